Source: an optimization exercise on an open RTL-to-GDS flow (aim: small area). Production flows keep margins and buffers that such runs may drop. Where RTL was checked, it was by simulation tests only, not by an equivalence proof against the original. The runs stand in the order in which they began. Some may have run side by side, so a run need not build on the results above it, and the first need not be the original design. Some runs may be left out. An edit can pass the tests and still lose a function that they never use. The RTL of runs 3 to 6, 16, 17, 21 and 24 was laid out without a check of its function.

==> constraint.sdc <==
create_clock -name core_clock -period 15.0 [get_ports {clk}]
set_input_delay 3.0000 -clock core_clock [delete_from_list [all_inputs] [get_ports {clk}]]
set_output_delay 3.0000 -clock core_clock [all_outputs]
set_load 0.01 [all_outputs]
==> config.mk <==
export PLATFORM = sky130hd
export DESIGN_NAME = quadrature_position_speed_tracker
export DESIGN_NICKNAME = quadrature_position_speed_tracker
export VERILOG_FILES = /design/flow/design.v
export SDC_FILE = /design/flow/constraint.sdc
export NUM_CORES = 4
export LEC_CHECK = 0
export CAP_MARGIN = 20
export CORE_MARGIN = 2
export CORE_UTILIZATION = 40
export PLACE_DENSITY = 0.6
export SLEW_MARGIN = 20
==> run.sh <==
#!/bin/bash
# synth_recipe.tcl (not shown) runs the flow's synth.tcl, then flattens the netlist and writes it again
# the make line also repeats each setting of config.mk as NAME=value (left out here)
make -C /OpenROAD-flow-scripts/flow DESIGN_CONFIG=/design/flow/config.mk WORK_HOME=/design/flow/orfs CLKGATE_MAP_FILE= SYNTH_SCRIPT=/design/flow/synth_recipe.tcl finish
==> design.v <==
package qpst_pkg;
  localparam logic [1:0] OP_SPEED = 2'd0;
  localparam logic [1:0] OP_INDEX = 2'd1;
  localparam logic [1:0] OP_CLEAR = 2'd2;
  localparam logic [1:0] OP_POS   = 2'd3;
  localparam int CFG_INDEX_W = 2;
  localparam logic [CFG_INDEX_W-1:0] CFG_CPR      = 2'd0;
  localparam logic [CFG_INDEX_W-1:0] CFG_POLE     = 2'd1;
  localparam logic [CFG_INDEX_W-1:0] CFG_RPM_GAIN = 2'd2;
  localparam logic [CFG_INDEX_W-1:0] CFG_RPS_GAIN = 2'd3;
  localparam logic [20:0] CPR_RESET      = 21'd4096;
  localparam logic [7:0]  POLE_RESET     = 8'd1;
  localparam logic [31:0] RPM_GAIN_RESET = 32'd96000;
  localparam logic [31:0] RPS_GAIN_RESET = 32'd1600;
  typedef struct packed {
    logic [1:0]  operation;
    logic [15:0] counter_value;
  } in_t;
  typedef struct packed {
    logic signed [31:0] total_count;
    logic signed [15:0] delta_count;
    logic               direction;
    logic signed [31:0] shaft_rpm;
    logic signed [31:0] shaft_rps;
    logic [15:0]        mech_angle;
    logic [15:0]        elec_angle;
    logic [31:0]        index_count;
  } out_t;
  typedef enum logic [3:0] {
    CMD_NONE,
    CMD_UPDATE,
    CMD_MUL_RPM,
    CMD_MUL_RPS,
    CMD_SAT_RPS,
    CMD_DIV_INIT,
    CMD_MOD_STEP,
    CMD_FIX,
    CMD_FRAC_STEP,
    CMD_ELEC
  } cmd_t;
  typedef struct packed {
    cmd_t cmd;
    logic accept;
    logic load_out;
  } ctl_t;
  typedef struct packed {
    logic [1:0] op;
    logic       cpr_zero;
  } sts_t;
endpackage
module qpst_ctrl (
  input  logic             clk,
  input  logic             rst,
  input  logic             sample_valid,
  output logic             sample_ready,
  output logic             result_valid,
  input  logic             result_ready,
  input  qpst_pkg::sts_t   sts,
  output qpst_pkg::ctl_t   ctl
);
  localparam int MOD_CYCLES  = 16;
  localparam int FRAC_CYCLES = 8;
  localparam int CNT_W       = $clog2(MOD_CYCLES);
  localparam logic [CNT_W-1:0] MOD_LAST  = CNT_W'(MOD_CYCLES - 1);
  localparam logic [CNT_W-1:0] FRAC_LAST = CNT_W'(FRAC_CYCLES - 1);
  typedef enum logic [3:0] {
    S_IDLE,
    S_UPDATE,
    S_MUL_RPM,
    S_MUL_RPS,
    S_SAT_RPS,
    S_DIV_INIT,
    S_MOD,
    S_FIX,
    S_FRAC,
    S_ELEC,
    S_DONE
  } state_t;
  state_t           state;
  logic [CNT_W-1:0] cnt;
  assign sample_ready = (state == S_IDLE) && !rst;
  always_comb begin
    ctl.accept   = sample_valid && sample_ready;
    ctl.load_out = (state == S_DONE) && (!result_valid || result_ready);
    case (state)
      S_UPDATE:   ctl.cmd = qpst_pkg::CMD_UPDATE;
      S_MUL_RPM:  ctl.cmd = qpst_pkg::CMD_MUL_RPM;
      S_MUL_RPS:  ctl.cmd = qpst_pkg::CMD_MUL_RPS;
      S_SAT_RPS:  ctl.cmd = qpst_pkg::CMD_SAT_RPS;
      S_DIV_INIT: ctl.cmd = qpst_pkg::CMD_DIV_INIT;
      S_MOD:      ctl.cmd = qpst_pkg::CMD_MOD_STEP;
      S_FIX:      ctl.cmd = qpst_pkg::CMD_FIX;
      S_FRAC:     ctl.cmd = qpst_pkg::CMD_FRAC_STEP;
      S_ELEC:     ctl.cmd = qpst_pkg::CMD_ELEC;
      default:    ctl.cmd = qpst_pkg::CMD_NONE;
    endcase
  end
  always_ff @(posedge clk) begin
    if (rst) begin
      state        <= S_IDLE;
      cnt          <= '0;
      result_valid <= 1'b0;
    end else begin
      if (ctl.load_out) begin
        result_valid <= 1'b1;
      end else if (result_ready) begin
        result_valid <= 1'b0;
      end
      case (state)
        S_IDLE: begin
          if (ctl.accept) begin
            state <= S_UPDATE;
          end
        end
        S_UPDATE: begin
          state <= (sts.op == qpst_pkg::OP_SPEED) ? S_MUL_RPM : S_DIV_INIT;
        end
        S_MUL_RPM: state <= S_MUL_RPS;
        S_MUL_RPS: state <= S_SAT_RPS;
        S_SAT_RPS: state <= S_DIV_INIT;
        S_DIV_INIT: begin
          cnt   <= '0;
          state <= sts.cpr_zero ? S_ELEC : S_MOD;
        end
        S_MOD: begin
          if (cnt == MOD_LAST) begin
            cnt   <= '0;
            state <= S_FIX;
          end else begin
            cnt <= cnt + 1'b1;
          end
        end
        S_FIX: state <= S_FRAC;
        S_FRAC: begin
          if (cnt == FRAC_LAST) begin
            cnt   <= '0;
            state <= S_ELEC;
          end else begin
            cnt <= cnt + 1'b1;
          end
        end
        S_ELEC: state <= S_DONE;
        S_DONE: begin
          if (ctl.load_out) begin
            state <= S_IDLE;
          end
        end
        default: state <= S_IDLE;
      endcase
    end
  end
endmodule
module qpst_dpath #(
  parameter int COUNTER_WIDTH = 16
) (
  input  logic                             clk,
  input  logic                             rst,
  input  qpst_pkg::ctl_t                   ctl,
  output qpst_pkg::sts_t                   sts,
  input  qpst_pkg::in_t                    sample,
  input  logic                             cfg_we,
  input  logic [qpst_pkg::CFG_INDEX_W-1:0] cfg_index,
  input  logic [31:0]                      cfg_data,
  output qpst_pkg::out_t                   result
);
  localparam int SW = (COUNTER_WIDTH < 16) ? COUNTER_WIDTH : 16;
  logic [20:0] cpr;
  logic [7:0]  pp;
  logic [31:0] rpm_gain;
  logic [31:0] rps_gain;
  logic [1:0]    op;
  logic [SW-1:0] cur;
  logic [SW-1:0] prev;
  logic [31:0]   total;
  logic [15:0]   last_delta;
  logic          dir;
  logic [31:0]   rpm;
  logic [31:0]   rps;
  logic [31:0]   index_pulses;
  logic [31:0] mag;
  logic        neg;
  logic [63:0] prod;
  logic        tneg;
  logic [31:0] dvd;
  logic [20:0] rem;
  logic [15:0] quo;
  logic [15:0] elec;
  logic [COUNTER_WIDTH-1:0] diff;
  logic [31:0]              dx;
  logic                     b1;
  logic                     b0;
  logic [21:0]              s1;
  logic [21:0]              s2;
  function automatic logic [21:0] div_step(input logic [20:0] r, input logic b,
                                           input logic [20:0] c);
    logic [21:0] t;
    logic [21:0] d;
    t = {r, b};
    d = t - {1'b0, c};
    if (t >= {1'b0, c}) begin
      div_step = {1'b1, d[20:0]};
    end else begin
      div_step = {1'b0, t[20:0]};
    end
  endfunction
  function automatic logic [31:0] sat_speed(input logic [63:0] p, input logic n);
    logic [63:0] q;
    q = (p + 64'd128) >> 8;
    if (n) begin
      if (q >= 64'h0000_0000_8000_0000) begin
        sat_speed = 32'h8000_0000;
      end else begin
        sat_speed = 32'd0 - q[31:0];
      end
    end else begin
      if (q > 64'h0000_0000_7FFF_FFFF) begin
        sat_speed = 32'h7FFF_FFFF;
      end else begin
        sat_speed = q[31:0];
      end
    end
  endfunction
  assign diff = COUNTER_WIDTH'(cur) - COUNTER_WIDTH'(prev);
  assign dx   = 32'($signed(diff));
  assign b1 = (ctl.cmd == qpst_pkg::CMD_MOD_STEP) ? dvd[31] : 1'b0;
  assign b0 = (ctl.cmd == qpst_pkg::CMD_MOD_STEP) ? dvd[30] : 1'b0;
  assign s1 = div_step(rem, b1, cpr);
  assign s2 = div_step(s1[20:0], b0, cpr);
  assign sts.op       = op;
  assign sts.cpr_zero = (cpr == '0);
  always_ff @(posedge clk) begin
    if (rst) begin
      cpr      <= qpst_pkg::CPR_RESET;
      pp       <= qpst_pkg::POLE_RESET;
      rpm_gain <= qpst_pkg::RPM_GAIN_RESET;
      rps_gain <= qpst_pkg::RPS_GAIN_RESET;
    end else if (cfg_we) begin
      case (cfg_index)
        qpst_pkg::CFG_CPR:      cpr      <= cfg_data[20:0];
        qpst_pkg::CFG_POLE:     pp       <= cfg_data[7:0];
        qpst_pkg::CFG_RPM_GAIN: rpm_gain <= cfg_data;
        qpst_pkg::CFG_RPS_GAIN: rps_gain <= cfg_data;
        default: ;
      endcase
    end
  end
  always_ff @(posedge clk) begin
    if (rst) begin
      prev         <= '0;
      total        <= '0;
      last_delta   <= '0;
      dir          <= 1'b0;
      rpm          <= '0;
      rps          <= '0;
      index_pulses <= '0;
    end else begin
      case (ctl.cmd)
        qpst_pkg::CMD_UPDATE: begin
          case (op)
            qpst_pkg::OP_SPEED: begin
              last_delta <= dx[15:0];
              total      <= total + dx;
              prev       <= cur;
              dir        <= dx[31];
            end
            qpst_pkg::OP_INDEX: begin
              index_pulses <= index_pulses + 32'd1;
            end
            qpst_pkg::OP_CLEAR: begin
              prev         <= '0;
              total        <= '0;
              last_delta   <= '0;
              rpm          <= '0;
              rps          <= '0;
              index_pulses <= '0;
            end
            default: begin
              total <= total + dx;
              prev  <= cur;
            end
          endcase
        end
        qpst_pkg::CMD_MUL_RPS: rpm <= sat_speed(prod, neg);
        qpst_pkg::CMD_SAT_RPS: rps <= sat_speed(prod, neg);
        default: ;
      endcase
    end
  end
  always_ff @(posedge clk) begin
    if (ctl.accept) begin
      op  <= sample.operation;
      cur <= sample.counter_value[SW-1:0];
    end
    case (ctl.cmd)
      qpst_pkg::CMD_UPDATE: begin
        neg <= dx[31];
        mag <= dx[31] ? (32'd0 - dx) : dx;
      end
      qpst_pkg::CMD_MUL_RPM: prod <= mag * rpm_gain;
      qpst_pkg::CMD_MUL_RPS: prod <= mag * rps_gain;
      qpst_pkg::CMD_DIV_INIT: begin
        tneg <= total[31];
        dvd  <= total[31] ? (32'd0 - total) : total;
        rem  <= '0;
        quo  <= '0;
      end
      qpst_pkg::CMD_MOD_STEP: begin
        dvd <= {dvd[29:0], 2'b00};
        rem <= s2[20:0];
      end
      qpst_pkg::CMD_FIX: begin
        if (tneg && (rem != '0)) begin
          rem <= cpr - rem;
        end
      end
      qpst_pkg::CMD_FRAC_STEP: begin
        rem <= s2[20:0];
        quo <= {quo[13:0], s1[21], s2[21]};
      end
      qpst_pkg::CMD_ELEC: elec <= 16'(quo * pp);
      default: ;
    endcase
    if (ctl.load_out) begin
      result.total_count <= total;
      result.delta_count <= last_delta;
      result.direction   <= dir;
      result.shaft_rpm   <= rpm;
      result.shaft_rps   <= rps;
      result.mech_angle  <= quo;
      result.elec_angle  <= elec;
      result.index_count <= index_pulses;
    end
  end
endmodule
module quadrature_position_speed_tracker (
  input  logic                             clk,
  input  logic                             rst,
  input  logic                             sample_valid,
  output logic                             sample_ready,
  input  logic [1:0]                       sample_op,
  input  logic [15:0]                      sample_count,
  output logic                             result_valid,
  input  logic                             result_ready,
  output logic [31:0]                      result_total_count,
  output logic [15:0]                      result_delta_count,
  output logic                             result_direction,
  output logic [31:0]                      result_shaft_rpm,
  output logic [31:0]                      result_shaft_rps,
  output logic [15:0]                      result_mech_angle,
  output logic [15:0]                      result_elec_angle,
  output logic [31:0]                      result_index_count,
  input  logic                             cfg_valid,
  output logic                             cfg_ready,
  input  logic [1:0]                       cfg_index,
  input  logic [31:0]                      cfg_data
);
  localparam int COUNTER_WIDTH = 16;
  qpst_pkg::ctl_t ctl;
  qpst_pkg::sts_t sts;
  qpst_pkg::in_t  sample;
  qpst_pkg::out_t result;
  logic           cfg_we;
  assign sample.operation     = sample_op;
  assign sample.counter_value = sample_count;
  assign result_total_count = result.total_count;
  assign result_delta_count = result.delta_count;
  assign result_direction   = result.direction;
  assign result_shaft_rpm   = result.shaft_rpm;
  assign result_shaft_rps   = result.shaft_rps;
  assign result_mech_angle  = result.mech_angle;
  assign result_elec_angle  = result.elec_angle;
  assign result_index_count = result.index_count;
  assign cfg_ready = !rst;
  assign cfg_we    = cfg_valid && cfg_ready;
  qpst_ctrl u_ctrl (
    .clk          (clk),
    .rst          (rst),
    .sample_valid (sample_valid),
    .sample_ready (sample_ready),
    .result_valid (result_valid),
    .result_ready (result_ready),
    .sts          (sts),
    .ctl          (ctl)
  );
  qpst_dpath #(
    .COUNTER_WIDTH (COUNTER_WIDTH)
  ) u_dpath (
    .clk       (clk),
    .rst       (rst),
    .ctl       (ctl),
    .sts       (sts),
    .sample    (sample),
    .cfg_we    (cfg_we),
    .cfg_index (cfg_index),
    .cfg_data  (cfg_data),
    .result    (result)
  );
endmodule
==> summary.md, run 1 <==
| Metric | Value |
|---|---|
| Status | `no timing/DRC/antenna violations` |
| Drc violations | `0` |
| Crit path kind | `register to register` |
| Slew Viols, Final | `0` |
| Most frequent cells in the layout | `inv_1 (1603), fa_1 (1425), nand2_1 (1004)` |
| Unrepaired setup endpoints after global routing | `no` |
| Area share of the largest cell type after synthesis | `0.340` |
| Vias in the first global route | `65600` |
| Seq/Total Area, Yosys | `0.191` |
| Ys flop type | `edfxtp_1` |
| CP endpoint kind | `register` |
| Clk pin slew, worst setup/hold paths | `about 80 ps` |
| Final Wtd Congestion | `just over 0.9` |
| Crit-path max FO | `70` |
| Post-Synthesis Net Count | `~11000` |
| Syn Inst Count | `8825` |
| Clock sink total | `approximately 620` |
| Shortest period the worst path allows | `~9900 ps` |
| Worst Path Required | `15390 ps` |
| Clk buf depth | `3` |
| CTS tree | `done` |
| Syn Area/Cell | `9.52 um2` |
| Number of max-cap violations | `0` |
| Die area | `roughly 210000 um2` |
| Post-DP HPWL | `192 mm` |
| H-Tree Depth | `3` |
| Sum Neg Setup Slack | `0 ps` |
| Final setup fails | `0` |
| Commonest non-fill, non-tap cell in the layout | `inv_1` |
| WL/cell | `roughly 21 um` |
| Yosys warnings | `2` |
| Final net count | `roughly 11000` |
| Post-synth EDFFs | `356` |
| Setup crit start kind | `register` |
| Pre-Repair DR Iteration Count | `5` |
| CP arrival | `~10000 ps` |
| Clock Skews | `~44 ps` |
| Post-synth ARST share | `0` |
| Starting Density | `0.402` |
| Fraction of layout cells with a size suffix above 1 | `0.0323` |
| Via count | `roughly 62000` |
| Dominant cells by area after synthesis | `fa_1 (34%), edfxtp_1 (13%), ha_1 (9.9%)` |
| Area Overhead vs Synth | `9.19%` |
| Total GRT Usage | `0.228` |
| Routed Wire Length | `242 mm` |
| Vias per cell | `around 5.3` |
| Grt ovf | `0` |
| First-pass GRT wire length | `between 300 and 400 mm` |
| Endpoints failing hold | `0` |
| Max Fclk | `between 0.1 and 0.15 GHz` |
| Post-CTS setup repair buffer count | `0` |
| Cts bufs inserted | `a little under 70` |
| Tcrit/Tclk final | `0.662` |
| Synth Cell Area | `between 80000 and 90000 um2` |
| IO Pins | `237` |
| Slew Limit Headroom | `0.146` |
| Hold WC Path Type | `register to register` |
| Worst-Margin Slew | `roughly 1300 ps` |
| Post-synthesis cell type count | `roughly 90` |
| CTS Hold Bufs | `0` |
| Largest area contributor in the netlist | `fa_1` |
| 1st-iter DRT viols | `between 4000 and 5000` |
| Row count | `168` |
| Port Buffer Count | `236` |
| Die H | `between 400 and 500 um` |
| Post-CTS sizing | `0` |
| CTS root buffer | `clkbuf_16` |
| Core area | `around 210000 um2` |
| Pin count of the biggest net entering global routing | `80` |
| Final ANT Viol Nets | `0` |
| Initial antenna violation count | `12` |
| Number of synthesized register bits | `about 620` |
| Worst skew pair latency | `700 ps` |
| Die W | `between 400 and 500 um` |
-- flip-flops by register name, indices dropped and copies added, names as in the netlist, 17 cells and up --
signal	flops
u_dpath.dvd	32
u_dpath.result	177
u_dpath.rem	21
u_dpath.mag	17
u_dpath.index_pulses	32
u_dpath.total	32
u_dpath.cpr	21
u_dpath.rpm_gain	32
u_dpath.prod	57
u_dpath.rps_gain	32
u_dpath.rps	32
u_dpath.rpm	32
-- per-layer routing --
layer  share of wire  routed length, um  track usage  up-vias
li1                -                  -            -    28000
met1            0.43             104000        0.303    31300
met2            0.47             114000        0.380     2006
met3           0.073              17600       0.0409      379
met4           0.028               6860       0.0660        4
met5         0.00011                 27            0        -
-- logic make-up (layout without fill, tap and decap cells) --
| group | after synthesis | count (layout) | synth area share |
|---|---|---|---|
| buffers and inverters | 1979 | 2072 | 0.0890 |
| other | 1 | 8 | 0.0000446 |
| adder cells (fa/ha/maj) | 2089 | 2089 | 0.438 |
| multiplexers | 52 | 52 | 0.00639 |
| AO/OA/AOI/OAI | 1154 | 1154 | 0.0867 |
| flip-flops | 623 | 623 | 0.191 |
| XOR/XNOR | 341 | 341 | 0.0355 |
| AND/OR/NAND/NOR | 2586 | 2586 | 0.153 |
-- area by class of cell --
type	count	area [um2]
clock inverter	39	498
timing repair buffer	340	3140
antenna	7	17.5
fill	20100	117000
multi-input combinational	6223	60600
clock buffer	89	1930
inverter	1604	6020
sequential	623	16000
tap	2805	3510
-- path summary, 6_finish.rpt --
| path | startpoint | to | slack, ps | depth (start not counted) |
|---|---|---|---|---|
| setup / recovery | u_dpath.mag[16]$_SDFFCE_PP0P_ | u_dpath.prod[63]$_DFFE_PP_ | 5060 | 27 |
| setup reg to reg | u_dpath.mag[16]$_SDFFCE_PP0P_ | u_dpath.prod[63]$_DFFE_PP_ | 5060 | 27 |
| hold reg to reg | u_dpath.elec[3]$_DFFE_PN_ | u_dpath.result[35]$_DFFE_PP_ | 420 | 0 |
| hold / removal | u_dpath.elec[3]$_DFFE_PN_ | u_dpath.result[35]$_DFFE_PP_ | 420 | 0 |
-- cells in the mapped netlist, types with 27 or more instances --
| master | count |
|---|---|
| nand3_1 | 117 |
| edfxtp_1 | 356 |
| xor2_1 | 167 |
| mux2i_1 | 39 |
| xnor2_1 | 174 |
| a21o_1 | 110 |
| a22oi_1 | 82 |
| nand2b_1 | 43 |
| fa_1 | 1425 |
| a31oi_1 | 32 |
| o31ai_1 | 27 |
| inv_1 | 1603 |
| and3_1 | 52 |
| clkbuf_1 | 344 |
| or3_1 | 30 |
| and2_1 | 737 |
| a21oi_1 | 390 |
| nand4_1 | 60 |
| dfxtp_1 | 267 |
| nor2_1 | 323 |
| o21bai_1 | 38 |
| o21ai_0 | 206 |
| o21a_1 | 37 |
| nor3_1 | 61 |
| o21ai_1 | 29 |
| ha_1 | 664 |
| nor2b_1 | 44 |
| nor4_1 | 29 |
| nand2_1 | 1005 |
-- worst max-delay path: stages (launching register included) --
cell,delay [ps]
edfxtp_1,330
buf_4,710
nand2_1,310
inv_1,230
fa_1,440
inv_1,170
fa_1,530
fa_1,580
inv_1,50
fa_1,470
inv_1,50
fa_1,510
fa_1,440
fa_1,550
inv_1,60
fa_1,540
inv_1,50
ha_1,380
a21oi_1,210
o21ai_0,170
a2111oi_2,740
o211ai_1,280
a21oi_1,730
nor2_1,220
a21boi_0,380
o21ai_0,180
xnor2_1,180
o211ai_1,110
-- per-stage QoR --
step	utilization	hold slack, ps	worst slack, ps	instances	instance area [um2]
global route	0.439	424	4560	11700	91700
finish	0.439	417	5060	11700	91700
detailed placement	0.427	405	5190	11600	89300
CTS	0.439	417	5110	11700	91700
global placement	0.427	404	5380	11600	89300
floorplan	-	400	3350	8825	84000
Power of run 1 is left out: the tool's default activity adds up to more than one toggle a clock period on the data nets, which glitch-free logic cannot reach.
==> inputs of run 2 (changes only) <==
==> design.v (replaced) <==
module quadrature_position_speed_tracker (
  input  logic        clk,
  input  logic        rst,
  input  logic        sample_valid,
  output logic        sample_ready,
  input  logic [1:0]  sample_op,
  input  logic [15:0] sample_count,
  output logic        result_valid,
  input  logic        result_ready,
  output logic [31:0] result_total_count,
  output logic [15:0] result_delta_count,
  output logic        result_direction,
  output logic [31:0] result_shaft_rpm,
  output logic [31:0] result_shaft_rps,
  output logic [15:0] result_mech_angle,
  output logic [15:0] result_elec_angle,
  output logic [31:0] result_index_count,
  input  logic        cfg_valid,
  output logic        cfg_ready,
  input  logic [1:0]  cfg_index,
  input  logic [31:0] cfg_data
);
  logic [20:0] cpr;
  logic [7:0]  pp;
  logic [31:0] rpm_gain;
  logic [31:0] rps_gain;
  logic [31:0] total;
  logic [15:0] delta;
  logic        dir;
  logic [31:0] rpm;
  logic [31:0] rps;
  logic [31:0] index;
  logic [15:0] mech;
  logic [15:0] elec;
  logic        busy;
  logic [5:0]  cnt;
  logic [20:0] rem;
  logic [7:0]  hi;
  assign cfg_ready = !rst;
  assign result_total_count = total;
  assign result_delta_count = delta;
  assign result_direction   = dir;
  assign result_shaft_rpm   = rpm;
  assign result_shaft_rps   = rps;
  assign result_mech_angle  = mech;
  assign result_elec_angle  = elec;
  assign result_index_count = index;
  wire start = sample_valid && !busy && (!result_valid || result_ready);
  wire last  = busy && (cnt == 6'd47);
  assign sample_ready = last;
  wire op_speed = (sample_op == 2'd0);
  wire op_index = (sample_op == 2'd1);
  wire op_clear = (sample_op == 2'd2);
  wire op_pos   = (sample_op == 2'd3);
  wire [16:0] sdiff = {1'b0, sample_count} - {1'b0, total[15:0]};
  wire [15:0] step  = sdiff[15:0];
  wire        bor   = sdiff[16];
  wire [15:0] thi   = total[31:16] + {{15{step[15] & !bor}}, step[15] ^ bor};
  wire        upd  = start;
  wire        clr  = rst || (upd && op_clear);
  always_ff @(posedge clk) begin
    if (rst) begin
      cpr      <= 21'd4096;
      pp       <= 8'd1;
      rpm_gain <= 32'd96000;
      rps_gain <= 32'd1600;
    end else if (cfg_valid) begin
      case (cfg_index)
        2'd0: cpr      <= cfg_data[20:0];
        2'd1: pp       <= cfg_data[7:0];
        2'd2: rpm_gain <= cfg_data;
        default: rps_gain <= cfg_data;
      endcase
    end
  end
  wire        mul_on  = busy && op_speed && !cnt[5];
  wire [3:0]  mi      = cnt[3:0];
  wire        msel    = cnt[4];
  wire        mbit    = delta[mi];
  wire        mlast   = (mi == 4'd15);
  wire        mneg    = delta[15];
  wire [31:0] g       = msel ? rpm_gain : rps_gain;
  wire [31:0] x       = rpm;
  wire [31:0] mb      = mbit ? (mlast ? ~g : g) : 32'd0;
  wire        mcin    = (mbit && mlast) || (mneg ? (mi < 4'd7) : (mi == 4'd7));
  wire [32:0] msum    = {1'b0, hi, x[31:8]} + {1'b0, mb} + {32'd0, mcin};
  wire        mtop    = (mbit && mlast) ? ~msum[32] : msum[32];
  wire [32:0] s       = {mtop, msum[31:0]};
  wire [31:0] znext   = {s[24:0], x[7:1]};
  wire        fits    = (s[32:24] == 9'h000) || (s[32:24] == 9'h1FF);
  wire [31:0] mres    = mlast ? (fits ? znext : {s[32], {31{!s[32]}}}) : znext;
  always_ff @(posedge clk) begin
    if (upd || (mul_on && mlast)) hi <= 8'd0;
    else if (mul_on) hi <= s[32:25];
  end
  wire        tneg    = total[31];
  wire        frac    = cnt[5];
  wire        dbit    = frac ? tneg : (total[~cnt[4:0]] ^ tneg);
  wire [21:0] dt      = {rem, dbit};
  wire [22:0] dd      = {1'b0, dt} - {2'b00, cpr};
  wire        ge      = !dd[22];
  wire [20:0] rnext   = ge ? dd[20:0] : dt[20:0];
  wire        qbit    = (ge ^ tneg) && (cpr != 21'd0);
  wire [15:0] enext   = {elec[14:0], 1'b0} + (qbit ? {8'd0, pp} : 16'd0);
  always_ff @(posedge clk) begin
    if (upd) rem <= 21'd0;
    else if (busy) rem <= rnext;
    if (busy && frac) begin
      mech <= {mech[14:0], qbit};
      elec <= enext;
    end else if (upd) begin
      elec <= 16'd0;
    end
  end
  always_ff @(posedge clk) begin
    if (clr) begin
      total <= 32'd0;
      delta <= 16'd0;
      index <= 32'd0;
    end else if (upd) begin
      if (op_speed || op_pos) begin
        total <= {thi, sample_count};
      end
      if (op_speed) delta <= step;
      if (op_index) index <= index + 32'd1;
    end
    if (rst) dir <= 1'b0;
    else if (upd && op_speed) dir <= step[15];
    if (clr || (upd && op_speed)) begin
      rpm <= 32'd0;
      rps <= 32'd0;
    end else if (mul_on) begin
      if (mlast && !msel) begin
        rps <= mres;
        rpm <= 32'd0;
      end else begin
        rpm <= mres;
      end
    end
  end
  always_ff @(posedge clk) begin
    if (rst) begin
      busy         <= 1'b0;
      result_valid <= 1'b0;
    end else begin
      if (start) busy <= 1'b1;
      else if (last) busy <= 1'b0;
      if (last) result_valid <= 1'b1;
      else if (result_ready) result_valid <= 1'b0;
    end
    if (start) cnt <= 6'd0;
    else if (busy) cnt <= cnt + 6'd1;
  end
endmodule
==> run 2 against run 1 <==
Effect of this change:
- still clean
- sequential share of layout area grew 14 points
- register-to-register slack better by 2100 ps
- cell count fell by 76%
- area after synthesis fell by 80%
- synthesized cell count down 77%
- non-clock buffer count shrank 80
- critical path depth is 1 lower
- clock skew fell by 16 ps
==> summary.md, run 2 <==
| Metric | Value |
|---|---|
| Status | `no timing/DRC/antenna violations` |
| # fillers | `3945 (-80%)` |
| Row count | `74 (-56%)` |
| Final core utilization | `0.507 (+0.0684)` |
| H-Tree Depth | `2 (-1)` |
| Port Buffer Count | `236 (unchanged)` |
| Post-synth top cells | `nand2_1 (357), dfxtp_1 (275), a21oi_1 (236), nor2_1 (156), o21ai_0 (101)` |
| WHS Path Cells | `0 (unchanged)` |
| Final ANT Viol Nets | `0 (unchanged)` |
| Worst Path Required | `15470 ps (+80 ps)` |
| Post-DP HPWL | `34.8 mm (-82%)` |
| Endpoints failing hold | `0 (unchanged)` |
| Clk pin slew, worst setup/hold paths | `60 ps (-20 ps)` |
| Via count | `15000 (-76%)` |
| Post-synth ARST share | `0 (unchanged)` |
| R2r worst-path depth | `35 (+30%)` |
| Die area | `43200 um2 (-80%)` |
| Slew Viols, Final | `0 (unchanged)` |
| Worst skew pair latency | `570 ps (-130 ps)` |
| First-pass GRT wire length | `76.9 mm (-80%)` |
| Post-Synthesis Net Count | `2185 (-80%)` |
| Shortest period the worst path allows | `8830 ps (-1110 ps)` |
| Syn Inst Count | `2025 (-77%)` |
| Commonest non-fill, non-tap cell in the layout | `nand2_1` |
| Register area | `6470 um2 (-60%)` |
| Vias in the first global route | `14400 (-78%)` |
| Syn Area/Cell | `8.21 um2 (-14%)` |
| Multi-input gate area | `9530 um2 (-84%)` |
| CTS root buffer | `clkbuf_16` |
| CTS tree | `done` |
| Fraction of layout cells with a size suffix above 1 | `0.0508 (+0.0185)` |
| Starting Density | `0.406 (+0.00465)` |
| Grt ovf | `0 (unchanged)` |
| Cell with the most instances after synthesis | `nand2_1` |
| Worst-Margin Slew | `868 ps (-411 ps)` |
| Number of max-cap violations | `0 (unchanged)` |
| Pin count of the biggest net entering global routing | `81 (+1.3%)` |
| WL/cell | `17.4 um (-16%)` |
| Die W | `208 um (-55%)` |
| Hold WC Path Type | `register to register` |
| Dpl ws | `5650 ps (+462 ps)` |
| CP arrival | `9290 ps (-1040 ps)` |
| Post-synthesis cell type count | `69 (-24%)` |
| Max Fclk | `0.113 GHz (+13%)` |
| Vias per cell | `5.40 (+2.8%)` |
| Initial antenna violation count | `5 (-7)` |
| Placed cell areas | `19500 um2 (-78%)` |
| Clock Skews | `27.5 ps (-16.4 ps)` |
| Setup crit start kind | `input port` |
| Synth Cell Area | `16600 um2 (-80%)` |
| CP endpoint kind | `register` |
| Critical Path Start | `sample_count[1]` |
| Tcrit/Tclk final | `0.588 (-0.0740)` |
| Clock sink total | `307 (-51%)` |
| Unrepaired setup endpoints after global routing | `no` |
| Hold Path Origin | `mech[5]$_DFFE_PP_` |
| Yosys warnings | `1 (-1)` |
| Routed Wire Length | `48.5 mm (-80%)` |
| Worst r2r src | `cnt[0]$_SDFFE_PP0P_` |
| Most frequent cells in the layout | `nand2_1 (356), dfxtp_1 (274), a21oi_1 (235), clkdlybuf4s50_1 (235), nor2_1 (153)` |
| Slack of the critical path | `6170 ps (+1110 ps)` |
| IO Pins | `237 (unchanged)` |
| Total GRT Usage | `0.217 (-0.0113)` |
| Crit-path max FO | `15 (-79%)` |
| Drc violations | `0 (unchanged)` |
| Post-CTS sizing | `0 (unchanged)` |
| Largest area contributor in the netlist | `dfxtp_1` |
| Post-CTS setup repair buffer count | `0 (unchanged)` |
| Final net count | `2378 (-78%)` |
| Final setup fails | `0 (unchanged)` |
| Crit path kind | `input port to register` |
| Sum Neg Setup Slack | `0 ps (unchanged)` |
| Area Overhead vs Synth | `24.8%` |
| Core area | `40900 um2 (-80%)` |
| Pre-Repair DR Iteration Count | `5 (unchanged)` |
| Fin area | `20700 um2 (-77%)` |
| Final Wtd Congestion | `0.859 (-8.1%)` |
| CTS Hold Bufs | `0 (unchanged)` |
| Area share of the largest cell type after synthesis | `0.331 (-0.00850)` |
| Ys flop type | `dfxtp_1` |
| Number of synthesized register bits | `307 (-51%)` |
| 1st-iter DRT viols | `875 (-82%)` |
| Clk buf depth | `3 (unchanged)` |
| Cts bufs inserted | `37 (-46%)` |
| Seq/Total Area, Yosys | `0.389 (+0.198)` |
| Die H | `208 um (-55%)` |
| Post-synth EDFFs | `32 (-91%)` |
| Dominant cells by area after synthesis | `dfxtp_1 (33%), nand2_1 (8.1%), ha_1 (7.3%)` |
| Slew Limit Headroom | `0.416 (+0.270)` |
-- run 2: kinds of logic (layout without fill, tap and decap cells) --
family | after synthesis | after routing | share of synthesized area
muxes | 60 | 60 | 0.0406
other | 0 | 2 | 0
DFF | 307 | 307 | 0.389
adders and majority gates | 103 | 103 | 0.0802
buffers and inverters | 181 | 401 | 0.0419
and+or+nand+nor | 745 | 745 | 0.198
xor gates and xnor gates | 134 | 134 | 0.0710
AOI/OAI and AO/OA | 495 | 495 | 0.179
-- run 2: layer usage --
layer | vias up | global-route usage | part of all wire
li1 | 7470 | - | -
met1 | 7105 | 0.279 | 0.45
met2 | 366 | 0.361 | 0.46
met3 | 65 | 0.0539 | 0.064
met4 | 6 | 0.0599 | 0.020
met5 | - | 0 | 0.00080
-- run 2: final timing paths --
path                            end  slack [ps]
max reg2reg  elec[13]$_SDFFCE_PN0P_        7130
max          total[30]$_SDFFE_PP0P_        6170
min reg2reg       mech[6]$_DFFE_PP_         450
min               mech[6]$_DFFE_PP_         450
-- run 2: through the flow --
step,hold slack (ps),instances
finish,452,2779
global placement,434,2711
floorplan,436,2025
detailed placement,439,2711
global route,467,2777
CTS,455,2777
-- run 2: layout make-up --
| class | count | share of cell area |
|---|---|---|
| clock inverter | 10 | 0.00748 |
| timing repair buffer | 260 | 0.122 |
| tap | 532 | 0.0321 |
| clock buffer | 56 | 0.0534 |
| inverter | 75 | 0.0136 |
| antenna | 2 | 0.000241 |
| multi-input combinational | 1537 | 0.459 |
| sequential | 307 | 0.312 |
-- run 2: critical path: stages --
cell and delay, ps:
clkdlybuf4s50_1 450, ha_1 300, nor2b_1 120, o21ai_0 200, a21oi_1 120, o21a_1 190
o21ai_0 280, a21oi_1 170, o31ai_1 370, o21ai_0 210, a31oi_1 390, xnor2_1 170
ha_1 550, inv_1 230, fa_1 460, nor2b_1 160, o21ai_0 120, a21boi_0 230
o21ai_0 130, a21boi_0 280, o21ai_0 140, a21o_1 190, a21oi_1 210, a31oi_1 120
or3_1 310, a31oi_1 150
Power of run 2 is not shown: the default activity estimate is doubtful for this run.
==> inputs of run 3 (changes only) <==
==> design.v (replaced) <==
module qpst_rca #(
  parameter int W = 8
) (
  input  logic [W-1:0] a,
  input  logic [W-1:0] b,
  input  logic         ci,
  output logic [W-1:0] s,
  output logic         co
);
  logic [W:0] c;
  assign c[0] = ci;
  for (genvar i = 0; i < W; i++) begin : g_bit
    assign s[i]   = a[i] ^ b[i] ^ c[i];
    assign c[i+1] = (a[i] & b[i]) | (c[i] & (a[i] ^ b[i]));
  end
  assign co = c[W];
endmodule
module quadrature_position_speed_tracker (
  input  logic        clk,
  input  logic        rst,
  input  logic        sample_valid,
  output logic        sample_ready,
  input  logic [1:0]  sample_op,
  input  logic [15:0] sample_count,
  output logic        result_valid,
  input  logic        result_ready,
  output logic [31:0] result_total_count,
  output logic [15:0] result_delta_count,
  output logic        result_direction,
  output logic [31:0] result_shaft_rpm,
  output logic [31:0] result_shaft_rps,
  output logic [15:0] result_mech_angle,
  output logic [15:0] result_elec_angle,
  output logic [31:0] result_index_count,
  input  logic        cfg_valid,
  output logic        cfg_ready,
  input  logic [1:0]  cfg_index,
  input  logic [31:0] cfg_data
);
  logic [20:0] cpr;
  logic [7:0]  pp;
  logic [31:0] rpm_gain;
  logic [31:0] rps_gain;
  logic [31:0] total;
  logic [15:0] delta;
  logic        dir;
  logic [31:0] rpm;
  logic [31:0] rps;
  logic [31:0] index;
  logic [15:0] mech;    
  logic [20:0] rem;     
  logic        busy;
  logic [5:0]  cnt;
  logic        icy;     
  assign cfg_ready = !rst;
  assign result_total_count = total;
  assign result_delta_count = delta;
  assign result_direction   = dir;
  assign result_shaft_rpm   = rpm;
  assign result_shaft_rps   = rps;
  assign result_mech_angle  = mech;
  assign result_elec_angle  = rem[15:0];
  assign result_index_count = index;
  wire start = sample_valid && !busy && (!result_valid || result_ready);
  wire last  = busy && (cnt == 6'd55);
  assign sample_ready = last;
  wire op_speed = (sample_op == 2'd0);
  wire op_index = (sample_op == 2'd1);
  wire op_clear = (sample_op == 2'd2);
  wire op_pos   = (sample_op == 2'd3);
  wire upd = start;
  wire clr = rst || (upd && op_clear);
  always_ff @(posedge clk) begin
    if (rst) begin
      cpr      <= 21'd4096;
      pp       <= 8'd1;
      rpm_gain <= 32'd96000;
      rps_gain <= 32'd1600;
    end else if (cfg_valid) begin
      case (cfg_index)
        2'd0: cpr      <= cfg_data[20:0];
        2'd1: pp       <= cfg_data[7:0];
        2'd2: rpm_gain <= cfg_data;
        default: rps_gain <= cfg_data;
      endcase
    end
  end
  wire [15:0] step;
  wire        nbor;
  qpst_rca #(16) u_step (.a(sample_count), .b(~total[15:0]), .ci(1'b1), .s(step), .co(nbor));
  wire        bor = !nbor;
  wire [15:0] thi;
  qpst_rca #(16) u_thi (.a(total[31:16]), .b({16{step[15] & !bor}}), .ci(bor & !step[15]),
                        .s(thi), .co());
  wire        mul_on = busy && op_speed && !cnt[5];
  wire [3:0]  mi     = cnt[3:0];
  wire        msel   = cnt[4];
  wire        mbit   = delta[mi];
  wire        mlast  = (mi == 4'd15);
  wire        mneg   = delta[15];
  wire [31:0] g      = msel ? rpm_gain : rps_gain;
  wire [31:0] mb     = mbit ? (mlast ? ~g : g) : 32'd0;
  wire        mcin   = (mbit && mlast) || (mneg ? (mi < 4'd7) : (mi == 4'd7));
  wire [31:0] msum;
  wire        mco;
  qpst_rca #(32) u_mul (.a({mech[7:0], rpm[31:8]}), .b(mb), .ci(mcin), .s(msum), .co(mco));
  wire        mtop   = (mbit && mlast) ? !mco : mco;
  wire [32:0] s      = {mtop, msum};
  wire [31:0] znext  = {s[24:0], rpm[7:1]};
  wire        fits   = (s[32:24] == 9'h000) || (s[32:24] == 9'h1FF);
  wire [31:0] mres   = (mlast && !fits) ? {s[32], {31{!s[32]}}} : znext;
  wire        tneg   = total[31];
  wire        frac   = (cnt[5:4] == 2'b10);
  wire        ephase = (cnt[5:4] == 2'b11);
  wire        dbit   = cnt[5] ? (tneg && !cnt[4]) : (total[~cnt[4:0]] ^ tneg);
  wire        ppbit  = pp[~cnt[2:0]];
  wire [21:0] dt     = {rem, dbit};
  wire [21:0] db     = ephase ? {6'd0, mech & {16{ppbit}}} : {1'b1, ~cpr};
  wire [21:0] dd;
  wire        ge;
  qpst_rca #(22) u_div (.a(dt), .b(db), .ci(!ephase), .s(dd), .co(ge));
  wire [20:0] rnext  = (ge || ephase) ? dd[20:0] : dt[20:0];
  wire        qbit   = (ge ^ tneg) && (cpr != 21'd0);
  always_ff @(posedge clk) begin
    if (upd || (busy && cnt == 6'd47)) rem <= 21'd0;
    else if (busy) rem <= rnext;
    if (upd) mech[7:0] <= 8'd0;
    else if (mul_on) mech[7:0] <= mlast ? 8'd0 : s[32:25];
    else if (busy && frac) mech <= {mech[14:0], qbit};
  end
  wire irot = busy && op_index && !cnt[5];
  always_ff @(posedge clk) begin
    if (clr) begin
      total <= 32'd0;
      delta <= 16'd0;
    end else if (upd) begin
      if (op_speed || op_pos) total <= {thi, sample_count};
      if (op_speed) delta <= step;
    end
    if (clr) index <= 32'd0;
    else if (irot) index <= {index[0] ^ icy, index[31:1]};
    if (upd) icy <= 1'b1;
    else if (irot) icy <= icy & index[0];
    if (rst) dir <= 1'b0;
    else if (upd && op_speed) dir <= step[15];
    if (clr || (upd && op_speed) || (mul_on && mlast && !msel)) rpm <= 32'd0;
    else if (mul_on) rpm <= mres;
    if (clr) rps <= 32'd0;
    else if (mul_on && mlast && !msel) rps <= mres;
  end
  always_ff @(posedge clk) begin
    if (rst) begin
      busy         <= 1'b0;
      result_valid <= 1'b0;
    end else begin
      if (start) busy <= 1'b1;
      else if (last) busy <= 1'b0;
      if (last) result_valid <= 1'b1;
      else if (result_ready) result_valid <= 1'b0;
    end
    if (start) cnt <= 6'd0;
    else if (busy) cnt <= cnt + 6'd1;
  end
endmodule
==> run 3 against run 2 <==
Effect of this change:
- cell count shrank 20%
- utilization is 2.4 points higher
- first-iteration DRC count is 23% lower
- still clean on timing, DRC and antenna
- die area fell by 17%
- maximum frequency fell by 39%
==> summary.md, run 3 <==
| Metric | Value |
|---|---|
| Largest area contributor in the netlist | `dfxtp_1` |
| Clock Skews | `28.5 ps (+0.998 ps)` |
| Worst-Margin Slew | `1020 ps (+148 ps)` |
| Hold WC Path Type | `register to register` |
| Area Overhead vs Synth | `32.0%` |
| CP Buf/Inv Count | `4 (+2)` |
| Unrepaired setup endpoints after global routing | `no` |
| Final setup fails | `0 (unchanged)` |
| Number of synthesized register bits | `284 (-7.5%)` |
| Synth Cell Area | `13800 um2 (-17%)` |
| Final ANT Viol Nets | `0 (unchanged)` |
| Ys flop type | `dfxtp_1` |
| Commonest non-fill, non-tap cell in the layout | `nand2_1` |
| WHS Endpoint | `rpm_gain[22]$_SDFFE_PP0P_` |
| Seq/Total Area, Yosys | `0.418 (+0.0289)` |
| Cts bufs inserted | `34 (-8.1%)` |
| WL/cell | `17.2 um (-1.5%)` |
| Core area | `34300 um2 (-16%)` |
| Placed cell areas | `16900 um2 (-13%)` |
| Crit path kind | `input port to register` |
| Max Fclk | `0.0686 GHz (-39%)` |
| Port Buffer Count | `236 (unchanged)` |
| Sum Neg Setup Slack | `0 ps (unchanged)` |
| Post-synth top cells | `nand2_1 (351), dfxtp_1 (276), a21oi_1 (188), nor2_1 (94)` |
| Post-synth EDFFs | `8 (-75%)` |
| Dpl ws | `-646 ps (-6290 ps)` |
| Cell mode on critical path | `fa_2` |
| R2r endpoint | `rpm[25]$_SDFFE_PP0P_` |
| Syn Area/Cell | `9.10 um2 (+11%)` |
| Final Wtd Congestion | `0.811 (-5.6%)` |
| Vias per cell | `5.12 (-5.3%)` |
| Area share of the largest cell type after synthesis | `0.400 (+0.0693)` |
| IO Pins | `237 (unchanged)` |
| Endpoints failing hold | `0 (unchanged)` |
| R2r worst-path depth | `49 (+40%)` |
| Grt ovf | `0 (unchanged)` |
| H-Tree Depth | `2 (unchanged)` |
| Most frequent cells in the layout | `nand2_1 (351), dfxtp_1 (272), clkdlybuf4s50_1 (233)` |
| Die W | `190 um (-8.7%)` |
| Die H | `190 um (-8.7%)` |
| Worst R2R Setup Slack | `550 ps (-6580 ps)` |
| Pre-Repair DR Iteration Count | `5 (unchanged)` |
| Tcrit/Tclk final | `0.972 (+0.383)` |
| First-pass GRT wire length | `61.2 mm (-20%)` |
| Row count | `68 (-8.1%)` |
| Fin area | `18200 um2 (-12%)` |
| Syn Inst Count | `1516 (-25%)` |
| Slew Limit Headroom | `0.323 (-0.0930)` |
| CTS root buffer | `clkbuf_16` |
| Slack of the critical path | `424 ps (-5750 ps)` |
| Hold WS | `453 ps (+0.732 ps)` |
| Slew Viols, Final | `0 (unchanged)` |
| CTS tree | `done` |
| Initial antenna violation count | `0 (-5)` |
| Clk pin slew, worst setup/hold paths | `60 ps (about the same)` |
| Crit-path max FO | `3 (-12)` |
| # fillers | `3146 (-20%)` |
| Number of max-cap violations | `0 (unchanged)` |
| Dominant cells by area after synthesis | `dfxtp_1 (40%), fa_1 (12%), nand2_1 (9.5%)` |
| Via count | `11300 (-25%)` |
| Shortest period the worst path allows | `14580 ps (+5750 ps)` |
| Total GRT Usage | `0.211 (-0.00606)` |
| Worst skew pair latency | `530 ps (-40 ps)` |
| Cell with the most instances after synthesis | `nand2_1` |
| Post-Synthesis Net Count | `1663 (-24%)` |
| Die area | `36000 um2 (-17%)` |
| Post-synthesis cell type count | `54 (-22%)` |
| Final net count | `1881 (-21%)` |
| Post-DP HPWL | `26.9 mm (-23%)` |
| Worst r2r src | `cnt[2]$_SDFFE_PP0P_` |
| Routed Wire Length | `38.1 mm (-21%)` |
| CP arrival | `15020 ps (+5730 ps)` |
| Starting Density | `0.402 (-0.00386)` |
| Clock sink total | `284 (-7.5%)` |
| Hold Path Origin | `rpm_gain[22]$_SDFFE_PP0P_` |
| Clk buf depth | `3 (unchanged)` |
| WHS Path Cells | `2 (+2)` |
| Pin count of the biggest net entering global routing | `85 (+4.9%)` |
| Worst Path Required | `15440 ps (-30 ps)` |
| Status | `no timing/DRC/antenna violations` |
| Yosys warnings | `1 (unchanged)` |
| Fraction of layout cells with a size suffix above 1 | `0.127 (+0.0766)` |
| CP endpoint kind | `register` |
| Post-synth ARST share | `0 (unchanged)` |
| 1st-iter DRT viols | `670 (-23%)` |
| Drc violations | `0 (unchanged)` |
| Slowest stage delay, CP | `580 ps (+30 ps)` |
| Setup crit start kind | `input port` |
| Delay-heaviest family, CP | `adder cells` |
| Critical path's slowest cell | `fa_2` |
| Vias in the first global route | `11100 (-23%)` |
-- run 3: changes by cell type after synthesis, moves of 19 or more --
cell      delta
nor2_1      -62
a221o_1     +56
buf_4       +19
edfxtp_1    -24
fa_1        +77
ha_1        -90
a21o_1      -24
o21ai_0     -90
xnor2_1     -50
xor2_1      -45
nand3_1     -56
a21oi_1     -48
-- run 3: routing by layer --
layer	vias to the layer above	routed length, um	share of wire	global-route usage
met5	-	0	0	0
met4	0	843	0.022	0.0537
met3	53	2470	0.065	0.0450
met2	310	17600	0.46	0.345
met1	5436	17200	0.45	0.285
li1	5534	-	-	-
-- run 3: repair_timing --
action,in CTS,in global routing
cloned,1,0
setup buffers,1,0
resized for setup,24,3
pin swaps,4,10
hold buffers,0,0
endpoints found under the setup margin,63,59
-- run 3: how the worst max path moves through the flow --
stage	to	depth (start not counted)	start
finish	total[31]$_SDFFE_PP0P_	39	sample_count[0]
global route	rpm[28]$_SDFFE_PP0P_	49	cnt[2]$_SDFFE_PP0P_
CTS	total[31]$_SDFFE_PP0P_	39	sample_count[0]
detailed placement	total[31]$_SDFFE_PP0P_	39	sample_count[0]
global placement	total[31]$_SDFFE_PP0P_	39	sample_count[0]
floorplan	total[31]$_SDFFE_PP0P_	38	sample_count[0]
-- run 3: final cells by class --
cell class                      count  area [um2]  share of cell area
Clock inverter                     13         213              0.0117
Tap cell                          455         569              0.0313
Inverter                           62         233              0.0128
Timing Repair Buffer              308        2980               0.164
Sequential cell                   284        5770               0.317
Clock buffer                       48        1010              0.0552
Multi-Input combinational cell   1044        7440               0.408
Antenna cell                        1        2.50            0.000137
-- run 3: cell families after synthesis --
group	synth area share
buf+inv	0.0597
mux	0.0582
fa+ha+maj	0.127
compound gates	0.150
flops	0.418
xor+xnor	0.0261
simple gates	0.162
-- run 3: worst min-delay path: stages, from the launching register on --
cell and delay [ps]:
dfxtp_1 300, nand2_1 50, a21oi_1 50
-- run 3: per-stage QoR --
step                      cells   util
after CTS                  2214  0.531
after detailed placement   2151  0.492
final                      2215  0.531
after floorplan            1516      -
after global placement     2151  0.492
after global routing       2214  0.531
Power of run 3 is not shown: the default activity estimate is doubtful for this run.
==> inputs of run 4 (changes only) <==
--- a/config.mk
+++ b/config.mk
@@ -7,6 +7,7 @@
 export LEC_CHECK = 0
 export CAP_MARGIN = 20
 export CORE_MARGIN = 2
-export CORE_UTILIZATION = 40
-export PLACE_DENSITY = 0.6
+export CORE_UTILIZATION = 65
+export CTS_BUF_LIST = sky130_fd_sc_hd__clkbuf_4
+export PLACE_DENSITY = 0.75
 export SLEW_MARGIN = 20
==> run 4 against run 3 <==
Effect of this change:
- still clean
- non-clock buffer count down 2
- design area down 2.7%
- cell count down 5.3%
- register-to-register slack worse by 150 ps
- clock skew up 25 ps
- critical endpoint is now rpm[13]$_SDFFE_PP0P_
==> summary.md, run 4 <==
| Metric | Value |
|---|---|
| # fillers | `1298 (-59%)` |
| Yosys warnings | `1 (unchanged)` |
| Row count | `53 (-22%)` |
| Status | `no timing/DRC/antenna violations` |
| Dominant cells by area after synthesis | `dfxtp_1 (40%), fa_1 (12%), nand2_1 (9.5%)` |
| Register area | `5770 um2 (about the same)` |
| Vias per cell | `5.75 (+12%)` |
| Hold WC Path Type | `register to register` |
| Largest area contributor in the netlist | `dfxtp_1` |
| 1st-iter DRT viols | `832 (+24%)` |
| Max Fclk | `0.0685 GHz (-0.14%)` |
| Dpl ws | `-712 ps (-65.4 ps)` |
| Post-DP HPWL | `25.1 mm (-6.6%)` |
| IO Pins | `237 (unchanged)` |
| Worst R2R Setup Slack | `400 ps (-150 ps)` |
| Area share of the largest cell type after synthesis | `0.400 (unchanged)` |
| Via count | `12100 (+6.4%)` |
| Post-synth EDFFs | `8 (unchanged)` |
| Initial antenna violation count | `1 (+1)` |
| Multi-input gate area | `7450 um2 (+0.12%)` |
| Crit-path max FO | `15 (+12)` |
| H-Tree Depth | `3 (+1)` |
| Final setup fails | `0 (unchanged)` |
| Cell mode on critical path | `fa_2` |
| Critical path's slowest cell | `or4b_4` |
| Fraction of layout cells with a size suffix above 1 | `0.153 (+0.0260)` |
| Commonest non-fill, non-tap cell in the layout | `nand2_1` |
| Shortest period the worst path allows | `14600 ps (+21.0 ps)` |
| Worst skew pair latency | `680 ps (+150 ps)` |
| CTS tree | `done` |
| Ys flop type | `dfxtp_1` |
| Slew Limit Headroom | `0.376 (+0.0529)` |
| Non-filler instance count after layout | `2097 (-5.3%)` |
| Post-synth ARST share | `0 (unchanged)` |
| Post-synth top cells | `nand2_1 (351), dfxtp_1 (276), a21oi_1 (188), nor2_1 (94)` |
| Post-synthesis cell type count | `54 (unchanged)` |
| First-pass GRT wire length | `58.5 mm (-4.4%)` |
| Worst Path Required | `15590 ps (+150 ps)` |
| Clk pin slew, worst setup/hold paths | `60 ps (about the same)` |
| Die W | `150 um (-21%)` |
| Core area | `21000 um2 (-39%)` |
| WL/cell | `17.8 um (+3.4%)` |
| Final Wtd Congestion | `0.910 (+12%)` |
| Slew Viols, Final | `0 (unchanged)` |
| Final net count | `1918 (+2.0%)` |
| Final ANT Viol Nets | `0 (unchanged)` |
| Die H | `150 um (-21%)` |
| Synth Cell Area | `13800 um2 (unchanged)` |
| Cts bufs inserted | `73 (+110%)` |
| Drc violations | `0 (unchanged)` |
| Tcrit/Tclk final | `0.973 (+0.00140)` |
| Sum Neg Setup Slack | `0 ps (unchanged)` |
| Total GRT Usage | `0.328 (+0.117)` |
| Slowest stage delay, CP | `520 ps (-60 ps)` |
| Crit path kind | `register to register` |
| Routed Wire Length | `37.2 mm (-2.2%)` |
| Starting Density | `0.659 (+0.256)` |
| Unrepaired setup endpoints after global routing | `yes` |
| CP arrival | `15190 ps (+170 ps)` |
| Port Buffer Count | `236 (unchanged)` |
| Grt ovf | `0 (unchanged)` |
| Clock sink total | `284 (unchanged)` |
| Slack of the critical path | `403 ps (-21.0 ps)` |
| Cell with the most instances after synthesis | `nand2_1` |
| CTS root buffer | `clkbuf_4` |
| Die area | `22400 um2 (-38%)` |
| Clock Skews | `53.3 ps (+24.8 ps)` |
| Number of synthesized register bits | `284 (unchanged)` |
| Cells after DPL | `1967 (-8.6%)` |
| Post-Synthesis Net Count | `1663 (unchanged)` |
| Seq/Total Area, Yosys | `0.418 (unchanged)` |
| Setup crit start kind | `register` |
| Most frequent cells in the layout | `nand2_1 (351), dfxtp_1 (273), clkdlybuf4s50_1 (233)` |
| Pin count of the biggest net entering global routing | `85 (unchanged)` |
| Pre-Repair DR Iteration Count | `5 (unchanged)` |
| Endpoints failing hold | `0 (unchanged)` |
| Area Overhead vs Synth | `28.4%` |
| Worst-Margin Slew | `936 ps (-79.3 ps)` |
| Syn Inst Count | `1516 (unchanged)` |
| Final core utilization | `0.846 (+0.315)` |
| Vias in the first global route | `11900 (+6.6%)` |
| CP endpoint kind | `register` |
| Syn Area/Cell | `9.10 um2 (unchanged)` |
| Number of max-cap violations | `0 (unchanged)` |
| Clk buf depth | `3 (unchanged)` |
run 4: cell count changes in the layout (fill, tap and decap cells not counted), moves of 2 or more:
cell,before,now
buf_4,66,61
bufinv_16,5,2
clkbuf_1,6,0
clkbuf_16,36,0
clkbuf_4,0,107
clkbuf_8,6,0
clkinv_1,2,17
clkinv_2,6,0
clkinv_8,2,0
inv_1,58,56
inv_2,2,4
run 4: cells by family (layout without fill, tap and decap cells):
kind of cell / Yosys count / count (layout) / share of synthesized area
and+or+nand+nor: 535 / 535 / 0.162
AOI/OAI and AO/OA: 317 / 317 / 0.150
DFF: 284 / 284 / 0.418
buffers and inverters: 188 / 492 / 0.0597
adders and majority gates: 90 / 90 / 0.127
muxes: 63 / 63 / 0.0582
xor gates and xnor gates: 39 / 39 / 0.0261
other: 0 / 2 / 0
run 4: final cells by class:
cell class              instances  area share
diodes                          2    0.000282
clock buffers                 107      0.0453
clock inverters                17     0.00657
inverters                      62      0.0131
multi-input cells            1044       0.420
flip-flops and latches        284       0.326
well taps                     275      0.0194
repair buffers                306       0.169
run 4: final timing paths:
check                           cells past startpoint                         to                      start
worst min register to register                      2  rps_gain[19]$_SDFFE_PP0P_  rps_gain[19]$_SDFFE_PP0P_
worst max register to register                     49       rpm[13]$_SDFFE_PP0P_        cnt[2]$_SDFFE_PP0P_
worst min-delay path                                2  rps_gain[19]$_SDFFE_PP0P_  rps_gain[19]$_SDFFE_PP0P_
worst max-delay path                               49       rpm[13]$_SDFFE_PP0P_        cnt[2]$_SDFFE_PP0P_
run 4: per-layer routing:
metal	part of all wire	routed length (um)	up-vias	track usage
li1	-	-	5649	-
met1	0.39	14600	5815	0.401
met2	0.50	18600	518	0.564
met3	0.077	2850	76	0.0662
met4	0.032	1200	0	0.143
met5	0	0	-	0
run 4: worst max-delay path: cells and delay by family, from the launching register on:
| family | cells | cell delay, ps |
|---|---|---|
| flip-flops | 1 | 390 |
| adder cells (fa/ha/maj) | 32 | 10790 |
| multiplexers | 2 | 840 |
| buffers and inverters | 6 | 730 |
| AND/OR/NAND/NOR | 5 | 1040 |
| AO/OA/AOI/OAI | 4 | 730 |
run 4: metrics by stage:
stage	hold WS, ps	cell area, um2
floorplan	433	13900
global placement	441	16600
detailed placement	446	16600
CTS	454	17700
global route	470	17700
finish	453	17700
run 4: repair_timing:
| action | CTS | global route |
|---|---|---|
| endpoints found under the hold margin | 0 | 0 |
| pin swaps | 6 | 21 |
| gates cloned | 2 | 0 |
| endpoints found under the setup margin | 63 | 64 |
| setup buffers | 2 | 0 |
| hold buffers | 0 | 0 |
| resized for setup | 22 | 9 |
Power of run 4 is not shown: the default activity estimate is doubtful for this run.
==> inputs of run 5 (changes only) <==
==> flow/run.sh (new file) <==
#!/bin/bash
# The standard layout (standard.sh), with smaller cells where the standard flow's defaults
# pick larger ones: buf_1 port buffers, clkbuf_4 clock tree without dummy loads, and power
# (size) recovery on paths with positive slack after global routing.
set -euo pipefail
export BUFFER_PORTS_ARGS="-buffer_cell sky130_fd_sc_hd__buf_1"
export CTS_ARGS="-sink_clustering_enable -repair_clock_nets -buf_list sky130_fd_sc_hd__clkbuf_4 -dont_use_dummy_load"
export RECOVER_POWER=100
bash standard.sh \
  "BUFFER_PORTS_ARGS=$BUFFER_PORTS_ARGS" \
  "CTS_ARGS=$CTS_ARGS" \
  "RECOVER_POWER=$RECOVER_POWER" \
  finish > standard.log 2>&1
==> standard.sh (new file) <==
#!/bin/bash
# synth_recipe.tcl (not shown) runs the flow's synth.tcl, then flattens the netlist and writes it again
# the make line also repeats each setting of config.mk as NAME=value (left out here)
make -C /OpenROAD-flow-scripts/flow DESIGN_CONFIG=/design/flow/config.mk WORK_HOME=/design/flow/orfs CLKGATE_MAP_FILE= SYNTH_SCRIPT=/design/flow/synth_recipe.tcl "${@:-finish}"
--- a/config.mk
+++ b/config.mk
@@ -8,6 +8,5 @@
 export CAP_MARGIN = 20
 export CORE_MARGIN = 2
 export CORE_UTILIZATION = 65
-export CTS_BUF_LIST = sky130_fd_sc_hd__clkbuf_4
 export PLACE_DENSITY = 0.75
 export SLEW_MARGIN = 20
removed: run.sh
==> run 5 against run 4 <==
Effect of this change:
- the layout now fails its checks (capacitance limit, slew limit)
- via count shrank 1.9%
- design area decreased by 11%
- area after synthesis is the same
- non-clock buffer count rose by 2
- register-to-register slack improved by 97 ps
- synthesized cell count stayed put
- worst hold slack got worse by 21 ps
- utilization decreased by 9.2 points
- largest cell class unchanged
==> summary.md, run 5 <==
| Metric | Value |
|---|---|
| Grt ovf | `0 (unchanged)` |
| Pin count of the biggest net entering global routing | `85 (unchanged)` |
| Final Wtd Congestion | `0.951 (+4.6%)` |
| Final setup fails | `0 (unchanged)` |
| CTS tree | `done` |
| Post-Synthesis Net Count | `1663 (unchanged)` |
| Crit-path max FO | `3 (-12)` |
| CP arrival | `15220 ps (+30 ps)` |
| Setup crit start kind | `input port` |
| Final core utilization | `0.754 (-0.0920)` |
| Die W | `150 um (unchanged)` |
| Most frequent cells in the layout | `nand2_1 (351), dfxtp_1 (274), buf_1 (235)` |
| Status | `finished with violations` |
| 1st-iter DRT viols | `739 (-11%)` |
| Area share of the largest cell type after synthesis | `0.400 (unchanged)` |
| Worst Path Required | `15560 ps (-30 ps)` |
| R2r worst-path depth | `49 (unchanged)` |
| Tcrit/Tclk final | `0.978 (+0.00463)` |
| Crit path kind | `input port to register` |
| Vias in the first global route | `11600 (-2.5%)` |
| CP endpoint kind | `register` |
| Syn Area/Cell | `9.10 um2 (unchanged)` |
| Starting Density | `0.659 (unchanged)` |
| Initial antenna violation count | `2 (+1)` |
| Sum Neg Setup Slack | `0 ps (unchanged)` |
| Clk buf depth | `3 (unchanged)` |
| Largest area contributor in the netlist | `dfxtp_1` |
| Worst r2r src | `cnt[2]$_SDFFE_PP0P_` |
| Worst skew pair latency | `670 ps (about the same)` |
| Clock Skews | `81.9 ps (+28.6 ps)` |
| Slew Limit Headroom | `-1.56 (-1.94)` |
| Area Overhead vs Synth | `14.5%` |
| Number of synthesized register bits | `284 (unchanged)` |
| Pre-Repair DR Iteration Count | `7 (+2)` |
| Syn Inst Count | `1516 (unchanged)` |
| Cell mode on critical path | `fa_2` |
| Fraction of layout cells with a size suffix above 1 | `0.124 (-0.0298)` |
| Worst-Margin Slew | `3840 ps (+2910 ps)` |
| Critical path's slowest cell | `fa_2` |
| Routed Wire Length | `35.4 mm (-4.8%)` |
| H-Tree Depth | `3 (unchanged)` |
| Post-synth EDFFs | `8 (unchanged)` |
| Final ANT Viol Nets | `0 (unchanged)` |
| Max Fclk | `0.0682 GHz (-0.47%)` |
| Die H | `150 um (unchanged)` |
| Endpoints failing hold | `0 (unchanged)` |
| Hold WC Path Type | `register to register` |
| R2r endpoint | `rpm[16]$_SDFFE_PP0P_` |
| First-pass GRT wire length | `56.8 mm (-2.9%)` |
| Total GRT Usage | `0.317 (-0.0114)` |
| Non-filler instance count after layout | `2050 (-2.2%)` |
| Row count | `53 (unchanged)` |
| Die area | `22400 um2 (unchanged)` |
| CP endpoint | `total[31]$_SDFFE_PP0P_` |
| Port Buffer Count | `236 (unchanged)` |
| Vias per cell | `5.77 (+0.30%)` |
| Drc violations | `0 (unchanged)` |
| Failed Checks | `capacitance limit, slew limit` |
| Post-DP HPWL | `24.5 mm (-2.5%)` |
| Slew Viols, Final | `227 (+227)` |
| Dominant cells by area after synthesis | `dfxtp_1 (40%), fa_1 (12%), nand2_1 (9.5%)` |
| Via count | `11800 (-1.9%)` |
| Core area | `21000 um2 (unchanged)` |
| Critical Path Start | `sample_count[0]` |
| Clk pin slew, worst setup/hold paths | `60 ps (about the same)` |
| Commonest non-fill, non-tap cell in the layout | `nand2_1` |
| Seq/Total Area, Yosys | `0.418 (unchanged)` |
| Synth Cell Area | `13800 um2 (unchanged)` |
| Clock sink total | `284 (unchanged)` |
| Post-synth ARST share | `0 (unchanged)` |
| WL/cell | `17.3 um (-2.7%)` |
| IO Pins | `237 (unchanged)` |
| Cts bufs inserted | `75 (+2.7%)` |
| Post-synth top cells | `nand2_1 (351), dfxtp_1 (276), a21oi_1 (188), nor2_1 (94)` |
| CTS root buffer | `clkbuf_4` |
| Post-synthesis cell type count | `54 (unchanged)` |
| Ys flop type | `dfxtp_1` |
| Final net count | `1922 (+0.21%)` |
| Unrepaired setup endpoints after global routing | `no` |
| Slowest stage delay, CP | `620 ps (+100 ps)` |
| Number of max-cap violations | `3 (+3)` |
| Shortest period the worst path allows | `14670 ps (+69.4 ps)` |
| Yosys warnings | `1 (unchanged)` |
| Worst R2R Setup Slack | `500 ps (+100 ps)` |
| Cell with the most instances after synthesis | `nand2_1` |
| Cells after DPL | `1968 (+0.051%)` |
run 5: layout make-up:
type                            count  area (um2)
Tap cell                          275         344
Fill cell                        1601        5160
Inverter                           62         233
Timing Repair Buffer              308        1470
Clock buffer                       75         563
Multi-Input combinational cell   1044        7410
Antenna cell                        2        5.00
Sequential cell                   284        5770
run 5: worst min path at each step:
stage	startpoint	endpoint	slack (ps)	depth (start not counted)
6_report	index[14]$_SDFFE_PP0P_	index[13]$_SDFFE_PP0P_	430	2
5_1_grt	index[22]$_SDFFE_PP0P_	index[21]$_SDFFE_PP0P_	460	2
4_1_cts	index[14]$_SDFFE_PP0P_	index[13]$_SDFFE_PP0P_	430	2
3_5_place_dp	rps_gain[29]$_SDFFE_PP0P_	rps_gain[29]$_SDFFE_PP0P_	450	2
3_3_place_gp	rps_gain[17]$_SDFFE_PP0P_	rps_gain[17]$_SDFFE_PP0P_	440	2
2_1_floorplan	pp[1]$_SDFFE_PP0P_	pp[1]$_SDFFE_PP0P_	430	2
run 5: repair_timing:
action | in CTS | in global routing
endpoints found under the hold margin | 0 | 0
endpoints found under the setup margin | 62 | 31
gates cloned | 2 | 0
hold buffers | 0 | 0
setup buffers | 3 | 0
pin swaps | 4 | 6
resized for setup | 23 | 4
run 5: through the flow:
step	cell area, um2	hold slack (ps)	setup slack, ps
final	15800	432	334
after global routing	15800	459	33.9
after CTS	15900	425	51.4
after detailed placement	15200	447	-563
after global placement	15200	441	-415
after floorplan	13900	433	-13.4
run 5: per-layer routing:
layer	wire (um)	GRT usage	vias up	part of all wire
met5	0	0	-	0
met4	1380	0.140	0	0.039
met3	2910	0.0780	99	0.082
met2	17000	0.525	464	0.48
met1	14100	0.394	5658	0.40
li1	-	-	5602	-
run 5: cells by family (layout without fill, tap and decap cells):
group,Yosys count,count (layout),synth area share
adder cells (fa/ha/maj),90,90,0.127
other,0,2,0
AND/OR/NAND/NOR,535,535,0.162
flip-flops,284,284,0.418
multiplexers,63,63,0.0582
AO/OA/AOI/OAI,317,317,0.150
buffers and inverters,188,445,0.0597
XOR/XNOR,39,39,0.0261
run 5: critical path, delay by kind of cell:
kind / cells / cell delay, ps
buf+inv: 4 / 240
xor+xnor: 1 / 130
fa+ha+maj: 31 / 11340
simple gates: 2 / 360
compound gates: 1 / 140
Power of run 5 is not shown: the default activity estimate is doubtful for this run.
==> inputs of run 6 (changes only) <==
==> flow/run.sh (replaced) <==
#!/bin/bash
# The standard layout (standard.sh), with smaller cells where the standard flow's defaults
# pick larger ones: buf_1 port buffers and a clkbuf_4 clock tree without dummy loads.
set -euo pipefail
export BUFFER_PORTS_ARGS="-buffer_cell sky130_fd_sc_hd__buf_1"
export CTS_ARGS="-sink_clustering_enable -repair_clock_nets -buf_list sky130_fd_sc_hd__clkbuf_4 -dont_use_dummy_load"
bash standard.sh \
  "BUFFER_PORTS_ARGS=$BUFFER_PORTS_ARGS" \
  "CTS_ARGS=$CTS_ARGS" \
  finish > standard.log 2>&1
==> run 6 against run 5 <==
Effect of this change:
- the run now finishes clean
- cell count unchanged
- critical path depth unchanged
- setup slack improved by 46 ps
- critical endpoint unchanged
- sequential share of layout area down 0.25 points
- non-clock buffer count is the same
==> summary.md, run 6 <==
| Metric | Value |
|---|---|
| Final core utilization | `0.759 (+0.00561)` |
| 1st-iter DRT viols | `686 (-7.2%)` |
| Worst-Margin Slew | `960 ps (-2880 ps)` |
| Multi-input gate area | `7440 um2 (+0.44%)` |
| IO Pins | `237 (unchanged)` |
| Worst skew pair latency | `670 ps (about the same)` |
| Endpoints failing hold | `0 (unchanged)` |
| Crit path kind | `input port to register` |
| Port Buffer Count | `236 (unchanged)` |
| Clk buf depth | `3 (unchanged)` |
| Post-synth EDFFs | `8 (unchanged)` |
| Hold WC Path Type | `register to register` |
| Routed Wire Length | `35.3 mm (-0.40%)` |
| Register area | `5780 um2 (about the same)` |
| Number of max-cap violations | `0 (-3)` |
| Critical path's slowest cell | `fa_2` |
| Crit-path max FO | `3 (unchanged)` |
| # fillers | `1584 (-1.1%)` |
| Slowest stage delay, CP | `620 ps (about the same)` |
| Worst Path Required | `15600 ps (+40 ps)` |
| Slew Limit Headroom | `0.360 (+1.92)` |
| Post-synth top cells | `nand2_1 (351), dfxtp_1 (276), a21oi_1 (188), nor2_1 (94)` |
| Initial antenna violation count | `2 (unchanged)` |
| Slew Viols, Final | `0 (-100%)` |
| H-Tree Depth | `3 (unchanged)` |
| Dpl ws | `-563 ps (unchanged)` |
| CP arrival | `15220 ps (about the same)` |
| CTS tree | `done` |
| Clk pin slew, worst setup/hold paths | `60 ps (about the same)` |
| Area share of the largest cell type after synthesis | `0.400 (unchanged)` |
| Number of synthesized register bits | `284 (unchanged)` |
| Via count | `11800 (+0.025%)` |
| Pre-Repair DR Iteration Count | `5 (-2)` |
| Grt ovf | `0 (unchanged)` |
| Tcrit/Tclk final | `0.975 (-0.00306)` |
| Most frequent cells in the layout | `nand2_1 (351), dfxtp_1 (272), buf_1 (235)` |
| Shortest period the worst path allows | `14620 ps (-46.0 ps)` |
| Setup crit start kind | `input port` |
| CTS Hold Bufs | `0 (unchanged)` |
| Starting Density | `0.659 (unchanged)` |
| Final Wtd Congestion | `0.951 (unchanged)` |
| WL/cell | `17.2 um (-0.40%)` |
| Post-DP HPWL | `24.5 mm (unchanged)` |
| Commonest non-fill, non-tap cell in the layout | `nand2_1` |
| Die W | `150 um (unchanged)` |
| Cells after DPL | `1968 (unchanged)` |
| Post-synth ARST share | `0 (unchanged)` |
| Largest area contributor in the netlist | `dfxtp_1` |
| CP endpoint kind | `register` |
| CTS root buffer | `clkbuf_4` |
| Max Fclk | `0.0684 GHz (+0.31%)` |
| Area Overhead vs Synth | `15.3%` |
| Syn Area/Cell | `9.10 um2 (unchanged)` |
| Cts bufs inserted | `75 (unchanged)` |
| Cell with the most instances after synthesis | `nand2_1` |
| Hold WS | `433 ps (+0.412 ps)` |
| Fraction of layout cells with a size suffix above 1 | `0.139 (+0.0152)` |
| Die H | `150 um (unchanged)` |
| Final net count | `1922 (unchanged)` |
| Final ANT Viol Nets | `0 (unchanged)` |
| Vias per cell | `5.77 (about the same)` |
| Total GRT Usage | `0.317 (unchanged)` |
| Pin count of the biggest net entering global routing | `85 (unchanged)` |
| Non-filler instance count after layout | `2050 (unchanged)` |
| Clock sink total | `284 (unchanged)` |
| Drc violations | `0 (unchanged)` |
| Vias in the first global route | `11600 (unchanged)` |
| Cell mode on critical path | `fa_2` |
| Die area | `22400 um2 (unchanged)` |
| Syn Inst Count | `1516 (unchanged)` |
| Ys flop type | `dfxtp_1` |
| Row count | `53 (unchanged)` |
| Post-Synthesis Net Count | `1663 (unchanged)` |
| Slack of the critical path | `380 ps (+46.0 ps)` |
| Clock Skews | `82.7 ps (+0.735 ps)` |
| Core area | `21000 um2 (unchanged)` |
| Dominant cells by area after synthesis | `dfxtp_1 (40%), fa_1 (12%), nand2_1 (9.5%)` |
| Unrepaired setup endpoints after global routing | `no` |
| Synth Cell Area | `13800 um2 (unchanged)` |
| Delay-heaviest family, CP | `adder cells` |
| Seq/Total Area, Yosys | `0.418 (unchanged)` |
| Post-synthesis cell type count | `54 (unchanged)` |
| Yosys warnings | `1 (unchanged)` |
| First-pass GRT wire length | `56.8 mm (unchanged)` |
| Final setup fails | `0 (unchanged)` |
| Status | `no timing/DRC/antenna violations` |
| CP Buf/Inv Count | `4 (unchanged)` |
==> run 6: cell counts after synthesis <==
Identical to the previous run, type by type.
==> run 6: final timing paths <==
| check | to | slack [ps] | cells after the start | startpoint |
|---|---|---|---|---|
| hold reg to reg | index[13]$_SDFFE_PP0P_ | 430 | 2 | index[14]$_SDFFE_PP0P_ |
| hold / removal | index[13]$_SDFFE_PP0P_ | 430 | 2 | index[14]$_SDFFE_PP0P_ |
| setup reg to reg | rpm[16]$_SDFFE_PP0P_ | 460 | 49 | cnt[2]$_SDFFE_PP0P_ |
| setup / recovery | total[31]$_SDFFE_PP0P_ | 380 | 39 | sample_count[0] |
==> run 6: final cells by class <==
| class | instances | area share |
|---|---|---|
| inverter | 62 | 0.0146 |
| antenna | 2 | 0.000315 |
| sequential | 284 | 0.363 |
| multi-input combinational | 1044 | 0.468 |
| clock buffer | 75 | 0.0354 |
| timing repair buffer | 308 | 0.0975 |
| tap | 275 | 0.0216 |
==> run 6: kinds of logic after synthesis <==
kind of cell | count (synthesis) | share of synthesized area
buf+inv | 188 | 0.0597
simple gates | 535 | 0.162
flops | 284 | 0.418
compound gates | 317 | 0.150
fa+ha+maj | 90 | 0.127
mux | 63 | 0.0582
xor+xnor | 39 | 0.0261
==> run 6: what timing repair did <==
action | in CTS | in global routing
gates resized for setup | 23 | 4
gates cloned | 2 | 0
endpoints found under the hold margin | 0 | 0
pin swaps | 4 | 6
setup buffers | 3 | 0
endpoints found under the setup margin | 62 | 31
==> run 6: worst register-to-register path: cells and delay by family, from the launching register on <==
kind                     cells  cell delay, ps
adder cells (fa/ha/maj)     32           10760
AND/OR/NAND/NOR              5            1010
flip-flops                   1             390
buffers and inverters        6             740
AO/OA/AOI/OAI                4             740
multiplexers                 2             830
==> run 6: per-stage QoR <==
step / area, um2 / TNS, ps
2_1_floorplan: 13900 / -13.4
3_3_place_gp: 15200 / -19710
3_5_place_dp: 15200 / -27560
4_1_cts: 15900 / 0
5_1_grt: 15900 / 0
6_report: 15900 / 0
==> run 6: metal layers <==
layer | share of wire | wire, um | global-route usage | vias to the layer above
met1 | 0.40 | 14100 | 0.394 | 5656
met3 | 0.081 | 2860 | 0.0780 | 102
li1 | - | - | - | 5607
met4 | 0.040 | 1400 | 0.140 | 0
met5 | 0 | 0 | 0 | -
met2 | 0.48 | 17000 | 0.525 | 461
Power of run 6 is not shown: the default activity estimate is doubtful for this run.
==> inputs of run 7 (changes only) <==
--- a/design.v
+++ b/design.v
@@ -70,20 +70,16 @@
   wire op_pos   = (sample_op == 2'd3);
   wire upd = start;
   wire clr = rst || (upd && op_clear);
+  wire [31:0] rst32 = {32{rst}};
+  wire [31:0] wd_cpr = (cfg_data & ~rst32) | (32'd4096  & rst32);
+  wire [31:0] wd_pp  = (cfg_data & ~rst32) | (32'd1     & rst32);
+  wire [31:0] wd_rpm = (cfg_data & ~rst32) | (32'd96000 & rst32);
+  wire [31:0] wd_rps = (cfg_data & ~rst32) | (32'd1600  & rst32);
   always_ff @(posedge clk) begin
-    if (rst) begin
-      cpr      <= 21'd4096;
-      pp       <= 8'd1;
-      rpm_gain <= 32'd96000;
-      rps_gain <= 32'd1600;
-    end else if (cfg_valid) begin
-      case (cfg_index)
-        2'd0: cpr      <= cfg_data[20:0];
-        2'd1: pp       <= cfg_data[7:0];
-        2'd2: rpm_gain <= cfg_data;
-        default: rps_gain <= cfg_data;
-      endcase
-    end
+    if (rst || (cfg_valid && cfg_index == 2'd0)) cpr      <= wd_cpr[20:0];
+    if (rst || (cfg_valid && cfg_index == 2'd1)) pp       <= wd_pp[7:0];
+    if (rst || (cfg_valid && cfg_index == 2'd2)) rpm_gain <= wd_rpm;
+    if (rst || (cfg_valid && cfg_index == 2'd3)) rps_gain <= wd_rps;
   end
   wire [15:0] step;
   wire        nbor;
==> flow/run.sh (replaced) <==
#!/bin/bash
# The standard layout (standard.sh), with smaller cells where the standard flow's defaults
# pick larger ones: buf_1 port buffers, and a clock tree of larger clusters on one buffer
# type, without dummy loads.
set -euo pipefail
export BUFFER_PORTS_ARGS="-buffer_cell sky130_fd_sc_hd__buf_1"
export CTS_ARGS="-sink_clustering_enable -repair_clock_nets -buf_list sky130_fd_sc_hd__clkbuf_16 -sink_clustering_size 32 -sink_clustering_max_diameter 80 -dont_use_dummy_load"
bash standard.sh \
  "BUFFER_PORTS_ARGS=$BUFFER_PORTS_ARGS" \
  "CTS_ARGS=$CTS_ARGS" \
  finish > standard.log 2>&1
--- a/config.mk
+++ b/config.mk
@@ -5,8 +5,8 @@
 export SDC_FILE = /design/flow/constraint.sdc
 export NUM_CORES = 4
 export LEC_CHECK = 0
-export CAP_MARGIN = 20
+export CAP_MARGIN = 0
 export CORE_MARGIN = 2
 export CORE_UTILIZATION = 65
 export PLACE_DENSITY = 0.75
-export SLEW_MARGIN = 20
+export SLEW_MARGIN = 0
==> run 7 against run 6 <==
Effect of this change:
- still clean
- critical path depth is the same
- area after synthesis fell by 0.92%
- clock skew fell by 43 ps
- global-route usage fell by 4.0 points
- die area is 0.89% lower
- via count down 17%
- worst hold slack gained 11 ps
- largest cell class is now sequential cells
==> summary.md, run 7 <==
| Metric | Value |
|---|---|
| Status | `no timing/DRC/antenna violations` |
| CTS root buffer | `clkbuf_16` |
| Cell with the most instances after synthesis | `dfxtp_1` |
| Endpoints failing hold | `0 (unchanged)` |
| 1st-iter DRT viols | `734 (+7.0%)` |
| Post-Synthesis Net Count | `1415 (-15%)` |
| Area Overhead vs Synth | `13.4%` |
| Worst-Margin Slew | `1240 ps (+275 ps)` |
| Yosys warnings | `1 (unchanged)` |
| Seq/Total Area, Yosys | `0.490 (+0.0719)` |
| Syn Area/Cell | `10.8 um2 (+18%)` |
| Max Fclk | `0.0677 GHz (-1.0%)` |
| Number of synthesized register bits | `284 (unchanged)` |
| Pin count of the biggest net entering global routing | `81 (-4.7%)` |
| CTS tree | `done` |
| Post-synth ARST share | `0 (unchanged)` |
| Port Buffer Count | `236 (unchanged)` |
| Row count | `53 (unchanged)` |
| Cts bufs inserted | `14 (-81%)` |
| H-Tree Depth | `1 (-2)` |
| Worst skew pair latency | `500 ps (-170 ps)` |
| Vias per cell | `5.61 (-2.7%)` |
| Via count | `9828 (-17%)` |
| Die H | `149 um (-0.44%)` |
| Slew Limit Headroom | `0.175 (-0.184)` |
| IO Pins | `237 (unchanged)` |
| Clk pin slew, worst setup/hold paths | `120 ps (+60 ps)` |
| Number of max-cap violations | `0 (unchanged)` |
| Sum Neg Setup Slack | `0 ps (unchanged)` |
| Final Wtd Congestion | `0.921 (-3.2%)` |
| Hold Path Origin | `index[17]$_SDFFE_PP0P_` |
| Area share of the largest cell type after synthesis | `0.268 (-0.132)` |
| Most frequent cells in the layout | `buf_1 (234), dfxtp_1 (181), nand2_1 (165)` |
| Grt ovf | `0 (unchanged)` |
| Clk buf depth | `3 (unchanged)` |
| Placed cell areas | `15000 um2 (-0.80%)` |
| Worst Path Required | `15400 ps (-200 ps)` |
| Fin area | `15500 um2 (-2.6%)` |
| Core area | `20800 um2 (-0.63%)` |
| Crit path kind | `input port to register` |
| Drc violations | `0 (unchanged)` |
| N_diodes | `0 (-2)` |
| R2r worst-path depth | `45 (-8.2%)` |
| Setup crit start kind | `input port` |
| Hold WS | `444 ps (+11.0 ps)` |
| Dominant cells by area after synthesis | `dfxtp_1 (27%), edfxtp_1 (22%), fa_1 (12%)` |
| Slew Viols, Final | `0 (unchanged)` |
| Final ANT Viol Nets | `0 (unchanged)` |
| Synth Cell Area | `13700 um2 (-0.92%)` |
| Largest area contributor in the netlist | `dfxtp_1` |
| Slowest stage delay, CP | `600 ps (-20 ps)` |
| Cell mode on critical path | `fa_2` |
| Clock Skews | `39.5 ps (-43.2 ps)` |
| CP arrival | `15180 ps (-40 ps)` |
| Starting Density | `0.657 (-0.00187)` |
| # fillers | `1546 (-2.4%)` |
| Worst R2R Setup Slack | `550 ps (+90 ps)` |
| Cells after DPL | `1737 (-12%)` |
| Hold WC Path Type | `register to register` |
| Non-filler instance count after layout | `1751 (-15%)` |
| Post-CTS setup repair buffer count | `0 (-3)` |
| Syn Inst Count | `1268 (-16%)` |
| Total GRT Usage | `0.277 (-0.0400)` |
| Routed Wire Length | `31.2 mm (-12%)` |
| Initial antenna violation count | `0 (-2)` |
| Tcrit/Tclk final | `0.985 (+0.0101)` |
| Post-DP HPWL | `22.6 mm (-7.5%)` |
| Post-synth EDFFs | `101 (+93)` |
| CP endpoint kind | `register` |
| WL/cell | `17.8 um (+3.5%)` |
| Worst r2r src | `cnt[0]$_SDFFE_PP0P_` |
| WHS Path Cells | `2 (unchanged)` |
| Fraction of layout cells with a size suffix above 1 | `0.120 (-0.0188)` |
| Unrepaired setup endpoints after global routing | `yes` |
| R2r endpoint | `rpm[9]$_SDFFE_PP0P_` |
| Shortest period the worst path allows | `14770 ps (+151 ps)` |
| Clock sink total | `284 (unchanged)` |
| Die area | `22200 um2 (-0.89%)` |
| Final setup fails | `0 (unchanged)` |
| Pre-Repair DR Iteration Count | `5 (unchanged)` |
| Post-synth top cells | `dfxtp_1 (183), nand2_1 (165), nor2_1 (138), edfxtp_1 (101), a21oi_1 (95)` |
| Critical path's slowest cell | `fa_2` |
| Crit-path max FO | `3 (unchanged)` |
| WHS Endpoint | `index[16]$_SDFFE_PP0P_` |
| First-pass GRT wire length | `48.6 mm (-14%)` |
| Vias in the first global route | `9389 (-19%)` |
| Commonest non-fill, non-tap cell in the layout | `buf_1` |
| Final net count | `1625 (-15%)` |
| Ys flop type | `dfxtp_1` |
| Post-synthesis cell type count | `51 (-5.6%)` |
| Die W | `149 um (-0.44%)` |
==> run 7: cell types whose count changed after synthesis, moves of 24 or more <==
cell	delta
edfxtp_1	+93
a221o_1	-31
nor2_1	+44
a21oi_1	-93
dfxtp_1	-93
clkbuf_1	-24
nand2_1	-186
o2bb2ai_1	+31
nor2b_1	+32
==> run 7: worst max path at each step <==
stage | slack [ps] | endpoint | depth (start not counted) | startpoint
5_1_grt | -90 | total[31]$_SDFFE_PP0P_ | 39 | sample_count[0]
3_3_place_gp | -310 | rpm[17]$_SDFFE_PP0P_ | 45 | cnt[0]$_SDFFE_PP0P_
3_5_place_dp | -510 | rpm[22]$_SDFFE_PP0P_ | 45 | cnt[0]$_SDFFE_PP0P_
2_1_floorplan | -30 | total[31]$_SDFFE_PP0P_ | 38 | sample_count[0]
6_report | 230 | total[31]$_SDFFE_PP0P_ | 39 | sample_count[0]
4_1_cts | 20 | rpm[9]$_SDFFE_PP0P_ | 45 | cnt[0]$_SDFFE_PP0P_
==> run 7: metal layers <==
layer | GRT usage | share of wire | wire length [um]
met5 | 0 | 0 | 0
met4 | 0.0929 | 0.036 | 1120
met3 | 0.0532 | 0.066 | 2070
met2 | 0.451 | 0.47 | 14700
met1 | 0.378 | 0.42 | 13300
==> run 7: cell type report <==
type	instances	area, um2	area share
multi-input cells	824	6490	0.419
flip-flops and latches	284	6700	0.432
well taps	275	344	0.0222
clock buffers	14	350	0.0226
inverters	60	230	0.0148
repair buffers	294	1390	0.0895
==> run 7: timing repair <==
| action | CTS | global route |
|---|---|---|
| setup endpoints to repair | 63 | 64 |
| hold buffers | 0 | 0 |
| resized for setup | 11 | 25 |
| pin swaps | 0 | 0 |
==> run 7: critical path: cells and delay by family <==
family	cells	cell delay (ps)
compound gates	1	130
fa+ha+maj	31	11320
buf+inv	4	210
xor+xnor	1	150
simple gates	2	360
==> run 7: metrics by stage <==
stage	setup WS (ps)	utilization
after floorplan	-33.1	-
after global placement	-305	0.723
after detailed placement	-505	0.723
after CTS	17.6	0.741
after global routing	-88.7	0.745
final	229	0.745
==> run 7: kinds of logic after synthesis <==
group                    share of synthesized area
AO/OA/AOI/OAI                                0.111
XOR/XNOR                                    0.0262
adder cells (fa/ha/maj)                      0.128
buffers and inverters                       0.0523
flip-flops                                   0.490
multiplexers                                0.0697
AND/OR/NAND/NOR                              0.123
Power of run 7 is not shown: the default activity estimate is doubtful for this run.
==> inputs of run 8 (changes only) <==
==> flow/run.sh (replaced) <==
#!/bin/bash
# The standard layout (standard.sh), with smaller cells where the standard flow's defaults
# pick larger ones: buf_1 port buffers, and a clock tree of larger clusters on one buffer
# type, without dummy loads.
set -euo pipefail
export BUFFER_PORTS_ARGS="-buffer_cell sky130_fd_sc_hd__buf_1"
export CTS_ARGS="-sink_clustering_enable -repair_clock_nets -buf_list sky130_fd_sc_hd__clkbuf_8 -sink_clustering_size 16 -sink_clustering_max_diameter 60 -dont_use_dummy_load"
bash standard.sh \
  "BUFFER_PORTS_ARGS=$BUFFER_PORTS_ARGS" \
  "CTS_ARGS=$CTS_ARGS" \
  finish > standard.log 2>&1
==> run 8 against run 7 <==
Effect of this change:
- still clean
- non-clock buffer count unchanged
- sequential share of layout area barely moved
- critical path depth unchanged
- critical path type unchanged
==> summary.md, run 8 <==
| Metric | Value |
|---|---|
| Pre-Repair DR Iteration Count | `5 (unchanged)` |
| Final net count | `1635 (+0.62%)` |
| Clk pin slew, worst setup/hold paths | `100 ps (-20 ps)` |
| Post-synth ARST share | `0 (unchanged)` |
| Post-synth EDFFs | `101 (unchanged)` |
| Crit path kind | `input port to register` |
| Hold WC Path Type | `register to register` |
| Post-synthesis cell type count | `51 (unchanged)` |
| Synth Cell Area | `13700 um2 (unchanged)` |
| Clk buf depth | `3 (unchanged)` |
| Clock sink total | `284 (unchanged)` |
| Fin area | `15500 um2 (about the same)` |
| Post-Synthesis Net Count | `1415 (unchanged)` |
| Die H | `149 um (unchanged)` |
| Seq/Total Area, Yosys | `0.490 (unchanged)` |
| Number of synthesized register bits | `284 (unchanged)` |
| Final setup fails | `0 (unchanged)` |
| Tcrit/Tclk final | `0.980 (-0.00523)` |
| Core area | `20800 um2 (unchanged)` |
| Final Wtd Congestion | `0.921 (unchanged)` |
| Cell mode on critical path | `fa_2` |
| Critical path's slowest cell | `fa_2` |
| CP arrival | `15180 ps (about the same)` |
| CTS Hold Bufs | `0 (unchanged)` |
| Most frequent cells in the layout | `buf_1 (234), dfxtp_1 (181), nand2_1 (165)` |
| Setup crit start kind | `input port` |
| Drc violations | `0 (unchanged)` |
| Slew Viols, Final | `0 (unchanged)` |
| Dominant cells by area after synthesis | `dfxtp_1 (27%), edfxtp_1 (22%), fa_1 (12%)` |
| Die area | `22200 um2 (unchanged)` |
| Total GRT Usage | `0.278 (+0.00173)` |
| Worst skew pair latency | `560 ps (+60 ps)` |
| Placed cell areas | `15000 um2 (unchanged)` |
| Vias per cell | `5.62 (+0.17%)` |
| CTS tree | `done` |
| Ys flop type | `dfxtp_1` |
| Pin count of the biggest net entering global routing | `81 (unchanged)` |
| WL/cell | `17.7 um (-0.86%)` |
| Worst-Margin Slew | `1240 ps (+4.08 ps)` |
| # fillers | `1537 (-0.58%)` |
| Unrepaired setup endpoints after global routing | `yes` |
| Worst Path Required | `15480 ps (+80 ps)` |
| Slew Limit Headroom | `0.173 (-0.00272)` |
| Starting Density | `0.657 (unchanged)` |
| Slowest stage delay, CP | `600 ps (about the same)` |
| CTS root buffer | `clkbuf_8` |
| Die W | `149 um (unchanged)` |
| Yosys warnings | `1 (unchanged)` |
| Fraction of layout cells with a size suffix above 1 | `0.127 (+0.00660)` |
| Crit-path max FO | `3 (unchanged)` |
| Status | `no timing/DRC/antenna violations` |
| Syn Inst Count | `1268 (unchanged)` |
| Max Fclk | `0.0681 GHz (+0.53%)` |
| Cts bufs inserted | `24 (+10)` |
| Post-DP HPWL | `22.6 mm (unchanged)` |
| Via count | `9901 (+0.74%)` |
| Vias in the first global route | `9398 (+0.096%)` |
| IO Pins | `237 (unchanged)` |
| Row count | `53 (unchanged)` |
| Syn Area/Cell | `10.8 um2 (unchanged)` |
| Port Buffer Count | `236 (unchanged)` |
| Number of max-cap violations | `0 (unchanged)` |
| H-Tree Depth | `1 (unchanged)` |
| Shortest period the worst path allows | `14690 ps (-78.5 ps)` |
| Cell with the most instances after synthesis | `dfxtp_1` |
| Post-synth top cells | `dfxtp_1 (183), nand2_1 (165), nor2_1 (138), edfxtp_1 (101), a21oi_1 (95)` |
| Largest area contributor in the netlist | `dfxtp_1` |
| 1st-iter DRT viols | `684 (-6.8%)` |
| Area share of the largest cell type after synthesis | `0.268 (unchanged)` |
| First-pass GRT wire length | `48.7 mm (+0.24%)` |
| Grt ovf | `0 (unchanged)` |
| Endpoints failing hold | `0 (unchanged)` |
| Commonest non-fill, non-tap cell in the layout | `buf_1` |
| Clock Skews | `43.8 ps (+4.36 ps)` |
| Routed Wire Length | `31.1 mm (-0.29%)` |
| CP endpoint kind | `register` |
| Area Overhead vs Synth | `13.3% (about the same)` |
| Final ANT Viol Nets | `0 (unchanged)` |
| N_diodes | `0 (unchanged)` |
| Initial antenna violation count | `0 (unchanged)` |
run 8: changes by cell type in the layout (fill, tap and decap cells not counted):
cell	before	now
clkbuf_16	14	0
o2bb2ai_2	0	1
o2bb2ai_1	31	30
clkbuf_8	0	24
run 8: final timing paths:
check	start	to	slack (ps)	cells after the start
max reg2reg	cnt[0]$_SDFFE_PP0P_	rpm[12]$_SDFFE_PP0P_	550	45
min	index[11]$_SDFFE_PP0P_	index[10]$_SDFFE_PP0P_	470	2
min reg2reg	index[11]$_SDFFE_PP0P_	index[10]$_SDFFE_PP0P_	470	2
max	sample_count[0]	total[31]$_SDFFE_PP0P_	310	39
run 8: area by class of cell:
cell class                 count  area [um2]  area share
sequential                   284        6700       0.433
multi-input combinational    824        6500       0.419
timing repair buffer         294        1390      0.0896
tap                          275         344      0.0222
clock buffer                  24         330      0.0213
inverter                      60         230      0.0149
run 8: stage by stage:
step / worst slack (ps) / setup TNS, ps / std cells / util / hold WS (ps)
2_1_floorplan: -33.1 / -33.1 / 1268 / - / 445
3_3_place_gp: -305 / -16990 / 1737 / 0.723 / 451
3_5_place_dp: -505 / -30270 / 1737 / 0.723 / 457
4_1_cts: 13.8 / 0 / 1761 / 0.740 / 470
5_1_grt: -11.7 / -11.7 / 1761 / 0.744 / 489
6_report: 307 / 0 / 1761 / 0.744 / 468
run 8: metal layers:
metal	track usage	vias to the layer above	share of wire
li1	-	4748	-
met1	0.379	4746	0.42
met2	0.447	353	0.48
met3	0.0581	54	0.077
met4	0.103	0	0.032
met5	0	-	0
run 8: cells by family after synthesis:
logic type | synth area share
simple gates | 0.123
mux | 0.0697
buf+inv | 0.0523
fa+ha+maj | 0.128
flops | 0.490
compound gates | 0.111
xor+xnor | 0.0262
run 8: what timing repair did:
action / in CTS / in global routing
setup endpoints to repair: 63 / 64
resized for setup: 11 / 26
hold endpoints to repair: 0 / 0
setup buffers: 0 / 0
run 8: critical path: cells and delay by family:
family,cells,cell delay [ps]
xor+xnor,1,150
simple gates,2,350
buf+inv,4,210
compound gates,1,130
fa+ha+maj,31,11320
Power of run 8 is not shown: the default activity estimate is doubtful for this run.
==> inputs of run 9 (changes only) <==
--- a/config.mk
+++ b/config.mk
@@ -7,6 +7,6 @@
 export LEC_CHECK = 0
 export CAP_MARGIN = 0
 export CORE_MARGIN = 2
-export CORE_UTILIZATION = 65
-export PLACE_DENSITY = 0.75
+export CORE_UTILIZATION = 80
+export PLACE_DENSITY = 0.85
 export SLEW_MARGIN = 0
==> run 9 against run 8 <==
Effect of this change:
- still clean
- flip-flop and latch count did not move
- critical path depth did not move
- register-to-register slack got worse by 240 ps
- worst hold slack improved by 9.0 ps
- die area fell by 18%
- utilization rose by 19 points
==> summary.md, run 9 <==
| Metric | Value |
|---|---|
| Worst Path Required | `15490 ps (about the same)` |
| Via count | `11600 (+17%)` |
| Crit-path max FO | `3 (unchanged)` |
| Post-synth EDFFs | `101 (unchanged)` |
| Endpoints failing hold | `0 (unchanged)` |
| Final ANT Viol Nets | `0 (unchanged)` |
| Syn Area/Cell | `10.8 um2 (unchanged)` |
| Cell mode on critical path | `fa_2` |
| Initial antenna violation count | `0 (unchanged)` |
| Die W | `135 um (-9.6%)` |
| Unrepaired setup endpoints after global routing | `yes` |
| Vias in the first global route | `11300 (+20%)` |
| Dpl ws | `-1330 ps (-823 ps)` |
| Slowest stage delay, CP | `600 ps (about the same)` |
| Port Buffer Count | `236 (unchanged)` |
| Post-Synthesis Net Count | `1415 (unchanged)` |
| Routed Wire Length | `40.8 mm (+31%)` |
| Final setup fails | `0 (unchanged)` |
| Cell with the most instances after synthesis | `dfxtp_1` |
| Setup crit start kind | `input port` |
| Starting Density | `0.822 (+0.165)` |
| Final net count | `1641 (+0.37%)` |
| Post-DP HPWL | `25.4 mm (+12%)` |
| Post-synthesis cell type count | `51 (unchanged)` |
| CTS root buffer | `clkbuf_8` |
| Most frequent cells in the layout | `buf_1 (234), dfxtp_1 (181), nand2_1 (165)` |
| Row count | `47 (-11%)` |
| Post-synth ARST share | `0 (unchanged)` |
| H-Tree Depth | `1 (unchanged)` |
| Synth Cell Area | `13700 um2 (unchanged)` |
| Ys flop type | `dfxtp_1` |
| Fraction of layout cells with a size suffix above 1 | `0.132 (+0.00552)` |
| Final Wtd Congestion | `0.982 (+6.6%)` |
| Vias per cell | `6.75 (+20%)` |
| Sum Neg Setup Slack | `0 ps (unchanged)` |
| Number of synthesized register bits | `284 (unchanged)` |
| Die area | `18200 um2 (-18%)` |
| Die H | `135 um (-9.6%)` |
| CP arrival | `15350 ps (+170 ps)` |
| Status | `no timing/DRC/antenna violations` |
| Hold WC Path Type | `register to register` |
| Yosys warnings | `1 (unchanged)` |
| Commonest non-fill, non-tap cell in the layout | `buf_1` |
| Critical path's slowest cell | `fa_2` |
| Worst skew pair latency | `580 ps (+20 ps)` |
| First-pass GRT wire length | `60.4 mm (+24%)` |
| Slack of the critical path | `143 ps (-164 ps)` |
| Tcrit/Tclk final | `0.990 (+0.0110)` |
| Pre-Repair DR Iteration Count | `6 (+1)` |
| Max Fclk | `0.0673 GHz (-1.1%)` |
| Grt ovf | `0 (unchanged)` |
| Clock Skews | `42.1 ps (-1.70 ps)` |
| Area share of the largest cell type after synthesis | `0.268 (unchanged)` |
| CTS Hold Bufs | `0 (unchanged)` |
| Largest area contributor in the netlist | `dfxtp_1` |
| Slew Viols, Final | `0 (unchanged)` |
| Clk buf depth | `3 (unchanged)` |
| 1st-iter DRT viols | `1352 (+98%)` |
| Core area | `16600 um2 (-20%)` |
| Pin count of the biggest net entering global routing | `82 (+1.2%)` |
| Seq/Total Area, Yosys | `0.490 (unchanged)` |
| Shortest period the worst path allows | `14860 ps (+164 ps)` |
| N_diodes | `0 (unchanged)` |
| Slew Limit Headroom | `0.0746 (-0.0981)` |
| Area Overhead vs Synth | `13.4%` |
| CTS tree | `done` |
| Drc violations | `0 (unchanged)` |
| WL/cell | `23.9 um (+35%)` |
| Register area | `6700 um2 (unchanged)` |
| Clk pin slew, worst setup/hold paths | `100 ps (about the same)` |
| Number of max-cap violations | `0 (unchanged)` |
| Multi-input gate area | `6550 um2 (+0.75%)` |
| # fillers | `566 (-63%)` |
| Syn Inst Count | `1268 (unchanged)` |
| Dominant cells by area after synthesis | `dfxtp_1 (27%), edfxtp_1 (22%), fa_1 (12%)` |
| Clock sink total | `284 (unchanged)` |
| Cts bufs inserted | `21 (-13%)` |
| Worst-Margin Slew | `1370 ps (+134 ps)` |
| IO Pins | `237 (unchanged)` |
| Crit path kind | `input port to register` |
| Post-synth top cells | `dfxtp_1 (183), nand2_1 (165), nor2_1 (138), edfxtp_1 (101), a21oi_1 (95)` |
| Total GRT Usage | `0.433 (+0.154)` |
| CP endpoint kind | `register` |
==> run 9: cell counts after synthesis <==
Identical to the previous run, type by type.
==> run 9: layout make-up <==
cell class | count | area share
timing repair buffer | 301 | 0.0947
tap | 220 | 0.0177
sequential | 284 | 0.432
inverter | 60 | 0.0147
multi-input combinational | 826 | 0.422
clock buffer | 21 | 0.0186
==> run 9: final timing paths <==
kind                          startpoint                     end  slack, ps  cells past startpoint
hold / removal    index[24]$_SDFFE_PP0P_  index[24]$_SDFFE_PP0P_        480                      2
setup reg to reg     cnt[0]$_SDFFE_PP0P_    rps[30]$_SDFFE_PP0P_        310                     47
hold reg to reg   index[24]$_SDFFE_PP0P_  index[24]$_SDFFE_PP0P_        480                      2
setup / recovery         sample_count[0]  total[31]$_SDFFE_PP0P_        140                     39
==> run 9: through the flow <==
stage	utilization	instance area (um2)	hold slack [ps]	std cells
floorplan	-	13800	445	1268
global placement	0.900	15000	451	1684
detailed placement	0.900	15000	459	1684
CTS	0.926	15400	472	1709
global route	0.932	15500	483	1712
finish	0.932	15500	477	1712
==> run 9: cell families (layout without fill, tap and decap cells) <==
kind of cell	after synthesis	after routing	share of synthesized area
buffers and inverters	160	382	0.0523
flip-flops	284	284	0.490
adder cells (fa/ha/maj)	90	90	0.128
multiplexers	76	76	0.0697
AND/OR/NAND/NOR	389	391	0.123
AO/OA/AOI/OAI	229	229	0.111
XOR/XNOR	40	40	0.0262
==> run 9: repair_timing <==
item	in CTS	in global routing
setup buffers	1	2
pin swaps	3	1
gates cloned	3	0
gates resized for setup	23	21
setup endpoints to repair	63	65
==> run 9: per-layer routing <==
layer	global-route usage	wire (um)	vias to the layer above	share of wire
met4	0.253	2940	0	0.072
met5	0	0	-	0
met1	0.511	13300	5506	0.32
li1	-	-	4745	-
met2	0.740	20000	1061	0.49
met3	0.0867	4600	247	0.11
==> run 9: critical path: cells and delay by family <==
| kind | cells | cell delay, ps |
|---|---|---|
| adders and majority gates | 31 | 11420 |
| and+or+nand+nor | 2 | 380 |
| AOI/OAI and AO/OA | 1 | 180 |
| buffers and inverters | 4 | 210 |
| xor gates and xnor gates | 1 | 150 |
Power of run 9 is not shown: the default activity estimate is doubtful for this run.
==> inputs of run 10 (changes only) <==
--- a/config.mk
+++ b/config.mk
@@ -7,6 +7,6 @@
 export LEC_CHECK = 0
 export CAP_MARGIN = 0
 export CORE_MARGIN = 2
-export CORE_UTILIZATION = 80
-export PLACE_DENSITY = 0.85
+export CORE_UTILIZATION = 90
+export PLACE_DENSITY = 0.95
 export SLEW_MARGIN = 0
==> run 10 against run 9 <==
Effect of this change:
- the run now fails in global placement
- area after synthesis did not move
- synthesized cell count stayed put
==> summary.md, run 10 <==
| Metric | Value |
|---|---|
| Post-synth EDFFs | `101 (unchanged)` |
| Die H | `127 um (-5.6%)` |
| Status | `did not finish` |
| Error msg | `[ERROR GPL-0301] Utilization 100.313 % exceeds 100%.` |
| Row count | `45 (-4.3%)` |
| Cell with the most instances after synthesis | `dfxtp_1` |
| Yosys warnings | `1 (unchanged)` |
| Syn Inst Count | `1268 (unchanged)` |
| Post-synth top cells | `dfxtp_1 (183), nand2_1 (165), nor2_1 (138), edfxtp_1 (101), a21oi_1 (95)` |
| Starting Density | `0.910 (+0.0879)` |
| Stopping stage | `global placement` |
| Syn Area/Cell | `10.8 um2 (unchanged)` |
| Number of synthesized register bits | `284 (unchanged)` |
| IO Pins | `237 (unchanged)` |
| Ys flop type | `dfxtp_1` |
| Largest area contributor in the netlist | `dfxtp_1` |
| Post-Synthesis Net Count | `1415 (unchanged)` |
| Die W | `127 um (-5.6%)` |
| Post-synthesis cell type count | `51 (unchanged)` |
| Port Buffer Count | `236 (unchanged)` |
| Area share of the largest cell type after synthesis | `0.268 (unchanged)` |
| Dominant cells by area after synthesis | `dfxtp_1 (27%), edfxtp_1 (22%), fa_1 (12%)` |
| Post-synth ARST share | `0 (unchanged)` |
| Seq/Total Area, Yosys | `0.490 (unchanged)` |
| Synth Cell Area | `13700 um2 (unchanged)` |
run 10: cell counts after synthesis:
No cell type changed its count.
run 10: cells by family after synthesis:
| logic type | Yosys count | synth area share |
|---|---|---|
| mux | 76 | 0.0697 |
| buf+inv | 160 | 0.0523 |
| simple gates | 389 | 0.123 |
| fa+ha+maj | 90 | 0.128 |
| compound gates | 229 | 0.111 |
| xor+xnor | 40 | 0.0262 |
| flops | 284 | 0.490 |
==> inputs of run 11 (changes only) <==
==> flow/run.sh (replaced) <==
#!/bin/bash
# The standard layout (standard.sh), with these changes:
#  - synthesis: synth_recipe.tcl unchanged except that abc maps the combinational logic with an
#    area-oriented script (flow/abc_area.script); the registers are untouched by abc;
#  - buf_1 port buffers;
#  - a clock tree of clkbuf_8 clusters of up to 16 sinks, without dummy loads.
set -euo pipefail
here=$(pwd)
sed "s#^source \$::env(SCRIPTS_DIR)/synth.tcl#source $here/flow/abc_override.tcl\nsource \$::env(SCRIPTS_DIR)/synth.tcl#" \
  synth_recipe.tcl > area_synth.tcl
export MY_ABC_SCRIPT="$here/flow/abc_area.script"
export BUFFER_PORTS_ARGS="-buffer_cell sky130_fd_sc_hd__buf_1"
export CTS_ARGS="-sink_clustering_enable -repair_clock_nets -buf_list sky130_fd_sc_hd__clkbuf_8 -sink_clustering_size 16 -sink_clustering_max_diameter 60 -dont_use_dummy_load"
bash standard.sh \
  "SYNTH_SCRIPT=$here/area_synth.tcl" \
  "BUFFER_PORTS_ARGS=$BUFFER_PORTS_ARGS" \
  "CTS_ARGS=$CTS_ARGS" \
  finish > standard.log 2>&1
==> flow/abc_area.script (new file) <==
&get -n
&st
&dch
&nf -R 1000
&put
topo
dnsize -c
==> flow/abc_override.tcl (new file) <==
# replace the abc script that synth.tcl hands to abc with $::env(MY_ABC_SCRIPT)

proc abc {args} {
  set out {}
  set skip 0
  foreach a $args {
    if {$skip} { lappend out $::env(MY_ABC_SCRIPT); set skip 0; continue }
    if {$a eq "-script"} { set skip 1 }
    lappend out $a
  }
  puts "abc override: $out"
  yosys abc {*}$out
}
--- a/config.mk
+++ b/config.mk
@@ -7,6 +7,6 @@
 export LEC_CHECK = 0
 export CAP_MARGIN = 0
 export CORE_MARGIN = 2
-export CORE_UTILIZATION = 90
-export PLACE_DENSITY = 0.95
+export CORE_UTILIZATION = 65
+export PLACE_DENSITY = 0.75
 export SLEW_MARGIN = 0
==> run 11 against run 10 <==
Effect of this change:
- synthesized cell count shrank 3.7%
- the run now finishes clean
- area after synthesis shrank 3.9%
==> summary.md, run 11 <==
| Metric | Value |
|---|---|
| Status | `no timing/DRC/antenna violations` |
| Final ANT Viol Nets | `0` |
| WL/cell | `17.7 um` |
| Largest area contributor in the netlist | `dfxtp_1` |
| Post-Synthesis Net Count | `1368 (-3.3%)` |
| Final setup fails | `0` |
| Worst Path Required | `roughly 15000 ps` |
| Worst R2R Setup Slack | `approximately 560 ps` |
| Core area | `around 20000 um2` |
| Fraction of layout cells with a size suffix above 1 | `0.111` |
| Critical Path Start | `sample_count[0]` |
| CP arrival | `15050 ps` |
| Setup crit start kind | `input port` |
| H-Tree Depth | `1` |
| Pin count of the biggest net entering global routing | `67` |
| Grt ovf | `0` |
| Clk buf depth | `3` |
| Cts bufs inserted | `24` |
| CP endpoint kind | `register` |
| Post-synth EDFFs | `101 (unchanged)` |
| Clock Skews | `roughly 57 ps` |
| Number of max-cap violations | `0` |
| Commonest non-fill, non-tap cell in the layout | `buf_1` |
| Cell with the most instances after synthesis | `a21oi_1` |
| Max Fclk | `roughly 0.068 GHz` |
| Slew Viols, Final | `0` |
| Endpoints failing hold | `0` |
| Routed Wire Length | `about 31 mm` |
| Drc violations | `0` |
| Post-synth ARST share | `0 (unchanged)` |
| Vias in the first global route | `roughly 10000` |
| Hold Path Origin | `index[16]$_SDFFE_PP0P_` |
| CTS root buffer | `clkbuf_8` |
| Number of synthesized register bits | `284 (unchanged)` |
| WHS Path Cells | `2` |
| Syn Area/Cell | `10.8 um2 (-0.18%)` |
| Post-DP HPWL | `between 20 and 25 mm` |
| Ys flop type | `dfxtp_1` |
| IO Pins | `237 (unchanged)` |
| Tcrit/Tclk final | `0.974` |
| Worst skew pair latency | `550 ps` |
| Die area | `around 21000 um2` |
| Clock sink total | `between 200 and 300` |
| Critical path's slowest cell | `fa_1` |
| Row count | `52 (+16%)` |
| Clk pin slew, worst setup/hold paths | `roughly 90 ps` |
| Post-synthesis cell type count | `38 (-25%)` |
| Slew Limit Headroom | `0.244` |
| Crit-path max FO | `3` |
| Yosys warnings | `1 (unchanged)` |
| Dominant cells by area after synthesis | `dfxtp_1 (28%), edfxtp_1 (23%), fa_1 (13%)` |
| Hold WC Path Type | `register to register` |
| Pre-Repair DR Iteration Count | `5` |
| Most frequent cells in the layout | `buf_1 (235), a21oi_1 (189), dfxtp_1 (181)` |
| Port Buffer Count | `236 (unchanged)` |
| CTS tree | `done` |
| CTS Hold Bufs | `0` |
| Via count | `about 10000` |
| 1st-iter DRT viols | `751` |
| Worst r2r src | `cnt[0]$_SDFFE_PP0P_` |
| Worst-Margin Slew | `about 1100 ps` |
| Initial antenna violation count | `0` |
| Synth Cell Area | `13100 um2 (-3.9%)` |
| R2r worst-path depth | `48` |
| Post-synth top cells | `a21oi_1 (203), dfxtp_1 (183), o21ai_0 (164), nor2_1 (107), edfxtp_1 (101)` |
| Crit path kind | `input port to register` |
| Total GRT Usage | `0.294` |
| Final Wtd Congestion | `roughly 0.90` |
| Syn Inst Count | `1221 (-3.7%)` |
| Die H | `146 um (+15%)` |
| Area Overhead vs Synth | `16.3%` |
| Final net count | `1658` |
| Final core utilization | `0.763` |
| Shortest period the worst path allows | `~15000 ps` |
| # fillers | `1447` |
| R2r endpoint | `rpm[29]$_SDFFE_PP0P_` |
| Slowest stage delay, CP | `roughly 600 ps` |
| Die W | `146 um (+15%)` |
| WHS Endpoint | `index[16]$_SDFFE_PP0P_` |
| First-pass GRT wire length | `approximately 50 mm` |
| Seq/Total Area, Yosys | `0.509 (+0.0198)` |
| Cell mode on critical path | `fa_2` |
| Area share of the largest cell type after synthesis | `0.279 (+0.0108)` |
| Starting Density | `0.656 (-0.254)` |
| Vias per cell | `5.73` |
## run 11: area by class of cell
| cell class | count | area, um2 | area share |
|---|---|---|---|
| antenna | 1 | 2.50 | 0.000164 |
| sequential | 284 | 6700 | 0.438 |
| multi-input combinational | 862 | 6370 | 0.417 |
| clock buffer | 24 | 330 | 0.0216 |
| inverter | 57 | 215 | 0.0141 |
| tap | 270 | 338 | 0.0221 |
| timing repair buffer | 282 | 1330 | 0.0867 |
## run 11: repair_timing
item,in CTS,in global routing
resized for setup,2,23
cloned,0,3
setup buffers,0,4
setup endpoints to repair,16,64
pin swaps,0,4
## run 11: per-layer routing
metal,vias up,global-route usage,part of all wire
li1,4856,-,-
met4,0,0.0859,0.026
met5,-,0,0
met1,4908,0.405,0.41
met2,372,0.485,0.49
met3,63,0.0525,0.073
## run 11: critical path: cells and delay by family
| kind | cells | cell delay, ps |
|---|---|---|
| xor gates and xnor gates | 1 | 150 |
| adders and majority gates | 31 | 11220 |
| AOI/OAI and AO/OA | 2 | 230 |
| buffers and inverters | 4 | 290 |
| and+or+nand+nor | 2 | 130 |
## run 11: worst max-delay path by stage
stage                        endpoint  slack (ps)  cells past startpoint
5_1_grt           rps[7]$_SDFFE_PP0P_          -3                     49
6_report       total[31]$_SDFFE_PP0P_         390                     40
4_1_cts          rpm[28]$_SDFFE_PP0P_          20                     48
2_1_floorplan  total[31]$_SDFFE_PP0P_          20                     39
3_3_place_gp   total[31]$_SDFFE_PP0P_         -60                     40
3_5_place_dp   total[31]$_SDFFE_PP0P_        -180                     40
## run 11: cells by family after synthesis
| family | share of synthesized area |
|---|---|
| AOI/OAI and AO/OA | 0.154 |
| and+or+nand+nor | 0.0991 |
| DFF | 0.509 |
| adders and majority gates | 0.133 |
| buffers and inverters | 0.0266 |
| muxes | 0.0524 |
| xor gates and xnor gates | 0.0253 |
## run 11: stage by stage
stage	setup WS, ps	instance area [um2]	setup TNS (ps)	std cells	hold WS [ps]
2_1_floorplan	24.9	13300	0	1221	445
3_3_place_gp	-64.4	14800	-64.4	1748	453
3_5_place_dp	-184	14800	-187	1748	457
4_1_cts	21.1	15100	0	1772	469
5_1_grt	-2.97	15300	-5.27	1779	489
6_report	390	15300	0	1780	469
Power of run 11 is not shown: the default activity estimate is doubtful for this run.
==> inputs of run 12 (changes only) <==
--- a/design.v
+++ b/design.v
@@ -52,6 +52,7 @@
   logic        busy;
   logic [5:0]  cnt;
   logic        icy;     
+  logic        mbq;     
   assign cfg_ready = !rst;
   assign result_total_count = total;
   assign result_delta_count = delta;
@@ -91,7 +92,9 @@
   wire        mul_on = busy && op_speed && !cnt[5];
   wire [3:0]  mi     = cnt[3:0];
   wire        msel   = cnt[4];
-  wire        mbit   = delta[mi];
+  wire        mbit   = mbq;
+  wire [5:0]  cnt_n  = cnt + 6'd1;
+  always_ff @(posedge clk) mbq <= upd ? step[0] : delta[cnt_n[3:0]];
   wire        mlast  = (mi == 4'd15);
   wire        mneg   = delta[15];
   wire [31:0] g      = msel ? rpm_gain : rps_gain;
@@ -155,6 +158,6 @@
       else if (result_ready) result_valid <= 1'b0;
     end
     if (start) cnt <= 6'd0;
-    else if (busy) cnt <= cnt + 6'd1;
+    else if (busy) cnt <= cnt_n;
   end
 endmodule
==> run 12 against run 11 <==
Effect of this change:
- sequential share of layout area is 0.62 points higher
- non-clock buffer count is 18 lower
- first-iteration DRC count is 15% lower
- via count is 0.15% higher
- cell count is 0.73% higher
- worst hold slack better by 3.1 ps
- design area is 1.1% lower
- largest cell class unchanged
- highest routed layer is now met5
==> summary.md, run 12 <==
| Metric | Value |
|---|---|
| Via count | `10200 (+0.15%)` |
| Area Overhead vs Synth | `14.1%` |
| Hold WC Path Type | `register to register` |
| Pre-Repair DR Iteration Count | `5 (unchanged)` |
| Crit path kind | `input port to register` |
| CTS root buffer | `clkbuf_8` |
| IO Pins | `237 (unchanged)` |
| Grt ovf | `0 (unchanged)` |
| Slew Limit Headroom | `0.149 (-0.0943)` |
| Register area | `6720 um2 (+0.26%)` |
| Shortest period the worst path allows | `14640 ps (+34.2 ps)` |
| Starting Density | `0.659 (+0.00273)` |
| Syn Area/Cell | `10.6 um2 (-1.9%)` |
| Number of max-cap violations | `0 (unchanged)` |
| Post-synth EDFFs | `101 (unchanged)` |
| Post-synth top cells | `dfxtp_1 (184), a21oi_1 (180), o21ai_0 (172), nor2_1 (124), nand2_1 (112)` |
| # fillers | `1504 (+3.9%)` |
| Final setup fails | `0 (unchanged)` |
| Post-DP HPWL | `20.9 mm (-2.5%)` |
| Worst-Margin Slew | `1260 ps (+128 ps)` |
| Synth Cell Area | `13200 um2 (+0.74%)` |
| Drc violations | `0 (unchanged)` |
| Final net count | `1672 (+0.84%)` |
| Worst skew pair latency | `560 ps (about the same)` |
| Clock sink total | `285 (+0.35%)` |
| Core area | `20100 um2 (+0.32%)` |
| Status | `no timing/DRC/antenna violations` |
| First-pass GRT wire length | `49.1 mm (-3.2%)` |
| N_diodes | `0 (-1)` |
| Clk pin slew, worst setup/hold paths | `100 ps (about the same)` |
| Vias per cell | `5.70 (-0.58%)` |
| Row count | `52 (unchanged)` |
| WL/cell | `17.2 um (-2.8%)` |
| Number of synthesized register bits | `285 (+0.35%)` |
| Post-Synthesis Net Count | `1401 (+2.4%)` |
| Dominant cells by area after synthesis | `dfxtp_1 (28%), edfxtp_1 (23%), fa_1 (13%)` |
| Slack of the critical path | `356 ps (-34.2 ps)` |
| Final Wtd Congestion | `0.838 (-6.9%)` |
| Post-synthesis cell type count | `36 (-5.3%)` |
| Most frequent cells in the layout | `buf_1 (235), dfxtp_1 (182), a21oi_1 (173)` |
| Seq/Total Area, Yosys | `0.507 (-0.00224)` |
| CTS Hold Bufs | `0 (unchanged)` |
| Post-CTS setup repair buffer count | `0 (unchanged)` |
| Cells after DPL | `1770 (+1.3%)` |
| Vias in the first global route | `9790 (-1.3%)` |
| Cts bufs inserted | `23 (-4.2%)` |
| Dpl ws | `-303 ps (-119 ps)` |
| Total GRT Usage | `0.281 (-0.0126)` |
| Worst Path Required | `15420 ps (-20 ps)` |
| Syn Inst Count | `1254 (+2.7%)` |
| Die area | `21500 um2 (+0.73%)` |
| H-Tree Depth | `1 (unchanged)` |
| Final ANT Viol Nets | `0 (unchanged)` |
| Routed Wire Length | `30.8 mm (-2.1%)` |
| Area share of the largest cell type after synthesis | `0.278 (-0.000542)` |
| Critical path's slowest cell | `fa_2` |
| Non-filler instance count after layout | `1793 (+0.73%)` |
| Port Buffer Count | `236 (unchanged)` |
| Multi-input gate area | `6350 um2 (-0.31%)` |
| Slew Viols, Final | `0 (unchanged)` |
| Endpoints failing hold | `0 (unchanged)` |
| Setup crit start kind | `input port` |
| Initial antenna violation count | `2 (+2)` |
| Commonest non-fill, non-tap cell in the layout | `buf_1` |
| 1st-iter DRT viols | `642 (-15%)` |
| Yosys warnings | `1 (unchanged)` |
| Ys flop type | `dfxtp_1` |
| Die W | `147 um (+0.36%)` |
| Slowest stage delay, CP | `600 ps (about the same)` |
| CP arrival | `15070 ps (+20 ps)` |
| Post-synth ARST share | `0 (unchanged)` |
| Sum Neg Setup Slack | `0 ps (unchanged)` |
| Largest area contributor in the netlist | `dfxtp_1` |
| Fraction of layout cells with a size suffix above 1 | `0.0926 (-0.0188)` |
| Max Fclk | `0.0683 GHz (-0.23%)` |
| Cell mode on critical path | `fa_2` |
| CP endpoint kind | `register` |
| Clk buf depth | `3 (unchanged)` |
| Die H | `147 um (+0.36%)` |
| Crit-path max FO | `3 (unchanged)` |
| Clock Skews | `37.0 ps (-20.4 ps)` |
| Cell with the most instances after synthesis | `dfxtp_1` |
| Tcrit/Tclk final | `0.976 (+0.00228)` |
| Pin count of the biggest net entering global routing | `66 (-1.5%)` |
| CTS tree | `done` |
==> run 12: cell count changes after synthesis, sizes merged, moves of 8 or more <==
| cell | delta |
|---|---|
| a21oi | -23 |
| clkinv | +14 |
| nand2 | +21 |
| nor2 | +17 |
| o21ai | +8 |
| xnor2 | +16 |
| xor2 | -23 |
==> run 12: cell families after synthesis <==
group,count (synthesis),share of synthesized area
adders and majority gates,90,0.132
AOI/OAI and AO/OA,392,0.154
buffers and inverters,89,0.0303
xor gates and xnor gates,31,0.0205
muxes,51,0.0521
and+or+nand+nor,316,0.104
DFF,285,0.507
==> run 12: worst paths after layout <==
check / from / to / slack [ps] / depth (start not counted)
max: sample_count[0] / total[31]$_SDFFE_PP0P_ / 360 / 40
min: index[23]$_SDFFE_PP0P_ / index[23]$_SDFFE_PP0P_ / 470 / 2
min reg2reg: index[23]$_SDFFE_PP0P_ / index[23]$_SDFFE_PP0P_ / 470 / 2
max reg2reg: cnt[1]$_SDFFE_PP0P_ / rpm[5]$_SDFFE_PP0P_ / 570 / 43
==> run 12: through the flow <==
step	hold WS, ps	util	cell area (um2)
after floorplan	445	-	13300
after global placement	452	0.730	14700
after detailed placement	459	0.730	14700
after CTS	472	0.746	15000
after global routing	487	0.752	15100
final	472	0.752	15100
==> run 12: worst max-delay path, delay by kind of cell <==
family,cells,cell delay [ps]
adders and majority gates,31,11310
buffers and inverters,4,270
and+or+nand+nor,2,120
xor gates and xnor gates,1,150
AOI/OAI and AO/OA,2,200
==> run 12: repair_timing <==
item,in CTS,in global routing
setup endpoints to repair,0,65
endpoints found under the hold margin,0,0
resized for setup,0,40
==> run 12: layout make-up <==
type	count	area share
inverter	71	0.0177
tap	270	0.0224
multi-input combinational	880	0.420
timing repair buffer	264	0.0739
clock buffer	23	0.0209
sequential	285	0.445
==> run 12: metal layers <==
layer  vias up  GRT usage  part of all wire  routed length (um)
met2       320      0.461              0.49               15000
met5         -          0           0.00084                  26
met4         4     0.0689             0.023                 707
met1      4926      0.392              0.42               13100
li1       4903          -                 -                   -
met3        61     0.0553             0.066                2030
Power of run 12 is not shown: the default activity estimate is doubtful for this run.
==> inputs of run 13 (changes only) <==
--- a/config.mk
+++ b/config.mk
@@ -7,6 +7,6 @@
 export LEC_CHECK = 0
 export CAP_MARGIN = 0
 export CORE_MARGIN = 2
-export CORE_UTILIZATION = 65
-export PLACE_DENSITY = 0.75
+export CORE_UTILIZATION = 55
+export PLACE_DENSITY = 0.65
 export SLEW_MARGIN = 0
==> run 13 against run 12 <==
Effect of this change:
- routed wire length rose by 4.7%
- register-to-register slack improved by 140 ps
- non-clock buffer count rose by 4
- critical endpoint unchanged
- worst hold slack got worse by 8.3 ps
- die area rose by 18%
- clock-buffer cell count rose by 4
- still clean
- global-route usage fell by 2.9 points
- utilization fell by 11 points
- cell count rose by 3.2%
==> summary.md, run 13 <==
| Metric | Value |
|---|---|
| Area share of the largest cell type after synthesis | `0.278 (unchanged)` |
| Register area | `6720 um2 (unchanged)` |
| Pin count of the biggest net entering global routing | `80 (+21%)` |
| WL/cell | `17.5 um (+1.5%)` |
| Unrepaired setup endpoints after global routing | `no` |
| Post-Synthesis Net Count | `1401 (unchanged)` |
| Final ANT Viol Nets | `0 (unchanged)` |
| Synth Cell Area | `13200 um2 (unchanged)` |
| CTS root buffer | `clkbuf_8` |
| Most frequent cells in the layout | `buf_1 (235), dfxtp_1 (182), a21oi_1 (175)` |
| Vias in the first global route | `9689 (-1.0%)` |
| Slew Viols, Final | `0 (unchanged)` |
| Final net count | `1680 (+0.48%)` |
| Clk buf depth | `3 (unchanged)` |
| Commonest non-fill, non-tap cell in the layout | `buf_1` |
| 1st-iter DRT viols | `618 (-3.7%)` |
| Clock sink total | `285 (unchanged)` |
| Multi-input gate area | `6310 um2 (-0.71%)` |
| Die W | `159 um (+8.5%)` |
| Max Fclk | `0.0685 GHz (+0.27%)` |
| Final setup fails | `0 (unchanged)` |
| Slowest stage delay, CP | `620 ps (+20 ps)` |
| Core area | `23500 um2 (+17%)` |
| Dominant cells by area after synthesis | `dfxtp_1 (28%), edfxtp_1 (23%), fa_1 (13%)` |
| Clk pin slew, worst setup/hold paths | `100 ps (about the same)` |
| IO Pins | `237 (unchanged)` |
| Largest area contributor in the netlist | `dfxtp_1` |
| Crit path kind | `input port to register` |
| Ys flop type | `dfxtp_1` |
| Critical path's slowest cell | `fa_1` |
| Number of max-cap violations | `0 (unchanged)` |
| Number of synthesized register bits | `285 (unchanged)` |
| Initial antenna violation count | `0 (-2)` |
| Non-filler instance count after layout | `1850 (+3.2%)` |
| Pre-Repair DR Iteration Count | `5 (unchanged)` |
| Row count | `56 (+7.7%)` |
| Crit path depth | `40 (unchanged)` |
| WHS Path Cells | `2 (unchanged)` |
| Starting Density | `0.562 (-0.0962)` |
| CTS Hold Bufs | `0 (unchanged)` |
| Port Buffer Count | `236 (unchanged)` |
| Drc violations | `0 (unchanged)` |
| Final Wtd Congestion | `0.806 (-3.9%)` |
| CTS tree | `done` |
| Yosys warnings | `1 (unchanged)` |
| CP Buf/Inv Count | `4 (unchanged)` |
| N_diodes | `0 (unchanged)` |
| Syn Area/Cell | `10.6 um2 (unchanged)` |
| First-pass GRT wire length | `51.8 mm (+5.3%)` |
| Crit-path max FO | `3 (unchanged)` |
| Syn Inst Count | `1254 (unchanged)` |
| Post-DP HPWL | `22.2 mm (+6.0%)` |
| Clock Skews | `54.2 ps (+17.1 ps)` |
| Area Overhead vs Synth | `14.9%` |
| Cell mode on critical path | `fa_2` |
| Setup crit start kind | `input port` |
| Cell with the most instances after synthesis | `dfxtp_1` |
| Status | `no timing/DRC/antenna violations` |
| Die area | `25300 um2 (+18%)` |
| Grt ovf | `0 (unchanged)` |
| Endpoints failing hold | `0 (unchanged)` |
| Die H | `159 um (+8.5%)` |
| Post-synth top cells | `dfxtp_1 (184), a21oi_1 (180), o21ai_0 (172), nor2_1 (124), nand2_1 (112)` |
| Hold WC Path Type | `register to register` |
| Fraction of layout cells with a size suffix above 1 | `0.0888 (-0.00375)` |
| Tcrit/Tclk final | `0.974 (-0.00264)` |
| Post-synthesis cell type count | `36 (unchanged)` |
| Worst skew pair latency | `590 ps (+30 ps)` |
| Worst R2R Setup Slack | `710 ps (+140 ps)` |
| R2r worst-path depth | `43 (unchanged)` |
| CP arrival | `15060 ps (about the same)` |
| Via count | `10100 (-0.64%)` |
| Worst-Margin Slew | `1200 ps (-62.4 ps)` |
| Post-synth EDFFs | `101 (unchanged)` |
| Vias per cell | `5.49 (-3.7%)` |
| H-Tree Depth | `1 (unchanged)` |
| # fillers | `2104 (+40%)` |
| Post-synth ARST share | `0 (unchanged)` |
| Cts bufs inserted | `27 (+17%)` |
| Shortest period the worst path allows | `14600 ps (-39.6 ps)` |
| Cells after DPL | `1821 (+2.9%)` |
| CP endpoint kind | `register` |
| Total GRT Usage | `0.252 (-0.0292)` |
| Seq/Total Area, Yosys | `0.507 (unchanged)` |
| Worst Path Required | `15450 ps (+30 ps)` |
| Slew Limit Headroom | `0.200 (+0.0505)` |
| Delay-heaviest family, CP | `adder cells` |
| Routed Wire Length | `32.3 mm (+4.7%)` |
==> run 13: cell counts after synthesis <==
Identical to the previous run, type by type.
==> run 13: metal layers <==
layer,vias to the layer above,global-route usage,routed length [um]
met3,51,0.0503,2050
li1,4935,-,-
met4,0,0.0669,899
met5,-,0,0
met2,280,0.424,15700
met1,4883,0.336,13700
==> run 13: cells by family after synthesis <==
family          after synthesis  share of synthesized area
compound gates              392                      0.154
simple gates                316                      0.104
flops                       285                      0.507
fa+ha+maj                    90                      0.132
buf+inv                      89                     0.0303
mux                          51                     0.0521
xor+xnor                     31                     0.0205
==> run 13: worst min-delay path: cells and delay by family, from the launching register on <==
family | cells | cell delay [ps]
DFF | 1 | 330
and+or+nand+nor | 1 | 60
AOI/OAI and AO/OA | 1 | 60
==> run 13: layout make-up <==
type | instances | share of cell area
clock buffers | 27 | 0.0244
well taps | 319 | 0.0262
repair buffers | 268 | 0.0752
inverters | 71 | 0.0176
multi-input cells | 880 | 0.415
flip-flops and latches | 285 | 0.442
==> run 13: what timing repair did <==
| action | CTS | global route |
|---|---|---|
| pin swaps | 0 | 3 |
| setup buffers | 0 | 2 |
| setup endpoints to repair | 1 | 64 |
| resized for setup | 1 | 22 |
==> run 13: worst paths after layout <==
path,startpoint,endpoint
setup / recovery,sample_count[0],total[31]$_SDFFE_PP0P_
hold / removal,index[26]$_SDFFE_PP0P_,index[25]$_SDFFE_PP0P_
setup reg to reg,cnt[0]$_SDFFE_PP0P_,rpm[23]$_SDFFE_PP0P_
hold reg to reg,index[26]$_SDFFE_PP0P_,index[25]$_SDFFE_PP0P_
==> run 13: stage by stage <==
step,worst slack (ps),instance area (um2),hold WS (ps),utilization,TNS (ps)
floorplan,-28.3,13300,445,-,-28.3
global placement,-128,14700,451,0.626,-128
detailed placement,-254,14700,460,0.626,-325
CTS,21.7,15100,466,0.642,0
global route,7.38,15200,488,0.646,0
finish,395,15200,464,0.646,0
Power of run 13 is not shown: the default activity estimate is doubtful for this run.
==> inputs of run 14 (changes only) <==
--- a/config.mk
+++ b/config.mk
@@ -7,6 +7,7 @@
 export LEC_CHECK = 0
 export CAP_MARGIN = 0
 export CORE_MARGIN = 2
-export CORE_UTILIZATION = 55
-export PLACE_DENSITY = 0.65
+export CORE_UTILIZATION = 65
+export GPL_TIMING_DRIVEN = 0
+export PLACE_DENSITY = 0.75
 export SLEW_MARGIN = 0
==> run 14 against run 13 <==
Effect of this change:
- still clean
- routed wire length is 2.5% higher
- maximum frequency down 0.45%
- setup slack lost 66 ps
- utilization is 13 points higher
- design area is 2.0% higher
- first-iteration DRC count is 32% higher
- via count up 3.7%
- clock skew shrank 3.6 ps
- register-to-register slack lost 270 ps
- highest routed layer is now met5
==> summary.md, run 14 <==
| Metric | Value |
|---|---|
| Status | `no timing/DRC/antenna violations` |
| CP endpoint kind | `register` |
| 1st-iter DRT viols | `813 (+32%)` |
| Setup crit start kind | `input port` |
| Pin count of the biggest net entering global routing | `65 (-19%)` |
| Most frequent cells in the layout | `buf_1 (235), dfxtp_1 (177), a21oi_1 (171)` |
| R2r worst-path depth | `44 (+2.3%)` |
| Crit path kind | `input port to register` |
| Max Fclk | `0.0682 GHz (-0.45%)` |
| Area Overhead vs Synth | `17.2%` |
| Cts bufs inserted | `23 (-15%)` |
| Synth Cell Area | `13200 um2 (unchanged)` |
| Final ANT Viol Nets | `0 (unchanged)` |
| Row count | `52 (-7.1%)` |
| Post-synth EDFFs | `101 (unchanged)` |
| Post-synth ARST share | `0 (unchanged)` |
| Cells after DPL | `1771 (-2.7%)` |
| WHS Path Cells | `2 (unchanged)` |
| Slew Viols, Final | `0 (unchanged)` |
| Die H | `147 um (-7.8%)` |
| Number of synthesized register bits | `285 (unchanged)` |
| Non-filler instance count after layout | `1818 (-1.7%)` |
| CP arrival | `15150 ps (+90 ps)` |
| Fraction of layout cells with a size suffix above 1 | `0.108 (+0.0191)` |
| Syn Inst Count | `1254 (unchanged)` |
| Grt ovf | `0 (unchanged)` |
| Via count | `10500 (+3.7%)` |
| # fillers | `1399 (-34%)` |
| Largest area contributor in the netlist | `dfxtp_1` |
| First-pass GRT wire length | `51.1 mm (-1.2%)` |
| Area share of the largest cell type after synthesis | `0.278 (unchanged)` |
| Cell mode on critical path | `fa_2` |
| Commonest non-fill, non-tap cell in the layout | `buf_1` |
| Routed Wire Length | `33.1 mm (+2.5%)` |
| IO Pins | `237 (unchanged)` |
| Shortest period the worst path allows | `14670 ps (+65.8 ps)` |
| Slowest stage delay, CP | `630 ps (about the same)` |
| Syn Area/Cell | `10.6 um2 (unchanged)` |
| Critical path's slowest cell | `fa_2` |
| Die W | `147 um (-7.8%)` |
| Unrepaired setup endpoints after global routing | `no` |
| Vias in the first global route | `9966 (+2.9%)` |
| Cell with the most instances after synthesis | `dfxtp_1` |
| Worst-Margin Slew | `1310 ps (+109 ps)` |
| Clk buf depth | `3 (unchanged)` |
| Yosys warnings | `1 (unchanged)` |
| Seq/Total Area, Yosys | `0.507 (unchanged)` |
| Clk pin slew, worst setup/hold paths | `90 ps (about the same)` |
| Initial antenna violation count | `1 (+1)` |
| Dominant cells by area after synthesis | `dfxtp_1 (28%), edfxtp_1 (23%), fa_1 (13%)` |
| Total GRT Usage | `0.296 (+0.0441)` |
| Vias per cell | `5.79 (+5.6%)` |
| Number of max-cap violations | `0 (unchanged)` |
| Die area | `21500 um2 (-15%)` |
| H-Tree Depth | `1 (unchanged)` |
| Drc violations | `0 (unchanged)` |
| Post-synthesis cell type count | `36 (unchanged)` |
| Clock sink total | `285 (unchanged)` |
| Worst Path Required | `15480 ps (+30 ps)` |
| Endpoints failing hold | `0 (unchanged)` |
| Starting Density | `0.659 (+0.0962)` |
| Final core utilization | `0.772 (+0.126)` |
| CTS tree | `done` |
| Clock Skews | `50.5 ps (-3.63 ps)` |
| WL/cell | `18.2 um (+4.3%)` |
| Slew Limit Headroom | `0.118 (-0.0819)` |
| Final Wtd Congestion | `0.816 (+1.2%)` |
| Final setup fails | `0 (unchanged)` |
| CTS root buffer | `clkbuf_8` |
| Ys flop type | `dfxtp_1` |
| Tcrit/Tclk final | `0.978 (+0.00439)` |
| Port Buffer Count | `236 (unchanged)` |
| Pre-Repair DR Iteration Count | `6 (+1)` |
| Post-DP HPWL | `21.3 mm (-3.9%)` |
| Final net count | `1697 (+1.0%)` |
| N_diodes | `0 (unchanged)` |
| Worst skew pair latency | `550 ps (-40 ps)` |
| Post-synth top cells | `dfxtp_1 (184), a21oi_1 (180), o21ai_0 (172), nor2_1 (124), nand2_1 (112)` |
| Post-Synthesis Net Count | `1401 (unchanged)` |
| Hold WC Path Type | `register to register` |
| Core area | `20100 um2 (-15%)` |
| Crit-path max FO | `3 (unchanged)` |
## run 14: cell counts after synthesis
Identical to the previous run, type by type.
## run 14: worst max-delay path: cells and delay by family
family	cells	cell delay (ps)
and+or+nand+nor	2	190
AOI/OAI and AO/OA	2	190
xor gates and xnor gates	1	140
buffers and inverters	4	260
adders and majority gates	31	11370
## run 14: layout make-up
cell class / instances / area (um2) / share of cell area
Buffer: 18 / 135 / 0.00871
Clock buffer: 23 / 317 / 0.0204
Inverter: 71 / 268 / 0.0173
Multi-Input combinational cell: 887 / 6500 / 0.419
Sequential cell: 285 / 6740 / 0.434
Tap cell: 270 / 338 / 0.0218
Timing Repair Buffer: 264 / 1220 / 0.0789
## run 14: repair_timing
item,CTS,global route
hold buffers,0,0
setup endpoints to repair,66,65
setup buffers,7,9
resized for setup,18,33
pin swaps,1,9
cloned,2,5
## run 14: cell families (layout without fill, tap and decap cells)
group / after synthesis / after routing / share of synthesized area
AO/OA/AOI/OAI: 392 / 395 / 0.154
AND/OR/NAND/NOR: 316 / 320 / 0.104
XOR/XNOR: 31 / 31 / 0.0205
flip-flops: 285 / 285 / 0.507
adder cells (fa/ha/maj): 90 / 90 / 0.132
multiplexers: 51 / 51 / 0.0521
buffers and inverters: 89 / 376 / 0.0303
## run 14: worst paths after layout
path	start	to	slack (ps)
worst max-delay path	sample_count[0]	total[31]$_SDFFE_PP0P_	330
worst min register to register	index[5]$_SDFFE_PP0P_	index[5]$_SDFFE_PP0P_	470
worst max register to register	cnt[3]$_SDFFE_PP0P_	rps[3]$_SDFFE_PP0P_	440
worst min-delay path	index[5]$_SDFFE_PP0P_	index[5]$_SDFFE_PP0P_	470
## run 14: metal layers
metal | GRT usage | part of all wire | routed length, um | vias to the layer above
met5 | 0 | 0.00033 | 11 | -
met4 | 0.0840 | 0.026 | 857 | 2
met3 | 0.0661 | 0.087 | 2870 | 60
met2 | 0.495 | 0.49 | 16100 | 390
met1 | 0.394 | 0.40 | 13200 | 5099
li1 | - | - | - | 4978
## run 14: metrics by stage
step           TNS, ps  setup slack, ps  area, um2  hold WS, ps
4_1_cts              0             2.34      15200          471
5_1_grt              0             16.7      15500          494
3_3_place_gp    -80300            -1420      14600          454
3_5_place_dp    -83940            -1390      14800          460
6_report             0              330      15500          473
2_1_floorplan    -28.3            -28.3      13300          445
Power of run 14 is not shown: the default activity estimate is doubtful for this run.
==> inputs of run 15 (changes only) <==
--- a/design.v
+++ b/design.v
@@ -53,6 +53,8 @@
   logic [5:0]  cnt;
   logic        icy;     
   logic        mbq;     
+  logic        tinc;    
+  logic        tdec;    
   assign cfg_ready = !rst;
   assign result_total_count = total;
   assign result_delta_count = delta;
@@ -87,14 +89,14 @@
   qpst_rca #(16) u_step (.a(sample_count), .b(~total[15:0]), .ci(1'b1), .s(step), .co(nbor));
   wire        bor = !nbor;
   wire [15:0] thi;
-  qpst_rca #(16) u_thi (.a(total[31:16]), .b({16{step[15] & !bor}}), .ci(bor & !step[15]),
-                        .s(thi), .co());
+  qpst_rca #(16) u_thi (.a(total[31:16]), .b({16{tdec}}), .ci(tinc), .s(thi), .co());
+  wire        first = busy && (cnt == 6'd63);
   wire        mul_on = busy && op_speed && !cnt[5];
   wire [3:0]  mi     = cnt[3:0];
   wire        msel   = cnt[4];
   wire        mbit   = mbq;
   wire [5:0]  cnt_n  = cnt + 6'd1;
-  always_ff @(posedge clk) mbq <= upd ? step[0] : delta[cnt_n[3:0]];
+  always_ff @(posedge clk) mbq <= delta[cnt_n[3:0]];
   wire        mlast  = (mi == 4'd15);
   wire        mneg   = delta[15];
   wire [31:0] g      = msel ? rpm_gain : rps_gain;
@@ -121,7 +123,7 @@
   wire [20:0] rnext  = (ge || ephase) ? dd[20:0] : dt[20:0];
   wire        qbit   = (ge ^ tneg) && (cpr != 21'd0);
   always_ff @(posedge clk) begin
-    if (upd || (busy && cnt == 6'd47)) rem <= 21'd0;
+    if (busy && cnt[5] && (cnt[3:0] == 4'hF)) rem <= 21'd0;   
     else if (busy) rem <= rnext;
     if (upd) mech[7:0] <= 8'd0;
     else if (mul_on) mech[7:0] <= mlast ? 8'd0 : s[32:25];
@@ -133,11 +135,17 @@
       total <= 32'd0;
       delta <= 16'd0;
     end else if (upd) begin
-      if (op_speed || op_pos) total <= {thi, sample_count};
+      if (op_speed || op_pos) total[15:0] <= sample_count;
       if (op_speed) delta <= step;
+    end else if (first) begin
+      total[31:16] <= thi;
     end
     if (clr) index <= 32'd0;
     else if (irot) index <= {index[0] ^ icy, index[31:1]};
+    if (upd) begin
+      tinc <= (op_speed || op_pos) && bor && !step[15];
+      tdec <= (op_speed || op_pos) && step[15] && !bor;
+    end
     if (upd) icy <= 1'b1;
     else if (irot) icy <= icy & index[0];
     if (rst) dir <= 1'b0;
@@ -157,7 +165,7 @@
       if (last) result_valid <= 1'b1;
       else if (result_ready) result_valid <= 1'b0;
     end
-    if (start) cnt <= 6'd0;
+    if (start) cnt <= 6'd63;
     else if (busy) cnt <= cnt_n;
   end
 endmodule
--- a/config.mk
+++ b/config.mk
@@ -8,6 +8,5 @@
 export CAP_MARGIN = 0
 export CORE_MARGIN = 2
 export CORE_UTILIZATION = 65
-export GPL_TIMING_DRIVEN = 0
 export PLACE_DENSITY = 0.75
 export SLEW_MARGIN = 0
==> run 15 against run 14 <==
Effect of this change:
- global-route usage fell by 1.2 points
- flip-flop and latch count grew 2
- clock-buffer cell count up 1
- synthesized cell count is 0.48% higher
- cell count down 1.3%
- setup slack better by 280 ps
- highest routed layer unchanged
==> summary.md, run 15 <==
| Metric | Value |
|---|---|
| Unrepaired setup endpoints after global routing | `no` |
| Crit-path max FO | `32 (+29)` |
| Core area | `20200 um2 (+0.32%)` |
| Clock sink total | `287 (+0.70%)` |
| Slowest stage delay, CP | `480 ps (-150 ps)` |
| Number of synthesized register bits | `287 (+0.70%)` |
| Slew Limit Headroom | `0.227 (+0.109)` |
| Die area | `21600 um2 (+0.43%)` |
| Seq/Total Area, Yosys | `0.510 (+0.00227)` |
| Setup crit start kind | `register` |
| CP arrival | `14860 ps (-290 ps)` |
| Clk pin slew, worst setup/hold paths | `100 ps (about the same)` |
| Crit path kind | `register to register` |
| R2r worst-path depth | `43 (-2.3%)` |
| Post-Synthesis Net Count | `1407 (+0.43%)` |
| WHS Path Cells | `2 (unchanged)` |
| Sum Neg Setup Slack | `0 ps (unchanged)` |
| Die W | `147 um (+0.21%)` |
| Delay-heaviest family, CP | `adder cells` |
| Syn Area/Cell | `10.6 um2 (about the same)` |
| CP endpoint kind | `register` |
| Slack of the critical path | `612 ps (+283 ps)` |
| Clk buf depth | `3 (unchanged)` |
| Hold WC Path Type | `register to register` |
| 1st-iter DRT viols | `787 (-3.2%)` |
| Ys flop type | `dfxtp_1` |
| Syn Inst Count | `1260 (+0.48%)` |
| CTS tree | `done` |
| Cts bufs inserted | `24 (+4.3%)` |
| Busiest grt layer | `met2` |
| Grt ovf | `0 (unchanged)` |
| IO Pins | `237 (unchanged)` |
| Largest area contributor in the netlist | `dfxtp_1` |
| Post-CTS setup repair buffer count | `0 (-7)` |
| Final net count | `1673 (-1.4%)` |
| Shortest period the worst path allows | `14390 ps (-283 ps)` |
| Dpl ws | `8.59 ps (+1400 ps)` |
| Max Fclk | `0.0695 GHz (+2.0%)` |
| Pre-Repair DR Iteration Count | `5 (-1)` |
| Area Overhead vs Synth | `13.0%` |
| Status | `no timing/DRC/antenna violations` |
| N_diodes | `0 (unchanged)` |
| Worst-Margin Slew | `1160 ps (-149 ps)` |
| WL/cell | `17.3 um (-4.8%)` |
| Commonest non-fill, non-tap cell in the layout | `buf_1` |
| Post-synth ARST share | `0 (unchanged)` |
| Dominant cells by area after synthesis | `dfxtp_1 (28%), edfxtp_1 (23%), fa_1 (12%)` |
| Total GRT Usage | `0.285 (-0.0115)` |
| Vias per cell | `5.70 (-1.6%)` |
| Synth Cell Area | `13300 um2 (+0.44%)` |
| Cell with the most instances after synthesis | `a21oi_1` |
| Fraction of layout cells with a size suffix above 1 | `0.0571 (-0.0508)` |
| Most frequent cells in the layout | `buf_1 (235), a21oi_1 (190), dfxtp_1 (181)` |
| Cell mode on critical path | `fa_1` |
| Endpoints failing hold | `0 (unchanged)` |
| Final setup fails | `0 (unchanged)` |
| CTS Hold Bufs | `0 (unchanged)` |
| Yosys warnings | `1 (unchanged)` |
| Post-DP HPWL | `21.6 mm (+1.2%)` |
| # fillers | `1476 (+5.5%)` |
| Post-synth top cells | `a21oi_1 (194), dfxtp_1 (184), o21ai_0 (158), nand2_1 (143), edfxtp_1 (103)` |
| CTS root buffer | `clkbuf_8` |
| Global routing usage on met2 | `0.440 (-0.0554)` |
| Area share of the largest cell type after synthesis | `0.277 (-0.00123)` |
| Critical path's slowest cell | `fa_2` |
| Port Buffer Count | `236 (unchanged)` |
| First-pass GRT wire length | `49.5 mm (-3.2%)` |
| Slew Viols, Final | `0 (unchanged)` |
| Hold WS | `466 ps (-7.57 ps)` |
| Clock Skews | `42.6 ps (-7.96 ps)` |
| Row count | `52 (unchanged)` |
| Number of max-cap violations | `0 (unchanged)` |
| Routed Wire Length | `31.1 mm (-6.0%)` |
| Drc violations | `0 (unchanged)` |
| Tcrit/Tclk final | `0.959 (-0.0188)` |
| Vias in the first global route | `9379 (-5.9%)` |
| Final ANT Viol Nets | `0 (unchanged)` |
| Initial antenna violation count | `1 (unchanged)` |
| Pin count of the biggest net entering global routing | `66 (+1.5%)` |
| Worst Path Required | `15480 ps (about the same)` |
| Die H | `147 um (+0.21%)` |
| Post-synthesis cell type count | `35 (-2.8%)` |
| Met1 Use GR | `0.425 (+0.0311)` |
| Starting Density | `0.659 (+0.000791)` |
| CP Buf/Inv Count | `2 (-2)` |
| Worst skew pair latency | `550 ps (about the same)` |
| Post-synth EDFFs | `103 (+2.0%)` |
| Final Wtd Congestion | `0.962 (+18%)` |
| Via count | `10200 (-2.9%)` |
| Crit path depth | `43 (+7.5%)` |
| H-Tree Depth | `1 (unchanged)` |
| Routing usage on met3 | `0.0587 (-0.00745)` |
[run 15: cell types whose count changed in the layout (fill, tap and decap cells not counted), sizes merged, moves of 4 or more]
cell	change
o21ai	-14
nor2	-28
nand2	+31
a21oi	+14
buf	-25
clkinv	+4
[run 15: timing repair]
action	CTS	global route
pin swaps	0	4
setup endpoints to repair	6	64
cloned	0	0
resized for setup	1	23
[run 15: worst paths after layout]
path | start | endpoint | slack [ps]
worst max register to register | cnt[0]$_SDFFE_PP1P_ | rps[31]$_SDFFE_PP0P_ | 610
worst max-delay path | cnt[0]$_SDFFE_PP1P_ | rps[31]$_SDFFE_PP0P_ | 610
worst min register to register | index[9]$_SDFFE_PP0P_ | index[9]$_SDFFE_PP0P_ | 470
worst min-delay path | index[9]$_SDFFE_PP0P_ | index[9]$_SDFFE_PP0P_ | 470
[run 15: routing by layer]
layer  up-vias  part of all wire
li1       4916                 -
met1      4890              0.44
met2       369              0.45
met3        42             0.087
met4         2             0.019
met5         -           0.00042
[run 15: final cells by class]
cell class / count / area [um2] / share of cell area
Timing Repair Buffer: 258 / 1060 / 0.0705
Inverter: 74 / 278 / 0.0185
Multi-Input combinational cell: 881 / 6240 / 0.415
Tap cell: 270 / 338 / 0.0225
Sequential cell: 287 / 6780 / 0.451
Clock buffer: 24 / 330 / 0.0220
[run 15: stage by stage]
stage,area (um2),util,instances
global placement,14600,0.723,1770
finish,15000,0.745,1794
detailed placement,14600,0.723,1770
CTS,14900,0.740,1794
global route,15000,0.745,1794
floorplan,13300,-,1260
[run 15: cells by family after synthesis]
logic type / count (synthesis) / synth area share
adder cells (fa/ha/maj): 90 / 0.132
AO/OA/AOI/OAI: 391 / 0.153
XOR/XNOR: 31 / 0.0204
multiplexers: 49 / 0.0501
AND/OR/NAND/NOR: 320 / 0.105
buffers and inverters: 92 / 0.0310
flip-flops: 287 / 0.510
[run 15: worst register-to-register path, delay by kind of cell, from the launching register on]
kind	cells	cell delay, ps
fa+ha+maj	33	12160
simple gates	4	820
compound gates	3	550
flops	1	350
buf+inv	2	250
xor+xnor	1	190
Power of run 15 is not shown: the default activity estimate is doubtful for this run.
==> inputs of run 16 (changes only) <==
--- a/design.v
+++ b/design.v
@@ -37,7 +37,7 @@
   input  logic [1:0]  cfg_index,
   input  logic [31:0] cfg_data
 );
-  logic [20:0] cpr;
+  logic [20:0] cpr_n;   
   logic [7:0]  pp;
   logic [31:0] rpm_gain;
   logic [31:0] rps_gain;
@@ -74,12 +74,12 @@
   wire upd = start;
   wire clr = rst || (upd && op_clear);
   wire [31:0] rst32 = {32{rst}};
-  wire [31:0] wd_cpr = (cfg_data & ~rst32) | (32'd4096  & rst32);
+  wire [31:0] wd_cpr = ~((cfg_data & ~rst32) | (32'd4096  & rst32));
   wire [31:0] wd_pp  = (cfg_data & ~rst32) | (32'd1     & rst32);
   wire [31:0] wd_rpm = (cfg_data & ~rst32) | (32'd96000 & rst32);
   wire [31:0] wd_rps = (cfg_data & ~rst32) | (32'd1600  & rst32);
   always_ff @(posedge clk) begin
-    if (rst || (cfg_valid && cfg_index == 2'd0)) cpr      <= wd_cpr[20:0];
+    if (rst || (cfg_valid && cfg_index == 2'd0)) cpr_n    <= wd_cpr[20:0];
     if (rst || (cfg_valid && cfg_index == 2'd1)) pp       <= wd_pp[7:0];
     if (rst || (cfg_valid && cfg_index == 2'd2)) rpm_gain <= wd_rpm;
     if (rst || (cfg_valid && cfg_index == 2'd3)) rps_gain <= wd_rps;
@@ -116,12 +116,12 @@
   wire        dbit   = cnt[5] ? (tneg && !cnt[4]) : (total[~cnt[4:0]] ^ tneg);
   wire        ppbit  = pp[~cnt[2:0]];
   wire [21:0] dt     = {rem, dbit};
-  wire [21:0] db     = ephase ? {6'd0, mech & {16{ppbit}}} : {1'b1, ~cpr};
+  wire [21:0] db     = ephase ? {6'd0, mech & {16{ppbit}}} : {1'b1, cpr_n};
   wire [21:0] dd;
   wire        ge;
   qpst_rca #(22) u_div (.a(dt), .b(db), .ci(!ephase), .s(dd), .co(ge));
   wire [20:0] rnext  = (ge || ephase) ? dd[20:0] : dt[20:0];
-  wire        qbit   = (ge ^ tneg) && (cpr != 21'd0);
+  wire        qbit   = (ge ^ tneg) && (cpr_n != 21'h1FFFFF);
   always_ff @(posedge clk) begin
     if (busy && cnt[5] && (cnt[3:0] == 4'hF)) rem <= 21'd0;   
     else if (busy) rem <= rnext;
==> run 16 against run 15 <==
Effect of this change:
- design area rose by 0.43%
- worst hold slack got worse by 29 ps
- largest cell class unchanged
- flip-flop and latch count unchanged
- routed wire length rose by 5.8%
- synthesized cell count increased by 1.5%
- register-to-register slack worse by 40 ps
- non-clock buffer count grew 4
- critical path depth is the same
==> summary.md, run 16 <==
| Metric | Value |
|---|---|
| Via count | `10500 (+2.9%)` |
| Global routing usage on met2 | `0.505 (+0.0654)` |
| Syn Inst Count | `1279 (+1.5%)` |
| Post-synth EDFFs | `103 (unchanged)` |
| Clock Skews | `65.6 ps (+23.1 ps)` |
| Status | `no timing/DRC/antenna violations` |
| Post-synth top cells | `a21oi_1 (207), dfxtp_1 (184), nand2_1 (164), o21ai_0 (159), edfxtp_1 (103)` |
| Cells after DPL | `1793 (+1.3%)` |
| Most frequent cells in the layout | `buf_1 (236), a21oi_1 (201), dfxtp_1 (182)` |
| Core area | `20200 um2 (unchanged)` |
| Hold Path Origin | `mech[8]$_DFFE_PP_` |
| Setup crit start kind | `register` |
| Worst skew pair latency | `560 ps (about the same)` |
| Max Fclk | `0.0693 GHz (-0.29%)` |
| Commonest non-fill, non-tap cell in the layout | `buf_1` |
| Placed cell areas | `14700 um2 (+0.51%)` |
| 1st-iter DRT viols | `926 (+18%)` |
| Endpoints failing hold | `0 (unchanged)` |
| Post-synthesis cell type count | `34 (-2.9%)` |
| Cell mode on critical path | `fa_1` |
| Die W | `147 um (+0.17%)` |
| Largest area contributor in the netlist | `dfxtp_1` |
| IO Pins | `237 (unchanged)` |
| Post-Synthesis Net Count | `1426 (+1.4%)` |
| # fillers | `1483 (+0.47%)` |
| Hold WS | `437 ps (-28.6 ps)` |
| Clock sink total | `287 (unchanged)` |
| Area Overhead vs Synth | `13.0% (about the same)` |
| Cts bufs inserted | `24 (unchanged)` |
| Clk pin slew, worst setup/hold paths | `110 ps (about the same)` |
| Number of synthesized register bits | `287 (unchanged)` |
| Grt ovf | `0 (unchanged)` |
| Critical path's slowest cell | `fa_1` |
| WL/cell | `18.1 um (+4.4%)` |
| Crit path kind | `register to register` |
| Synth Cell Area | `13300 um2 (+0.35%)` |
| Hold WC Path Type | `register to register` |
| N_diodes | `0 (unchanged)` |
| Die H | `147 um (+0.17%)` |
| Seq/Total Area, Yosys | `0.508 (-0.00177)` |
| CP endpoint kind | `register` |
| Worst r2r src | `cnt[1]$_SDFFE_PP1P_` |
| Slew Viols, Final | `0 (unchanged)` |
| H-Tree Depth | `1 (unchanged)` |
| Pre-Repair DR Iteration Count | `5 (unchanged)` |
| Post-synth ARST share | `0 (unchanged)` |
| Final net count | `1696 (+1.4%)` |
| Drc violations | `0 (unchanged)` |
| Critical Path Start | `cnt[1]$_SDFFE_PP1P_` |
| Met1 Use GR | `0.412 (-0.0131)` |
| Yosys warnings | `1 (unchanged)` |
| Post-DP HPWL | `22.9 mm (+6.1%)` |
| Vias per cell | `5.79 (+1.6%)` |
| Final ANT Viol Nets | `0 (unchanged)` |
| Non-filler instance count after layout | `1817 (+1.3%)` |
| Clk buf depth | `3 (unchanged)` |
| Number of max-cap violations | `0 (unchanged)` |
| CTS tree | `done` |
| Starting Density | `0.662 (+0.00230)` |
| Initial antenna violation count | `0 (-1)` |
| First-pass GRT wire length | `52.8 mm (+6.7%)` |
| Shortest period the worst path allows | `14430 ps (+42.3 ps)` |
| Register area | `6780 um2 (about the same)` |
| Post-CTS setup repair buffer count | `0 (unchanged)` |
| Routed Wire Length | `32.9 mm (+5.8%)` |
| Slew Limit Headroom | `0.241 (+0.0147)` |
| Fraction of layout cells with a size suffix above 1 | `0.0633 (+0.00626)` |
| CP arrival | `14820 ps (-40 ps)` |
| Routing usage on met3 | `0.0565 (-0.00217)` |
| CTS Hold Bufs | `0 (unchanged)` |
| Ys flop type | `dfxtp_1` |
| Final core utilization | `0.748 (+0.00323)` |
| Slowest stage delay, CP | `440 ps (-40 ps)` |
| Unrepaired setup endpoints after global routing | `no` |
| Pin count of the biggest net entering global routing | `66 (unchanged)` |
| Busiest grt layer | `met2` |
| Tcrit/Tclk final | `0.962 (+0.00282)` |
| Port Buffer Count | `236 (unchanged)` |
| Final Wtd Congestion | `0.865 (-10%)` |
| Die area | `21700 um2 (+0.34%)` |
| Syn Area/Cell | `10.4 um2 (-1.1%)` |
| Total GRT Usage | `0.303 (+0.0185)` |
| Worst Path Required | `15390 ps (-90 ps)` |
| Row count | `52 (unchanged)` |
| Crit-path max FO | `32 (unchanged)` |
| Final setup fails | `0 (unchanged)` |
| Area share of the largest cell type after synthesis | `0.276 (-0.000961)` |
| Cell with the most instances after synthesis | `a21oi_1` |
| Multi-input gate area | `6200 um2 (-0.60%)` |
| Vias in the first global route | `10300 (+9.7%)` |
| CTS root buffer | `clkbuf_8` |
| Worst-Margin Slew | `1130 ps (-26.1 ps)` |
| Fin area | `15100 um2 (+0.43%)` |
| Dominant cells by area after synthesis | `dfxtp_1 (28%), edfxtp_1 (23%), fa_1 (12%)` |
-- run 16: layout make-up --
type                       instances  area share
clock buffer                      24      0.0219
inverter                          93      0.0231
multi-input combinational        881       0.411
tap                              270      0.0224
timing repair buffer             262      0.0724
sequential                       287       0.449
-- run 16: path summary, 6_finish.rpt --
check / slack (ps) / cells past startpoint / to
setup / recovery: 570 / 43 / rpm[5]$_SDFFE_PP0P_
hold / removal: 440 / 0 / mech[9]$_DFFE_PP_
setup reg to reg: 570 / 43 / rpm[5]$_SDFFE_PP0P_
hold reg to reg: 440 / 0 / mech[9]$_DFFE_PP_
-- run 16: cells by family (layout without fill, tap and decap cells) --
logic type / Yosys count / count (layout) / share of synthesized area
buffers and inverters: 111 / 379 / 0.0363
and+or+nand+nor: 320 / 320 / 0.104
muxes: 49 / 49 / 0.0500
AOI/OAI and AO/OA: 391 / 391 / 0.151
xor gates and xnor gates: 31 / 31 / 0.0203
adders and majority gates: 90 / 90 / 0.131
DFF: 287 / 287 / 0.508
-- run 16: routing by layer --
layer / vias up / routed length (um) / part of all wire
met3: 57 / 2660 / 0.081
met2: 425 / 16400 / 0.50
met4: 0 / 660 / 0.020
li1: 4968 / - / -
met1: 5070 / 13100 / 0.40
met5: - / 0 / 0
-- run 16: per-stage QoR --
| stage | setup slack [ps] | TNS [ps] |
|---|---|---|
| after floorplan | 169 | 0 |
| after global placement | 265 | 0 |
| after detailed placement | -101 | -2490 |
| after CTS | 27.0 | 0 |
| after global routing | 22.5 | 0 |
| final | 570 | 0 |
-- run 16: worst max-delay path: cells and delay by family, from the launching register on --
| family | cells | cell delay, ps |
|---|---|---|
| buf+inv | 2 | 280 |
| compound gates | 4 | 620 |
| simple gates | 4 | 830 |
| flops | 1 | 360 |
| fa+ha+maj | 33 | 12160 |
-- run 16: what timing repair did --
action,CTS,global route
setup endpoints to repair,48,64
resized for setup,1,30
hold endpoints to repair,0,0
pin swaps,0,3
Power of run 16 is not shown: the default activity estimate is doubtful for this run.
==> inputs of run 17 (changes only) <==
--- a/design.v
+++ b/design.v
@@ -53,8 +53,7 @@
   logic [5:0]  cnt;
   logic        icy;     
   logic        mbq;     
-  logic        tinc;    
-  logic        tdec;    
+  logic        tchg;    
   assign cfg_ready = !rst;
   assign result_total_count = total;
   assign result_delta_count = delta;
@@ -88,8 +87,7 @@
   wire        nbor;
   qpst_rca #(16) u_step (.a(sample_count), .b(~total[15:0]), .ci(1'b1), .s(step), .co(nbor));
   wire        bor = !nbor;
-  wire [15:0] thi;
-  qpst_rca #(16) u_thi (.a(total[31:16]), .b({16{tdec}}), .ci(tinc), .s(thi), .co());
+  wire        tdec  = (op_speed || op_pos) && step[15] && !bor;
   wire        first = busy && (cnt == 6'd63);
   wire        mul_on = busy && op_speed && !cnt[5];
   wire [3:0]  mi     = cnt[3:0];
@@ -113,10 +111,10 @@
   wire        tneg   = total[31];
   wire        frac   = (cnt[5:4] == 2'b10);
   wire        ephase = (cnt[5:4] == 2'b11);
-  wire        dbit   = cnt[5] ? (tneg && !cnt[4]) : (total[~cnt[4:0]] ^ tneg);
+  wire        dbit   = cnt[5] ? (cnt[4] ? (cnt[3] && tchg) : tneg) : (total[~cnt[4:0]] ^ tneg);
   wire        ppbit  = pp[~cnt[2:0]];
   wire [21:0] dt     = {rem, dbit};
-  wire [21:0] db     = ephase ? {6'd0, mech & {16{ppbit}}} : {1'b1, cpr_n};
+  wire [21:0] db     = ephase ? {6'd0, first ? total[31:16] : (mech & {16{ppbit}})} : {1'b1, cpr_n};
   wire [21:0] dd;
   wire        ge;
   qpst_rca #(22) u_div (.a(dt), .b(db), .ci(!ephase), .s(dd), .co(ge));
@@ -125,6 +123,7 @@
   always_ff @(posedge clk) begin
     if (busy && cnt[5] && (cnt[3:0] == 4'hF)) rem <= 21'd0;   
     else if (busy) rem <= rnext;
+    else if (upd) rem <= {21{tdec}};
     if (upd) mech[7:0] <= 8'd0;
     else if (mul_on) mech[7:0] <= mlast ? 8'd0 : s[32:25];
     else if (busy && frac) mech <= {mech[14:0], qbit};
@@ -138,13 +137,12 @@
       if (op_speed || op_pos) total[15:0] <= sample_count;
       if (op_speed) delta <= step;
     end else if (first) begin
-      total[31:16] <= thi;
+      total[31:16] <= dd[15:0];
     end
     if (clr) index <= 32'd0;
     else if (irot) index <= {index[0] ^ icy, index[31:1]};
     if (upd) begin
-      tinc <= (op_speed || op_pos) && bor && !step[15];
-      tdec <= (op_speed || op_pos) && step[15] && !bor;
+      tchg <= (op_speed || op_pos) && (step[15] ^ bor);
     end
     if (upd) icy <= 1'b1;
     else if (irot) icy <= icy & index[0];
==> run 17 against run 16 <==
Effect of this change:
- first-iteration DRC count shrank 17%
- critical endpoint is now rpm[22]$_SDFFE_PP0P_
- non-clock buffer count is the same
- critical path depth grew 2
- largest cell class unchanged
- die area shrank 1.3%
==> summary.md, run 17 <==
| Metric | Value |
|---|---|
| Status | `no timing/DRC/antenna violations` |
| Final net count | `1658 (-2.2%)` |
| Worst r2r src | `cnt[1]$_SDFFE_PP1P_` |
| Final setup fails | `0 (unchanged)` |
| CP Buf/Inv Count | `3 (+1)` |
| Pre-Repair DR Iteration Count | `5 (unchanged)` |
| Starting Density | `0.657 (-0.00438)` |
| Row count | `52 (unchanged)` |
| Fin area | `15000 um2 (-0.85%)` |
| Dominant cells by area after synthesis | `dfxtp_1 (28%), edfxtp_1 (23%), fa_1 (10%)` |
| First-pass GRT wire length | `51.2 mm (-3.0%)` |
| Post-synth ARST share | `0 (unchanged)` |
| Cell with the most instances after synthesis | `a21oi_1` |
| Tcrit/Tclk final | `0.963 (about the same)` |
| Commonest non-fill, non-tap cell in the layout | `buf_1` |
| Hold Path Origin | `index[30]$_SDFFE_PP0P_` |
| WHS Endpoint | `index[29]$_SDFFE_PP0P_` |
| Vias per cell | `5.89 (+1.8%)` |
| WHS Path Cells | `2 (+2)` |
| Post-synth top cells | `a21oi_1 (198), dfxtp_1 (184), o21ai_0 (156), nand2_1 (145), edfxtp_1 (102)` |
| Area share of the largest cell type after synthesis | `0.280 (+0.00364)` |
| Critical path's slowest cell | `fa_2` |
| Pin count of the biggest net entering global routing | `66 (unchanged)` |
| # fillers | `1534 (+3.4%)` |
| Placed cell areas | `14500 um2 (-0.92%)` |
| Die H | `146 um (-0.64%)` |
| WL/cell | `18.2 um (+0.72%)` |
| Seq/Total Area, Yosys | `0.512 (+0.00442)` |
| Yosys warnings | `1 (unchanged)` |
| Delay-heaviest family, CP | `adder cells` |
| Syn Inst Count | `1254 (-2.0%)` |
| Area Overhead vs Synth | `13.6%` |
| Total GRT Usage | `0.296 (-0.00712)` |
| Clk buf depth | `3 (unchanged)` |
| Drc violations | `0 (unchanged)` |
| CTS root buffer | `clkbuf_8` |
| CP arrival | `14850 ps (+30 ps)` |
| IO Pins | `237 (unchanged)` |
| Crit-path max FO | `12 (-63%)` |
| Cts bufs inserted | `23 (-4.2%)` |
| Slowest stage delay, CP | `460 ps (+20 ps)` |
| Number of synthesized register bits | `286 (-0.35%)` |
| CTS tree | `done` |
| Unrepaired setup endpoints after global routing | `no` |
| Via count | `10600 (+0.53%)` |
| Die area | `21400 um2 (-1.3%)` |
| H-Tree Depth | `1 (unchanged)` |
| Vias in the first global route | `10000 (-2.6%)` |
| Routed Wire Length | `32.7 mm (-0.50%)` |
| Die W | `146 um (-0.64%)` |
| Endpoints failing hold | `0 (unchanged)` |
| Initial antenna violation count | `1 (+1)` |
| Post-Synthesis Net Count | `1386 (-2.8%)` |
| Slew Viols, Final | `0 (unchanged)` |
| Number of max-cap violations | `0 (unchanged)` |
| Post-DP HPWL | `22.0 mm (-3.9%)` |
| Grt ovf | `0 (unchanged)` |
| Slew Limit Headroom | `0.169 (-0.0724)` |
| Worst R2R Setup Slack | `560 ps (about the same)` |
| Sum Neg Setup Slack | `0 ps (unchanged)` |
| Setup crit start kind | `register` |
| Crit path kind | `register to register` |
| 1st-iter DRT viols | `772 (-17%)` |
| Final Wtd Congestion | `0.931 (+7.6%)` |
| Largest area contributor in the netlist | `dfxtp_1` |
| Ys flop type | `dfxtp_1` |
| Worst skew pair latency | `570 ps (about the same)` |
| Worst Path Required | `15410 ps (+20 ps)` |
| Syn Area/Cell | `10.5 um2 (+0.66%)` |
| Worst-Margin Slew | `1230 ps (+99.8 ps)` |
| Clock Skews | `53.8 ps (-11.8 ps)` |
| Most frequent cells in the layout | `buf_1 (236), a21oi_1 (196), dfxtp_1 (181)` |
| Post-synthesis cell type count | `37 (+8.8%)` |
| Post-synth EDFFs | `102 (-0.97%)` |
| CP endpoint kind | `register` |
| Hold WS | `462 ps (+24.5 ps)` |
| R2r worst-path depth | `45 (+4.7%)` |
| Shortest period the worst path allows | `14440 ps (+10.7 ps)` |
| Max Fclk | `0.0692 GHz (about the same)` |
| Port Buffer Count | `236 (unchanged)` |
| Clock sink total | `286 (-0.35%)` |
| Cell mode on critical path | `fa_1` |
| Hold WC Path Type | `register to register` |
| Clk pin slew, worst setup/hold paths | `100 ps (about the same)` |
| Core area | `20000 um2 (-0.65%)` |
| Final ANT Viol Nets | `0 (unchanged)` |
| R2r endpoint | `rpm[22]$_SDFFE_PP0P_` |
| Fraction of layout cells with a size suffix above 1 | `0.0617 (-0.00167)` |
| Synth Cell Area | `13200 um2 (-1.3%)` |
run 17: cell types whose count changed after synthesis, sizes merged, moves of 15 or more:
cell    before  now
nand2      164  145
nor4b        0   16
o211ai       3   20
a221oi       0   15
and3        18    2
fa          83   68
run 17: worst register-to-register path: cells and delay by family, from the launching register on:
family	cells	cell delay (ps)
adders and majority gates	33	11970
and+or+nand+nor	7	1300
buffers and inverters	3	430
DFF	1	370
AOI/OAI and AO/OA	2	260
run 17: cell families (layout without fill, tap and decap cells):
group	Yosys count	after routing	share of synthesized area
multiplexers	52	52	0.0538
AND/OR/NAND/NOR	295	298	0.103
other	0	1	0
XOR/XNOR	32	32	0.0213
flip-flops	286	286	0.512
buffers and inverters	112	379	0.0370
adder cells (fa/ha/maj)	75	75	0.110
AO/OA/AOI/OAI	402	402	0.163
run 17: how the worst max path moves through the flow:
stage | startpoint | slack [ps] | to | cells past startpoint
finish | cnt[1]$_SDFFE_PP1P_ | 560 | rpm[22]$_SDFFE_PP0P_ | 45
global route | cnt[1]$_SDFFE_PP1P_ | 30 | rpm[31]$_SDFFE_PP0P_ | 44
CTS | cnt[1]$_SDFFE_PP1P_ | 330 | rpm[4]$_SDFFE_PP0P_ | 43
detailed placement | cnt[1]$_SDFFE_PP1P_ | 460 | rpm[31]$_SDFFE_PP0P_ | 44
global placement | cnt[1]$_SDFFE_PP1P_ | 620 | rpm[31]$_SDFFE_PP0P_ | 44
floorplan | cnt[0]$_SDFFE_PP1P_ | 40 | rps[31]$_SDFFE_PP0P_ | 44
run 17: repair_timing:
item	CTS	global route
hold buffers	0	0
setup buffers	0	1
setup endpoints to repair	0	64
resized for setup	0	16
run 17: through the flow:
stage	cells	util	setup slack, ps
finish	1795	0.747	559
CTS	1789	0.741	334
global placement	1766	0.725	623
floorplan	1254	-	40.9
detailed placement	1766	0.725	458
global route	1794	0.746	27.6
run 17: layout make-up:
class	instances	area, um2	area share
Timing Repair Buffer	262	1110	0.0743
Inverter	94	353	0.0236
Sequential cell	286	6760	0.452
Antenna cell	1	2.50	0.000167
Clock buffer	23	317	0.0212
Multi-Input combinational cell	859	6080	0.407
Tap cell	270	338	0.0226
run 17: metal layers:
| layer | wire [um] | track usage | up-vias | part of all wire |
|---|---|---|---|---|
| li1 | - | - | 4976 | - |
| met1 | 13400 | 0.409 | 5111 | 0.41 |
| met2 | 15900 | 0.488 | 430 | 0.49 |
| met3 | 2590 | 0.0522 | 59 | 0.079 |
| met4 | 792 | 0.0883 | 0 | 0.024 |
| met5 | 0 | 0 | - | 0 |
Power of run 17 is not shown: the default activity estimate is doubtful for this run.
==> inputs of run 18 (changes only) <==
--- a/design.v
+++ b/design.v
@@ -83,12 +83,11 @@
     if (rst || (cfg_valid && cfg_index == 2'd2)) rpm_gain <= wd_rpm;
     if (rst || (cfg_valid && cfg_index == 2'd3)) rps_gain <= wd_rps;
   end
-  wire [15:0] step;
-  wire        nbor;
-  qpst_rca #(16) u_step (.a(sample_count), .b(~total[15:0]), .ci(1'b1), .s(step), .co(nbor));
-  wire        bor = !nbor;
+  wire        sstep = busy && (cnt == 6'd62);
+  wire        first = busy && (cnt == 6'd63);
+  wire [15:0] step;    
+  wire        bor;
   wire        tdec  = (op_speed || op_pos) && step[15] && !bor;
-  wire        first = busy && (cnt == 6'd63);
   wire        mul_on = busy && op_speed && !cnt[5];
   wire [3:0]  mi     = cnt[3:0];
   wire        msel   = cnt[4];
@@ -111,19 +110,25 @@
   wire        tneg   = total[31];
   wire        frac   = (cnt[5:4] == 2'b10);
   wire        ephase = (cnt[5:4] == 2'b11);
-  wire        dbit   = cnt[5] ? (cnt[4] ? (cnt[3] && tchg) : tneg) : (total[~cnt[4:0]] ^ tneg);
+  wire        dbit   = cnt[5] ? (cnt[4] ? (cnt[3] && (cnt[0] ? tchg : sample_count[0])) : tneg)
+                              : (total[~cnt[4:0]] ^ tneg);
   wire        ppbit  = pp[~cnt[2:0]];
   wire [21:0] dt     = {rem, dbit};
-  wire [21:0] db     = ephase ? {6'd0, first ? total[31:16] : (mech & {16{ppbit}})} : {1'b1, cpr_n};
+  wire [21:0] db     = !ephase ? {1'b1, cpr_n} :
+                       sstep   ? {6'h3F, ~total[15:0]} :
+                                 {6'd0, first ? total[31:16] : (mech & {16{ppbit}})};
   wire [21:0] dd;
   wire        ge;
-  qpst_rca #(22) u_div (.a(dt), .b(db), .ci(!ephase), .s(dd), .co(ge));
+  qpst_rca #(22) u_div (.a(dt), .b(db), .ci(!ephase || sstep), .s(dd), .co(ge));
+  assign step = dd[15:0];
+  assign bor  = dd[16];
   wire [20:0] rnext  = (ge || ephase) ? dd[20:0] : dt[20:0];
   wire        qbit   = (ge ^ tneg) && (cpr_n != 21'h1FFFFF);
   always_ff @(posedge clk) begin
     if (busy && cnt[5] && (cnt[3:0] == 4'hF)) rem <= 21'd0;   
+    else if (sstep) rem <= {21{tdec}};
     else if (busy) rem <= rnext;
-    else if (upd) rem <= {21{tdec}};
+    else if (upd) rem <= {6'd0, sample_count[15:1]};
     if (upd) mech[7:0] <= 8'd0;
     else if (mul_on) mech[7:0] <= mlast ? 8'd0 : s[32:25];
     else if (busy && frac) mech <= {mech[14:0], qbit};
@@ -133,7 +138,7 @@
     if (clr) begin
       total <= 32'd0;
       delta <= 16'd0;
-    end else if (upd) begin
+    end else if (sstep) begin
       if (op_speed || op_pos) total[15:0] <= sample_count;
       if (op_speed) delta <= step;
     end else if (first) begin
@@ -141,13 +146,11 @@
     end
     if (clr) index <= 32'd0;
     else if (irot) index <= {index[0] ^ icy, index[31:1]};
-    if (upd) begin
-      tchg <= (op_speed || op_pos) && (step[15] ^ bor);
-    end
+    if (sstep) tchg <= (op_speed || op_pos) && (step[15] ^ bor);
     if (upd) icy <= 1'b1;
     else if (irot) icy <= icy & index[0];
     if (rst) dir <= 1'b0;
-    else if (upd && op_speed) dir <= step[15];
+    else if (sstep && op_speed) dir <= step[15];
     if (clr || (upd && op_speed) || (mul_on && mlast && !msel)) rpm <= 32'd0;
     else if (mul_on) rpm <= mres;
     if (clr) rps <= 32'd0;
@@ -163,7 +166,7 @@
       if (last) result_valid <= 1'b1;
       else if (result_ready) result_valid <= 1'b0;
     end
-    if (start) cnt <= 6'd63;
+    if (start) cnt <= 6'd62;
     else if (busy) cnt <= cnt_n;
   end
 endmodule
==> run 18 against run 17 <==
Effect of this change:
- critical path depth did not move
- non-clock buffer count up 4
- via count is 5.6% higher
- worst hold slack worse by 7.5 ps
- setup slack got worse by 96 ps
- maximum frequency down 0.66%
==> summary.md, run 18 <==
| Metric | Value |
|---|---|
| Status | `no timing/DRC/antenna violations` |
| Final Wtd Congestion | `0.924 (-0.74%)` |
| H-Tree Depth | `1 (unchanged)` |
| CP endpoint | `rps[4]$_SDFFE_PP0P_` |
| Cts bufs inserted | `24 (+4.3%)` |
| Area Overhead vs Synth | `13.7% (about the same)` |
| Worst r2r src | `cnt[0]$_SDFFE_PP0P_` |
| CTS tree | `done` |
| Fraction of layout cells with a size suffix above 1 | `0.0614 (-0.000276)` |
| Drc violations | `0 (unchanged)` |
| Syn Area/Cell | `9.90 um2 (-5.8%)` |
| N_diodes | `0 (-1)` |
| Slew Viols, Final | `0 (unchanged)` |
| Die area | `21300 um2 (-0.48%)` |
| Synth Cell Area | `13100 um2 (-0.50%)` |
| Port Buffer Count | `236 (unchanged)` |
| CP arrival | `14950 ps (+100 ps)` |
| Final net count | `1715 (+3.4%)` |
| Setup crit start kind | `register` |
| Seq/Total Area, Yosys | `0.515 (+0.00259)` |
| CP endpoint kind | `register` |
| Dominant cells by area after synthesis | `dfxtp_1 (28%), edfxtp_1 (23%), fa_1 (8.1%)` |
| Initial antenna violation count | `0 (-1)` |
| Post-synth top cells | `nand2_1 (209), dfxtp_1 (184), a21oi_1 (168), o21ai_0 (168), nor2_1 (127)` |
| CTS Hold Bufs | `0 (unchanged)` |
| Hold WC Path Type | `register to register` |
| Number of max-cap violations | `0 (unchanged)` |
| Post-DP HPWL | `25.0 mm (+13%)` |
| Routing usage on met3 | `0.0737 (+0.0215)` |
| Met1 Use GR | `0.455 (+0.0466)` |
| First-pass GRT wire length | `56.2 mm (+9.8%)` |
| Die W | `146 um (-0.24%)` |
| Most frequent cells in the layout | `buf_1 (236), nand2_1 (209), dfxtp_1 (181)` |
| Number of synthesized register bits | `286 (unchanged)` |
| Slowest stage delay, CP | `480 ps (+20 ps)` |
| Global routing usage on met2 | `0.531 (+0.0436)` |
| Via count | `11200 (+5.6%)` |
| Critical Path Start | `cnt[0]$_SDFFE_PP0P_` |
| Largest area contributor in the netlist | `dfxtp_1` |
| Slew Limit Headroom | `0.132 (-0.0369)` |
| Commonest non-fill, non-tap cell in the layout | `buf_1` |
| Pin count of the biggest net entering global routing | `66 (unchanged)` |
| Worst Path Required | `15410 ps (about the same)` |
| Post-Synthesis Net Count | `1441 (+4.0%)` |
| CTS root buffer | `clkbuf_8` |
| Crit-path max FO | `7 (-5)` |
| Cell with the most instances after synthesis | `nand2_1` |
| Final ANT Viol Nets | `0 (unchanged)` |
| Routed Wire Length | `36.1 mm (+10%)` |
| Clk buf depth | `3 (unchanged)` |
| Area share of the largest cell type after synthesis | `0.281 (+0.00141)` |
| Non-filler instance count after layout | `1861 (+3.7%)` |
| Ys flop type | `dfxtp_1` |
| Core area | `19700 um2 (-1.9%)` |
| WL/cell | `19.4 um (+6.4%)` |
| Sum Neg Setup Slack | `0 ps (unchanged)` |
| R2r endpoint | `rps[4]$_SDFFE_PP0P_` |
| Clk pin slew, worst setup/hold paths | `90 ps (about the same)` |
| IO Pins | `237 (unchanged)` |
| Post-synth ARST share | `0 (unchanged)` |
| Syn Inst Count | `1324 (+5.6%)` |
| Max Fclk | `0.0688 GHz (-0.66%)` |
| Pre-Repair DR Iteration Count | `5 (unchanged)` |
| Final setup fails | `0 (unchanged)` |
| Post-synth EDFFs | `102 (unchanged)` |
| Busiest grt layer | `met2` |
| Clock Skews | `36.4 ps (-17.5 ps)` |
| 1st-iter DRT viols | `1174 (+52%)` |
| Vias per cell | `6.00 (+1.8%)` |
| Yosys warnings | `1 (unchanged)` |
| R2r worst-path depth | `45 (unchanged)` |
| Grt ovf | `0 (unchanged)` |
| Cell mode on critical path | `fa_1` |
| Worst-Margin Slew | `1300 ps (+64.3 ps)` |
| Die H | `146 um (-0.24%)` |
| Cells after DPL | `1832 (+3.7%)` |
| Post-synthesis cell type count | `40 (+8.1%)` |
| WHS Path Cells | `2 (unchanged)` |
| Shortest period the worst path allows | `14540 ps (+95.7 ps)` |
| Total GRT Usage | `0.330 (+0.0339)` |
| Vias in the first global route | `10600 (+6.0%)` |
| Starting Density | `0.667 (+0.00951)` |
| # fillers | `1492 (-2.7%)` |
| Worst R2R Setup Slack | `460 ps (-100 ps)` |
| Clock sink total | `286 (unchanged)` |
| Crit path kind | `register to register` |
| Row count | `51 (-1.9%)` |
| Critical path's slowest cell | `fa_1` |
| Endpoints failing hold | `0 (unchanged)` |
| Worst skew pair latency | `560 ps (about the same)` |
| Tcrit/Tclk final | `0.969 (+0.00638)` |
-- run 18: logic make-up after synthesis --
group                      Yosys count  share of synthesized area
and+or+nand+nor                    402                      0.127
xor gates and xnor gates            32                     0.0214
buffers and inverters               97                     0.0329
muxes                               49                     0.0509
AOI/OAI and AO/OA                  398                      0.165
DFF                                286                      0.515
adders and majority gates           60                     0.0876
-- run 18: layer usage --
metal / part of all wire / vias up
met3: 0.095 / 96
met2: 0.47 / 600
met4: 0.032 / 0
met1: 0.40 / 5311
li1: - / 5159
met5: 0 / -
-- run 18: critical path, delay by kind of cell (launching register included) --
kind                     cells  cell delay (ps)
AND/OR/NAND/NOR              3              510
buffers and inverters        4              500
flip-flops                   1              350
AO/OA/AOI/OAI                5             1010
adder cells (fa/ha/maj)     33            11990
-- run 18: how the worst min path moves through the flow --
stage                                from               endpoint
floorplan                icy$_SDFFE_PP1P_       icy$_SDFFE_PP1P_
finish                rps[6]$_SDFFE_PP0P_    rps[6]$_SDFFE_PP0P_
CTS                   rps[6]$_SDFFE_PP0P_    rps[6]$_SDFFE_PP0P_
global route        index[5]$_SDFFE_PP0P_  index[5]$_SDFFE_PP0P_
global placement      rps[4]$_SDFFE_PP0P_    rps[4]$_SDFFE_PP0P_
detailed placement   rps[19]$_SDFFE_PP0P_   rps[19]$_SDFFE_PP0P_
-- run 18: final cells by class --
type	instances	area [um2]	area share
multi-input cells	941	6030	0.405
inverters	79	300	0.0202
flip-flops and latches	286	6750	0.453
well taps	265	332	0.0223
clock buffers	24	330	0.0222
repair buffers	266	1150	0.0774
-- run 18: through the flow --
stage | setup WS, ps | hold slack (ps) | utilization | cell area, um2
after detailed placement | 43.5 | 440 | 0.734 | 14400
after floorplan | 48.7 | 445 | - | 13100
final | 464 | 454 | 0.758 | 14900
after global placement | 383 | 434 | 0.734 | 14400
after CTS | 38.9 | 463 | 0.751 | 14800
after global routing | -44.4 | 491 | 0.758 | 14900
-- run 18: timing repair --
item	4_1_cts	5_1_grt
setup endpoints to repair	0	64
hold endpoints to repair	0	0
resized for setup	0	27
setup buffers	0	4
Power of run 18 is not shown: the default activity estimate is doubtful for this run.
==> inputs of run 19 (changes only) <==
==> flow/run.sh (replaced) <==
#!/bin/bash
# The standard layout (standard.sh), with these changes:
#  - synthesis: synth_recipe.tcl unchanged except that abc maps the combinational logic with an
#    area-oriented script (flow/abc_area.script); the registers are untouched by abc;
#  - buf_1 port buffers;
#  - a clock tree of clkbuf_8 clusters of up to 20 sinks, without dummy loads.
set -euo pipefail
here=$(pwd)
sed "s#^source \$::env(SCRIPTS_DIR)/synth.tcl#source $here/flow/abc_override.tcl\nsource \$::env(SCRIPTS_DIR)/synth.tcl#" \
  synth_recipe.tcl > area_synth.tcl
export MY_ABC_SCRIPT="$here/flow/abc_area.script"
export BUFFER_PORTS_ARGS="-buffer_cell sky130_fd_sc_hd__buf_1"
export CTS_ARGS="-sink_clustering_enable -repair_clock_nets -buf_list sky130_fd_sc_hd__clkbuf_8 -sink_clustering_size 20 -sink_clustering_max_diameter 60 -dont_use_dummy_load"
bash standard.sh \
  "SYNTH_SCRIPT=$here/area_synth.tcl" \
  "BUFFER_PORTS_ARGS=$BUFFER_PORTS_ARGS" \
  "CTS_ARGS=$CTS_ARGS" \
  finish > standard.log 2>&1
--- a/config.mk
+++ b/config.mk
@@ -8,5 +8,5 @@
 export CAP_MARGIN = 0
 export CORE_MARGIN = 2
 export CORE_UTILIZATION = 65
-export PLACE_DENSITY = 0.75
+export PLACE_DENSITY = 0.9
 export SLEW_MARGIN = 0
==> run 19 against run 18 <==
Effect of this change:
- flip-flop and latch count stayed put
- area after synthesis did not move
- routed wire length up 2.9%
- critical path depth shrank 1
- via count grew 4.0%
- clock-buffer cell count is 5 lower
- register-to-register slack got worse by 120 ps
- utilization decreased by 0.76 points
- synthesized cell count stayed put
- die area stayed put
- cell count is 0.54% lower
- largest cell class unchanged
==> summary.md, run 19 <==
| Metric | Value |
|---|---|
| Status | `no timing/DRC/antenna violations` |
| Seq/Total Area, Yosys | `0.515 (unchanged)` |
| Row count | `51 (unchanged)` |
| Final Wtd Congestion | `1.02 (+10%)` |
| H-Tree Depth | `1 (unchanged)` |
| Vias in the first global route | `10800 (+1.9%)` |
| Crit path depth | `44 (-2.2%)` |
| Ys flop type | `dfxtp_1` |
| CP endpoint kind | `register` |
| Most frequent cells in the layout | `buf_1 (236), nand2_1 (209), dfxtp_1 (181)` |
| CTS root buffer | `clkbuf_8` |
| Post-DP HPWL | `25.7 mm (+2.8%)` |
| CTS tree | `done` |
| Core area | `19700 um2 (unchanged)` |
| Pin count of the biggest net entering global routing | `66 (unchanged)` |
| Post-synth ARST share | `0 (unchanged)` |
| Die H | `146 um (unchanged)` |
| Cell mode on critical path | `fa_1` |
| Tcrit/Tclk final | `0.977 (+0.00820)` |
| Crit-path max FO | `31 (+24)` |
| Worst-Margin Slew | `1270 ps (-26.7 ps)` |
| Synth Cell Area | `13100 um2 (unchanged)` |
| Final ANT Viol Nets | `0 (unchanged)` |
| Number of synthesized register bits | `286 (unchanged)` |
| Shortest period the worst path allows | `14660 ps (+123 ps)` |
| Die area | `21300 um2 (unchanged)` |
| Worst skew pair latency | `560 ps (about the same)` |
| Crit path kind | `register to register` |
| Cts bufs inserted | `19 (-21%)` |
| Clock Skews | `42.4 ps (+6.05 ps)` |
| Largest area contributor in the netlist | `dfxtp_1` |
| Clock sink total | `286 (unchanged)` |
| Post-synth EDFFs | `102 (unchanged)` |
| Critical path's slowest cell | `fa_2` |
| Area Overhead vs Synth | `12.5%` |
| Via count | `11600 (+4.0%)` |
| Cell with the most instances after synthesis | `nand2_1` |
| Post-Synthesis Net Count | `1441 (unchanged)` |
| Clk buf depth | `3 (unchanged)` |
| WL/cell | `20.1 um (+3.5%)` |
| Vias per cell | `6.28 (+4.6%)` |
| Commonest non-fill, non-tap cell in the layout | `buf_1` |
| Sum Neg Setup Slack | `0 ps (unchanged)` |
| Slew Limit Headroom | `0.149 (+0.0174)` |
| Yosys warnings | `1 (unchanged)` |
| Syn Area/Cell | `9.90 um2 (unchanged)` |
| Final net count | `1704 (-0.64%)` |
| Max Fclk | `0.0682 GHz (-0.84%)` |
| CP Buf/Inv Count | `3 (-1)` |
| R2r worst-path depth | `44 (-2.2%)` |
| Drc violations | `0 (unchanged)` |
| Routed Wire Length | `37.2 mm (+2.9%)` |
| Hold WS | `465 ps (+11.0 ps)` |
| Dpl ws | `47.1 ps (+3.54 ps)` |
| Clk pin slew, worst setup/hold paths | `120 ps (+30 ps)` |
| Initial antenna violation count | `1 (+1)` |
| Final setup fails | `0 (unchanged)` |
| Delay-heaviest family, CP | `adder cells` |
| Slew Viols, Final | `0 (unchanged)` |
| Starting Density | `0.667 (unchanged)` |
| CP arrival | `15010 ps (+60 ps)` |
| Setup crit start kind | `register` |
| Dominant cells by area after synthesis | `dfxtp_1 (28%), edfxtp_1 (23%), fa_1 (8.1%)` |
| WHS Path Cells | `2 (unchanged)` |
| Number of max-cap violations | `0 (unchanged)` |
| Post-synthesis cell type count | `40 (unchanged)` |
| Slack of the critical path | `341 ps (-123 ps)` |
| # fillers | `1306 (-12%)` |
| First-pass GRT wire length | `56.5 mm (+0.48%)` |
| Post-synth top cells | `nand2_1 (209), dfxtp_1 (184), a21oi_1 (168), o21ai_0 (168), nor2_1 (127)` |
| Slowest stage delay, CP | `440 ps (-40 ps)` |
| Worst Path Required | `15350 ps (-60 ps)` |
| Endpoints failing hold | `0 (unchanged)` |
| Total GRT Usage | `0.329 (-0.00112)` |
| Syn Inst Count | `1324 (unchanged)` |
| Port Buffer Count | `236 (unchanged)` |
| Pre-Repair DR Iteration Count | `8 (+3)` |
| Area share of the largest cell type after synthesis | `0.281 (unchanged)` |
| Die W | `146 um (unchanged)` |
| Grt ovf | `0 (unchanged)` |
| 1st-iter DRT viols | `1542 (+31%)` |
| IO Pins | `237 (unchanged)` |
| Hold WC Path Type | `register to register` |
| Fraction of layout cells with a size suffix above 1 | `0.0543 (-0.00714)` |
[run 19: cell types whose count changed in the layout (fill, tap and decap cells not counted), sizes merged]
cell and change:
buf -5, clkbuf -6, diode +1
[run 19: metrics by stage]
stage / util / cells / cell area, um2
6_report: 0.750 / 1851 / 14700
5_1_grt: 0.750 / 1851 / 14700
4_1_cts: 0.746 / 1850 / 14700
3_5_place_dp: 0.733 / 1831 / 14400
3_3_place_gp: 0.733 / 1831 / 14400
2_1_floorplan: - / 1324 / 13100
[run 19: tightest hold or removal path: stages (launching register included)]
cell and delay [ps]:
dfxtp_1 340, nand2_1 40, o21ai_0 50
[run 19: cells by family (layout without fill, tap and decap cells)]
| group | Yosys count | after routing | share of synthesized area |
|---|---|---|---|
| simple gates | 402 | 402 | 0.127 |
| compound gates | 398 | 398 | 0.165 |
| flops | 286 | 286 | 0.515 |
| buf+inv | 97 | 358 | 0.0329 |
| fa+ha+maj | 60 | 60 | 0.0876 |
| mux | 49 | 49 | 0.0509 |
| xor+xnor | 32 | 32 | 0.0214 |
| other cells | 0 | 1 | 0 |
[run 19: timing repair]
item / 4_1_cts / 5_1_grt
pin swaps: 0 / 5
hold buffers: 0 / 0
setup buffers: 0 / 0
gates resized for setup: 1 / 22
setup endpoints to repair: 3 / 64
[run 19: final timing paths]
check / slack (ps) / end / start
setup / recovery: 340 / rps[28]$_SDFFE_PP0P_ / cnt[0]$_SDFFE_PP0P_
hold / removal: 470 / rps[17]$_SDFFE_PP0P_ / rps[17]$_SDFFE_PP0P_
setup reg to reg: 340 / rps[28]$_SDFFE_PP0P_ / cnt[0]$_SDFFE_PP0P_
hold reg to reg: 470 / rps[17]$_SDFFE_PP0P_ / rps[17]$_SDFFE_PP0P_
[run 19: final cells by class]
class / instances / area [um2] / share of cell area
multi-input combinational: 941 / 6020 / 0.408
antenna: 1 / 2.50 / 0.000170
clock buffer: 19 / 262 / 0.0177
timing repair buffer: 260 / 1080 / 0.0734
sequential: 286 / 6750 / 0.458
tap: 265 / 332 / 0.0225
inverter: 79 / 300 / 0.0204
[run 19: per-layer routing]
metal  track usage  share of wire  vias to the layer above
li1              -              -                     5157
met4         0.122          0.046                        0
met5             0              0                        -
met3        0.0699           0.12                      158
met2         0.540           0.47                      847
met1         0.435           0.36                     5454
Power of run 19 is not shown: the default activity estimate is doubtful for this run.
==> inputs of run 20 (changes only) <==
==> flow/run.sh (replaced) <==
#!/bin/bash
# The standard layout (standard.sh), with these changes:
#  - synthesis: synth_recipe.tcl unchanged except that abc maps the combinational logic with an
#    area-oriented script (flow/abc_area.script); the registers are untouched by abc;
#  - buf_1 port buffers;
#  - a clock tree of clkbuf_8 clusters of up to 16 sinks, without dummy loads.
set -euo pipefail
here=$(pwd)
sed "s#^source \$::env(SCRIPTS_DIR)/synth.tcl#source $here/flow/abc_override.tcl\nsource \$::env(SCRIPTS_DIR)/synth.tcl#" \
  synth_recipe.tcl > area_synth.tcl
export MY_ABC_SCRIPT="$here/flow/abc_area.script"
export BUFFER_PORTS_ARGS="-buffer_cell sky130_fd_sc_hd__buf_1"
export CTS_ARGS="-sink_clustering_enable -repair_clock_nets -buf_list sky130_fd_sc_hd__clkbuf_8 -sink_clustering_size 16 -sink_clustering_max_diameter 60 -dont_use_dummy_load"
bash standard.sh \
  "SYNTH_SCRIPT=$here/area_synth.tcl" \
  "BUFFER_PORTS_ARGS=$BUFFER_PORTS_ARGS" \
  "CTS_ARGS=$CTS_ARGS" \
  finish > standard.log 2>&1
--- a/config.mk
+++ b/config.mk
@@ -8,5 +8,5 @@
 export CAP_MARGIN = 0
 export CORE_MARGIN = 2
 export CORE_UTILIZATION = 65
-export PLACE_DENSITY = 0.9
+export PLACE_DENSITY = 0.95
 export SLEW_MARGIN = 0
==> run 20 against run 19 <==
Effect of this change:
- clock-buffer cell count up 3
- area after synthesis stayed put
- register-to-register slack worse by 70 ps
- setup slack worse by 67 ps
- synthesized cell count is the same
- maximum frequency is 0.46% lower
- non-clock buffer count rose by 2
- flip-flop and latch count did not move
- via count grew 3.7%
==> summary.md, run 20 <==
| Metric | Value |
|---|---|
| IO Pins | `237 (unchanged)` |
| First-pass GRT wire length | `59.0 mm (+4.4%)` |
| 1st-iter DRT viols | `1734 (+12%)` |
| Slowest stage delay, CP | `570 ps (+130 ps)` |
| Final Wtd Congestion | `1.02 (+0.14%)` |
| Post-synth ARST share | `0 (unchanged)` |
| Shortest period the worst path allows | `14730 ps (+67.1 ps)` |
| Cell mode on critical path | `fa_1` |
| Slew Limit Headroom | `0.114 (-0.0349)` |
| Max Fclk | `0.0679 GHz (-0.46%)` |
| Worst-Margin Slew | `1310 ps (+43.2 ps)` |
| Post-synth EDFFs | `102 (unchanged)` |
| Worst skew pair latency | `560 ps (about the same)` |
| Syn Inst Count | `1324 (unchanged)` |
| Initial antenna violation count | `2 (+1)` |
| CTS root buffer | `clkbuf_8` |
| Largest area contributor in the netlist | `dfxtp_1` |
| Row count | `51 (unchanged)` |
| WHS Endpoint | `rps[1]$_SDFFE_PP0P_` |
| Vias per cell | `6.49 (+3.3%)` |
| Grt ovf | `0 (unchanged)` |
| Endpoints failing hold | `0 (unchanged)` |
| Vias in the first global route | `11300 (+4.8%)` |
| R2r worst-path depth | `44 (unchanged)` |
| Pin count of the biggest net entering global routing | `66 (unchanged)` |
| H-Tree Depth | `1 (unchanged)` |
| Worst Path Required | `15390 ps (+40 ps)` |
| Final setup fails | `0 (unchanged)` |
| Area share of the largest cell type after synthesis | `0.281 (unchanged)` |
| Final net count | `1709 (+0.29%)` |
| Post-synthesis cell type count | `40 (unchanged)` |
| Routed Wire Length | `39.5 mm (+6.2%)` |
| Hold WS | `459 ps (-6.51 ps)` |
| Total GRT Usage | `0.347 (+0.0181)` |
| Setup crit start kind | `register` |
| Cell with the most instances after synthesis | `nand2_1` |
| Worst r2r src | `cnt[1]$_SDFFE_PP1P_` |
| Via count | `12100 (+3.7%)` |
| Final ANT Viol Nets | `0 (unchanged)` |
| Starting Density | `0.667 (unchanged)` |
| WL/cell | `21.2 um (+5.8%)` |
| Status | `no timing/DRC/antenna violations` |
| Drc violations | `0 (unchanged)` |
| Slew Viols, Final | `0 (unchanged)` |
| Non-filler instance count after layout | `1858 (+0.38%)` |
| Clk buf depth | `3 (unchanged)` |
| Port Buffer Count | `236 (unchanged)` |
| Synth Cell Area | `13100 um2 (unchanged)` |
| Clock sink total | `286 (unchanged)` |
| Core area | `19700 um2 (unchanged)` |
| Dominant cells by area after synthesis | `dfxtp_1 (28%), edfxtp_1 (23%), fa_1 (8.1%)` |
| Delay-heaviest family, CP | `adder cells` |
| Hold Path Origin | `rps[1]$_SDFFE_PP0P_` |
| Hold WC Path Type | `register to register` |
| Area Overhead vs Synth | `13.2%` |
| Die area | `21300 um2 (unchanged)` |
| Clock Skews | `70.8 ps (+28.3 ps)` |
| CP endpoint kind | `register` |
| Fraction of layout cells with a size suffix above 1 | `0.0635 (+0.00926)` |
| Cells after DPL | `1831 (unchanged)` |
| Post-synth top cells | `nand2_1 (209), dfxtp_1 (184), a21oi_1 (168), o21ai_0 (168), nor2_1 (127)` |
| Clk pin slew, worst setup/hold paths | `100 ps (-20 ps)` |
| CP Buf/Inv Count | `3 (unchanged)` |
| Sum Neg Setup Slack | `0 ps (unchanged)` |
| Yosys warnings | `1 (unchanged)` |
| R2r endpoint | `rps[19]$_SDFFE_PP0P_` |
| Post-DP HPWL | `26.7 mm (+4.0%)` |
| CP arrival | `15120 ps (+110 ps)` |
| Worst R2R Setup Slack | `270 ps (-70 ps)` |
| Crit-path max FO | `31 (unchanged)` |
| Number of synthesized register bits | `286 (unchanged)` |
| Pre-Repair DR Iteration Count | `6 (-2)` |
| Die H | `146 um (unchanged)` |
| Seq/Total Area, Yosys | `0.515 (unchanged)` |
| Crit path kind | `register to register` |
| Critical path's slowest cell | `fa_2` |
| Number of max-cap violations | `0 (unchanged)` |
| CTS tree | `done` |
| WHS Path Cells | `2 (unchanged)` |
| Ys flop type | `dfxtp_1` |
| Die W | `146 um (unchanged)` |
| Most frequent cells in the layout | `buf_1 (236), nand2_1 (209), dfxtp_1 (181)` |
| Cts bufs inserted | `22 (+3)` |
| Commonest non-fill, non-tap cell in the layout | `buf_1` |
| Post-Synthesis Net Count | `1441 (unchanged)` |
| Syn Area/Cell | `9.90 um2 (unchanged)` |
| Tcrit/Tclk final | `0.982 (+0.00447)` |
run 20: cell counts after synthesis:
No cell type changed its count.
run 20: cell type report:
cell class | count | area, um2
well taps | 265 | 332
fillers | 1263 | 4810
diodes | 3 | 7.51
clock buffers | 22 | 303
repair buffers | 262 | 1100
inverters | 79 | 300
flip-flops and latches | 286 | 6750
multi-input cells | 941 | 6050
run 20: how the worst max path moves through the flow:
stage / from / to / slack, ps / cells past startpoint
detailed placement: cnt[0]$_SDFFE_PP0P_ / rps[7]$_SDFFE_PP0P_ / 110 / 45
global route: cnt[1]$_SDFFE_PP1P_ / rps[19]$_SDFFE_PP0P_ / -250 / 44
global placement: cnt[0]$_SDFFE_PP0P_ / rps[30]$_SDFFE_PP0P_ / 380 / 45
CTS: cnt[0]$_SDFFE_PP0P_ / rps[16]$_SDFFE_PP0P_ / 7 / 45
floorplan: cnt[0]$_SDFFE_PP0P_ / rpm[0]$_SDFFE_PP0P_ / 50 / 44
finish: cnt[1]$_SDFFE_PP1P_ / rps[19]$_SDFFE_PP0P_ / 270 / 44
run 20: cells by family after synthesis:
logic type                 Yosys count  share of synthesized area
and+or+nand+nor                    402                      0.127
AOI/OAI and AO/OA                  398                      0.165
DFF                                286                      0.515
buffers and inverters               97                     0.0329
adders and majority gates           60                     0.0876
muxes                               49                     0.0509
xor gates and xnor gates            32                     0.0214
run 20: timing repair:
action,4_1_cts,5_1_grt
cloned,0,0
setup buffers,0,2
gates resized for setup,3,31
pin swaps,0,3
setup endpoints to repair,3,64
hold buffers,0,0
run 20: per-stage QoR:
step | utilization | worst slack [ps] | area (um2)
floorplan | - | 48.7 | 13100
global placement | 0.733 | 382 | 14400
detailed placement | 0.733 | 110 | 14400
CTS | 0.749 | 6.87 | 14700
global route | 0.755 | -247 | 14800
finish | 0.755 | 273 | 14800
run 20: metal layers:
layer  up-vias  global-route usage  wire [um]
li1       5166                   -          -
met3       258              0.0871       5290
met4         0               0.189       2820
met1      5534               0.433      13300
met2      1092               0.560      18000
met5         -                   0          0
run 20: worst reg2reg max path: cells and delay by family (launching register included):
kind | cells | cell delay (ps)
DFF | 1 | 360
AOI/OAI and AO/OA | 3 | 470
and+or+nand+nor | 5 | 1080
buffers and inverters | 3 | 390
adders and majority gates | 33 | 12290
Power of run 20 is not shown: the default activity estimate is doubtful for this run.
==> inputs of run 21 (changes only) <==
--- a/design.v
+++ b/design.v
@@ -51,7 +51,6 @@
   logic [20:0] rem;     
   logic        busy;
   logic [5:0]  cnt;
-  logic        icy;     
   logic        mbq;     
   logic        tchg;    
   assign cfg_ready = !rst;
@@ -145,10 +144,10 @@
       total[31:16] <= dd[15:0];
     end
     if (clr) index <= 32'd0;
-    else if (irot) index <= {index[0] ^ icy, index[31:1]};
+    else if (irot) index <= {index[0] ^ tchg, index[31:1]};
     if (sstep) tchg <= (op_speed || op_pos) && (step[15] ^ bor);
-    if (upd) icy <= 1'b1;
-    else if (irot) icy <= icy & index[0];
+    else if (first) tchg <= 1'b1;
+    else if (irot) tchg <= tchg & index[0];
     if (rst) dir <= 1'b0;
     else if (sstep && op_speed) dir <= step[15];
     if (clr || (upd && op_speed) || (mul_on && mlast && !msel)) rpm <= 32'd0;
--- a/config.mk
+++ b/config.mk
@@ -8,5 +8,5 @@
 export CAP_MARGIN = 0
 export CORE_MARGIN = 2
 export CORE_UTILIZATION = 65
-export PLACE_DENSITY = 0.95
+export PLACE_DENSITY = 0.9
 export SLEW_MARGIN = 0
==> run 21 against run 20 <==
Effect of this change:
- sequential share of layout area shrank 0.13 points
- area after synthesis decreased by 0.28%
- still clean on timing, DRC and antenna
- register-to-register slack gained 110 ps
- worst hold slack gained 3.7 ps
- maximum frequency increased by 0.72%
==> summary.md, run 21 <==
| Metric | Value |
|---|---|
| Via count | `11600 (-3.8%)` |
| Vias in the first global route | `10800 (-4.8%)` |
| Cts bufs inserted | `22 (unchanged)` |
| Syn Inst Count | `1319 (-0.38%)` |
| First-pass GRT wire length | `57.0 mm (-3.3%)` |
| IO Pins | `237 (unchanged)` |
| CTS Hold Bufs | `0 (unchanged)` |
| Clock sink total | `285 (-0.35%)` |
| Area share of the largest cell type after synthesis | `0.280 (-0.000751)` |
| WHS Path Cells | `2 (unchanged)` |
| Yosys warnings | `1 (unchanged)` |
| Post-synth top cells | `nand2_1 (195), dfxtp_1 (183), a21oi_1 (179), o21ai_0 (157), nor2_1 (124)` |
| Initial antenna violation count | `1 (-1)` |
| Post-Synthesis Net Count | `1436 (-0.35%)` |
| Commonest non-fill, non-tap cell in the layout | `buf_1` |
| Clk pin slew, worst setup/hold paths | `100 ps (about the same)` |
| Most frequent cells in the layout | `buf_1 (236), nand2_1 (194), dfxtp_1 (180)` |
| H-Tree Depth | `1 (unchanged)` |
| Grt ovf | `0 (unchanged)` |
| Routed Wire Length | `37.5 mm (-5.0%)` |
| Core area | `19600 um2 (-0.32%)` |
| Hold WC Path Type | `register to register` |
| Number of max-cap violations | `0 (unchanged)` |
| Post-DP HPWL | `25.7 mm (-3.7%)` |
| Worst Path Required | `15460 ps (+70 ps)` |
| Synth Cell Area | `13100 um2 (-0.28%)` |
| CTS root buffer | `clkbuf_8` |
| Clk buf depth | `3 (unchanged)` |
| 1st-iter DRT viols | `1396 (-19%)` |
| Seq/Total Area, Yosys | `0.515 (about the same)` |
| CTS tree | `done` |
| Worst skew pair latency | `560 ps (about the same)` |
| Die W | `146 um (-0.14%)` |
| Slew Viols, Final | `0 (unchanged)` |
| Setup crit start kind | `register` |
| Endpoints failing hold | `0 (unchanged)` |
| WL/cell | `20.2 um (-4.9%)` |
| Max Fclk | `0.0684 GHz (+0.72%)` |
| Slew Limit Headroom | `0.132 (+0.0173)` |
| Die area | `21300 um2 (-0.27%)` |
| Row count | `51 (unchanged)` |
| Shortest period the worst path allows | `14620 ps (-105 ps)` |
| Pre-Repair DR Iteration Count | `6 (unchanged)` |
| Die H | `146 um (-0.14%)` |
| Post-synth EDFFs | `102 (unchanged)` |
| Slowest stage delay, CP | `480 ps (-90 ps)` |
| Number of synthesized register bits | `285 (-0.35%)` |
| Crit-path max FO | `15 (-52%)` |
| Cell mode on critical path | `fa_1` |
| Ys flop type | `dfxtp_1` |
| Final net count | `1708 (-0.059%)` |
| Clock Skews | `24.1 ps (-46.7 ps)` |
| Status | `no timing/DRC/antenna violations` |
| Slack of the critical path | `379 ps (+105 ps)` |
| Dominant cells by area after synthesis | `dfxtp_1 (28%), edfxtp_1 (23%), fa_1 (8.1%)` |
| CP arrival | `15080 ps (-40 ps)` |
| Final Wtd Congestion | `0.941 (-7.6%)` |
| Post-synthesis cell type count | `39 (-2.5%)` |
| Port Buffer Count | `236 (unchanged)` |
| Post-synth ARST share | `0 (unchanged)` |
| Pin count of the biggest net entering global routing | `66 (unchanged)` |
| Crit path kind | `register to register` |
| Drc violations | `0 (unchanged)` |
| Cell with the most instances after synthesis | `nand2_1` |
| Fraction of layout cells with a size suffix above 1 | `0.0592 (-0.00437)` |
| Largest area contributor in the netlist | `dfxtp_1` |
| CP endpoint kind | `register` |
| Final setup fails | `0 (unchanged)` |
| Area Overhead vs Synth | `13.5%` |
| Starting Density | `0.667 (about the same)` |
| Final ANT Viol Nets | `0 (unchanged)` |
| Dpl ws | `41.1 ps (-68.7 ps)` |
| Vias per cell | `6.25 (-3.6%)` |
| Critical path's slowest cell | `fa_2` |
| Total GRT Usage | `0.333 (-0.0142)` |
| Syn Area/Cell | `9.91 um2 (+0.10%)` |
| Tcrit/Tclk final | `0.975 (-0.00701)` |
| R2r worst-path depth | `45 (+2.3%)` |
| Worst-Margin Slew | `1300 ps (-12.7 ps)` |
[run 21: cell count changes in the layout (fill, tap and decap cells not counted), sizes merged, moves of 2 or more]
cell	before	now
nor3	3	20
nand3	9	11
o21ai	168	157
a221oi	3	0
diode	3	1
o211ai	27	31
a21oi	168	179
a211oi	1	3
a2111oi	0	9
nand2	209	195
and2	7	9
nor2	127	124
o221ai	13	0
[run 21: area by class of cell]
class / count / area (um2)
fill: 1367 / 4750
tap: 265 / 332
clock buffer: 22 / 303
antenna: 1 / 2.50
sequential: 285 / 6730
timing repair buffer: 264 / 1130
inverter: 78 / 294
multi-input combinational: 940 / 6050
[run 21: final timing paths]
kind | from | endpoint | slack (ps)
max | cnt[1]$_SDFFE_PP1P_ | rps[19]$_SDFFE_PP0P_ | 380
min | rps[15]$_SDFFE_PP0P_ | rps[15]$_SDFFE_PP0P_ | 460
min reg2reg | rps[15]$_SDFFE_PP0P_ | rps[15]$_SDFFE_PP0P_ | 460
max reg2reg | cnt[1]$_SDFFE_PP1P_ | rps[19]$_SDFFE_PP0P_ | 380
[run 21: cell families after synthesis]
kind of cell	count (synthesis)	synth area share
muxes	48	0.0503
AOI/OAI and AO/OA	396	0.164
and+or+nand+nor	402	0.129
DFF	285	0.515
xor gates and xnor gates	32	0.0214
buffers and inverters	96	0.0327
adders and majority gates	60	0.0879
[run 21: metrics by stage]
step                      TNS [ps]  cells  hold slack (ps)  cell area [um2]   util
final                            0   1855              462            14800  0.757
after global routing          -342   1855              481            14800  0.757
after CTS                        0   1847              462            14700  0.750
after detailed placement         0   1825              440            14400  0.735
after global placement           0   1825              436            14400  0.735
after floorplan                  0   1319              466            13100      -
[run 21: routing by layer]
layer	vias to the layer above	global-route usage	wire [um]
met5	-	0	0
met4	0	0.110	1560
met3	160	0.0724	4210
met2	812	0.543	17800
met1	5468	0.447	13900
li1	5157	-	-
[run 21: worst max-delay path, delay by kind of cell, from the launching register on]
| family | cells | cell delay, ps |
|---|---|---|
| buf+inv | 3 | 350 |
| fa+ha+maj | 33 | 12060 |
| flops | 1 | 370 |
| compound gates | 2 | 310 |
| simple gates | 7 | 1420 |
[run 21: repair_timing]
action,4_1_cts,5_1_grt
pin swaps,0,4
cloned,0,3
setup buffers,0,4
setup endpoints to repair,2,64
gates resized for setup,1,19
Power of run 21 is not shown: the default activity estimate is doubtful for this run.
==> inputs of run 22 (changes only) <==
--- a/design.v
+++ b/design.v
@@ -51,6 +51,7 @@
   logic [20:0] rem;     
   logic        busy;
   logic [5:0]  cnt;
+  logic        icy;     
   logic        mbq;     
   logic        tchg;    
   assign cfg_ready = !rst;
@@ -144,10 +145,10 @@
       total[31:16] <= dd[15:0];
     end
     if (clr) index <= 32'd0;
-    else if (irot) index <= {index[0] ^ tchg, index[31:1]};
+    else if (irot) index <= {index[0] ^ icy, index[31:1]};
     if (sstep) tchg <= (op_speed || op_pos) && (step[15] ^ bor);
-    else if (first) tchg <= 1'b1;
-    else if (irot) tchg <= tchg & index[0];
+    if (upd) icy <= 1'b1;
+    else if (irot) icy <= icy & index[0];
     if (rst) dir <= 1'b0;
     else if (sstep && op_speed) dir <= step[15];
     if (clr || (upd && op_speed) || (mul_on && mlast && !msel)) rpm <= 32'd0;
==> run 22 against run 21 <==
Effect of this change:
- flip-flop and latch count is 1 higher
- clock skew is 19 ps higher
- via count is 0.28% higher
- largest cell class unchanged
- global-route usage is 0.17 points lower
- design area is 0.35% lower
==> summary.md, run 22 <==
| Metric | Value |
|---|---|
| Drc violations | `0 (unchanged)` |
| Vias per cell | `6.27 (+0.33%)` |
| Endpoints failing hold | `0 (unchanged)` |
| Die H | `146 um (+0.14%)` |
| Worst Path Required | `15440 ps (-20 ps)` |
| Post-Synthesis Net Count | `1441 (+0.35%)` |
| Fraction of layout cells with a size suffix above 1 | `0.0560 (-0.00311)` |
| Setup crit start kind | `register` |
| Starting Density | `0.667 (about the same)` |
| Crit path kind | `register to register` |
| Most frequent cells in the layout | `buf_1 (236), nand2_1 (209), dfxtp_1 (181)` |
| Ys flop type | `dfxtp_1` |
| Syn Area/Cell | `9.90 um2 (-0.10%)` |
| R2r endpoint | `rps[12]$_SDFFE_PP0P_` |
| CP arrival | `14950 ps (-130 ps)` |
| Total GRT Usage | `0.331 (-0.00173)` |
| Clk pin slew, worst setup/hold paths | `110 ps (about the same)` |
| Pre-Repair DR Iteration Count | `6 (unchanged)` |
| CTS tree | `done` |
| Number of synthesized register bits | `286 (+0.35%)` |
| Post-synth ARST share | `0 (unchanged)` |
| Syn Inst Count | `1324 (+0.38%)` |
| IO Pins | `237 (unchanged)` |
| Die W | `146 um (+0.14%)` |
| Core area | `19700 um2 (+0.33%)` |
| Commonest non-fill, non-tap cell in the layout | `buf_1` |
| Worst skew pair latency | `550 ps (about the same)` |
| Pin count of the biggest net entering global routing | `66 (unchanged)` |
| Port Buffer Count | `236 (unchanged)` |
| Shortest period the worst path allows | `14510 ps (-109 ps)` |
| Post-DP HPWL | `25.7 mm (-0.12%)` |
| WL/cell | `20.1 um (-0.69%)` |
| Crit-path max FO | `31 (+16)` |
| Area Overhead vs Synth | `12.8%` |
| Slew Viols, Final | `0 (unchanged)` |
| Die area | `21300 um2 (+0.27%)` |
| Status | `no timing/DRC/antenna violations` |
| Slowest stage delay, CP | `500 ps (+20 ps)` |
| Clock sink total | `286 (+0.35%)` |
| Cts bufs inserted | `22 (unchanged)` |
| Number of max-cap violations | `0 (unchanged)` |
| Synth Cell Area | `13100 um2 (+0.28%)` |
| Final setup fails | `0 (unchanged)` |
| # fillers | `1315 (-3.8%)` |
| Slew Limit Headroom | `0.190 (+0.0583)` |
| Worst R2R Setup Slack | `490 ps (+110 ps)` |
| Final net count | `1707 (-0.059%)` |
| Largest area contributor in the netlist | `dfxtp_1` |
| Cell with the most instances after synthesis | `nand2_1` |
| Clock Skews | `42.6 ps (+18.5 ps)` |
| Initial antenna violation count | `1 (unchanged)` |
| Final ANT Viol Nets | `0 (unchanged)` |
| Post-CTS setup repair buffer count | `0 (unchanged)` |
| Critical path's slowest cell | `fa_1` |
| Tcrit/Tclk final | `0.967 (-0.00726)` |
| CP endpoint | `rps[12]$_SDFFE_PP0P_` |
| CP endpoint kind | `register` |
| CTS root buffer | `clkbuf_8` |
| Max Fclk | `0.0689 GHz (+0.75%)` |
| CTS Hold Bufs | `0 (unchanged)` |
| Clk buf depth | `3 (unchanged)` |
| Routed Wire Length | `37.2 mm (-0.74%)` |
| Post-synth top cells | `nand2_1 (209), dfxtp_1 (184), a21oi_1 (168), o21ai_0 (168), nor2_1 (127)` |
| R2r worst-path depth | `44 (-2.2%)` |
| First-pass GRT wire length | `56.7 mm (-0.52%)` |
| Worst-Margin Slew | `1210 ps (-92.4 ps)` |
| 1st-iter DRT viols | `1543 (+11%)` |
| Cell mode on critical path | `fa_1` |
| Yosys warnings | `1 (unchanged)` |
| Area share of the largest cell type after synthesis | `0.281 (+0.000751)` |
| Grt ovf | `0 (unchanged)` |
| Seq/Total Area, Yosys | `0.515 (about the same)` |
| Hold WC Path Type | `register to register` |
| Worst r2r src | `cnt[0]$_SDFFE_PP0P_` |
| Row count | `51 (unchanged)` |
| H-Tree Depth | `1 (unchanged)` |
| Vias in the first global route | `10900 (+1.4%)` |
| Post-synth EDFFs | `102 (unchanged)` |
| Post-synthesis cell type count | `40 (+2.6%)` |
| Critical Path Start | `cnt[0]$_SDFFE_PP0P_` |
| Dominant cells by area after synthesis | `dfxtp_1 (28%), edfxtp_1 (23%), fa_1 (8.1%)` |
| Via count | `11600 (+0.28%)` |
| Final Wtd Congestion | `1.02 (+8.0%)` |
| Hold WS | `460 ps (-2.74 ps)` |
-- run 22: cell types whose count changed after synthesis, moves of 3 or more --
cell / before / now
nand2_1: 195 / 209
o211ai_1: 31 / 27
a221oi_1: 0 / 3
nor3_1: 20 / 3
a21oi_1: 179 / 168
nor2_1: 124 / 127
a2111oi_0: 9 / 0
o221ai_1: 0 / 13
o21ai_0: 157 / 168
-- run 22: area by class of cell --
| cell class | instances | area, um2 | area share |
|---|---|---|---|
| Timing Repair Buffer | 260 | 1080 | 0.0732 |
| Tap cell | 265 | 332 | 0.0224 |
| Sequential cell | 286 | 6750 | 0.457 |
| Multi-Input combinational cell | 941 | 6010 | 0.407 |
| Clock buffer | 22 | 303 | 0.0205 |
| Inverter | 79 | 300 | 0.0203 |
| Antenna cell | 1 | 2.50 | 0.000169 |
-- run 22: logic make-up (layout without fill, tap and decap cells) --
| logic type | after synthesis | in the layout | synth area share |
|---|---|---|---|
| compound gates | 398 | 398 | 0.165 |
| xor+xnor | 32 | 32 | 0.0214 |
| buf+inv | 97 | 361 | 0.0329 |
| flops | 286 | 286 | 0.515 |
| fa+ha+maj | 60 | 60 | 0.0876 |
| mux | 49 | 49 | 0.0509 |
| other cells | 0 | 1 | 0 |
| simple gates | 402 | 402 | 0.127 |
-- run 22: routing by layer --
layer / track usage / routed length, um / up-vias
met5: 0 / 0 / -
met4: 0.128 / 1860 / 0
met3: 0.0824 / 4630 / 163
met2: 0.539 / 17500 / 891
met1: 0.432 / 13300 / 5408
li1: - / - / 5167
-- run 22: per-stage QoR --
stage | TNS [ps] | setup slack (ps) | util | instances | instance area [um2]
finish | 0 | 488 | 0.752 | 1854 | 14800
detailed placement | 0 | 47.1 | 0.733 | 1831 | 14400
floorplan | 0 | 48.7 | - | 1324 | 13100
global route | -212 | -76.0 | 0.752 | 1854 | 14800
global placement | 0 | 402 | 0.733 | 1831 | 14400
CTS | 0 | 8.59 | 0.749 | 1853 | 14700
-- run 22: worst min-delay path by stage --
stage	cells past startpoint	startpoint	slack (ps)	end
floorplan	2	icy$_SDFFE_PP1P_	440	icy$_SDFFE_PP1P_
global placement	2	rps[0]$_SDFFE_PP0P_	430	rps[0]$_SDFFE_PP0P_
detailed placement	2	rps[17]$_SDFFE_PP0P_	440	rps[17]$_SDFFE_PP0P_
CTS	2	rps[17]$_SDFFE_PP0P_	460	rps[17]$_SDFFE_PP0P_
global route	2	dir$_SDFFE_PP0P_	480	dir$_SDFFE_PP0P_
finish	2	index[4]$_SDFFE_PP0P_	460	index[3]$_SDFFE_PP0P_
-- run 22: repair_timing --
| action | CTS | global route |
|---|---|---|
| pin swaps | 0 | 4 |
| endpoints found under the setup margin | 6 | 64 |
| resized for setup | 2 | 21 |
-- run 22: critical path, delay by kind of cell (launching register included) --
family / cells / cell delay, ps
compound gates: 3 / 650
buf+inv: 3 / 550
flops: 1 / 360
simple gates: 5 / 830
fa+ha+maj: 33 / 11990
Power of run 22 is not shown: the default activity estimate is doubtful for this run.
==> inputs of run 23 (changes only) <==
==> flow/abc_area.script (replaced) <==
&get -n
&st
&dch
&nf -R 1000
&put
strash
&get -n
&st
&dch
&nf -R 1000
&put
topo
dnsize -c
==> run 23 against run 22 <==
Effect of this change:
- sequential share of layout area fell by 0.13 points
- clock-buffer cell count fell by 1
- flip-flop and latch count did not move
==> summary.md, run 23 <==
| Metric | Value |
|---|---|
| Post-Synthesis Net Count | `1414 (-1.9%)` |
| Slack of the critical path | `552 ps (+64.1 ps)` |
| CP Buf/Inv Count | `4 (+1)` |
| Critical path's slowest cell | `fa_1` |
| Clk pin slew, worst setup/hold paths | `100 ps (about the same)` |
| Cts bufs inserted | `21 (-4.5%)` |
| Core area | `19600 um2 (-0.32%)` |
| Syn Inst Count | `1297 (-2.0%)` |
| Post-synthesis mux area share | `0.0517 (+0.000803)` |
| Clock Skews | `31.6 ps (-11.0 ps)` |
| Row count | `51 (unchanged)` |
| WHS Path Cells | `2 (unchanged)` |
| Die W | `146 um (about the same)` |
| Seq/Total Area, Yosys | `0.515 (about the same)` |
| Via count | `11500 (-1.1%)` |
| R2r worst-path depth | `46 (+4.5%)` |
| Post-synthesis simple-gate area fraction | `0.136 (+0.00870)` |
| Slowest stage delay, CP | `560 ps (+60 ps)` |
| Crit path kind | `register to register` |
| Final net count | `1684 (-1.3%)` |
| Hold WC Path Type | `register to register` |
| Syn Area/Cell | `10.1 um2 (+2.0%)` |
| Port Buffer Count | `236 (unchanged)` |
| Post-synth top cells | `dfxtp_1 (184), nor2_1 (151), nand2_1 (148), o21ai_0 (136), a21oi_1 (131)` |
| Max Fclk | `0.0692 GHz (+0.44%)` |
| Delay-heaviest family, CP | `adder cells` |
| Tcrit/Tclk final | `0.963 (-0.00427)` |
| IO Pins | `237 (unchanged)` |
| Clk buf depth | `3 (unchanged)` |
| Most frequent cells in the layout | `buf_1 (236), dfxtp_1 (181), nand2_1 (147), nor2_1 (147), a21oi_1 (129)` |
| # fillers | `1309 (-0.46%)` |
| Crit-path max FO | `25 (-19%)` |
| Number of synthesized register bits | `286 (unchanged)` |
| WL/cell | `20.2 um (+0.47%)` |
| Status | `no timing/DRC/antenna violations` |
| Cell mode on critical path | `fa_1` |
| Initial antenna violation count | `0 (-1)` |
| 1st-iter DRT viols | `1535 (-0.52%)` |
| Ys flop type | `dfxtp_1` |
| Number of max-cap violations | `0 (unchanged)` |
| XOR/XNOR Fraction of Synth Area | `0.0214 (about the same)` |
| Dominant cells by area after synthesis | `dfxtp_1 (28%), edfxtp_1 (23%), fa_1 (8.1%)` |
| Final Wtd Congestion | `0.952 (-6.4%)` |
| Pin count of the biggest net entering global routing | `59 (-11%)` |
| Unrepaired setup endpoints after global routing | `no` |
| Post-synthesis cell type count | `39 (-2.5%)` |
| CTS Hold Bufs | `0 (unchanged)` |
| Final setup fails | `0 (unchanged)` |
| Area Overhead vs Synth | `13.2%` |
| Slew Limit Headroom | `0.118 (-0.0725)` |
| Die area | `21300 um2 (about the same)` |
| Largest family of logic cells by synthesized area | `compound AO/OA/AOI/OAI gates` |
| Slew Viols, Final | `0 (unchanged)` |
| CTS tree | `done` |
| Grt ovf | `0 (unchanged)` |
| Clock sink total | `286 (unchanged)` |
| First-pass GRT wire length | `57.9 mm (+2.1%)` |
| Starting Density | `0.669 (+0.00166)` |
| CTS root buffer | `clkbuf_8` |
| Worst skew pair latency | `570 ps (+20 ps)` |
| Setup crit start kind | `register` |
| Endpoints failing hold | `0 (unchanged)` |
| Vias per cell | `6.28 (+0.14%)` |
| Post-DP HPWL | `25.8 mm (+0.76%)` |
| Shortest period the worst path allows | `14450 ps (-64.1 ps)` |
| Synth Cell Area | `13100 um2 (about the same)` |
| Pre-Repair DR Iteration Count | `6 (unchanged)` |
| Hold Path Origin | `rps[0]$_SDFFE_PP0P_` |
| Adder-Cell Fraction of Synth Area | `0.0877 (about the same)` |
| Post-synth ARST share | `0 (unchanged)` |
| Post-synthesis compound-gate area fraction | `0.155 (-0.0103)` |
| Total GRT Usage | `0.337 (+0.00642)` |
| Routed Wire Length | `36.9 mm (-0.78%)` |
| H-Tree Depth | `1 (unchanged)` |
| Sum Neg Setup Slack | `0 ps (unchanged)` |
| Commonest non-fill, non-tap cell in the layout | `buf_1` |
| Final ANT Viol Nets | `0 (unchanged)` |
| Worst Path Required | `15460 ps (+20 ps)` |
| CP endpoint kind | `register` |
| Post-synth EDFFs | `102 (unchanged)` |
| Area share of the largest cell type after synthesis | `0.281 (about the same)` |
| Die H | `146 um (about the same)` |
| Worst-Margin Slew | `1310 ps (+101 ps)` |
| Worst r2r src | `cnt[0]$_SDFFE_PP0P_` |
| Dpl ws | `-113 ps (-160 ps)` |
| Fraction of layout cells with a size suffix above 1 | `0.0607 (+0.00466)` |
| CP arrival | `14910 ps (-40 ps)` |
| Crit path depth | `46 (+4.5%)` |
| Cell with the most instances after synthesis | `dfxtp_1` |
| Vias in the first global route | `10900 (-0.20%)` |
| Yosys warnings | `1 (unchanged)` |
| Largest area contributor in the netlist | `dfxtp_1` |
| Critical Path Start | `cnt[0]$_SDFFE_PP0P_` |
| Drc violations | `0 (unchanged)` |
[run 23: cells by family after synthesis]
| group | count (synthesis) |
|---|---|
| and+or+nand+nor | 417 |
| AOI/OAI and AO/OA | 354 |
| DFF | 286 |
| buffers and inverters | 98 |
| adders and majority gates | 60 |
| muxes | 50 |
| xor gates and xnor gates | 32 |
[run 23: tightest hold or removal path, cell delays in order, from the launching register on]
cell	delay [ps]
dfxtp_1	330
nand2_1	40
o21ai_0	50
[run 23: layer usage]
metal  up-vias  routed length, um  GRT usage
met5         -                  0          0
met4         0               1810      0.137
met3       182               4290     0.0799
met2       845              17400      0.548
met1      5366              13400      0.440
li1       5108                  -          -
[run 23: timing repair]
| item | in CTS | in global routing |
|---|---|---|
| cloned | 0 | 0 |
| setup buffers | 0 | 0 |
| pin swaps | 0 | 4 |
| resized for setup | 4 | 45 |
| setup endpoints to repair | 39 | 64 |
[run 23: layout make-up]
| class | instances | area [um2] | area share |
|---|---|---|---|
| Inverter | 80 | 300 | 0.0203 |
| Antenna cell | 1 | 2.50 | 0.000169 |
| Sequential cell | 286 | 6750 | 0.455 |
| Tap cell | 265 | 332 | 0.0224 |
| Clock buffer | 21 | 289 | 0.0195 |
| Multi-Input combinational cell | 913 | 6030 | 0.407 |
| Timing Repair Buffer | 265 | 1120 | 0.0758 |
[run 23: through the flow]
step                      instance area [um2]  hold WS, ps  std cells   util
after detailed placement                14400          443       1809  0.737
after global placement                  14400          438       1809  0.737
final                                   14800          456       1831  0.757
after global routing                    14800          484       1830  0.757
after CTS                               14800          464       1830  0.753
after floorplan                         13100          441       1297      -
[run 23: final timing paths]
path                                              to  slack [ps]
worst max-delay path            rpm[14]$_SDFFE_PP0P_         550
worst min-delay path             rps[0]$_SDFFE_PP0P_         460
worst max register to register  rpm[14]$_SDFFE_PP0P_         550
worst min register to register   rps[0]$_SDFFE_PP0P_         460
Power of run 23 is not shown: the default activity estimate is doubtful for this run.
==> inputs of run 24 (changes only) <==
--- a/design.v
+++ b/design.v
@@ -51,8 +51,7 @@
   logic [20:0] rem;     
   logic        busy;
   logic [5:0]  cnt;
-  logic        icy;     
-  logic        mbq;     
+  logic        tneg;    
   logic        tchg;    
   assign cfg_ready = !rst;
   assign result_total_count = total;
@@ -91,13 +90,13 @@
   wire        mul_on = busy && op_speed && !cnt[5];
   wire [3:0]  mi     = cnt[3:0];
   wire        msel   = cnt[4];
-  wire        mbit   = mbq;
+  wire        mbit   = delta[0];    
   wire [5:0]  cnt_n  = cnt + 6'd1;
-  always_ff @(posedge clk) mbq <= delta[cnt_n[3:0]];
   wire        mlast  = (mi == 4'd15);
-  wire        mneg   = delta[15];
-  wire [31:0] g      = msel ? rpm_gain : rps_gain;
-  wire [31:0] mb     = mbit ? (mlast ? ~g : g) : 32'd0;
+  wire        mneg   = dir;         
+  wire        me1    = mbit && msel;
+  wire        me2    = mbit && !msel;
+  wire [31:0] mb     = ((rpm_gain & {32{me1}}) | (rps_gain & {32{me2}})) ^ {32{mbit && mlast}};
   wire        mcin   = (mbit && mlast) || (mneg ? (mi < 4'd7) : (mi == 4'd7));
   wire [31:0] msum;
   wire        mco;
@@ -107,54 +106,73 @@
   wire [31:0] znext  = {s[24:0], rpm[7:1]};
   wire        fits   = (s[32:24] == 9'h000) || (s[32:24] == 9'h1FF);
   wire [31:0] mres   = (mlast && !fits) ? {s[32], {31{!s[32]}}} : znext;
-  wire        tneg   = total[31];
+  wire        trot   = busy && !cnt[5];
   wire        frac   = (cnt[5:4] == 2'b10);
   wire        ephase = (cnt[5:4] == 2'b11);
   wire        dbit   = cnt[5] ? (cnt[4] ? (cnt[3] && (cnt[0] ? tchg : sample_count[0])) : tneg)
-                              : (total[~cnt[4:0]] ^ tneg);
+                              : (total[31] ^ tneg);
   wire        ppbit  = pp[~cnt[2:0]];
   wire [21:0] dt     = {rem, dbit};
-  wire [21:0] db     = !ephase ? {1'b1, cpr_n} :
-                       sstep   ? {6'h3F, ~total[15:0]} :
-                                 {6'd0, first ? total[31:16] : (mech & {16{ppbit}})};
+  wire        db_c   = !ephase;
+  wire        db_s   = sstep;
+  wire        db_t   = first;
+  wire        db_e   = ephase && !sstep && !first && ppbit;
+  wire [21:0] db     = ({22{db_c}} & {1'b1, cpr_n}) | ({22{db_s}} & {6'h3F, ~total[15:0]}) |
+                       ({22{db_t}} & {6'd0, total[31:16]}) | ({22{db_e}} & {6'd0, mech});
   wire [21:0] dd;
   wire        ge;
   qpst_rca #(22) u_div (.a(dt), .b(db), .ci(!ephase || sstep), .s(dd), .co(ge));
   assign step = dd[15:0];
   assign bor  = dd[16];
-  wire [20:0] rnext  = (ge || ephase) ? dd[20:0] : dt[20:0];
   wire        qbit   = (ge ^ tneg) && (cpr_n != 21'h1FFFFF);
+  wire r_clr  = busy && cnt[5] && (cnt[3:0] == 4'hF);
+  wire r_st   = sstep;
+  wire r_ld   = busy && !r_clr && !sstep;
+  wire r_sel  = ge || ephase;
+  wire r_ldd  = r_ld && r_sel;
+  wire r_ldt  = r_ld && !r_sel;
+  wire r_hold = !busy && !upd;
+  wire m_ld   = !upd && mul_on && !mlast;
+  wire m_sh   = busy && frac;
+  wire m_hold = !upd && !mul_on && !m_sh;
   always_ff @(posedge clk) begin
-    if (busy && cnt[5] && (cnt[3:0] == 4'hF)) rem <= 21'd0;   
-    else if (sstep) rem <= {21{tdec}};
-    else if (busy) rem <= rnext;
-    else if (upd) rem <= {6'd0, sample_count[15:1]};
-    if (upd) mech[7:0] <= 8'd0;
-    else if (mul_on) mech[7:0] <= mlast ? 8'd0 : s[32:25];
-    else if (busy && frac) mech <= {mech[14:0], qbit};
+    rem <= (dd[20:0] & {21{r_ldd}}) | (dt[20:0] & {21{r_ldt}}) | {21{tdec && r_st}} |
+           ({6'd0, sample_count[15:1]} & {21{upd}}) | (rem & {21{r_hold}});
+    mech[7:0]  <= (s[32:25] & {8{m_ld}}) | ({mech[6:0], qbit} & {8{m_sh}}) | (mech[7:0] & {8{m_hold}});
+    mech[15:8] <= (mech[14:7] & {8{m_sh}}) | (mech[15:8] & {8{!m_sh}});
   end
+  wire rpm_zero = clr || (upd && op_speed) || (mul_on && mlast && !msel);
+  wire rpm_ld   = !rpm_zero && mul_on;
+  wire rpm_hold = !rpm_zero && !mul_on;
+  wire rps_ld   = !clr && mul_on && mlast && !msel;
+  wire rps_hold = !clr && !(mul_on && mlast && !msel);
   wire irot = busy && op_index && !cnt[5];
+  wire tlo_ld   = !clr && sstep && (op_speed || op_pos);
+  wire tlo_hold = !clr && !(sstep && (op_speed || op_pos)) && !trot;
+  wire thi_ld   = !clr && first;
+  wire thi_hold = !clr && !first && !trot;
+  wire t_rot    = !clr && trot;
+  wire dl_ld    = !clr && sstep && op_speed;
+  wire dl_rot   = !clr && mul_on;
+  wire dl_hold  = !clr && !(sstep && op_speed) && !mul_on;
+  wire ix_ld    = !clr && irot;
+  wire ix_hold  = !clr && !irot;
   always_ff @(posedge clk) begin
-    if (clr) begin
-      total <= 32'd0;
-      delta <= 16'd0;
-    end else if (sstep) begin
-      if (op_speed || op_pos) total[15:0] <= sample_count;
-      if (op_speed) delta <= step;
-    end else if (first) begin
-      total[31:16] <= dd[15:0];
-    end
-    if (clr) index <= 32'd0;
-    else if (irot) index <= {index[0] ^ icy, index[31:1]};
+    total[15:0]  <= (sample_count & {16{tlo_ld}}) | ({total[14:0], total[31]} & {16{t_rot}}) |
+                    (total[15:0] & {16{tlo_hold}});
+    total[31:16] <= (dd[15:0] & {16{thi_ld}}) | (total[30:15] & {16{t_rot}}) |
+                    (total[31:16] & {16{thi_hold}});
+    if (first) tneg <= dd[15];
+    delta <= (step & {16{dl_ld}}) | ({delta[0], delta[15:1]} & {16{dl_rot}}) |
+             (delta & {16{dl_hold}});
+    index <= ({index[0] ^ tchg, index[31:1]} & {32{ix_ld}}) | (index & {32{ix_hold}});
     if (sstep) tchg <= (op_speed || op_pos) && (step[15] ^ bor);
-    if (upd) icy <= 1'b1;
-    else if (irot) icy <= icy & index[0];
+    else if (first) tchg <= 1'b1;
+    else if (irot) tchg <= tchg & index[0];
     if (rst) dir <= 1'b0;
     else if (sstep && op_speed) dir <= step[15];
-    if (clr || (upd && op_speed) || (mul_on && mlast && !msel)) rpm <= 32'd0;
-    else if (mul_on) rpm <= mres;
-    if (clr) rps <= 32'd0;
-    else if (mul_on && mlast && !msel) rps <= mres;
+    rpm <= (mres & {32{rpm_ld}}) | (rpm & {32{rpm_hold}});
+    rps <= (mres & {32{rps_ld}}) | (rps & {32{rps_hold}});
   end
   always_ff @(posedge clk) begin
     if (rst) begin
==> flow/abc_area.script (replaced) <==
&get -n
&st
&dch
&nf -R 1000
&put
topo
dnsize -c
==> run 24 against run 23 <==
Effect of this change:
- routed wire length is 7.3% lower
- maximum frequency about the same
- register-to-register slack about the same
- non-clock buffer count is 4 higher
- area after synthesis down 7.2%
- clock-buffer cell count rose by 1
- synthesized cell count fell by 21%
- via count fell by 13%
- die area shrank 7.0%
- sequential share of layout area grew 3.0 points
- critical path depth is 1 lower
- critical path type unchanged
==> summary.md, run 24 <==
| Metric | Value |
|---|---|
| Number of synthesized register bits | `285 (-0.35%)` |
| Worst Path Required | `15400 ps (-60 ps)` |
| Synth Cell Area | `12200 um2 (-7.2%)` |
| Vias in the first global route | `9746 (-11%)` |
| Core area | `18500 um2 (-5.5%)` |
| Cell with the most instances after synthesis | `dfxtp_1` |
| Dominant cells by area after synthesis | `dfxtp_1 (30%), edfxtp_1 (25%), fa_1 (8.7%)` |
| Fraction of layout cells with a size suffix above 1 | `0.0626 (+0.00189)` |
| Final core utilization | `0.749 (-0.00820)` |
| Total GRT Usage | `0.339 (+0.00205)` |
| CTS tree | `done` |
| Initial antenna violation count | `1 (+1)` |
| IO Pins | `237 (unchanged)` |
| Crit path kind | `register to register` |
| Cells after DPL | `1506 (-17%)` |
| Final net count | `1413 (-16%)` |
| Routed Wire Length | `34.2 mm (-7.3%)` |
| Via count | `10100 (-13%)` |
| Row count | `50 (-2.0%)` |
| Pin count of the biggest net entering global routing | `35 (-41%)` |
| Final ANT Viol Nets | `0 (unchanged)` |
| Worst skew pair latency | `550 ps (-20 ps)` |
| Worst-Margin Slew | `1380 ps (+67.6 ps)` |
| Cts bufs inserted | `22 (+4.8%)` |
| Area share of the largest cell type after synthesis | `0.300 (+0.0185)` |
| Post-Synthesis Net Count | `1137 (-20%)` |
| Seq/Total Area, Yosys | `0.554 (+0.0391)` |
| Commonest non-fill, non-tap cell in the layout | `buf_1` |
| Post-synth ARST share | `0 (unchanged)` |
| Post-synth top cells | `dfxtp_1 (182), clkinv_1 (109), edfxtp_1 (103), nand2_1 (102), a22o_1 (76)` |
| Die H | `141 um (-3.6%)` |
| Clk buf depth | `3 (unchanged)` |
| Sum Neg Setup Slack | `0 ps (unchanged)` |
| Vias per cell | `6.58 (+4.7%)` |
| First-pass GRT wire length | `53.1 mm (-8.4%)` |
| Syn Inst Count | `1020 (-21%)` |
| Crit-path max FO | `23 (-8.0%)` |
| Max Fclk | `0.0692 GHz (about the same)` |
| Die W | `141 um (-3.6%)` |
| Cell mode on critical path | `fa_1` |
| CP endpoint kind | `register` |
| Yosys warnings | `1 (unchanged)` |
| Dpl ws | `24.3 ps (+137 ps)` |
| Delay-heaviest family, CP | `adder cells` |
| Most frequent cells in the layout | `buf_1 (236), dfxtp_1 (182), clkinv_1 (109)` |
| H-Tree Depth | `1 (unchanged)` |
| Endpoints failing hold | `0 (unchanged)` |
| Area Overhead vs Synth | `14.1%` |
| 1st-iter DRT viols | `1671 (+8.9%)` |
| Starting Density | `0.656 (-0.0121)` |
| Ys flop type | `dfxtp_1` |
| Final Wtd Congestion | `0.934 (-1.9%)` |
| Tcrit/Tclk final | `0.964 (about the same)` |
| Shortest period the worst path allows | `14460 ps (+7.74 ps)` |
| Unrepaired setup endpoints after global routing | `no` |
| Pre-Repair DR Iteration Count | `10 (+4)` |
| # fillers | `1199 (-8.4%)` |
| Final setup fails | `0 (unchanged)` |
| Post-synthesis cell type count | `38 (-2.6%)` |
| Clk pin slew, worst setup/hold paths | `100 ps (about the same)` |
| Post-CTS setup repair buffer count | `0 (unchanged)` |
| CTS root buffer | `clkbuf_8` |
| Largest area contributor in the netlist | `dfxtp_1` |
| Number of max-cap violations | `0 (unchanged)` |
| Critical path's slowest cell | `fa_2` |
| WL/cell | `22.4 um (+11%)` |
| Drc violations | `0 (unchanged)` |
| Clock sink total | `285 (-0.35%)` |
| Syn Area/Cell | `11.9 um2 (+18%)` |
| Setup crit start kind | `register` |
| Status | `no timing/DRC/antenna violations` |
| CP arrival | `14850 ps (-60 ps)` |
| Post-DP HPWL | `23.7 mm (-8.4%)` |
| Clock Skews | `50.4 ps (+18.8 ps)` |
| Slack of the critical path | `544 ps (-7.74 ps)` |
| Hold WC Path Type | `register to register` |
| Port Buffer Count | `236 (unchanged)` |
| Grt ovf | `0 (unchanged)` |
| Die area | `19800 um2 (-7.0%)` |
| CP Buf/Inv Count | `4 (unchanged)` |
| Slowest stage delay, CP | `470 ps (-90 ps)` |
| Slew Limit Headroom | `0.0767 (-0.0409)` |
| Non-filler instance count after layout | `1529 (-16%)` |
| Slew Viols, Final | `0 (unchanged)` |
| Post-synth EDFFs | `103 (+0.98%)` |
-- run 24: kinds of logic after synthesis --
kind of cell	after synthesis	synth area share
xor gates and xnor gates	37	0.0267
DFF	285	0.554
muxes	4	0.00546
and+or+nand+nor	198	0.0759
buffers and inverters	126	0.0442
AOI/OAI and AO/OA	310	0.199
adders and majority gates	60	0.0945
-- run 24: routing by layer --
layer  vias to the layer above  track usage  part of all wire
li1                       4376            -                 -
met1                      4829        0.453              0.37
met2                       721        0.537              0.47
met3                       130       0.0774              0.11
met4                         0        0.156             0.049
met5                         -            0                 0
-- run 24: final timing paths --
kind,from,end,slack (ps),cells past startpoint
max,cnt[0]$_SDFFE_PP0P_,rps[23]$_DFF_P_,540,45
min,rpm[0]$_DFF_P_,rpm[0]$_DFF_P_,460,2
max reg2reg,cnt[0]$_SDFFE_PP0P_,rps[23]$_DFF_P_,540,45
min reg2reg,rpm[0]$_DFF_P_,rpm[0]$_DFF_P_,460,2
-- run 24: tightest hold or removal path, cell delays in order, from the launching register on --
cell     delay [ps]
dfxtp_1         340
nand2_1          40
o21ai_0          50
-- run 24: cell type report --
class,count,area [um2],area share
inverters,109,409,0.0295
clock buffers,22,303,0.0218
diodes,1,2.50,0.000180
flip-flops and latches,285,6740,0.486
repair buffers,269,1150,0.0829
well taps,234,293,0.0211
multi-input cells,609,4970,0.359
-- run 24: timing repair --
| action | 4_1_cts | 5_1_grt |
|---|---|---|
| hold buffers | 0 | 0 |
| endpoints found under the setup margin | 46 | 64 |
| resized for setup | 3 | 12 |
-- run 24: per-stage QoR --
stage                     hold slack (ps)  cell area, um2
after floorplan                       422           12200
after global placement                429           13500
after detailed placement              441           13500
after CTS                             460           13800
after global routing                  484           13900
final                                 460           13900
Power of run 24 is not shown: the default activity estimate is doubtful for this run.
==> inputs of run 25 (changes only) <==
--- a/design.v
+++ b/design.v
@@ -137,9 +137,9 @@
   wire m_hold = !upd && !mul_on && !m_sh;
   always_ff @(posedge clk) begin
     rem <= (dd[20:0] & {21{r_ldd}}) | (dt[20:0] & {21{r_ldt}}) | {21{tdec && r_st}} |
-           ({6'd0, sample_count[15:1]} & {21{upd}}) | (rem & {21{r_hold}});
+           ({6'd0, sample_count[15:1]} & {21{upd}}) | (rem & {{5{1'b0}}, {16{r_hold}}});
     mech[7:0]  <= (s[32:25] & {8{m_ld}}) | ({mech[6:0], qbit} & {8{m_sh}}) | (mech[7:0] & {8{m_hold}});
-    mech[15:8] <= (mech[14:7] & {8{m_sh}}) | (mech[15:8] & {8{!m_sh}});
+    mech[15:8] <= (mech[14:7] & {8{m_sh}}) | (mech[15:8] & {8{!m_sh && !upd}});
   end
   wire rpm_zero = clr || (upd && op_speed) || (mul_on && mlast && !msel);
   wire rpm_ld   = !rpm_zero && mul_on;
@@ -184,7 +184,6 @@
       if (last) result_valid <= 1'b1;
       else if (result_ready) result_valid <= 1'b0;
     end
-    if (start) cnt <= 6'd62;
-    else if (busy) cnt <= cnt_n;
+    cnt <= start ? 6'd62 : cnt_n;   
   end
 endmodule
==> run 25 against run 24 <==
Effect of this change:
- first-iteration DRC count increased by 3.8%
- still clean
- clock skew shrank 26 ps
- critical endpoint is now rpm[12]$_DFF_P_
- die area shrank 0.22%
==> summary.md, run 25 <==
| Metric | Value |
|---|---|
| Clock sink total | `285 (unchanged)` |
| Dominant cells by area after synthesis | `dfxtp_1 (31%), edfxtp_1 (24%), fa_1 (8.7%)` |
| Final setup fails | `0 (unchanged)` |
| 1st-iter DRT viols | `1735 (+3.8%)` |
| Most frequent cells in the layout | `buf_1 (236), dfxtp_1 (186), nand2_1 (161)` |
| Cell mode on critical path | `fa_1` |
| Max Fclk | `0.0676 GHz (-2.2%)` |
| Core area | `18100 um2 (-2.0%)` |
| Pin count of the biggest net entering global routing | `35 (unchanged)` |
| WHS Path Cells | `2 (unchanged)` |
| Post-synthesis cell type count | `37 (-2.6%)` |
| Worst R2R Setup Slack | `220 ps (-330 ps)` |
| Clk buf depth | `3 (unchanged)` |
| Placed cell areas | `13400 um2 (-0.67%)` |
| Largest area contributor in the netlist | `dfxtp_1` |
| Yosys warnings | `1 (unchanged)` |
| Slew Viols, Final | `0 (unchanged)` |
| Syn Inst Count | `1056 (+3.5%)` |
| Final Wtd Congestion | `0.962 (+3.1%)` |
| Routed Wire Length | `34.5 mm (+0.88%)` |
| Slowest stage delay, CP | `480 ps (about the same)` |
| Area Overhead vs Synth | `13.7%` |
| Total GRT Usage | `0.334 (-0.00540)` |
| IO Pins | `237 (unchanged)` |
| Critical path's slowest cell | `nor3_1` |
| Crit path depth | `46 (+2.2%)` |
| R2r worst-path depth | `46 (+2.2%)` |
| Die W | `141 um (-0.11%)` |
| Pre-Repair DR Iteration Count | `10 (unchanged)` |
| Final ANT Viol Nets | `0 (unchanged)` |
| Post-synth EDFFs | `95 (-7.8%)` |
| Post-DP HPWL | `23.6 mm (-0.44%)` |
| Via count | `10300 (+2.6%)` |
| Crit-path max FO | `23 (unchanged)` |
| Initial antenna violation count | `0 (-1)` |
| N_diodes | `0 (-1)` |
| Fraction of layout cells with a size suffix above 1 | `0.0590 (-0.00360)` |
| Vias per cell | `6.65 (+1.1%)` |
| First-pass GRT wire length | `52.0 mm (-1.9%)` |
| Cell with the most instances after synthesis | `dfxtp_1` |
| Final net count | `1441 (+2.0%)` |
| CTS Hold Bufs | `0 (unchanged)` |
| Cts bufs inserted | `21 (-4.5%)` |
| R2r endpoint | `rpm[12]$_DFF_P_` |
| Number of max-cap violations | `0 (unchanged)` |
| Post-Synthesis Net Count | `1173 (+3.2%)` |
| Grt ovf | `0 (unchanged)` |
| Row count | `49 (-2.0%)` |
| Post-synth top cells | `dfxtp_1 (190), nand2_1 (162), edfxtp_1 (95), a22o_1 (84), clkinv_1 (77)` |
| CTS tree | `done` |
| Fin area | `13800 um2 (-0.52%)` |
| Clk pin slew, worst setup/hold paths | `100 ps (about the same)` |
| Ys flop type | `dfxtp_1` |
| Worst-Margin Slew | `1190 ps (-191 ps)` |
| Starting Density | `0.668 (+0.0119)` |
| Endpoints failing hold | `0 (unchanged)` |
| Setup crit start kind | `register` |
| Worst skew pair latency | `560 ps (about the same)` |
| Tcrit/Tclk final | `0.986 (+0.0218)` |
| Crit path kind | `register to register` |
| Commonest non-fill, non-tap cell in the layout | `buf_1` |
| WHS Endpoint | `delta[6]$_DFF_P_` |
| CP arrival | `15200 ps (+350 ps)` |
| Port Buffer Count | `236 (unchanged)` |
| Sum Neg Setup Slack | `0 ps (unchanged)` |
| Synth Cell Area | `12100 um2 (-0.23%)` |
| Worst Path Required | `15420 ps (+20 ps)` |
| Slew Limit Headroom | `0.209 (+0.132)` |
| Area share of the largest cell type after synthesis | `0.314 (+0.0139)` |
| Die area | `19800 um2 (-0.22%)` |
| Status | `no timing/DRC/antenna violations` |
| Shortest period the worst path allows | `14780 ps (+327 ps)` |
| Syn Area/Cell | `11.5 um2 (-3.6%)` |
| Post-synth ARST share | `0 (unchanged)` |
| H-Tree Depth | `1 (unchanged)` |
| Vias in the first global route | `9762 (+0.16%)` |
| Hold WC Path Type | `register to register` |
| CP endpoint kind | `register` |
| Die H | `141 um (-0.11%)` |
| WL/cell | `22.2 um (-0.55%)` |
| Clock Skews | `24.0 ps (-26.4 ps)` |
| Number of synthesized register bits | `285 (unchanged)` |
| Worst r2r src | `cnt[1]$_SDFF_PP1_` |
| Hold Path Origin | `delta[7]$_DFF_P_` |
| Seq/Total Area, Yosys | `0.549 (-0.00534)` |
| Delay-heaviest family, CP | `adder cells` |
| CTS root buffer | `clkbuf_8` |
| CP Buf/Inv Count | `4 (unchanged)` |
| Drc violations | `0 (unchanged)` |
==> run 25: changes by cell type in the layout (fill, tap and decap cells not counted), moves of 7 or more <==
| cell | delta |
|---|---|
| a22oi_1 | +32 |
| nand2_1 | +60 |
| clkinv_1 | -32 |
| a22o_1 | +8 |
| a222oi_1 | -30 |
| buf_4 | -7 |
| edfxtp_1 | -8 |
==> run 25: logic make-up after synthesis <==
logic type / count (synthesis) / share of synthesized area
buf+inv: 94 / 0.0344
compound gates: 317 / 0.197
fa+ha+maj: 60 / 0.0947
mux: 3 / 0.00454
xor+xnor: 37 / 0.0267
simple gates: 260 / 0.0943
flops: 285 / 0.549
==> run 25: cell type report <==
cell class	count	area [um2]
tap	229	287
multi-input combinational	677	5170
clock buffer	21	289
sequential	285	6660
timing repair buffer	262	1100
fill	1172	4360
inverter	77	289
==> run 25: repair_timing <==
item	4_1_cts	5_1_grt
pin swaps	0	0
resized for setup	4	27
setup buffers	0	0
endpoints found under the setup margin	63	64
==> run 25: worst max-delay path by stage <==
stage | end | slack [ps] | startpoint
floorplan | rpm[10]$_DFF_P_ | 210 | delta[0]$_DFF_P_
global placement | rps[22]$_DFF_P_ | 370 | cnt[1]$_SDFF_PP1_
detailed placement | rpm[12]$_DFF_P_ | -50 | cnt[1]$_SDFF_PP1_
CTS | rpm[12]$_DFF_P_ | 1 | cnt[1]$_SDFF_PP1_
global route | rpm[12]$_DFF_P_ | -190 | cnt[1]$_SDFF_PP1_
finish | rpm[12]$_DFF_P_ | 220 | cnt[1]$_SDFF_PP1_
==> run 25: routing by layer <==
| layer | up-vias | routed length [um] | GRT usage |
|---|---|---|---|
| li1 | 4436 | - | - |
| met1 | 4915 | 12300 | 0.447 |
| met2 | 801 | 16400 | 0.554 |
| met3 | 163 | 3980 | 0.0560 |
| met4 | 0 | 1780 | 0.131 |
| met5 | - | 0 | 0 |
==> run 25: per-stage QoR <==
| stage | hold WS (ps) | cells | utilization | setup WS, ps |
|---|---|---|---|---|
| floorplan | 447 | 1056 | - | 211 |
| global placement | 434 | 1530 | 0.740 | 370 |
| detailed placement | 443 | 1530 | 0.740 | -49.2 |
| CTS | 463 | 1551 | 0.756 | 1.47 |
| global route | 484 | 1551 | 0.760 | -192 |
| finish | 465 | 1551 | 0.760 | 217 |
==> run 25: tightest hold or removal path: stages (launching register included) <==
cell     delay (ps)
dfxtp_1         330
nand2_1          60
nand2_1          40
Power of run 25 is not shown: the default activity estimate is doubtful for this run.
==> inputs of run 26 (changes only) <==
--- a/config.mk
+++ b/config.mk
@@ -8,5 +8,5 @@
 export CAP_MARGIN = 0
 export CORE_MARGIN = 2
 export CORE_UTILIZATION = 65
-export PLACE_DENSITY = 0.9
+export PLACE_DENSITY = 0.8
 export SLEW_MARGIN = 0
==> run 26 against run 25 <==
Effect of this change:
- cell count barely moved
- area after synthesis did not move
- critical path depth fell by 1
- clock-buffer cell count did not move
- setup slack improved by 350 ps
- global-route usage fell by 1.4 points
- synthesized cell count did not move
- clock skew rose by 11 ps
- register-to-register slack improved by 350 ps
- sequential share of layout area barely moved
==> summary.md, run 26 <==
| Metric | Value |
|---|---|
| Starting Density | `0.668 (unchanged)` |
| WL/cell | `20.9 um (-5.9%)` |
| CP Buf/Inv Count | `4 (unchanged)` |
| Port Buffer Count | `236 (unchanged)` |
| Area Overhead vs Synth | `13.7% (about the same)` |
| Final Wtd Congestion | `0.889 (-7.6%)` |
| 1st-iter DRT viols | `1197 (-31%)` |
| Cts bufs inserted | `21 (unchanged)` |
| Status | `no timing/DRC/antenna violations` |
| Crit path kind | `register to register` |
| Setup crit start kind | `register` |
| Vias in the first global route | `9258 (-5.2%)` |
| Synth Cell Area | `12100 um2 (unchanged)` |
| N_diodes | `0 (unchanged)` |
| Total GRT Usage | `0.320 (-0.0137)` |
| H-Tree Depth | `1 (unchanged)` |
| Die H | `141 um (unchanged)` |
| Hold WC Path Type | `register to register` |
| CP endpoint kind | `register` |
| Grt ovf | `0 (unchanged)` |
| Initial antenna violation count | `0 (unchanged)` |
| Row count | `49 (unchanged)` |
| Worst-Margin Slew | `1190 ps (+0.658 ps)` |
| Slew Viols, Final | `0 (unchanged)` |
| Clk pin slew, worst setup/hold paths | `100 ps (about the same)` |
| Worst Path Required | `15440 ps (+20 ps)` |
| Routed Wire Length | `32.5 mm (-5.9%)` |
| Number of synthesized register bits | `285 (unchanged)` |
| Pre-Repair DR Iteration Count | `10 (unchanged)` |
| Ys flop type | `dfxtp_1` |
| Post-synth ARST share | `0 (unchanged)` |
| Yosys warnings | `1 (unchanged)` |
| Max Fclk | `0.0693 GHz (+2.4%)` |
| Slowest stage delay, CP | `460 ps (-20 ps)` |
| CTS root buffer | `clkbuf_8` |
| Fraction of layout cells with a size suffix above 1 | `0.0574 (-0.00156)` |
| Delay-heaviest family, CP | `adder cells` |
| Post-DP HPWL | `22.6 mm (-4.0%)` |
| Slew Limit Headroom | `0.204 (-0.00475)` |
| Critical path's slowest cell | `fa_1` |
| Die area | `19800 um2 (unchanged)` |
| Seq/Total Area, Yosys | `0.549 (unchanged)` |
| Dominant cells by area after synthesis | `dfxtp_1 (31%), edfxtp_1 (24%), fa_1 (8.7%)` |
| CP arrival | `14880 ps (-320 ps)` |
| Post-synth top cells | `dfxtp_1 (190), nand2_1 (162), edfxtp_1 (95), a22o_1 (84), clkinv_1 (77)` |
| Endpoints failing hold | `0 (unchanged)` |
| Clk buf depth | `3 (unchanged)` |
| CTS tree | `done` |
| Worst skew pair latency | `550 ps (about the same)` |
| Cell mode on critical path | `fa_1` |
| Unrepaired setup endpoints after global routing | `no` |
| Core area | `18100 um2 (unchanged)` |
| Post-synthesis cell type count | `37 (unchanged)` |
| Shortest period the worst path allows | `14440 ps (-346 ps)` |
| Die W | `141 um (unchanged)` |
| Largest area contributor in the netlist | `dfxtp_1` |
| IO Pins | `237 (unchanged)` |
| Drc violations | `0 (unchanged)` |
| Pin count of the biggest net entering global routing | `35 (unchanged)` |
| Final setup fails | `0 (unchanged)` |
| Clock Skews | `35.1 ps (+11.1 ps)` |
| Final ANT Viol Nets | `0 (unchanged)` |
| Syn Inst Count | `1056 (unchanged)` |
| Hold WS | `461 ps (-4.07 ps)` |
| Most frequent cells in the layout | `buf_1 (236), dfxtp_1 (186), nand2_1 (161)` |
| Post-synth EDFFs | `95 (unchanged)` |
| Crit-path max FO | `23 (unchanged)` |
| First-pass GRT wire length | `49.9 mm (-4.1%)` |
| Number of max-cap violations | `0 (unchanged)` |
| Clock sink total | `285 (unchanged)` |
| Tcrit/Tclk final | `0.962 (-0.0231)` |
| Final net count | `1442 (+0.069%)` |
| Cell with the most instances after synthesis | `dfxtp_1` |
| Via count | `9950 (-3.5%)` |
| CTS Hold Bufs | `0 (unchanged)` |
| Syn Area/Cell | `11.5 um2 (unchanged)` |
| Commonest non-fill, non-tap cell in the layout | `buf_1` |
| Area share of the largest cell type after synthesis | `0.314 (unchanged)` |
| Vias per cell | `6.41 (-3.6%)` |
| Post-CTS setup repair buffer count | `0 (unchanged)` |
| Post-Synthesis Net Count | `1173 (unchanged)` |
run 26: routing by layer:
layer	vias to the layer above	GRT usage	wire length, um
li1	4430	-	-
met1	4802	0.460	13100
met2	638	0.505	15000
met3	80	0.0567	3420
met4	0	0.103	971
met5	-	0	0
run 26: cell families (layout without fill, tap and decap cells):
logic type	count (synthesis)	after routing	share of synthesized area
AO/OA/AOI/OAI	317	317	0.197
AND/OR/NAND/NOR	260	260	0.0943
XOR/XNOR	37	37	0.0267
buffers and inverters	94	361	0.0344
flip-flops	285	285	0.549
multiplexers	3	3	0.00454
adder cells (fa/ha/maj)	60	60	0.0947
run 26: metrics by stage:
step | setup WS, ps | cell area, um2 | instances | utilization | TNS, ps
after floorplan | 211 | 12100 | 1056 | - | 0
after global placement | 334 | 13400 | 1531 | 0.740 | 0
after detailed placement | -52.8 | 13400 | 1531 | 0.740 | -379
after CTS | 14.5 | 13700 | 1552 | 0.756 | 0
after global routing | 24.2 | 13800 | 1552 | 0.760 | 0
final | 564 | 13800 | 1552 | 0.760 | 0
run 26: worst register-to-register path, delay by kind of cell, from the launching register on:
| kind | cells | cell delay [ps] |
|---|---|---|
| adder cells (fa/ha/maj) | 33 | 12100 |
| AND/OR/NAND/NOR | 5 | 780 |
| AO/OA/AOI/OAI | 3 | 670 |
| buffers and inverters | 4 | 410 |
| flip-flops | 1 | 390 |
run 26: final timing paths:
kind	slack (ps)	to	depth (start not counted)	startpoint
worst max-delay path	560	rps[22]$_DFF_P_	45	cnt[1]$_SDFF_PP1_
worst min-delay path	460	delta[3]$_DFF_P_	2	delta[4]$_DFF_P_
worst max register to register	560	rps[22]$_DFF_P_	45	cnt[1]$_SDFF_PP1_
worst min register to register	460	delta[3]$_DFF_P_	2	delta[4]$_DFF_P_
run 26: what timing repair did:
item,4_1_cts,5_1_grt
setup endpoints to repair,18,64
pin swaps,0,0
gates resized for setup,1,24
run 26: final cells by class:
class                      count  area [um2]
clock buffer                  21         289
fill                        1303        4360
inverter                      77         289
multi-input combinational    677        5150
sequential                   285        6660
tap                          229         287
timing repair buffer         263        1110
Power of run 26 is not shown: the default activity estimate is doubtful for this run.
==> inputs of run 27 (changes only) <==
==> flow/run.sh (replaced) <==
#!/bin/bash
# The standard layout (standard.sh), with these changes:
#  - synthesis: synth_recipe.tcl unchanged except that abc maps the combinational logic with an
#    area-oriented script (flow/abc_area.script); the registers are untouched by abc;
#  - buf_1 port buffers;
#  - a clock tree of clkbuf_4 clusters of up to 10 sinks, without dummy loads.
set -euo pipefail
here=$(pwd)
sed "s#^source \$::env(SCRIPTS_DIR)/synth.tcl#source $here/flow/abc_override.tcl\nsource \$::env(SCRIPTS_DIR)/synth.tcl#" \
  synth_recipe.tcl > area_synth.tcl
export MY_ABC_SCRIPT="$here/flow/abc_area.script"
export BUFFER_PORTS_ARGS="-buffer_cell sky130_fd_sc_hd__buf_1"
export CTS_ARGS="-sink_clustering_enable -repair_clock_nets -buf_list sky130_fd_sc_hd__clkbuf_4 -sink_clustering_size 10 -sink_clustering_max_diameter 40 -dont_use_dummy_load"
bash standard.sh \
  "SYNTH_SCRIPT=$here/area_synth.tcl" \
  "BUFFER_PORTS_ARGS=$BUFFER_PORTS_ARGS" \
  "CTS_ARGS=$CTS_ARGS" \
  finish > standard.log 2>&1
--- a/config.mk
+++ b/config.mk
@@ -8,5 +8,5 @@
 export CAP_MARGIN = 0
 export CORE_MARGIN = 2
 export CORE_UTILIZATION = 65
-export PLACE_DENSITY = 0.8
+export PLACE_DENSITY = 0.9
 export SLEW_MARGIN = 0
==> run 27 against run 26 <==
Effect of this change:
- sequential share of layout area grew 0.079 points
- clock skew grew 35 ps
- first-iteration DRC count grew 52%
- utilization shrank 0.14 points
- via count grew 3.8%
- critical path type unchanged
- critical endpoint is now rpm[21]$_DFF_P_
- largest cell class unchanged
- highest routed layer unchanged
==> summary.md, run 27 <==
| Metric | Value |
|---|---|
| CP endpoint kind | `register` |
| 1st-iter DRT viols | `1819 (+52%)` |
| Worst-Margin Slew | `1210 ps (+26.7 ps)` |
| Area Overhead vs Synth | `13.5%` |
| Post-Synthesis Net Count | `1173 (unchanged)` |
| Drc violations | `0 (unchanged)` |
| Cell mode on critical path | `fa_1` |
| Endpoints failing hold | `0 (unchanged)` |
| Cts bufs inserted | `37 (+76%)` |
| First-pass GRT wire length | `52.2 mm (+4.7%)` |
| Crit path kind | `register to register` |
| CP arrival | `15150 ps (+270 ps)` |
| Row count | `49 (unchanged)` |
| Clock Skews | `69.7 ps (+34.6 ps)` |
| Seq/Total Area, Yosys | `0.549 (unchanged)` |
| Post-synthesis cell type count | `37 (unchanged)` |
| CTS Hold Bufs | `0 (unchanged)` |
| Worst Path Required | `15520 ps (+80 ps)` |
| Slowest stage delay, CP | `510 ps (+50 ps)` |
| Cell with the most instances after synthesis | `dfxtp_1` |
| # fillers | `1179 (-9.5%)` |
| Total GRT Usage | `0.337 (+0.0169)` |
| Post-synth EDFFs | `95 (unchanged)` |
| Grt ovf | `0 (unchanged)` |
| Setup crit start kind | `register` |
| Shortest period the worst path allows | `14630 ps (+192 ps)` |
| Fraction of layout cells with a size suffix above 1 | `0.0680 (+0.0106)` |
| Core area | `18100 um2 (unchanged)` |
| Fin area | `13800 um2 (-0.18%)` |
| Die area | `19800 um2 (unchanged)` |
| Final Wtd Congestion | `0.962 (+8.2%)` |
| Yosys warnings | `1 (unchanged)` |
| Ys flop type | `dfxtp_1` |
| Max Fclk | `0.0684 GHz (-1.3%)` |
| Final net count | `1457 (+1.0%)` |
| Slew Viols, Final | `0 (unchanged)` |
| Largest area contributor in the netlist | `dfxtp_1` |
| Syn Inst Count | `1056 (unchanged)` |
| Final setup fails | `0 (unchanged)` |
| CTS tree | `done` |
| Hold WC Path Type | `register to register` |
| Post-CTS setup repair buffer count | `0 (unchanged)` |
| Crit-path max FO | `23 (unchanged)` |
| Via count | `10300 (+3.8%)` |
| Vias in the first global route | `9908 (+7.0%)` |
| Critical path's slowest cell | `nor3_1` |
| Routed Wire Length | `34.4 mm (+5.9%)` |
| Pre-Repair DR Iteration Count | `10 (unchanged)` |
| Slew Limit Headroom | `0.191 (-0.0136)` |
| Commonest non-fill, non-tap cell in the layout | `buf_1` |
| Most frequent cells in the layout | `buf_1 (236), dfxtp_1 (187), nand2_1 (161)` |
| Post-DP HPWL | `23.6 mm (+4.2%)` |
| Tcrit/Tclk final | `0.975 (+0.0128)` |
| Sum Neg Setup Slack | `0 ps (unchanged)` |
| Post-synth top cells | `dfxtp_1 (190), nand2_1 (162), edfxtp_1 (95), a22o_1 (84), clkinv_1 (77)` |
| Starting Density | `0.668 (unchanged)` |
| IO Pins | `237 (unchanged)` |
| Synth Cell Area | `12100 um2 (unchanged)` |
| Die W | `141 um (unchanged)` |
| CTS root buffer | `clkbuf_4` |
| Syn Area/Cell | `11.5 um2 (unchanged)` |
| Final ANT Viol Nets | `0 (unchanged)` |
| Pin count of the biggest net entering global routing | `35 (unchanged)` |
| Initial antenna violation count | `1 (+1)` |
| Number of max-cap violations | `0 (unchanged)` |
| Clock sink total | `285 (unchanged)` |
| Clk pin slew, worst setup/hold paths | `110 ps (about the same)` |
| Dominant cells by area after synthesis | `dfxtp_1 (31%), edfxtp_1 (24%), fa_1 (8.7%)` |
| Number of synthesized register bits | `285 (unchanged)` |
| Placed cell areas | `13400 um2 (-0.10%)` |
| Area share of the largest cell type after synthesis | `0.314 (unchanged)` |
| Status | `no timing/DRC/antenna violations` |
| H-Tree Depth | `2 (+1)` |
| Vias per cell | `6.59 (+2.8%)` |
| WL/cell | `21.9 um (+4.8%)` |
| Post-CTS sizing | `4 (+3)` |
| Port Buffer Count | `236 (unchanged)` |
| Worst skew pair latency | `670 ps (+120 ps)` |
| Post-synth ARST share | `0 (unchanged)` |
| Die H | `141 um (unchanged)` |
| Clk buf depth | `3 (unchanged)` |
==> run 27: cell counts after synthesis <==
Identical to the previous run, type by type.
==> run 27: worst max-delay path, delay by kind of cell (launching register included) <==
| kind | cells | cell delay [ps] |
|---|---|---|
| AO/OA/AOI/OAI | 3 | 660 |
| XOR/XNOR | 1 | 140 |
| adder cells (fa/ha/maj) | 33 | 11870 |
| buffers and inverters | 4 | 450 |
| flip-flops | 1 | 390 |
| AND/OR/NAND/NOR | 4 | 930 |
==> run 27: layout make-up <==
class	count	area (um2)	area share
multi-input combinational	677	5150	0.374
inverter	77	289	0.0210
timing repair buffer	262	1090	0.0794
sequential	285	6660	0.484
antenna	1	2.50	0.000182
tap	229	287	0.0208
clock buffer	37	278	0.0202
==> run 27: worst paths after layout <==
path,start,to,slack (ps),cells after the start
max,cnt[1]$_SDFF_PP1_,rpm[21]$_DFF_P_,370,45
min,delta[7]$_DFF_P_,delta[6]$_DFF_P_,460,2
max reg2reg,cnt[1]$_SDFF_PP1_,rpm[21]$_DFF_P_,370,45
min reg2reg,delta[7]$_DFF_P_,delta[6]$_DFF_P_,460,2
==> run 27: metal layers <==
metal,global-route usage,part of all wire,routed length [um]
met1,0.443,0.36,12400
met2,0.548,0.47,16000
met3,0.0679,0.12,3960
met4,0.155,0.059,2030
met5,0,0,0
==> run 27: cell families (layout without fill, tap and decap cells) <==
| family | Yosys count | after routing | share of synthesized area |
|---|---|---|---|
| other | 0 | 1 | 0 |
| buffers and inverters | 94 | 376 | 0.0344 |
| and+or+nand+nor | 260 | 260 | 0.0943 |
| muxes | 3 | 3 | 0.00454 |
| AOI/OAI and AO/OA | 317 | 317 | 0.197 |
| adders and majority gates | 60 | 60 | 0.0947 |
| DFF | 285 | 285 | 0.549 |
| xor gates and xnor gates | 37 | 37 | 0.0267 |
==> run 27: per-stage QoR <==
| step | cells | utilization | hold slack [ps] | setup slack (ps) |
|---|---|---|---|---|
| after floorplan | 1056 | - | 447 | 211 |
| after global placement | 1530 | 0.740 | 434 | 370 |
| after detailed placement | 1530 | 0.740 | 443 | -49.2 |
| after CTS | 1567 | 0.755 | 463 | 60.8 |
| after global routing | 1568 | 0.758 | 485 | -83.7 |
| final | 1568 | 0.758 | 462 | 372 |
Power of run 27 is not shown: the default activity estimate is doubtful for this run.
==> inputs of run 28 (changes only) <==
--- a/design.v
+++ b/design.v
@@ -51,6 +51,7 @@
   logic [20:0] rem;     
   logic        busy;
   logic [5:0]  cnt;
+  logic        mrnd;    
   logic        tneg;    
   logic        tchg;    
   assign cfg_ready = !rst;
@@ -97,7 +98,8 @@
   wire        me1    = mbit && msel;
   wire        me2    = mbit && !msel;
   wire [31:0] mb     = ((rpm_gain & {32{me1}}) | (rps_gain & {32{me2}})) ^ {32{mbit && mlast}};
-  wire        mcin   = (mbit && mlast) || (mneg ? (mi < 4'd7) : (mi == 4'd7));
+  wire        mcin   = (mbit && mlast) || mrnd;
+  always_ff @(posedge clk) mrnd <= mneg ? (cnt_n[3:0] < 4'd7) : (cnt_n[3:0] == 4'd7);
   wire [31:0] msum;
   wire        mco;
   qpst_rca #(32) u_mul (.a({mech[7:0], rpm[31:8]}), .b(mb), .ci(mcin), .s(msum), .co(mco));
==> flow/run.sh (replaced) <==
#!/bin/bash
# The standard layout (standard.sh), with these changes:
#  - synthesis: synth_recipe.tcl unchanged except that abc maps the combinational logic with an
#    area-oriented script (flow/abc_area.script); the registers are untouched by abc;
#  - buf_1 port buffers;
#  - a clock tree of clkbuf_8 clusters of up to 16 sinks, without dummy loads.
set -euo pipefail
here=$(pwd)
sed "s#^source \$::env(SCRIPTS_DIR)/synth.tcl#source $here/flow/abc_override.tcl\nsource \$::env(SCRIPTS_DIR)/synth.tcl#" \
  synth_recipe.tcl > area_synth.tcl
export MY_ABC_SCRIPT="$here/flow/abc_area.script"
export BUFFER_PORTS_ARGS="-buffer_cell sky130_fd_sc_hd__buf_1"
export CTS_ARGS="-sink_clustering_enable -repair_clock_nets -buf_list sky130_fd_sc_hd__clkbuf_8 -sink_clustering_size 16 -sink_clustering_max_diameter 60 -dont_use_dummy_load"
bash standard.sh \
  "SYNTH_SCRIPT=$here/area_synth.tcl" \
  "BUFFER_PORTS_ARGS=$BUFFER_PORTS_ARGS" \
  "CTS_ARGS=$CTS_ARGS" \
  finish > standard.log 2>&1
==> run 28 against run 27 <==
Effect of this change:
- sequential share of layout area hardly changed
- clock skew decreased by 41 ps
- worst hold slack about the same
- highest routed layer unchanged
- critical path type unchanged
==> summary.md, run 28 <==
| Metric | Value |
|---|---|
| Slowest stage delay, CP | `480 ps (-30 ps)` |
| Final ANT Viol Nets | `0 (unchanged)` |
| CP endpoint kind | `register` |
| Starting Density | `0.668 (about the same)` |
| Endpoints failing hold | `0 (unchanged)` |
| CTS Hold Bufs | `0 (unchanged)` |
| CP arrival | `14960 ps (-190 ps)` |
| Area share of the largest cell type after synthesis | `0.315 (+0.00185)` |
| Final setup fails | `0 (unchanged)` |
| Syn Area/Cell | `11.9 um2 (+3.3%)` |
| Fraction of layout cells with a size suffix above 1 | `0.0612 (-0.00682)` |
| Crit-path max FO | `23 (unchanged)` |
| Slew Limit Headroom | `0.0464 (-0.144)` |
| Post-DP HPWL | `23.3 mm (-1.0%)` |
| Post-synthesis cell type count | `37 (unchanged)` |
| Cells after DPL | `1498 (-2.1%)` |
| Total GRT Usage | `0.334 (-0.00318)` |
| Critical path's slowest cell | `fa_2` |
| Post-synth top cells | `dfxtp_1 (191), clkinv_1 (106), edfxtp_1 (95), nand2_1 (95), a22o_1 (84)` |
| Seq/Total Area, Yosys | `0.551 (+0.00199)` |
| Die H | `141 um (about the same)` |
| Post-Synthesis Net Count | `1139 (-2.9%)` |
| 1st-iter DRT viols | `1483 (-18%)` |
| Routed Wire Length | `33.8 mm (-1.6%)` |
| Hold WC Path Type | `register to register` |
| Cell with the most instances after synthesis | `dfxtp_1` |
| Ys flop type | `dfxtp_1` |
| CTS root buffer | `clkbuf_8` |
| Row count | `49 (unchanged)` |
| Worst skew pair latency | `550 ps (-120 ps)` |
| Die area | `19800 um2 (about the same)` |
| H-Tree Depth | `1 (-1)` |
| Clock Skews | `28.8 ps (-40.9 ps)` |
| Setup crit start kind | `register` |
| Most frequent cells in the layout | `buf_1 (236), dfxtp_1 (187), clkinv_1 (106)` |
| Drc violations | `0 (unchanged)` |
| Syn Inst Count | `1022 (-3.2%)` |
| Port Buffer Count | `236 (unchanged)` |
| Number of max-cap violations | `0 (unchanged)` |
| Tcrit/Tclk final | `0.964 (-0.0110)` |
| Core area | `18100 um2 (unchanged)` |
| Dominant cells by area after synthesis | `dfxtp_1 (32%), edfxtp_1 (24%), fa_1 (8.8%)` |
| Post-synth ARST share | `0 (unchanged)` |
| Cts bufs inserted | `21 (-43%)` |
| Initial antenna violation count | `0 (-1)` |
| Post-synth EDFFs | `95 (unchanged)` |
| Shortest period the worst path allows | `14460 ps (-164 ps)` |
| Yosys warnings | `1 (unchanged)` |
| Max Fclk | `0.0691 GHz (+1.1%)` |
| Clock sink total | `286 (+0.35%)` |
| Final net count | `1410 (-3.2%)` |
| Crit path kind | `register to register` |
| Largest area contributor in the netlist | `dfxtp_1` |
| Die W | `141 um (about the same)` |
| Cell mode on critical path | `fa_1` |
| Number of synthesized register bits | `286 (+0.35%)` |
| Area Overhead vs Synth | `13.9%` |
| Clk buf depth | `3 (unchanged)` |
| Worst Path Required | `15490 ps (-30 ps)` |
| WL/cell | `22.2 um (+1.5%)` |
| Pre-Repair DR Iteration Count | `14 (+4)` |
| Status | `no timing/DRC/antenna violations` |
| Worst-Margin Slew | `1420 ps (+209 ps)` |
| Via count | `10200 (-1.5%)` |
| Slew Viols, Final | `0 (unchanged)` |
| Non-filler instance count after layout | `1521 (-3.0%)` |
| Hold WS | `462 ps (-0.304 ps)` |
| Final Wtd Congestion | `0.974 (+1.2%)` |
| Vias per cell | `6.69 (+1.5%)` |
| First-pass GRT wire length | `52.0 mm (-0.38%)` |
| CTS tree | `done` |
| Grt ovf | `0 (unchanged)` |
| Commonest non-fill, non-tap cell in the layout | `buf_1` |
| IO Pins | `237 (unchanged)` |
| Clk pin slew, worst setup/hold paths | `100 ps (about the same)` |
| Synth Cell Area | `12100 um2 (about the same)` |
| Vias in the first global route | `9615 (-3.0%)` |
| Pin count of the biggest net entering global routing | `35 (unchanged)` |
| Sum Neg Setup Slack | `0 ps (unchanged)` |
[run 28: cell count changes after synthesis, moves of 3 or more]
cell      delta
a221o_1     +11
nor3_1       +3
a22oi_1     -30
clkinv_1    +29
a222oi_1    +25
nand2_1     -67
[run 28: final timing paths]
check	startpoint	endpoint	slack (ps)	cells after the start
hold reg to reg	rps[30]$_DFF_P_	rps[30]$_DFF_P_	460	2
setup / recovery	cnt[1]$_SDFF_PP1_	rps[28]$_DFF_P_	540	44
hold / removal	rps[30]$_DFF_P_	rps[30]$_DFF_P_	460	2
setup reg to reg	cnt[1]$_SDFF_PP1_	rps[28]$_DFF_P_	540	44
[run 28: critical path: cells and delay by family (launching register included)]
kind / cells / cell delay, ps
and+or+nand+nor: 3 / 460
adders and majority gates: 33 / 12230
DFF: 1 / 400
buffers and inverters: 3 / 260
AOI/OAI and AO/OA: 4 / 890
xor gates and xnor gates: 1 / 160
[run 28: layout make-up]
cell class	instances	area [um2]
clock buffer	21	289
antenna	1	2.50
sequential	286	6680
inverter	106	398
fill	1134	4340
multi-input combinational	613	5030
timing repair buffer	265	1110
tap	229	287
[run 28: timing repair]
| action | in CTS | in global routing |
|---|---|---|
| setup buffers | 0 | 0 |
| pin swaps | 0 | 1 |
| cloned | 0 | 1 |
| resized for setup | 3 | 46 |
| setup endpoints to repair | 53 | 64 |
[run 28: cell families (layout without fill, tap and decap cells)]
family / after synthesis / in the layout / synth area share
AO/OA/AOI/OAI: 318 / 318 / 0.205
buffers and inverters: 123 / 392 / 0.0434
flip-flops: 286 / 286 / 0.551
other: 0 / 1 / 0
multiplexers: 3 / 3 / 0.00454
AND/OR/NAND/NOR: 194 / 194 / 0.0742
XOR/XNOR: 38 / 38 / 0.0275
adder cells (fa/ha/maj): 60 / 60 / 0.0948
[run 28: layer usage]
layer | vias to the layer above | GRT usage | part of all wire
li1 | 4368 | - | -
met1 | 4847 | 0.455 | 0.36
met2 | 816 | 0.528 | 0.47
met4 | 0 | 0.153 | 0.052
met3 | 144 | 0.0622 | 0.12
met5 | - | 0 | 0
[run 28: stage by stage]
stage | area [um2] | util | setup slack (ps)
final | 13800 | 0.761 | 536
after global routing | 13800 | 0.760 | -70.5
after CTS | 13700 | 0.755 | 20.1
after detailed placement | 13400 | 0.739 | -216
after global placement | 13400 | 0.739 | 254
after floorplan | 12100 | - | 161
Power of run 28 is not shown: the default activity estimate is doubtful for this run.

==> afterwards: timing with drivers on the ports <==
The flow's constraints put no driver on any port. The routed layouts listed below were extracted and timed again, unchanged, in two steps. Step 1: set_driving_cell puts a clkbuf_16 on clk and a buf_2 on each other input, an assumption about the parent block. Step 2 adds t to the input delays and takes it off the output delays; t is the mean of the earliest and latest rising clock arrival at the registers after step 1. Input paths then give back, and output paths get back, about the clock's delay inside the block. a / b / c = ideal ports / drivers / drivers and shift; a / b = the first two.
run | t, ns | setup WS [ns] | pins driven straight from the clock port
run 1 | 0.767 | 5.063 / 5.063 / 5.063 | 1
run 2 | 0.610 | 6.173 / 6.207 / 5.597 | 1
run 3 | 0.570 | 0.424 / 0.453 / -0.117 | 1
run 4 | 0.698 | 0.403 / 0.403 / -0.241 | 1
run 5 | 0.670 | 0.334 / 0.352 / -0.318 | 1
run 6 | 0.670 | 0.380 / 0.398 / -0.273 | 1
run 7 | 0.522 | 0.229 / 0.224 / -0.298 | 1
run 8 | 0.587 | 0.307 / 0.304 / -0.283 | 1
run 9 | 0.605 | 0.143 / 0.127 / -0.478 | 1
run 11 | 0.572 | 0.390 / 0.414 / -0.158 | 1
run 12 | 0.579 | 0.356 / 0.370 / -0.209 | 1
run 13 | 0.603 | 0.395 / 0.417 / -0.187 | 1
run 14 | 0.573 | 0.330 / 0.351 / -0.222 | 1
run 15 | 0.579 | 0.612 / 0.612 / 0.612 | 1
run 16 | 0.577 | 0.570 / 0.570 / 0.570 | 1
run 17 | 0.587 | 0.559 / 0.559 / 0.559 | 1
run 18 | 0.587 | 0.464 / 0.464 / 0.464 | 1
run 19 | 0.582 | 0.341 / 0.341 / 0.341 | 1
run 20 | 0.569 | 0.273 / 0.273 / 0.273 | 1
run 21 | 0.590 | 0.379 / 0.379 / 0.379 | 1
run 22 | 0.573 | 0.488 / 0.488 / 0.488 | 1
run 23 | 0.593 | 0.552 / 0.552 / 0.552 | 1
run 24 | 0.571 | 0.544 / 0.544 / 0.544 | 1
run 25 | 0.585 | 0.217 / 0.217 / 0.217 | 1
run 26 | 0.581 | 0.564 / 0.564 / 0.564 | 1
run 27 | 0.677 | 0.372 / 0.372 / 0.372 | 1
run 28 | 0.579 | 0.536 / 0.536 / 0.536 | 1
For run 6, which loses most, drivers alone change the setup slack by +0.018 ns; drivers and shift together by -0.653 ns.
